This is an optimization exercise on Yosys and OpenROAD, whose aim is a short achievable clock period and few clock cycles, not a production implementation. At most, simulation tests tie the RTL to the original design; equivalence was not proved. The runs stand in the order in which they began. Some may have run side by side, so a run need not build on the results above it, and the first need not be the original design. The series may have gaps, and a smaller design here may also do less where the tests do not look. Function not checked in run 2: the RTL went through the layout flow alone.

<file path="design/flow/design.v">
package isa_pkg;
    localparam int word_w      = 16;               
    localparam int reg_idx_w   = 4;                
    localparam int num_regs    = 1 << reg_idx_w;   
    localparam int pc_w        = 11;               
    localparam int imm_w       = 5;                
    localparam int opcode_w    = 3;
    localparam int mult_stages = 2;
    localparam int mult_half_w = word_w / 2;       
    typedef logic signed [word_w-1:0] word_t;
    typedef logic [reg_idx_w-1:0]     reg_idx_t;
    typedef logic [pc_w-1:0]          pc_t;
    typedef logic [opcode_w-1:0]      opcode_t;
    localparam opcode_t op_arith    = 3'b000;      
    localparam opcode_t op_slt_mult = 3'b001;      
    localparam opcode_t op_beq      = 3'b100;      
    typedef struct packed {
        opcode_t  opcode;
        reg_idx_t rs;
        reg_idx_t rt;
        reg_idx_t rd;
        logic     func;    
    } instr_r_t;
    typedef struct packed {
        opcode_t                 opcode;
        reg_idx_t                rs;
        reg_idx_t                rt;
        logic signed [imm_w-1:0] imm;   
    } instr_b_t;
    typedef union packed {
        instr_r_t r;
        instr_b_t b;
    } instr_u;
    localparam logic [1:0] st_idle  = 2'd0;        
    localparam logic [1:0] st_fetch = 2'd1;        
    localparam logic [1:0] st_exe   = 2'd2;        
    localparam logic [1:0] st_alu   = 2'd3;        
endpackage
`timescale 1ns/1ns
module fetch_ctrl
(
    input  logic            clk,
    input  logic            rst_n,
    input  logic            run,
    input  logic            instr_valid,
    input  isa_pkg::instr_u instr_data,
    input  isa_pkg::word_t  rs_data,
    input  isa_pkg::word_t  rt_data,
    input  logic            exec_done,
    output logic            fetch_req,
    output isa_pkg::pc_t    fetch_addr,
    output isa_pkg::instr_u instr,
    output logic            exec_start,
    output logic            io_stall
);
    logic [1:0]      state;
    logic [1:0]      state_nxt;
    isa_pkg::instr_u instr_q;
    isa_pkg::pc_t    pc;
    isa_pkg::pc_t    pc_inc;
    isa_pkg::pc_t    br_off;
    isa_pkg::pc_t    pc_nxt;
    logic            is_alu;
    logic            br_taken;
    logic            retire;
    assign is_alu = (instr_q.r.opcode == isa_pkg::op_arith) ||
                    (instr_q.r.opcode == isa_pkg::op_slt_mult);
    assign br_taken = (instr_q.b.opcode == isa_pkg::op_beq) && (rs_data == rt_data);
    assign pc_inc = pc + isa_pkg::pc_t'(1);
    assign br_off = {{(isa_pkg::pc_w - isa_pkg::imm_w){instr_q.b.imm[isa_pkg::imm_w-1]}},
                     instr_q.b.imm};
    assign pc_nxt = br_taken ? pc_inc + br_off : pc_inc;    
    assign retire = ((state == isa_pkg::st_exe) && !is_alu) ||
                    ((state == isa_pkg::st_alu) && exec_done);
    always_comb
    begin
        state_nxt = state;
        case (state)
            isa_pkg::st_idle:
            begin
                if (run)
                    state_nxt = isa_pkg::st_fetch;
            end
            isa_pkg::st_fetch:
            begin
                if (instr_valid)
                    state_nxt = isa_pkg::st_exe;
            end
            isa_pkg::st_exe:
            begin
                if (is_alu)
                    state_nxt = isa_pkg::st_alu;
                else
                    state_nxt = run ? isa_pkg::st_fetch : isa_pkg::st_idle;
            end
            isa_pkg::st_alu:
            begin
                if (exec_done)
                    state_nxt = run ? isa_pkg::st_fetch : isa_pkg::st_idle;
            end
            default: state_nxt = isa_pkg::st_idle;
        endcase
    end
    always_ff @(posedge clk or negedge rst_n)
    begin
        if (!rst_n)
        begin
            state     <= isa_pkg::st_idle;
            fetch_req <= 1'b0;
            pc        <= '0;
        end
        else
        begin
            state     <= state_nxt;
            fetch_req <= (state_nxt == isa_pkg::st_fetch) && (state != isa_pkg::st_fetch);
            if (retire)
                pc <= pc_nxt;   
        end
    end
    always_ff @(posedge clk)
    begin
        if ((state == isa_pkg::st_fetch) && instr_valid)
            instr_q <= instr_data;
    end
    assign fetch_addr = pc;                           
    assign instr      = instr_q;
    assign exec_start = (state == isa_pkg::st_exe);   
    assign io_stall   = !retire;                      
endmodule
`timescale 1ns/1ns
module reg_file
(
    input  logic              clk,
    input  logic              rst_n,
    input  isa_pkg::reg_idx_t rs_idx,
    input  isa_pkg::reg_idx_t rt_idx,
    input  logic              we,
    input  isa_pkg::reg_idx_t wr_idx,
    input  isa_pkg::word_t    wr_data,
    input  logic              host_we,
    input  isa_pkg::reg_idx_t host_idx,
    input  isa_pkg::word_t    host_data,
    output isa_pkg::word_t    rs_data,
    output isa_pkg::word_t    rt_data
);
    isa_pkg::word_t regs [isa_pkg::num_regs];
    always_ff @(posedge clk or negedge rst_n)
    begin
        if (!rst_n)
        begin
            for (int i = 0; i < isa_pkg::num_regs; i++)
            begin
                regs[i] <= '0;
            end
        end
        else if (we)
        begin
            regs[wr_idx] <= wr_data;       
        end
        else if (host_we)
        begin
            regs[host_idx] <= host_data;   
        end
    end
    assign rs_data = regs[rs_idx];
    assign rt_data = regs[rt_idx];
endmodule
`timescale 1ns/1ns
module exec_unit
(
    input  logic              clk,
    input  logic              rst_n,
    input  logic              exec_start,
    input  isa_pkg::instr_u   instr,
    input  isa_pkg::word_t    rs_data,
    input  isa_pkg::word_t    rt_data,
    output logic              exec_done,
    output isa_pkg::reg_idx_t wr_idx,
    output isa_pkg::word_t    wr_data,
    output logic              we
);
    isa_pkg::word_t    op_a;
    isa_pkg::word_t    op_b;
    isa_pkg::reg_idx_t dst_q;
    isa_pkg::opcode_t  opc_q;
    logic              func_q;
    logic                              simple_start;
    logic                              mult_start;
    logic                              alu_pend;
    logic [isa_pkg::mult_stages-1:0]   mult_pipe;    
    logic [isa_pkg::word_w-1:0]      a_u;
    logic [isa_pkg::word_w-1:0]      b_u;
    logic [isa_pkg::word_w-1:0]      pp_lo_d;
    logic [isa_pkg::mult_half_w-1:0] pp_hi_d;
    logic [isa_pkg::word_w-1:0]      pp_lo_q;
    logic [isa_pkg::mult_half_w-1:0] pp_hi_q;
    isa_pkg::word_t sum;
    isa_pkg::word_t diff;
    isa_pkg::word_t slt_res;
    isa_pkg::word_t prod;
    assign simple_start = exec_start &&
                          ((instr.r.opcode == isa_pkg::op_arith) ||
                           ((instr.r.opcode == isa_pkg::op_slt_mult) && !instr.r.func));
    assign mult_start   = exec_start &&
                          (instr.r.opcode == isa_pkg::op_slt_mult) && instr.r.func;
    always_ff @(posedge clk)
    begin
        if (exec_start)
        begin
            op_a   <= rs_data;
            op_b   <= rt_data;
            dst_q  <= instr.r.rd;
            opc_q  <= instr.r.opcode;
            func_q <= instr.r.func;
        end
    end
    always_ff @(posedge clk or negedge rst_n)
    begin
        if (!rst_n)
        begin
            alu_pend  <= 1'b0;
            mult_pipe <= '0;
        end
        else
        begin
            alu_pend  <= simple_start;   
            mult_pipe <= {mult_pipe[isa_pkg::mult_stages-2:0], mult_start};
        end
    end
    assign a_u = op_a;
    assign b_u = op_b;
    assign pp_lo_d = a_u * {{isa_pkg::mult_half_w{1'b0}},
                            b_u[isa_pkg::mult_half_w-1:0]};
    assign pp_hi_d = a_u[isa_pkg::mult_half_w-1:0] *
                     b_u[isa_pkg::word_w-1:isa_pkg::mult_half_w];
    always_ff @(posedge clk)
    begin
        pp_lo_q <= pp_lo_d;
        pp_hi_q <= pp_hi_d;
    end
    assign prod = pp_lo_q + {pp_hi_q, {isa_pkg::mult_half_w{1'b0}}};   
    assign sum     = op_a + op_b;                                  
    assign diff    = op_a - op_b;
    assign slt_res = (op_a < op_b) ? isa_pkg::word_t'(1) : '0;   
    always_comb
    begin
        if (mult_pipe[isa_pkg::mult_stages-1])
            wr_data = prod;
        else if (opc_q == isa_pkg::op_slt_mult)
            wr_data = slt_res;
        else if (func_q)
            wr_data = diff;
        else
            wr_data = sum;
    end
    assign exec_done = alu_pend || mult_pipe[isa_pkg::mult_stages-1];
    assign we        = exec_done;   
    assign wr_idx    = dst_q;
endmodule
`timescale 1ns/1ns
module isa_core
(
    input  logic              clk,
    input  logic              rst_n,
    input  logic              run,
    input  logic              host_we,
    input  isa_pkg::reg_idx_t host_idx,
    input  isa_pkg::word_t    host_data,
    input  logic              instr_valid,
    input  isa_pkg::instr_u   instr_data,
    output logic              fetch_req,
    output isa_pkg::pc_t      fetch_addr,
    output logic              wb_valid,
    output isa_pkg::reg_idx_t wb_idx,
    output isa_pkg::word_t    wb_data,
    output logic              io_stall
);
    isa_pkg::instr_u   instr;        
    logic              exec_start;
    logic              exec_done;
    isa_pkg::word_t    rs_data;
    isa_pkg::word_t    rt_data;
    logic              ex_we;
    isa_pkg::reg_idx_t ex_wr_idx;
    isa_pkg::word_t    ex_wr_data;
    fetch_ctrl u_fetch_ctrl (
        .clk         (clk),
        .rst_n       (rst_n),
        .run         (run),
        .instr_valid (instr_valid),
        .instr_data  (instr_data),
        .rs_data     (rs_data),
        .rt_data     (rt_data),
        .exec_done   (exec_done),
        .fetch_req   (fetch_req),
        .fetch_addr  (fetch_addr),
        .instr       (instr),
        .exec_start  (exec_start),
        .io_stall    (io_stall)
    );
    reg_file u_reg_file (
        .clk       (clk),
        .rst_n     (rst_n),
        .rs_idx    (instr.r.rs),
        .rt_idx    (instr.r.rt),
        .we        (ex_we),
        .wr_idx    (ex_wr_idx),
        .wr_data   (ex_wr_data),
        .host_we   (host_we && !run),
        .host_idx  (host_idx),
        .host_data (host_data),
        .rs_data   (rs_data),
        .rt_data   (rt_data)
    );
    exec_unit u_exec_unit (
        .clk        (clk),
        .rst_n      (rst_n),
        .exec_start (exec_start),
        .instr      (instr),
        .rs_data    (rs_data),
        .rt_data    (rt_data),
        .exec_done  (exec_done),
        .wr_idx     (ex_wr_idx),
        .wr_data    (ex_wr_data),
        .we         (ex_we)
    );
    assign wb_valid = ex_we;        
    assign wb_idx   = ex_wr_idx;
    assign wb_data  = ex_wr_data;
endmodule
</file>
<file path="design/flow/run.sh">
#!/bin/bash
# synth_recipe.tcl (not shown) runs the flow's synth.tcl, then flattens the netlist and writes it again
# the make line also repeats each setting of config.mk as NAME=value (left out here)
make -C /OpenROAD-flow-scripts/flow DESIGN_CONFIG=/design/flow/config.mk WORK_HOME=/design/flow/orfs CLKGATE_MAP_FILE= SYNTH_SCRIPT=/design/flow/synth_recipe.tcl finish
</file>
<file path="design/flow/config.mk">
export PLATFORM = sky130hd
export DESIGN_NAME = isa_core
export DESIGN_NICKNAME = isa_core
export VERILOG_FILES = /design/flow/design.v
export SDC_FILE = /design/flow/constraint.sdc
export NUM_CORES = 4
export LEC_CHECK = 0
export CAP_MARGIN = 20
export CORE_MARGIN = 2
export CORE_UTILIZATION = 40
export SLEW_MARGIN = 20
</file>
<file path="design/flow/constraint.sdc">
create_clock -name core_clock -period 5.5 [get_ports {clk}]
set_input_delay 1.1000 -clock core_clock [delete_from_list [all_inputs] [get_ports {clk}]]
set_output_delay 1.1000 -clock core_clock [all_outputs]
set_load 0.01 [all_outputs]
</file>
==> results.sh, run 1 <==
export IMPL_final_hold_viol_count=0
export IMPL_antenna_found_initial=1
export IMPL_die_y_um=249.0
export IMPL_async_flop_share_pct=77.34
export IMPL_gr_usage_all_layers_pct=29.23
export IMPL_synth_top_area_share_pct=28.45
export IMPL_synth_flop_cell="dfrtp_1"
export IMPL_drc=0
export IMPL_yosysWarnings=4
export IMPL_max_stage_delay_ps=540
export IMPL_first_global_vias=20430
export IMPL_startpoint_type="register"
export IMPL_htreeDepth=2
export IMPL_gr_total_overflow=0
export IMPL_final_max_slew_viol_count=0
export IMPL_gp_congestion=0.9648
export IMPL_cts_sinks=353
export IMPL_crit_path_max_fanout=5
export IMPL_critPathKind="register to output pin"
export IMPL_rows=89
export IMPL_grt_pass1_wl_um=135400
export IMPL_setup_viol=0
export IMPL_drive_above_1_share_pct=13.07
export IMPL_cts_clk_slew_worst_paths_ps=60
export IMPL_synth_cells=2545
export IMPL_wire_per_inst_um=26.93
export IMPL_finalSetupTns_ps=0
export IMPL_hold_buffers=0
export IMPL_dpl_hpwl_um=66340
export IMPL_vias=20700
export IMPL_crit_top_cell="a21oi_1"
export IMPL_initial_core_util_pct=40.54
export IMPL_relSlewSlack_pct=23.64
export IMPL_dr_pass1_iters=6
export IMPL_worstPathArrival_ps=4170
export IMPL_period_share_pct=95.74
export IMPL_area_growth_syn_to_layout_pct=14.37
export IMPL_totalWireLength_um=92170
export IMPL_io_pins=75
export IMPL_status="no timing/DRC/antenna violations"
export IMPL_skew_ps=31.93
export IMPL_synth_seq_cells=353
export IMPL_via_per_inst=6.048
export IMPL_fmax_ghz=0.1899
export IMPL_ant_nets=0
export IMPL_rsz0062_at_grt="false"
export IMPL_slowest_stage="clkdlybuf4s50_1"
export IMPL_hp_class="register to register"
export IMPL_coreArea_um2=59240
export IMPL_die_w_um=249.0
export IMPL_cap_violations=0
export IMPL_port_buffers=74
export IMPL_clock_tree_root_cell="clkbuf_16"
export IMPL_drtIter0Drc=2157
export IMPL_crit_chain="ha_1 -> fa_1 -> nand2b_1 -> a21oi_1 -> o21bai_1 -> a21oi_1 -> o21a_1 -> o311a_1 -> or3_1 -> a211o_1 -> nand2_1 -> clkdlybuf4s50_1"
export IMPL_worstSkewPairLatency_ps=600
export IMPL_synth_most_common_cell="nand2_1"
export IMPL_synthTopCellsByArea="dfrtp_1, edfxtp_1, fa_1"
export IMPL_fin_crit_ps=5265
export IMPL_cts_buffers=44
export IMPL_cp_end_kind="output pin"
export IMPL_synthTopCellsByCount="nand2_1, dfrtp_1, o21ai_0"
export IMPL_synth_edff_count=56
export IMPL_netlist_area_um2=24010
export IMPL_die_area_um2=62010
export IMPL_tightest_slew_ps=1145
export IMPL_synth_top_cell_by_area="dfrtp_1"
export IMPL_clockBufferDepth=3
export IMPL_synth_cell_types=98
export IMPL_grt_start_max_net_pins=168
export IMPL_synth_avg_cell_area_um2=9.436
export IMPL_synth_seq_area_share_pct=37.45
export IMPL_final_nets=2818
export IMPL_worstPathRequired_ps=4400
export IMPL_cts_tree="done"
[cells by family after synthesis]
kind of cell	after synthesis	synth area share, %
compound gates	682	19.17
flops	353	37.45
buf+inv	329	6.028
xor+xnor	80	2.918
mux	176	7.951
fa+ha+maj	165	10.97
simple gates	760	15.51
[critical path, delay by kind of cell (launching register included)]
| kind | cells | cell delay, ps |
|---|---|---|
| AOI/OAI and AO/OA | 6 | 1280 |
| buffers and inverters | 1 | 540 |
| adders and majority gates | 2 | 750 |
| and+or+nand+nor | 3 | 550 |
| DFF | 1 | 460 |
[cell type report]
cell class | count | area [um2]
Antenna cell | 2 | 5.005
Clock buffer | 62 | 1290
Clock inverter | 20 | 211.5
Fill cell | 5682 | 31780
Inverter | 160 | 600.6
Multi-Input combinational cell | 1863 | 13730
Sequential cell | 353 | 8994
Tap cell | 773 | 967.2
Timing Repair Buffer | 190 | 1670
[cells in the final DEF (no fill, tap or decap), drive strengths merged, types with 29 or more instances in the layout]
cell type        n
ha              89
and2            96
a21oi           78
nor2           104
nor3            32
a221oi          29
clkdlybuf4s50   73
nand2          313
xnor2           68
mux2           102
clkbuf          62
a22oi           39
buf            117
a22o            29
mux2i           73
nand2b          35
nor2b           41
fa              76
a31oi           31
edfxtp          56
dfrtp          273
nand3           43
o21ai          246
inv            163
[flip-flops by register name (all words and copies together), names as in the netlist, 2 cells and up]
| name | count |
|---|---|
| u_exec_unit.pp_lo_q | 16 |
| u_fetch_ctrl.pc | 11 |
| u_exec_unit.opc_q | 3 |
| u_exec_unit.op_a | 16 |
| u_exec_unit.dst_q | 4 |
| u_exec_unit.mult_pipe | 2 |
| u_exec_unit.pp_hi_q | 8 |
| u_fetch_ctrl.state | 2 |
| u_reg_file.regs | 256 |
| u_exec_unit.op_b | 16 |
| u_fetch_ctrl.instr_q | 16 |
[final timing paths]
path	start	endpoint	depth (start not counted)	slack [ps]
worst max-delay path	u_exec_unit.op_b[0]$_DFFE_PP_	wb_data[8]	12	230
worst min-delay path	u_exec_unit.mult_pipe[0]$_DFF_PN0_	u_exec_unit.mult_pipe[1]$_DFF_PN0_	0	360
worst max register to register	u_exec_unit.op_a[4]$_DFFE_PP_	u_exec_unit.pp_lo_q[15]$_DFF_P_	17	730
worst min register to register	u_exec_unit.mult_pipe[0]$_DFF_PN0_	u_exec_unit.mult_pipe[1]$_DFF_PN0_	0	360
max in group asynchronous	rst_n	u_reg_file.regs[5][13]$_DFFE_PN0P_	2	3590
min in group asynchronous	rst_n	u_reg_file.regs[9][10]$_DFFE_PN0P_	1	490
[what timing repair did]
item	CTS	global route
pin swaps	0	1
gates resized for setup	1	4
cloned	0	0
setup buffers	2	2
endpoints found under the setup margin	2	6
[through the flow]
step / setup WS [ps] / std cells / hold WS (ps) / util, % / cell area [um2]
2_1_floorplan: 996.9 / 2545 / 331.2 / - / 24010
5_1_grt: 16.02 / 3421 / 373.5 / 46.35 / 27460
3_5_place_dp: 557.9 / 3335 / 350.4 / 43.71 / 25900
4_1_cts: 3.600 / 3419 / 363.5 / 46.28 / 27420
3_3_place_gp: 656.8 / 3335 / 332.9 / 43.71 / 25900
6_report: 234.6 / 3423 / 364.0 / 46.36 / 27470
[metal layers]
layer | GRT usage (%) | up-vias | wire (um) | part of all wire [%]
met2 | 46.51 | 1012 | 41720 | 45
met3 | 4.984 | 275 | 7176 | 7.8
met1 | 38.01 | 10220 | 37570 | 41
met5 | 0 | - | 18 | 0.020
met4 | 15.99 | 2 | 5680 | 6.2
li1 | - | 9198 | - | -
Testbench counts, summed over its fixed seeds: cycles 30,031.
Power of run 1 is not shown: the default activity estimate is doubtful for this run.
==> inputs of run 2 (changes only) <==
==> design/flow/design.v (replaced) <==
package isa_pkg;
    localparam int word_w      = 16;               
    localparam int reg_idx_w   = 4;                
    localparam int num_regs    = 1 << reg_idx_w;   
    localparam int pc_w        = 11;               
    localparam int imm_w       = 5;                
    localparam int opcode_w    = 3;
    localparam int mult_stages = 2;
    localparam int mult_half_w = word_w / 2;       
    typedef logic signed [word_w-1:0] word_t;
    typedef logic [reg_idx_w-1:0]     reg_idx_t;
    typedef logic [pc_w-1:0]          pc_t;
    typedef logic [opcode_w-1:0]      opcode_t;
    localparam opcode_t op_arith    = 3'b000;      
    localparam opcode_t op_slt_mult = 3'b001;      
    localparam opcode_t op_beq      = 3'b100;      
    typedef struct packed {
        opcode_t  opcode;
        reg_idx_t rs;
        reg_idx_t rt;
        reg_idx_t rd;
        logic     func;    
    } instr_r_t;
    typedef struct packed {
        opcode_t                 opcode;
        reg_idx_t                rs;
        reg_idx_t                rt;
        logic signed [imm_w-1:0] imm;   
    } instr_b_t;
    typedef union packed {
        instr_r_t r;
        instr_b_t b;
    } instr_u;
    localparam logic [1:0] st_idle  = 2'd0;        
    localparam logic [1:0] st_fetch = 2'd1;        
    localparam logic [1:0] st_exe   = 2'd2;        
    localparam logic [1:0] st_alu   = 2'd3;        
endpackage
`timescale 1ns/1ns
module fetch_ctrl
(
    input  logic              run,
    input  logic              instr_valid,
    input  isa_pkg::instr_u   instr_data,
    input  logic              need_q,      
    input  logic              br_ready,    
    input  logic [3:0]        eqg_q,       
    input  logic              m1,          
    input  isa_pkg::reg_idx_t m1_rd,
    input  isa_pkg::pc_t      pc_q,        
    input  isa_pkg::pc_t      tgt_q,       
    output logic              fetch_req,
    output isa_pkg::pc_t      fa,
    output isa_pkg::pc_t      tgt_in,      
    output logic              ready        
);
    isa_pkg::reg_idx_t rs;
    isa_pkg::reg_idx_t rt;
    logic              beq;
    logic              uncond;
    logic              cond;
    logic              haz;
    logic              taken;
    logic [5:0]        lo;
    logic [5:0]        hi;
    assign rs     = instr_data.r.rs;
    assign rt     = instr_data.r.rt;
    assign beq    = (instr_data.r.opcode == isa_pkg::op_beq);
    assign uncond = beq && (rs == rt);
    assign cond   = beq && (rs != rt);
    assign haz    = m1 && ((rs == m1_rd) || (rt == m1_rd));
    assign lo = {1'b0, pc_q[4:0]} + {1'b0, instr_data.b.imm};
    always_comb
    begin
        case ({instr_data.b.imm[4], lo[5]})
            2'b01:   hi = pc_q[10:5] + 6'd1;
            2'b10:   hi = pc_q[10:5] - 6'd1;
            default: hi = pc_q[10:5];
        endcase
    end
    assign tgt_in = {hi, lo[4:0]};
    assign taken     = br_ready && (&eqg_q);
    assign ready     = need_q || (instr_valid && !cond && !haz) || br_ready;
    assign fa        = taken ? tgt_q : ((instr_valid && uncond) ? tgt_in : pc_q);
    assign fetch_req = run && ready;
endmodule
`timescale 1ns/1ns
module reg_file
(
    input  logic              clk,
    input  logic              rst_n,
    input  logic              we,
    input  isa_pkg::reg_idx_t wr_idx,
    input  isa_pkg::word_t    wr_data,
    input  logic              host_we,
    input  isa_pkg::reg_idx_t host_idx,
    input  isa_pkg::word_t    host_data,
    output logic [isa_pkg::num_regs-1:0][isa_pkg::word_w-1:0] regs
);
    always_ff @(posedge clk or negedge rst_n)
    begin
        if (!rst_n)
        begin
            for (int i = 0; i < isa_pkg::num_regs; i++)
                regs[i] <= '0;
        end
        else if (we)
            regs[wr_idx] <= wr_data;       
        else if (host_we)
            regs[host_idx] <= host_data;   
    end
endmodule
module op_read
(
    input  isa_pkg::reg_idx_t in_rs,
    input  isa_pkg::reg_idx_t in_rt,
    input  isa_pkg::reg_idx_t e1_rs,
    input  isa_pkg::reg_idx_t e1_rt,
    input  logic              e1_wait,
    input  logic              e1_wr,       
    input  logic              e1_mul,
    input  isa_pkg::reg_idx_t e1_rd,
    input  logic              e2_wr,       
    input  logic              e2_mul,
    input  isa_pkg::reg_idx_t e2_rd,
    input  logic [isa_pkg::word_w-1:0] e2_res_q,
    input  logic [isa_pkg::num_regs-1:0][isa_pkg::word_w-1:0] regs,
    output logic [isa_pkg::word_w-1:0] na,
    output logic [isa_pkg::word_w-1:0] nb,
    output logic [1:0]        sta,
    output logic [1:0]        stb,
    output logic [3:0]        eqg
);
    isa_pkg::reg_idx_t ia;
    isa_pkg::reg_idx_t ib;
    logic              e1ok;
    assign ia   = e1_wait ? e1_rs : in_rs;
    assign ib   = e1_wait ? e1_rt : in_rt;
    assign e1ok = !e1_wait;                
    always_comb
    begin
        if (e1ok && e1_wr && (e1_rd == ia))
        begin
            sta = e1_mul ? 2'd3 : 2'd1;
            na  = regs[ia];
        end
        else if (e2_wr && (e2_rd == ia))
        begin
            sta = e2_mul ? 2'd2 : 2'd0;
            na  = e2_res_q;
        end
        else
        begin
            sta = 2'd0;
            na  = regs[ia];
        end
        if (e1ok && e1_wr && (e1_rd == ib))
        begin
            stb = e1_mul ? 2'd3 : 2'd1;
            nb  = regs[ib];
        end
        else if (e2_wr && (e2_rd == ib))
        begin
            stb = e2_mul ? 2'd2 : 2'd0;
            nb  = e2_res_q;
        end
        else
        begin
            stb = 2'd0;
            nb  = regs[ib];
        end
        for (int k = 0; k < 4; k++)
            eqg[k] = (na[4*k +: 4] == nb[4*k +: 4]);
    end
endmodule
`timescale 1ns/1ns
module ex_operands
(
    input  logic [isa_pkg::word_w-1:0] a_q,
    input  logic [isa_pkg::word_w-1:0] b_q,
    input  logic [1:0]                 bpa_q,
    input  logic [1:0]                 bpb_q,
    input  logic [isa_pkg::word_w-1:0] e2_res_q,
    input  logic [isa_pkg::word_w-1:0] wbdata_q,
    output logic [isa_pkg::word_w-1:0] xa,
    output logic [isa_pkg::word_w-1:0] xb
);
    always_comb
    begin
        case (bpa_q)
            2'd1:    xa = e2_res_q;
            2'd2:    xa = wbdata_q;
            default: xa = a_q;
        endcase
        case (bpb_q)
            2'd1:    xb = e2_res_q;
            2'd2:    xb = wbdata_q;
            default: xb = b_q;
        endcase
    end
endmodule
module ex_alu
(
    input  logic [isa_pkg::word_w-1:0] a_q,
    input  logic [isa_pkg::word_w-1:0] b_q,
    input  logic [1:0]                 bpa_q,
    input  logic [1:0]                 bpb_q,
    input  logic [isa_pkg::word_w-1:0] e2_res_q,
    input  logic [isa_pkg::word_w-1:0] wbdata_q,
    input  logic                       slt_op,
    input  logic                       sub_op,
    output logic [isa_pkg::word_w-1:0] res
);
    localparam int W = isa_pkg::word_w;
    logic [W-1:0] xa;
    logic [W-1:0] xb;
    logic [W-1:0] sum;
    logic [W-1:0] diff;
    logic         slt;
    ex_operands u_ops (
        .a_q (a_q), .b_q (b_q), .bpa_q (bpa_q), .bpb_q (bpb_q),
        .e2_res_q (e2_res_q), .wbdata_q (wbdata_q), .xa (xa), .xb (xb)
    );
    assign sum  = xa + xb;
    assign diff = xa - xb;
    assign slt  = (xa[W-1] & !xb[W-1]) | (!(xa[W-1] ^ xb[W-1]) & diff[W-1]);
    assign res  = slt_op ? {{(W-1){1'b0}}, slt} : (sub_op ? diff : sum);
endmodule
module csa3
(
    input  logic [isa_pkg::word_w-1:0] x,
    input  logic [isa_pkg::word_w-1:0] y,
    input  logic [isa_pkg::word_w-1:0] z,
    output logic [isa_pkg::word_w-1:0] s,
    output logic [isa_pkg::word_w-1:0] c
);
    logic [isa_pkg::word_w-1:0] maj;
    assign s   = x ^ y ^ z;
    assign maj = (x & y) | (x & z) | (y & z);
    assign c   = {maj[isa_pkg::word_w-2:0], 1'b0};
endmodule
module mul_rows
(
    input  logic [isa_pkg::word_w-1:0] a_q,
    input  logic [isa_pkg::word_w-1:0] b_q,
    input  logic [1:0]                 bpa_q,
    input  logic [1:0]                 bpb_q,
    input  logic [isa_pkg::word_w-1:0] e2_res_q,
    input  logic [isa_pkg::word_w-1:0] wbdata_q,
    output logic [2:0][isa_pkg::word_w-1:0] rows
);
    localparam int W = isa_pkg::word_w;
    logic [W-1:0]      xa;
    logic [W-1:0]      xb;
    logic [8:0][W-1:0] pp;
    logic [5:0][W-1:0] r6;
    logic [3:0][W-1:0] r4;
    ex_operands u_ops (
        .a_q (a_q), .b_q (b_q), .bpa_q (bpa_q), .bpb_q (bpb_q),
        .e2_res_q (e2_res_q), .wbdata_q (wbdata_q), .xa (xa), .xb (xb)
    );
    always_comb
    begin
        logic [W:0]   bx;
        logic         one;
        logic         two;
        logic         neg;
        logic [W-1:0] m;
        bx    = {xb, 1'b0};
        pp[8] = '0;
        for (int j = 0; j < 8; j++)
        begin
            one = bx[2*j+1] ^ bx[2*j];
            two = (bx[2*j+2] & !bx[2*j+1] & !bx[2*j]) | (!bx[2*j+2] & bx[2*j+1] & bx[2*j]);
            neg = bx[2*j+2];
            m   = ({W{one}} & xa) | ({W{two}} & {xa[W-2:0], 1'b0});
            m   = m ^ {W{neg}};
            pp[j]      = m << (2*j);
            pp[8][2*j] = neg;      
        end
    end
    csa3 u_c0 (.x(pp[0]), .y(pp[1]), .z(pp[2]), .s(r6[0]), .c(r6[1]));
    csa3 u_c1 (.x(pp[3]), .y(pp[4]), .z(pp[5]), .s(r6[2]), .c(r6[3]));
    csa3 u_c2 (.x(pp[6]), .y(pp[7]), .z(pp[8]), .s(r6[4]), .c(r6[5]));
    csa3 u_c3 (.x(r6[0]), .y(r6[1]), .z(r6[2]), .s(r4[0]), .c(r4[1]));
    csa3 u_c4 (.x(r6[3]), .y(r6[4]), .z(r6[5]), .s(r4[2]), .c(r4[3]));
    csa3 u_c5 (.x(r4[0]), .y(r4[1]), .z(r4[2]), .s(rows[0]), .c(rows[1]));
    assign rows[2] = r4[3];
endmodule
module ex2_result
(
    input  logic [2:0][isa_pkg::word_w-1:0] mr_q,
    input  logic                            e2_mul,
    input  logic [isa_pkg::word_w-1:0]      e2_res_q,
    output logic [isa_pkg::word_w-1:0]      res
);
    logic [isa_pkg::word_w-1:0] s;
    logic [isa_pkg::word_w-1:0] c;
    csa3 u_c (.x(mr_q[0]), .y(mr_q[1]), .z(mr_q[2]), .s(s), .c(c));
    assign res = e2_mul ? (s + c) : e2_res_q;
endmodule
`timescale 1ns/1ns
module isa_core
(
    input  logic              clk,
    input  logic              rst_n,
    input  logic              run,
    input  logic              host_we,
    input  isa_pkg::reg_idx_t host_idx,
    input  isa_pkg::word_t    host_data,
    input  logic              instr_valid,
    input  isa_pkg::instr_u   instr_data,
    output logic              fetch_req,
    output isa_pkg::pc_t      fetch_addr,
    output logic              wb_valid,
    output isa_pkg::reg_idx_t wb_idx,
    output isa_pkg::word_t    wb_data,
    output logic              io_stall
);
    localparam int W = isa_pkg::word_w;
    logic              need_q;     
    isa_pkg::pc_t      pc_q;       
    isa_pkg::pc_t      tgt_q;      
    logic              e1_v;       
    logic              e1_wait;    
    logic              e1_we;      
    logic              e1_mul;
    logic              e1_slt;
    logic              e1_sub;
    logic              e1_br;      
    isa_pkg::reg_idx_t e1_rd;
    isa_pkg::reg_idx_t e1_rs;
    isa_pkg::reg_idx_t e1_rt;
    logic [W-1:0]      a_q;
    logic [W-1:0]      b_q;
    logic [1:0]        bpa_q;      
    logic [1:0]        bpb_q;
    logic [3:0]        eqg_q;      
    logic              e2_v;
    logic              e2_we;
    logic              e2_mul;
    isa_pkg::reg_idx_t e2_rd;
    logic [W-1:0]      e2_res_q;
    logic [2:0][W-1:0] mr_q;       
    logic              r_q;
    logic              wbv_q;
    isa_pkg::reg_idx_t wbidx_q;
    logic [W-1:0]      wbdata_q;
    logic [isa_pkg::num_regs-1:0][W-1:0] regs;
    logic              e1_go;
    assign e1_go = e1_v && !e1_wait;
    logic         br_ready;
    logic         ready;
    isa_pkg::pc_t fa;
    isa_pkg::pc_t tgt_in;
    assign br_ready = e1_go && e1_br;
    fetch_ctrl u_fetch_ctrl (
        .run         (run),
        .instr_valid (instr_valid),
        .instr_data  (instr_data),
        .need_q      (need_q),
        .br_ready    (br_ready),
        .eqg_q       (eqg_q),
        .m1          (e1_go && e1_mul),
        .m1_rd       (e1_rd),
        .pc_q        (pc_q),
        .tgt_q       (tgt_q),
        .fetch_req   (fetch_req),
        .fa          (fa),
        .tgt_in      (tgt_in),
        .ready       (ready)
    );
    assign fetch_addr = fa;
    isa_pkg::opcode_t in_op;
    logic             in_cond;
    logic             in_alu;
    assign in_op   = instr_data.r.opcode;
    assign in_cond = (in_op == isa_pkg::op_beq) && (instr_data.r.rs != instr_data.r.rt);
    assign in_alu  = (in_op == isa_pkg::op_arith) || (in_op == isa_pkg::op_slt_mult);
    logic [W-1:0] na;
    logic [W-1:0] nb;
    logic [1:0]   sta;
    logic [1:0]   stb;
    logic [3:0]   eqg;
    logic         haz1;
    op_read u_op_read (
        .in_rs    (instr_data.r.rs),
        .in_rt    (instr_data.r.rt),
        .e1_rs    (e1_rs),
        .e1_rt    (e1_rt),
        .e1_wait  (e1_wait),
        .e1_wr    (e1_go && e1_we),
        .e1_mul   (e1_mul),
        .e1_rd    (e1_rd),
        .e2_wr    (e2_v && e2_we),
        .e2_mul   (e2_mul),
        .e2_rd    (e2_rd),
        .e2_res_q (e2_res_q),
        .regs     (regs),
        .na       (na),
        .nb       (nb),
        .sta      (sta),
        .stb      (stb),
        .eqg      (eqg)
    );
    assign haz1 = (sta == 2'd3) || (stb == 2'd3);
    logic [W-1:0]      e1_res;
    logic [2:0][W-1:0] rows;
    logic [W-1:0]      e2_res;
    ex_alu u_ex_alu (
        .a_q      (a_q),
        .b_q      (b_q),
        .bpa_q    (bpa_q),
        .bpb_q    (bpb_q),
        .e2_res_q (e2_res_q),
        .wbdata_q (wbdata_q),
        .slt_op   (e1_slt),
        .sub_op   (e1_sub),
        .res      (e1_res)
    );
    mul_rows u_mul_rows (
        .a_q      (a_q),
        .b_q      (b_q),
        .bpa_q    (bpa_q),
        .bpb_q    (bpb_q),
        .e2_res_q (e2_res_q),
        .wbdata_q (wbdata_q),
        .rows     (rows)
    );
    ex2_result u_ex2_result (
        .mr_q     (mr_q),
        .e2_mul   (e2_mul),
        .e2_res_q (e2_res_q),
        .res      (e2_res)
    );
    logic wait_nxt;
    always_comb
    begin
        if (e1_wait)
            wait_nxt = e1_br && ((sta != 2'd0) || (stb != 2'd0));
        else
            wait_nxt = instr_valid && (haz1 || (in_cond && ((sta != 2'd0) || (stb != 2'd0))));
    end
    always_ff @(posedge clk or negedge rst_n)
    begin
        if (!rst_n)
        begin
            need_q  <= 1'b1;
            pc_q    <= '0;
            e1_v    <= 1'b0;
            e1_wait <= 1'b0;
            e2_v    <= 1'b0;
            r_q     <= 1'b0;
            wbv_q   <= 1'b0;
        end
        else
        begin
            need_q  <= (ready && !run) || (instr_valid && !in_cond && haz1);
            pc_q    <= fetch_req ? isa_pkg::pc_t'(fa + isa_pkg::pc_t'(1)) : fa;
            if (!e1_wait)
                e1_v <= instr_valid;
            e1_wait <= wait_nxt;
            e2_v    <= e1_go;
            r_q     <= e2_v;
            wbv_q   <= e2_v && e2_we;
        end
    end
    always_ff @(posedge clk)
    begin
        if (instr_valid)
            tgt_q <= tgt_in;
        a_q   <= na;
        b_q   <= nb;
        bpa_q <= sta;     
        bpb_q <= stb;
        eqg_q <= eqg;
        if (!e1_wait)
        begin
            e1_we  <= in_alu;
            e1_mul <= (in_op == isa_pkg::op_slt_mult) && instr_data.r.func;
            e1_slt <= (in_op == isa_pkg::op_slt_mult) && !instr_data.r.func;
            e1_sub <= instr_data.r.func;
            e1_br  <= in_cond;
            e1_rd  <= instr_data.r.rd;
            e1_rs  <= instr_data.r.rs;
            e1_rt  <= instr_data.r.rt;
        end
        e2_we    <= e1_we;
        e2_mul   <= e1_mul;
        e2_rd    <= e1_rd;
        e2_res_q <= e1_res;
        mr_q     <= rows;
        wbidx_q  <= e2_rd;
        wbdata_q <= e2_res;
    end
    reg_file u_reg_file (
        .clk       (clk),
        .rst_n     (rst_n),
        .we        (e2_v && e2_we),
        .wr_idx    (e2_rd),
        .wr_data   (e2_res),
        .host_we   (host_we && !run),
        .host_idx  (host_idx),
        .host_data (host_data),
        .regs      (regs)
    );
    assign io_stall = !r_q;
    assign wb_valid = wbv_q;
    assign wb_idx   = wbidx_q;
    assign wb_data  = wbdata_q;
endmodule
==> design/flow/flow/run.sh (new file) <==
#!/bin/bash
# Layout flow: the standard flow (standard.sh, all steps) with one change
# to synthesis: adders are left to abc as plain logic instead of being mapped
# to the library's full/half adder cells (ADDER_MAP_FILE empty), which gives
# faster carry logic. Registers and everything else are as in the standard
# flow. The full make output goes to run_standard.log in the work folder;
# each tool's own log is under orfs/logs/.
set -euo pipefail
cd "$(dirname "$0")/.."
ADDER_MAP_FILE= bash standard.sh > run_standard.log 2>&1
==> design/flow/standard.sh (new file) <==
#!/bin/bash
# synth_recipe.tcl (not shown) runs the flow's synth.tcl, then flattens the netlist and writes it again
# the make line also repeats each setting of config.mk as NAME=value (left out here)
make -C /OpenROAD-flow-scripts/flow DESIGN_CONFIG=/design/flow/config.mk WORK_HOME=/design/flow/orfs CLKGATE_MAP_FILE= SYNTH_SCRIPT=/design/flow/synth_recipe.tcl "${@:-finish}"
--- a/design/flow/config.mk
+++ b/design/flow/config.mk
@@ -10,2 +10,5 @@
 export CORE_UTILIZATION = 40
+export SETUP_SLACK_MARGIN = 3.0
 export SLEW_MARGIN = 20
+export SYNTH_HIERARCHICAL = 1
+export TNS_END_PERCENT = 100
removed: design/flow/run.sh
==> run 2 against run 1 <==
Global-route usage increased by 4.7 points. Wire length increased by 80%. Cell count increased by 67%. Maximum frequency up 38%. Critical path depth fell by 2.
==> results.sh, run 2 <==
export IMPL_slowest_stage="a31oi_4"
export IMPL_place_ws_ps=633.4
export IMPL_port_buffers=74
export IMPL_ant_nets=0
export IMPL_synthAdderAreaFrac_pct=3.583
export IMPL_drtIter0Drc=5711
export IMPL_synth_flop_cell="dfrtp_1"
export IMPL_worstReg2RegStart="e2_res_q[2]$_DFF_P_"
export IMPL_cts_buffers=52
export IMPL_drc=0
export IMPL_skew_ps=34.24
export IMPL_synth_avg_cell_area_um2=8.914
export IMPL_die_area_um2=90030
export IMPL_worstSkewPairLatency_ps=650
export IMPL_synth_most_common_cell="nand2_1"
export IMPL_synth_area_mux_share_pct=11.60
export IMPL_die_w_um=300.1
export IMPL_layout_common_cells="nand2_1, buf_4, dfrtp_1"
export IMPL_final_hold_viol_count=0
export IMPL_finalSetupTns_ps=0
export IMPL_synthXorXnorAreaFrac_pct=11.39
export IMPL_rows=108
export IMPL_synth_cells=3933
export IMPL_final_max_slew_viol_count=0
export IMPL_fmax_ghz=0.2615
export IMPL_rsz0062_at_grt="true"
export IMPL_async_flop_share_pct=63.34
export IMPL_dr_pass1_iters=12
export IMPL_tightest_slew_ps=1124
export IMPL_antenna_found_initial=6
export IMPL_largest_reg_flops=256
export IMPL_synthTopCellsByCount="nand2_1, mux2i_1, dfrtp_1"
export IMPL_status="no timing/DRC/antenna violations"
export IMPL_io_pins=75
export IMPL_synth_comb_area_leader="compound AO/OA/AOI/OAI gates"
export IMPL_gr_total_overflow=0
export IMPL_timing_rr_end="mr_q[23]$_DFF_P_"
export IMPL_largest_register="u_reg_file.regs"
export IMPL_grt_pass1_wl_um=229800
export IMPL_totalWireLength_um=165600
export IMPL_synthTopCellsByArea="dfrtp_1, mux2i_1, nand2_1"
export IMPL_startpoint="instr_data[1]"
export IMPL_reg_top3="u_reg_file.regs: 256 flops, mr_q: 48 flops"
export IMPL_crit_path_max_fanout=4
export IMPL_clock_tree_root_cell="clkbuf_16"
export IMPL_cts_tree="done"
export IMPL_period_share_pct=69.54
export IMPL_via_per_inst=6.570
export IMPL_setup_slack_ps=1675
export IMPL_startpoint_type="input pin"
export IMPL_crit_top_cell="a31oi_4"
export IMPL_grt_start_max_net_pins=121
export IMPL_vias=37550
export IMPL_synth_top_cell_by_area="dfrtp_1"
export IMPL_first_global_vias=34480
export IMPL_synth_top_area_share_pct=19.41
export IMPL_worstPathRequired_ps=4400
export IMPL_yosysWarnings=12
export IMPL_synth_compound_area_share_pct=20.37
export IMPL_max_stage_delay_ps=320
export IMPL_final_nets=4561
export IMPL_cts_clk_slew_worst_paths_ps=50
export IMPL_dpl_hpwl_um=90330
export IMPL_critPathTopFamily="compound AO/OA/AOI/OAI gates"
export IMPL_worst_path_buf_inv=3
export IMPL_synth_seq_area_share_pct=29.31
export IMPL_synth_edff_count=28
export IMPL_synth_cell_types=120
export IMPL_clockBufferDepth=3
export IMPL_critPathKind="input pin to output pin"
export IMPL_yosys_area_share_simple_pct=17.64
export IMPL_die_y_um=300.1
export IMPL_fin_crit_ps=3825
export IMPL_hp_class="input pin to async pin"
export IMPL_relSlewSlack_pct=24.61
export IMPL_worstPathArrival_ps=2720
export IMPL_gr_usage_all_layers_pct=33.95
export IMPL_initial_core_util_pct=40.41
export IMPL_crit_chain="buf_8 -> a31oi_4 -> o31ai_4 -> buf_4 -> a31oi_4 -> a22o_1 -> and2b_1 -> xnor2_1 -> o21ai_2 -> buf_2"
export IMPL_mostFrequentLayoutCell="nand2_1"
export IMPL_setup_viol=0
export IMPL_htreeDepth=2
export IMPL_reg2reg_depth=9
export IMPL_synth_seq_cells=431
export IMPL_drive_above_1_share_pct=33.56
export IMPL_coreArea_um2=86750
export IMPL_cts_sinks=431
export IMPL_hold_slack_ps=349.3
export IMPL_cap_violations=0
export IMPL_wire_per_inst_um=28.98
export IMPL_netlist_area_um2=35060
export IMPL_hold_buffers=0
export IMPL_r2r_setup_slack_ps=1930
export IMPL_area_growth_syn_to_layout_pct=41.36
export IMPL_cp_end_kind="output pin"
export IMPL_gp_congestion=0.9968
==> run 2: cell types whose count changed after synthesis, sizes merged, moves of 125 or more <==
cell,previous run,this run
nand3,43,260
maj3,0,125
nand2,313,722
o21ai,246,77
mux2i,73,352
a21oi,78,235
==> run 2: through the flow <==
step	area [um2]	util, %	std cells
after floorplan	36470	-	4059
after global placement	37580	43.32	5043
after detailed placement	37590	43.33	5043
after CTS	46060	53.09	5542
after global routing	49560	57.12	5714
final	49560	57.12	5715
==> run 2: Yosys stat by module, one instance, submodules excluded <==
module,flip-flops and latches,cells,copies in the design,cell area (um2)
csa3,0,33,7,541.8
ex2_result,0,112,1,822.0
ex_alu,0,309,1,1939
ex_operands,0,108,2,1134
fetch_ctrl,0,120,1,813.3
isa_core,175,231,1,4254
mul_rows,0,319,1,2261
op_read,0,1029,1,5478
reg_file,256,1366,1,13430
==> run 2: worst reg2reg max path, delay by kind of cell, from the launching register on <==
family,cells,cell delay (ps)
fa+ha+maj,2,650
xor+xnor,1,430
buf+inv,2,590
mux,2,390
compound gates,2,690
flops,1,720
==> run 2: worst max path at each step <==
| stage | end | slack, ps | cells after the start |
|---|---|---|---|
| floorplan | fetch_addr[9] | 2010 | 7 |
| finish | fetch_addr[7] | 1680 | 10 |
| global route | fetch_addr[7] | 1590 | 10 |
| global placement | fetch_addr[7] | 640 | 9 |
| detailed placement | fetch_addr[7] | 630 | 9 |
| CTS | fetch_addr[7] | 1690 | 9 |
==> run 2: per-layer routing <==
layer | up-vias | global-route usage, % | routed length (um)
met4 | 16 | 18.95 | 12660
met3 | 817 | 12.17 | 22320
met2 | 2812 | 51.43 | 70880
met5 | - | 0.1058 | 250
li1 | 15580 | - | -
met1 | 18320 | 41.90 | 59510
==> run 2: logic make-up (layout without fill, tap and decap cells) <==
kind of cell	Yosys count	in the layout
xor+xnor	263	263
buf+inv	409	877
fa+ha+maj	125	125
mux	384	408
other cells	8	135
flops	431	431
simple gates	1342	1348
compound gates	971	973
==> run 2: cell type report <==
| class | count | area [um2] |
|---|---|---|
| tap | 1155 | 1445 |
| clock buffer | 73 | 1533 |
| antenna | 1 | 2.502 |
| fill | 7110 | 37200 |
| sequential | 431 | 10350 |
| inverter | 36 | 147.6 |
| multi-input combinational | 3251 | 27850 |
| clock inverter | 20 | 255.2 |
| timing repair buffer | 748 | 7971 |
==> run 2: what timing repair did <==
action	in CTS	in global routing
gates cloned	47	13
setup buffers	359	159
endpoints found under the setup margin	398	338
pin swaps	209	233
gates resized for setup	757	394
Power of run 2 is not shown: the default activity estimate is doubtful for this run.
==> inputs of run 3 (changes only) <==
--- a/design/flow/design.v
+++ b/design/flow/design.v
@@ -51,4 +51,7 @@
     input  isa_pkg::pc_t      tgt_q,       
+    input  logic [5:0]        hp_q,        
+    input  logic [5:0]        hm_q,        
     output logic              fetch_req,
-    output isa_pkg::pc_t      fa,
+    output isa_pkg::pc_t      fetch_addr,  
+    output isa_pkg::pc_t      fa,          
     output isa_pkg::pc_t      tgt_in,      
@@ -59,14 +62,27 @@
     logic              beq;
-    logic              uncond;
     logic              cond;
     logic              haz;
-    logic              taken;
     logic [5:0]        lo;
-    logic [5:0]        hi;
-    assign rs     = instr_data.r.rs;
-    assign rt     = instr_data.r.rt;
-    assign beq    = (instr_data.r.opcode == isa_pkg::op_beq);
-    assign uncond = beq && (rs == rt);
-    assign cond   = beq && (rs != rt);
-    assign haz    = m1 && ((rs == m1_rd) || (rt == m1_rd));
+    logic              uncond;
+    logic [2:0]        taken;
+    isa_pkg::pc_t      nt;
+    assign rs   = instr_data.r.rs;
+    assign rt   = instr_data.r.rt;
+    assign beq  = (instr_data.r.opcode == isa_pkg::op_beq);
+    assign cond = beq && (rs != rt);
+    assign haz  = m1 && ((rs == m1_rd) || (rt == m1_rd));
+    assign ready     = need_q || (instr_valid && !cond && !haz) || br_ready;
+    logic e_st;
+    logic e_sd;
+    logic e_td;
+    logic op_beq;
+    eq4 u_e_st (.x(rs), .y(rt),    .eq(e_st));
+    eq4 u_e_sd (.x(rs), .y(m1_rd), .eq(e_sd));
+    eq4 u_e_td (.x(rt), .y(m1_rd), .eq(e_td));
+    is_beq u_fr_beq (.valid(1'b1), .op(instr_data.r.opcode), .y(op_beq));
+    fr_gate u_fr_gate (
+        .run (run), .instr_valid (instr_valid), .need_q (need_q), .br_ready (br_ready),
+        .op_beq (op_beq), .e_st (e_st), .m1 (m1), .e_sd (e_sd), .e_td (e_td),
+        .fetch_req (fetch_req)
+    );
     assign lo = {1'b0, pc_q[4:0]} + {1'b0, instr_data.b.imm};
@@ -75,12 +91,105 @@
         case ({instr_data.b.imm[4], lo[5]})
-            2'b01:   hi = pc_q[10:5] + 6'd1;
-            2'b10:   hi = pc_q[10:5] - 6'd1;
-            default: hi = pc_q[10:5];
+            2'b01:   tgt_in = {hp_q, lo[4:0]};
+            2'b10:   tgt_in = {hm_q, lo[4:0]};
+            default: tgt_in = {pc_q[10:5], lo[4:0]};
         endcase
     end
-    assign tgt_in = {hi, lo[4:0]};
-    assign taken     = br_ready && (&eqg_q);
-    assign ready     = need_q || (instr_valid && !cond && !haz) || br_ready;
-    assign fa        = taken ? tgt_q : ((instr_valid && uncond) ? tgt_in : pc_q);
-    assign fetch_req = run && ready;
+    assign uncond = instr_valid && beq && (rs == rt);
+    assign fa     = (br_ready && (&eqg_q)) ? tgt_q : (uncond ? tgt_in : pc_q);
+    for (genvar g = 0; g < 3; g++)
+    begin : g_br
+        and5 u_taken (.x({br_ready, eqg_q}), .y(taken[g]));
+    end
+    for (genvar k = 0; k < isa_pkg::pc_w; k++)
+    begin : g_fa
+        fa_bit #(.K(k)) u_fa_bit (
+            .instr_valid (instr_valid),
+            .instr_data  (instr_data),
+            .pc_q        (pc_q),
+            .hp_q        (hp_q[(k >= 5) ? k - 5 : 0]),
+            .hm_q        (hm_q[(k >= 5) ? k - 5 : 0]),
+            .nt          (nt[k])
+        );
+        mux2 u_fa_mux (.s(taken[k / 4]), .a(nt[k]), .b(tgt_q[k]), .y(fetch_addr[k]));
+    end
+endmodule
+module and5
+(
+    input  logic [4:0] x,
+    output logic       y
+);
+    assign y = &x;
+endmodule
+module mux2
+(
+    input  logic s,
+    input  logic a,
+    input  logic b,
+    output logic y
+);
+    assign y = s ? b : a;
+endmodule
+module fa_bit
+#(
+    parameter int K = 0
+)
+(
+    input  logic            instr_valid,
+    input  isa_pkg::instr_u instr_data,
+    input  isa_pkg::pc_t    pc_q,
+    input  logic            hp_q,      
+    input  logic            hm_q,      
+    output logic            nt
+);
+    logic       beq;
+    logic [5:0] lo;
+    logic       t;
+    assign beq    = instr_valid && (instr_data.r.opcode == isa_pkg::op_beq);
+    assign lo     = {1'b0, pc_q[4:0]} + {1'b0, instr_data.b.imm};
+    always_comb
+    begin
+        if (K < 5)
+            t = lo[K];
+        else
+        begin
+            case ({instr_data.b.imm[4], lo[5]})
+                2'b01:   t = hp_q;
+                2'b10:   t = hm_q;
+                default: t = pc_q[K];
+            endcase
+        end
+    end
+    assign nt = beq ? t : pc_q[K];
+endmodule
+module is_beq
+(
+    input  logic             valid,
+    input  isa_pkg::opcode_t op,
+    output logic             y
+);
+    assign y = valid && (op == isa_pkg::op_beq);
+endmodule
+module eq4
+(
+    input  logic [3:0] x,
+    input  logic [3:0] y,
+    output logic       eq
+);
+    assign eq = (x == y);
+endmodule
+module fr_gate
+(
+    input  logic run,
+    input  logic instr_valid,
+    input  logic need_q,
+    input  logic br_ready,
+    input  logic op_beq,
+    input  logic e_st,
+    input  logic m1,
+    input  logic e_sd,
+    input  logic e_td,
+    output logic fetch_req
+);
+    assign fetch_req = run && (need_q || br_ready ||
+                               (instr_valid && !(op_beq && !e_st) && !(m1 && (e_sd || e_td))));
 endmodule
@@ -126,2 +235,5 @@
     input  logic [isa_pkg::word_w-1:0] e2_res_q,
+    input  logic              wb_wr,       
+    input  isa_pkg::reg_idx_t wb_rd,
+    input  logic [isa_pkg::word_w-1:0] wbdata_q,
     input  logic [isa_pkg::num_regs-1:0][isa_pkg::word_w-1:0] regs,
@@ -130,4 +242,3 @@
     output logic [1:0]        sta,
-    output logic [1:0]        stb,
-    output logic [3:0]        eqg
+    output logic [1:0]        stb
 );
@@ -151,2 +262,7 @@
         end
+        else if (wb_wr && (wb_rd == ia))
+        begin
+            sta = 2'd0;
+            na  = wbdata_q;
+        end
         else
@@ -166,2 +282,7 @@
         end
+        else if (wb_wr && (wb_rd == ib))
+        begin
+            stb = 2'd0;
+            nb  = wbdata_q;
+        end
         else
@@ -171,4 +292,32 @@
         end
+    end
+endmodule
+module br_pre
+(
+    input  logic [isa_pkg::word_w-1:0] na,
+    input  logic [isa_pkg::word_w-1:0] nb,
+    input  logic [1:0]                 sta,
+    input  logic [1:0]                 stb,
+    input  logic [isa_pkg::word_w-1:0] e1_res,
+    input  logic [isa_pkg::word_w-1:0] e2_res,
+    output logic [3:0]                 eqg
+);
+    logic [isa_pkg::word_w-1:0] x;
+    logic [isa_pkg::word_w-1:0] y;
+    logic                       same;
+    always_comb
+    begin
+        case (sta)
+            2'd1:    x = e1_res;
+            2'd2:    x = e2_res;
+            default: x = na;
+        endcase
+        case (stb)
+            2'd1:    y = e1_res;
+            2'd2:    y = e2_res;
+            default: y = nb;
+        endcase
+        same = (sta == stb) && (sta != 2'd0);    
         for (int k = 0; k < 4; k++)
-            eqg[k] = (na[4*k +: 4] == nb[4*k +: 4]);
+            eqg[k] = same || (x[4*k +: 4] == y[4*k +: 4]);
     end
@@ -323,2 +472,4 @@
     isa_pkg::pc_t      tgt_q;      
+    logic [5:0]        hp_q;       
+    logic [5:0]        hm_q;       
     logic              e1_v;       
@@ -367,3 +518,6 @@
         .tgt_q       (tgt_q),
+        .hp_q        (hp_q),
+        .hm_q        (hm_q),
         .fetch_req   (fetch_req),
+        .fetch_addr  (fetch_addr),
         .fa          (fa),
@@ -372,3 +526,2 @@
     );
-    assign fetch_addr = fa;
     isa_pkg::opcode_t in_op;
@@ -383,3 +536,2 @@
     logic [1:0]   stb;
-    logic [3:0]   eqg;
     logic         haz1;
@@ -398,2 +550,5 @@
         .e2_res_q (e2_res_q),
+        .wb_wr    (wbv_q),
+        .wb_rd    (wbidx_q),
+        .wbdata_q (wbdata_q),
         .regs     (regs),
@@ -402,4 +557,3 @@
         .sta      (sta),
-        .stb      (stb),
-        .eqg      (eqg)
+        .stb      (stb)
     );
@@ -409,2 +563,3 @@
     logic [W-1:0]      e2_res;
+    logic [3:0]        eqg;
     ex_alu u_ex_alu (
@@ -429,2 +584,11 @@
     );
+    br_pre u_br_pre (
+        .na       (na),
+        .nb       (nb),
+        .sta      (sta),
+        .stb      (stb),
+        .e1_res   (e1_res),
+        .e2_res   (e2_res),
+        .eqg      (eqg)
+    );
     ex2_result u_ex2_result (
@@ -435,3 +599,5 @@
     );
-    logic wait_nxt;
+    logic         wait_nxt;
+    isa_pkg::pc_t pc_nxt;
+    assign pc_nxt = fetch_req ? isa_pkg::pc_t'(fa + isa_pkg::pc_t'(1)) : fa;
     always_comb
@@ -439,5 +605,5 @@
         if (e1_wait)
-            wait_nxt = e1_br && ((sta != 2'd0) || (stb != 2'd0));
+            wait_nxt = 1'b0;    
         else
-            wait_nxt = instr_valid && (haz1 || (in_cond && ((sta != 2'd0) || (stb != 2'd0))));
+            wait_nxt = instr_valid && haz1;
     end
@@ -449,2 +615,4 @@
             pc_q    <= '0;
+            hp_q    <= 6'd1;
+            hm_q    <= 6'h3f;
             e1_v    <= 1'b0;
@@ -458,3 +626,5 @@
             need_q  <= (ready && !run) || (instr_valid && !in_cond && haz1);
-            pc_q    <= fetch_req ? isa_pkg::pc_t'(fa + isa_pkg::pc_t'(1)) : fa;
+            pc_q    <= pc_nxt;
+            hp_q    <= pc_nxt[10:5] + 6'd1;
+            hm_q    <= pc_nxt[10:5] - 6'd1;
             if (!e1_wait)
@@ -498,5 +668,5 @@
         .rst_n     (rst_n),
-        .we        (e2_v && e2_we),
-        .wr_idx    (e2_rd),
-        .wr_data   (e2_res),
+        .we        (wbv_q),
+        .wr_idx    (wbidx_q),
+        .wr_data   (wbdata_q),
         .host_we   (host_we && !run),
==> run 3 against run 2 <==
Final area grew 6.4%. Sequential cell count grew 11. Worst hold slack gained 21 ps. Cell count grew 6.5%. Area after synthesis grew 9.7%. Worst setup slack gained 67 ps. Register-to-register slack lost 110 ps. Sequential share of layout area shrank 0.66 points. First-iteration DRC count shrank 0.11%.
==> results.sh, run 3 <==
export IMPL_status="no timing/DRC/antenna violations"
export IMPL_initial_core_util_pct=40.40
export IMPL_cap_violations=0
export IMPL_critPathTopFamily="simple AND/OR/NAND/NOR gates"
export IMPL_mostFrequentLayoutCell="nand2_1"
export IMPL_drtIter0Drc=5705
export IMPL_cp_end_kind="output pin"
export IMPL_reg_top3="u_reg_file.regs: 256 flops, mr_q: 48 flops"
export IMPL_timing_rr_end="eqg_q[2]$_DFF_P_"
export IMPL_vias=40280
export IMPL_hold_depth=0
export IMPL_finalSetupTns_ps=0
export IMPL_final_max_slew_viol_count=0
export IMPL_die_y_um=314.0
export IMPL_tightest_slew_ps=1080
export IMPL_dpl_hpwl_um=94070
export IMPL_hold_slack_ps=369.9
export IMPL_crit_path_max_fanout=4
export IMPL_cts_clk_slew_worst_paths_ps=60
export IMPL_netlist_area_um2=38440
export IMPL_ant_nets=0
export IMPL_worst_path_buf_inv=2
export IMPL_cts_tree="done"
export IMPL_synth_avg_cell_area_um2=9.114
export IMPL_grt_pass1_wl_um=245800
export IMPL_largest_reg_flops=256
export IMPL_worstReg2RegStart="bpa_q[1]$_DFF_P_"
export IMPL_rows=113
export IMPL_first_global_vias=37100
export IMPL_die_area_um2=98600
export IMPL_synthTopCellsByArea="dfrtp_1, mux2i_1, xor3_1"
export IMPL_cp_num_cells=7
export IMPL_largest_register="u_reg_file.regs"
export IMPL_worstPathRequired_ps=4400
export IMPL_cts_buffers=56
export IMPL_yosysWarnings=24
export IMPL_dr_pass1_iters=9
export IMPL_synth_cell_types=130
export IMPL_crit_chain="buf_6 -> or4bb_4 -> or4b_1 -> o31ai_1 -> or3_1 -> mux2_4 -> buf_6"
export IMPL_final_hold_viol_count=0
export IMPL_slowest_stage="or4bb_4"
export IMPL_skew_ps=39.73
export IMPL_layout_common_cells="nand2_1, buf_4, mux2i_1"
export IMPL_cts_sinks=442
export IMPL_area_growth_syn_to_layout_pct=37.12
export IMPL_antenna_found_initial=10
export IMPL_setup_viol=0
export IMPL_synth_top_area_share_pct=18.03
export IMPL_htreeDepth=2
export IMPL_synth_seq_area_share_pct=27.47
export IMPL_die_w_um=314.0
export IMPL_synth_flop_cell="dfrtp_1"
export IMPL_final_nets=4817
export IMPL_seq_area_um2=10660
export IMPL_synth_cells=4218
export IMPL_drc=0
export IMPL_startpoint_type="input pin"
export IMPL_worstPathArrival_ps=2660
export IMPL_coreArea_um2=95150
export IMPL_reg2reg_depth=17
export IMPL_grt_start_max_net_pins=85
export IMPL_synthTopCellsByCount="nand2_1, mux2i_1, dfrtp_1"
export IMPL_hp_class="register to register"
export IMPL_io_pins=75
export IMPL_drive_above_1_share_pct=31.13
export IMPL_fmax_ghz=0.2661
export IMPL_port_buffers=74
export IMPL_synth_seq_cells=442
export IMPL_hold_buffers=0
export IMPL_gp_congestion=0.9257
export IMPL_worstSkewPairLatency_ps=680
export IMPL_clockBufferDepth=3
export IMPL_rsz0062_at_grt="true"
export IMPL_period_share_pct=68.33
export IMPL_synth_top_cell_by_area="dfrtp_1"
export IMPL_multi_input_area_um2=29880
export IMPL_relSlewSlack_pct=27.78
export IMPL_r2r_setup_slack_ps=1820
export IMPL_crit_top_cell="buf_6"
export IMPL_min_delay_start="e1_we$_DFFE_PN_"
export IMPL_wire_per_inst_um=28.78
export IMPL_gr_usage_all_layers_pct=32.83
export IMPL_synth_edff_count=28
export IMPL_async_flop_share_pct=64.25
export IMPL_gr_total_overflow=0
export IMPL_synth_most_common_cell="nand2_1"
export IMPL_fillers=8006
export IMPL_fin_crit_ps=3758
export IMPL_clock_tree_root_cell="clkbuf_16"
export IMPL_holdPathEnd="e2_we$_DFF_P_"
export IMPL_totalWireLength_um=175200
export IMPL_via_per_inst=6.616
export IMPL_critPathKind="input pin to output pin"
export IMPL_max_stage_delay_ps=550
run 3: what timing repair did:
action	in CTS	in global routing
setup buffers	373	109
endpoints found under the setup margin	417	292
pin swaps	242	184
gates resized for setup	883	265
gates cloned	42	12
run 3: metrics by stage:
stage               worst slack, ps  utilization (%)  instances  cell area [um2]
finish                         1742            55.40       6088            52710
global route                   1686            55.39       6086            52710
CTS                            1678            52.91       5963            50340
detailed placement            534.1            43.30       5447            41200
global placement              519.0            43.28       5446            41180
floorplan                      1958                -       4344            39750
run 3: worst max path at each step:
stage / startpoint / slack, ps / to
CTS: instr_data[14] / 1680 / fetch_addr[3]
floorplan: instr_data[13] / 1960 / fetch_addr[3]
global route: instr_data[13] / 1690 / fetch_addr[3]
detailed placement: instr_data[3] / 530 / fetch_addr[5]
global placement: instr_data[3] / 520 / fetch_addr[5]
finish: instr_data[13] / 1740 / fetch_addr[3]
run 3: cell type report:
class / count / share of cell area [%]
clock inverters: 16 / 0.3679
clock buffers: 85 / 3.211
diodes: 4 / 0.01899
flip-flops and latches: 442 / 20.23
inverters: 49 / 0.3703
repair buffers: 756 / 16.12
multi-input cells: 3471 / 56.68
well taps: 1265 / 3.003
run 3: logic make-up (layout without fill, tap and decap cells):
group / Yosys count / in the layout / share of synthesized area, %
AO/OA/AOI/OAI: 1130 / 1130 / 22.19
multiplexers: 551 / 558 / 14.96
adder cells (fa/ha/maj): 125 / 125 / 3.268
XOR/XNOR: 282 / 282 / 10.85
other: 9 / 139 / 0.08787
flip-flops: 442 / 442 / 27.47
buffers and inverters: 443 / 906 / 6.099
AND/OR/NAND/NOR: 1236 / 1241 / 15.09
run 3: modules after synthesis (local to each module, per instance), a selection:
module / flops+latches / times used / area, um2
reg_file: 256 / 1 / 13430
op_read: 0 / 1 / 5529
isa_core: 186 / 1 / 4742
ex_alu: 0 / 1 / 1939
ex_operands: 0 / 2 / 1134
fetch_ctrl: 0 / 1 / 850.8
ex2_result: 0 / 1 / 822.0
eq4: 0 / 3 / 47.55
fr_gate: 0 / 1 / 28.78
is_beq: 0 / 1 / 12.51
and5: 0 / 3 / 12.51
run 3: per-layer routing:
| metal | track usage [%] | part of all wire [%] | vias to the layer above |
|---|---|---|---|
| li1 | - | - | 16860 |
| met3 | 9.638 | 13 | 898 |
| met4 | 18.43 | 7.7 | 12 |
| met2 | 50.19 | 43 | 2940 |
| met1 | 41.44 | 37 | 19570 |
| met5 | 0 | 0.046 | - |
Testbench counts for the RTL of run 3, summed over its fixed seeds: cycles 10,145.
Power of run 3 is not shown: the default activity estimate is doubtful for this run.
==> inputs of run 4 (changes only) <==
--- a/design/flow/design.v
+++ b/design/flow/design.v
@@ -50,2 +50,3 @@
     input  isa_pkg::pc_t      pc_q,        
+    input  isa_pkg::pc_t      pcn_q,       
     input  isa_pkg::pc_t      tgt_q,       
@@ -107,3 +108,3 @@
             .instr_data  (instr_data),
-            .pc_q        (pc_q),
+            .pc_q        (~pcn_q),
             .hp_q        (hp_q[(k >= 5) ? k - 5 : 0]),
@@ -329,4 +330,4 @@
     input  logic [isa_pkg::word_w-1:0] b_q,
-    input  logic [1:0]                 bpa_q,
-    input  logic [1:0]                 bpb_q,
+    input  logic [2:0]                 sela_q,
+    input  logic [2:0]                 selb_q,
     input  logic [isa_pkg::word_w-1:0] e2_res_q,
@@ -336,15 +337,5 @@
 );
-    always_comb
-    begin
-        case (bpa_q)
-            2'd1:    xa = e2_res_q;
-            2'd2:    xa = wbdata_q;
-            default: xa = a_q;
-        endcase
-        case (bpb_q)
-            2'd1:    xb = e2_res_q;
-            2'd2:    xb = wbdata_q;
-            default: xb = b_q;
-        endcase
-    end
+    localparam int W = isa_pkg::word_w;
+    assign xa = ({W{sela_q[0]}} & a_q) | ({W{sela_q[1]}} & e2_res_q) | ({W{sela_q[2]}} & wbdata_q);
+    assign xb = ({W{selb_q[0]}} & b_q) | ({W{selb_q[1]}} & e2_res_q) | ({W{selb_q[2]}} & wbdata_q);
 endmodule
@@ -354,4 +345,4 @@
     input  logic [isa_pkg::word_w-1:0] b_q,
-    input  logic [1:0]                 bpa_q,
-    input  logic [1:0]                 bpb_q,
+    input  logic [2:0]                 sela_q,
+    input  logic [2:0]                 selb_q,
     input  logic [isa_pkg::word_w-1:0] e2_res_q,
@@ -369,3 +360,3 @@
     ex_operands u_ops (
-        .a_q (a_q), .b_q (b_q), .bpa_q (bpa_q), .bpb_q (bpb_q),
+        .a_q (a_q), .b_q (b_q), .sela_q (sela_q), .selb_q (selb_q),
         .e2_res_q (e2_res_q), .wbdata_q (wbdata_q), .xa (xa), .xb (xb)
@@ -394,7 +385,7 @@
     input  logic [isa_pkg::word_w-1:0] b_q,
-    input  logic [1:0]                 bpa_q,
-    input  logic [1:0]                 bpb_q,
+    input  logic [2:0]                 sela_q,
+    input  logic [2:0]                 selb_q,
     input  logic [isa_pkg::word_w-1:0] e2_res_q,
     input  logic [isa_pkg::word_w-1:0] wbdata_q,
-    output logic [2:0][isa_pkg::word_w-1:0] rows
+    output logic [3:0][isa_pkg::word_w-1:0] rows
 );
@@ -405,5 +396,4 @@
     logic [5:0][W-1:0] r6;
-    logic [3:0][W-1:0] r4;
     ex_operands u_ops (
-        .a_q (a_q), .b_q (b_q), .bpa_q (bpa_q), .bpb_q (bpb_q),
+        .a_q (a_q), .b_q (b_q), .sela_q (sela_q), .selb_q (selb_q),
         .e2_res_q (e2_res_q), .wbdata_q (wbdata_q), .xa (xa), .xb (xb)
@@ -433,6 +423,4 @@
     csa3 u_c2 (.x(pp[6]), .y(pp[7]), .z(pp[8]), .s(r6[4]), .c(r6[5]));
-    csa3 u_c3 (.x(r6[0]), .y(r6[1]), .z(r6[2]), .s(r4[0]), .c(r4[1]));
-    csa3 u_c4 (.x(r6[3]), .y(r6[4]), .z(r6[5]), .s(r4[2]), .c(r4[3]));
-    csa3 u_c5 (.x(r4[0]), .y(r4[1]), .z(r4[2]), .s(rows[0]), .c(rows[1]));
-    assign rows[2] = r4[3];
+    csa3 u_c3 (.x(r6[0]), .y(r6[1]), .z(r6[2]), .s(rows[0]), .c(rows[1]));
+    csa3 u_c4 (.x(r6[3]), .y(r6[4]), .z(r6[5]), .s(rows[2]), .c(rows[3]));
 endmodule
@@ -440,3 +428,3 @@
 (
-    input  logic [2:0][isa_pkg::word_w-1:0] mr_q,
+    input  logic [3:0][isa_pkg::word_w-1:0] mr_q,
     input  logic                            e2_mul,
@@ -445,5 +433,8 @@
 );
+    logic [isa_pkg::word_w-1:0] s3;
+    logic [isa_pkg::word_w-1:0] c3;
     logic [isa_pkg::word_w-1:0] s;
     logic [isa_pkg::word_w-1:0] c;
-    csa3 u_c (.x(mr_q[0]), .y(mr_q[1]), .z(mr_q[2]), .s(s), .c(c));
+    csa3 u_c3 (.x(mr_q[0]), .y(mr_q[1]), .z(mr_q[2]), .s(s3), .c(c3));
+    csa3 u_c  (.x(s3),      .y(c3),      .z(mr_q[3]), .s(s),  .c(c));
     assign res = e2_mul ? (s + c) : e2_res_q;
@@ -471,2 +462,3 @@
     isa_pkg::pc_t      pc_q;       
+    isa_pkg::pc_t      pcn_q;      
     isa_pkg::pc_t      tgt_q;      
@@ -486,4 +478,4 @@
     logic [W-1:0]      b_q;
-    logic [1:0]        bpa_q;      
-    logic [1:0]        bpb_q;
+    logic [2:0]        sela_q;     
+    logic [2:0]        selb_q;
     logic [3:0]        eqg_q;      
@@ -494,3 +486,3 @@
     logic [W-1:0]      e2_res_q;
-    logic [2:0][W-1:0] mr_q;       
+    logic [3:0][W-1:0] mr_q;       
     logic              r_q;
@@ -517,2 +509,3 @@
         .pc_q        (pc_q),
+        .pcn_q       (pcn_q),
         .tgt_q       (tgt_q),
@@ -561,3 +554,3 @@
     logic [W-1:0]      e1_res;
-    logic [2:0][W-1:0] rows;
+    logic [3:0][W-1:0] rows;
     logic [W-1:0]      e2_res;
@@ -567,4 +560,4 @@
         .b_q      (b_q),
-        .bpa_q    (bpa_q),
-        .bpb_q    (bpb_q),
+        .sela_q   (sela_q),
+        .selb_q   (selb_q),
         .e2_res_q (e2_res_q),
@@ -578,4 +571,4 @@
         .b_q      (b_q),
-        .bpa_q    (bpa_q),
-        .bpb_q    (bpb_q),
+        .sela_q   (sela_q),
+        .selb_q   (selb_q),
         .e2_res_q (e2_res_q),
@@ -615,2 +608,3 @@
             pc_q    <= '0;
+            pcn_q   <= '1;
             hp_q    <= 6'd1;
@@ -627,2 +621,3 @@
             pc_q    <= pc_nxt;
+            pcn_q   <= ~pc_nxt;
             hp_q    <= pc_nxt[10:5] + 6'd1;
@@ -643,4 +638,4 @@
         b_q   <= nb;
-        bpa_q <= sta;     
-        bpb_q <= stb;
+        sela_q <= (sta == 2'd1) ? 3'b010 : ((sta == 2'd2) ? 3'b100 : 3'b001);
+        selb_q <= (stb == 2'd1) ? 3'b010 : ((stb == 2'd2) ? 3'b100 : 3'b001);
         eqg_q <= eqg;
==> design/flow/flow/run.sh (replaced) <==
#!/bin/bash
# Layout flow: the standard flow (standard.sh, all steps) with two changes,
# set in flow/extra.mk:
#  - adders are left to abc as plain logic (ADDER_MAP_FILE empty) instead of
#    being mapped to the library's full/half adder cells: faster carry logic;
#  - the slow or3/or4 cells and the delay cells are added to DONT_USE_CELLS.
# Registers and everything else are as in the standard flow. The make output
# goes to run_standard.log in the work folder; each tool's own log is under
# orfs/logs/.
set -euo pipefail
cd "$(dirname "$0")/.."
{ echo "include $PWD/config.mk"; cat flow/extra.mk; } > own_config.mk
sed "s|DESIGN_CONFIG=[^ ]*|DESIGN_CONFIG=$PWD/own_config.mk|" standard.sh > own_standard.sh
bash own_standard.sh > run_standard.log 2>&1
==> design/flow/flow/extra.mk (new file) <==
# Synthesis and sizing changes of this flow (see run.sh).
export ADDER_MAP_FILE =
export DONT_USE_CELLS = sky130_fd_sc_hd__or4_1 sky130_fd_sc_hd__or4_2 sky130_fd_sc_hd__or4_4 sky130_fd_sc_hd__or4b_1 sky130_fd_sc_hd__or4b_2 sky130_fd_sc_hd__or4b_4 sky130_fd_sc_hd__or4bb_1 sky130_fd_sc_hd__or4bb_2 sky130_fd_sc_hd__or4bb_4 sky130_fd_sc_hd__or3_1 sky130_fd_sc_hd__or3_2 sky130_fd_sc_hd__or3_4 sky130_fd_sc_hd__or3b_1 sky130_fd_sc_hd__or3b_2 sky130_fd_sc_hd__or3b_4 sky130_fd_sc_hd__clkdlybuf4s15_1 sky130_fd_sc_hd__clkdlybuf4s15_2 sky130_fd_sc_hd__clkdlybuf4s18_1 sky130_fd_sc_hd__clkdlybuf4s18_2 sky130_fd_sc_hd__clkdlybuf4s25_1 sky130_fd_sc_hd__clkdlybuf4s25_2 sky130_fd_sc_hd__clkdlybuf4s50_1 sky130_fd_sc_hd__clkdlybuf4s50_2 sky130_fd_sc_hd__dlygate4sd1_1 sky130_fd_sc_hd__dlygate4sd2_1 sky130_fd_sc_hd__dlygate4sd3_1 sky130_fd_sc_hd__dlymetal6s2s_1 sky130_fd_sc_hd__dlymetal6s4s_1 sky130_fd_sc_hd__dlymetal6s6s_1
==> run 4 against run 3 <==
Core utilization fell by 4.7 points. Wire length fell by 12%. Cell count rose by 0.54%. Critical endpoint is now fetch_addr[9]. Die area fell by 1.2%. Global-route usage fell by 2.9 points. Clock-buffer cell count fell by 1. Clock skew fell by 4.3 ps. Synthesized cell count rose by 0.73%. First-iteration DRC count barely moved.
==> results.sh, run 4 <==
export IMPL_drtIter0Drc=5709
export IMPL_synthTopCellsByCount="nand2_1, mux2i_1, dfrtp_1"
export IMPL_cp_end_kind="output pin"
export IMPL_die_area_um2=97440
export IMPL_place_ws_ps=1051
export IMPL_layout_common_cells="nand2_1, mux2i_1, buf_1"
export IMPL_reg2reg_depth=15
export IMPL_synth_flop_cell="dfrtp_1"
export IMPL_cts_tree="done"
export IMPL_die_w_um=312.2
export IMPL_drc=0
export IMPL_die_y_um=312.2
export IMPL_period_share_pct=69.62
export IMPL_timing_rr_end="eqg_q[3]$_DFF_P_"
export IMPL_yosysWarnings=23
export IMPL_crit_path_max_fanout=7
export IMPL_dr_pass1_iters=11
export IMPL_relSlewSlack_pct=16.51
export IMPL_final_nets=4849
export IMPL_synth_top_area_share_pct=18.25
export IMPL_area_growth_syn_to_layout_pct=26.30
export IMPL_setup_slack_ps=1671
export IMPL_final_hold_viol_count=0
export IMPL_setup_viol=0
export IMPL_synth_most_common_cell="nand2_1"
export IMPL_antenna_found_initial=1
export IMPL_finalSetupTns_ps=0
export IMPL_coreArea_um2=94590
export IMPL_io_pins=75
export IMPL_cts_clk_slew_worst_paths_ps=60
export IMPL_rows=113
export IMPL_synth_avg_cell_area_um2=8.940
export IMPL_initial_core_util_pct=40.16
export IMPL_netlist_area_um2=37990
export IMPL_fin_crit_ps=3829
export IMPL_synth_top_cell_by_area="dfrtp_1"
export IMPL_worstPathRequired_ps=4400
export IMPL_synth_seq_area_share_pct=29.44
export IMPL_fmax_ghz=0.2611
export IMPL_port_buffers=74
export IMPL_startpoint_type="register"
export IMPL_r2r_setup_slack_ps=1790
export IMPL_ant_nets=0
export IMPL_totalWireLength_um=154400
export IMPL_drive_above_1_share_pct=24.77
export IMPL_worstReg2RegStart="mr_q[32]$_DFF_P_"
export IMPL_via_per_inst=6.309
export IMPL_largest_reg_flops=256
export IMPL_mostFrequentLayoutCell="nand2_1"
export IMPL_clockBufferDepth=3
export IMPL_wire_per_inst_um=25.22
export IMPL_cts_sinks=470
export IMPL_min_delay_start="e2_rd[3]$_DFF_P_"
export IMPL_synth_cell_types=133
export IMPL_synth_seq_cells=470
export IMPL_cap_violations=0
export IMPL_holdPathEnd="wbidx_q[3]$_DFF_P_"
export IMPL_seq_area_um2=11270
export IMPL_reg_top3="u_reg_file.regs: 256 flops, mr_q: 64 flops"
export IMPL_critPathKind="register to output pin"
export IMPL_hp_class="register to register"
export IMPL_async_flop_share_pct=62.55
export IMPL_antenna_cells=0
export IMPL_fillers=8527
export IMPL_grt_pass1_wl_um=226400
export IMPL_gr_usage_all_layers_pct=29.94
export IMPL_vias=38620
export IMPL_gr_total_overflow=0
export IMPL_synth_edff_count=28
export IMPL_synthTopCellsByArea="dfrtp_1, mux2i_1, dfxtp_1"
export IMPL_largest_register="u_reg_file.regs"
export IMPL_tightest_slew_ps=1252
export IMPL_rsz0062_at_grt="true"
export IMPL_worstSkewPairLatency_ps=680
export IMPL_status="no timing/DRC/antenna violations"
export IMPL_multi_input_area_um2=27440
export IMPL_cts_buffers=57
export IMPL_clock_tree_root_cell="clkbuf_16"
export IMPL_htreeDepth=2
export IMPL_hold_depth=0
export IMPL_synth_cells=4249
export IMPL_gp_congestion=0.9219
export IMPL_skew_ps=35.41
export IMPL_first_global_vias=36340
export IMPL_grt_start_max_net_pins=99
export IMPL_worstPathArrival_ps=2730
export IMPL_final_max_slew_viol_count=0
export IMPL_dpl_hpwl_um=91800
-- run 4: final cells by class --
| class | count | area share (%) |
|---|---|---|
| multi-input combinational | 3399 | 57.19 |
| sequential | 470 | 23.50 |
| timing repair buffer | 742 | 10.68 |
| clock buffer | 84 | 3.693 |
| tap | 1265 | 3.299 |
| inverter | 129 | 1.085 |
| clock inverter | 23 | 0.4407 |
| timing repair inverter | 9 | 0.1252 |
-- run 4: logic make-up after synthesis --
kind of cell	count (synthesis)	share of synthesized area, %
adders and majority gates	125	3.314
muxes	362	10.14
and+or+nand+nor	1303	16.07
xor gates and xnor gates	286	11.08
buffers and inverters	512	6.380
AOI/OAI and AO/OA	1182	23.48
other	9	0.08893
DFF	470	29.44
-- run 4: metal layers --
layer	vias to the layer above	track usage [%]	share of wire (%)
met1	18730	40.32	40
met3	558	6.111	11
li1	16850	-	-
met2	2481	45.70	44
met4	4	14.89	5.8
met5	-	0	0.018
-- run 4: worst max path at each step --
stage,from,endpoint,slack [ps],cells past startpoint
after floorplan,instr_data[12],eqg_q[0]$_DFF_P_,1940,12
after global placement,instr_data[3],fetch_addr[10],1040,8
after detailed placement,instr_data[9],eqg_q[2]$_DFF_P_,1050,11
after CTS,pcn_q[3]$_DFF_PN1_,fetch_addr[9],1670,9
after global routing,pcn_q[3]$_DFF_PN1_,fetch_addr[5],1570,9
final,pcn_q[3]$_DFF_PN1_,fetch_addr[9],1670,9
-- run 4: modules after synthesis, one instance, submodules excluded, a selection --
module	area, um2	cells	flip-flops and latches	copies in the design
ex_operands	479.2	70	0	2
mul_rows	2261	318	0	1
ex2_result	839.6	114	0	1
fr_gate	28.78	4	0	1
br_pre	1316	132	0	1
isa_core	5356	306	214	1
eq4	47.55	5	0	3
-- run 4: stage by stage --
| step | instances | utilization (%) | cell area [um2] | hold slack [ps] |
|---|---|---|---|---|
| after detailed placement | 5447 | 41.83 | 39560 | 347.6 |
| after CTS | 5953 | 48.63 | 45990 | 363.7 |
| after global routing | 6121 | 50.72 | 47980 | 383.0 |
| final | 6121 | 50.72 | 47980 | 382.3 |
| after global placement | 5447 | 41.82 | 39560 | 352.6 |
| after floorplan | 4375 | - | 39130 | 339.3 |
-- run 4: critical path: stages, from the launching register on --
cell and delay (ps):
dfstp_2 550, clkinvlp_4 100, buf_6 150, a22oi_2 200, o211ai_2 150, a31oi_1 180, a41oi_1 70, o221a_1 250
mux2_4 260, buf_2 150
-- run 4: timing repair --
item,4_1_cts,5_1_grt
hold buffers,0,0
resized for setup,618,257
endpoints found under the setup margin,432,241
pin swaps,209,170
gates cloned,20,8
setup buffers,379,159
Testbench counts for the RTL of run 4, summed over its fixed seeds: cycles 10,145.
Power of run 4 is not shown: the default activity estimate is doubtful for this run.
==> inputs of run 5 (changes only) <==
--- a/design/flow/design.v
+++ b/design/flow/design.v
@@ -68,3 +68,2 @@
     logic [2:0]        taken;
-    isa_pkg::pc_t      nt;
     assign rs   = instr_data.r.rs;
@@ -103,13 +102,39 @@
     end
-    for (genvar k = 0; k < isa_pkg::pc_w; k++)
-    begin : g_fa
-        fa_bit #(.K(k)) u_fa_bit (
+    isa_pkg::pc_t pcf;
+    logic [4:0]   u;
+    logic [1:0]   s_t;
+    logic [1:0]   s_p;
+    logic [1:0]   s_m;
+    logic [1:0]   s_c;
+    assign pcf = ~pcn_q;
+    for (genvar k = 0; k < 5; k++)
+    begin : g_lo
+        lo_bit #(.K(k)) u_lo_bit (
             .instr_valid (instr_valid),
             .instr_data  (instr_data),
-            .pc_q        (~pcn_q),
-            .hp_q        (hp_q[(k >= 5) ? k - 5 : 0]),
-            .hm_q        (hm_q[(k >= 5) ? k - 5 : 0]),
-            .nt          (nt[k])
+            .pc_lo       (pcf[4:0]),
+            .u           (u[k])
+        );
+        xmux u_fa_mux (.s(taken[k / 4]), .a(pcf[k]), .x(u[k]), .b(tgt_q[k]), .y(fetch_addr[k]));
+    end
+    for (genvar g = 0; g < 2; g++)
+    begin : g_hs
+        hi_sel u_hi_sel (
+            .instr_valid (instr_valid),
+            .instr_data  (instr_data),
+            .pc_lo       (pcf[4:0]),
+            .taken       (taken[1 + g]),
+            .s_t         (s_t[g]),
+            .s_p         (s_p[g]),
+            .s_m         (s_m[g]),
+            .s_c         (s_c[g])
+        );
+    end
+    for (genvar k = 5; k < isa_pkg::pc_w; k++)
+    begin : g_hi
+        ao4 u_fa_ao (
+            .s ({s_t[(k < 8) ? 0 : 1], s_p[(k < 8) ? 0 : 1], s_m[(k < 8) ? 0 : 1], s_c[(k < 8) ? 0 : 1]}),
+            .d ({tgt_q[k], hp_q[k - 5], hm_q[k - 5], pcf[k]}),
+            .y (fetch_addr[k])
         );
-        mux2 u_fa_mux (.s(taken[k / 4]), .a(nt[k]), .b(tgt_q[k]), .y(fetch_addr[k]));
     end
@@ -132,3 +157,3 @@
 endmodule
-module fa_bit
+module lo_bit
 #(
@@ -139,6 +164,4 @@
     input  isa_pkg::instr_u instr_data,
-    input  isa_pkg::pc_t    pc_q,
-    input  logic            hp_q,      
-    input  logic            hm_q,      
-    output logic            nt
+    input  logic [4:0]      pc_lo,
+    output logic            u
 );
@@ -146,19 +169,45 @@
     logic [5:0] lo;
-    logic       t;
-    assign beq    = instr_valid && (instr_data.r.opcode == isa_pkg::op_beq);
-    assign lo     = {1'b0, pc_q[4:0]} + {1'b0, instr_data.b.imm};
-    always_comb
-    begin
-        if (K < 5)
-            t = lo[K];
-        else
-        begin
-            case ({instr_data.b.imm[4], lo[5]})
-                2'b01:   t = hp_q;
-                2'b10:   t = hm_q;
-                default: t = pc_q[K];
-            endcase
-        end
-    end
-    assign nt = beq ? t : pc_q[K];
+    assign beq = instr_valid && (instr_data.r.opcode == isa_pkg::op_beq);
+    assign lo  = {1'b0, pc_lo} + {1'b0, instr_data.b.imm};
+    assign u   = beq && (lo[K] ^ pc_lo[K]);
+endmodule
+module xmux
+(
+    input  logic s,
+    input  logic a,
+    input  logic x,
+    input  logic b,
+    output logic y
+);
+    assign y = s ? b : (a ^ x);
+endmodule
+module hi_sel
+(
+    input  logic            instr_valid,
+    input  isa_pkg::instr_u instr_data,
+    input  logic [4:0]      pc_lo,
+    input  logic            taken,
+    output logic            s_t,
+    output logic            s_p,
+    output logic            s_m,
+    output logic            s_c
+);
+    logic       beq;
+    logic [5:0] lo;
+    logic       i4;
+    assign beq = instr_valid && (instr_data.r.opcode == isa_pkg::op_beq);
+    assign lo  = {1'b0, pc_lo} + {1'b0, instr_data.b.imm};
+    assign i4  = instr_data.b.imm[4];
+    assign s_t = taken;
+    assign s_p = !taken && beq && lo[5] && !i4;
+    assign s_m = !taken && beq && !lo[5] && i4;
+    assign s_c = !taken && !(beq && (lo[5] ^ i4));
+endmodule
+module ao4
+(
+    input  logic [3:0] s,
+    input  logic [3:0] d,
+    output logic       y
+);
+    assign y = |(s & d);
 endmodule
@@ -245,44 +294,65 @@
 );
-    isa_pkg::reg_idx_t ia;
-    isa_pkg::reg_idx_t ib;
-    logic              e1ok;
-    assign ia   = e1_wait ? e1_rs : in_rs;
-    assign ib   = e1_wait ? e1_rt : in_rt;
-    assign e1ok = !e1_wait;                
+    logic [isa_pkg::word_w-1:0] da;
+    logic [isa_pkg::word_w-1:0] db;
+    logic [isa_pkg::word_w-1:0] wa;
+    logic [isa_pkg::word_w-1:0] wb;
+    logic [1:0]                 dsa;
+    logic [1:0]                 dsb;
+    logic [1:0]                 wsa;
+    logic [1:0]                 wsb;
+    rd_port u_da (.idx(in_rs), .e1ok(1'b1), .e1_wr(e1_wr), .e1_mul(e1_mul), .e1_rd(e1_rd),
+                  .e2_wr(e2_wr), .e2_mul(e2_mul), .e2_rd(e2_rd), .e2_res_q(e2_res_q),
+                  .wb_wr(wb_wr), .wb_rd(wb_rd), .wbdata_q(wbdata_q), .regs(regs),
+                  .val(da), .st(dsa));
+    rd_port u_db (.idx(in_rt), .e1ok(1'b1), .e1_wr(e1_wr), .e1_mul(e1_mul), .e1_rd(e1_rd),
+                  .e2_wr(e2_wr), .e2_mul(e2_mul), .e2_rd(e2_rd), .e2_res_q(e2_res_q),
+                  .wb_wr(wb_wr), .wb_rd(wb_rd), .wbdata_q(wbdata_q), .regs(regs),
+                  .val(db), .st(dsb));
+    rd_port u_wa (.idx(e1_rs), .e1ok(1'b0), .e1_wr(e1_wr), .e1_mul(e1_mul), .e1_rd(e1_rd),
+                  .e2_wr(e2_wr), .e2_mul(e2_mul), .e2_rd(e2_rd), .e2_res_q(e2_res_q),
+                  .wb_wr(wb_wr), .wb_rd(wb_rd), .wbdata_q(wbdata_q), .regs(regs),
+                  .val(wa), .st(wsa));
+    rd_port u_wb (.idx(e1_rt), .e1ok(1'b0), .e1_wr(e1_wr), .e1_mul(e1_mul), .e1_rd(e1_rd),
+                  .e2_wr(e2_wr), .e2_mul(e2_mul), .e2_rd(e2_rd), .e2_res_q(e2_res_q),
+                  .wb_wr(wb_wr), .wb_rd(wb_rd), .wbdata_q(wbdata_q), .regs(regs),
+                  .val(wb), .st(wsb));
+    assign na  = e1_wait ? wa  : da;
+    assign nb  = e1_wait ? wb  : db;
+    assign sta = e1_wait ? wsa : dsa;
+    assign stb = e1_wait ? wsb : dsb;
+endmodule
+module rd_port
+(
+    input  isa_pkg::reg_idx_t idx,
+    input  logic              e1ok,        
+    input  logic              e1_wr,
+    input  logic              e1_mul,
+    input  isa_pkg::reg_idx_t e1_rd,
+    input  logic              e2_wr,
+    input  logic              e2_mul,
+    input  isa_pkg::reg_idx_t e2_rd,
+    input  logic [isa_pkg::word_w-1:0] e2_res_q,
+    input  logic              wb_wr,
+    input  isa_pkg::reg_idx_t wb_rd,
+    input  logic [isa_pkg::word_w-1:0] wbdata_q,
+    input  logic [isa_pkg::num_regs-1:0][isa_pkg::word_w-1:0] regs,
+    output logic [isa_pkg::word_w-1:0] val,
+    output logic [1:0]        st
+);
     always_comb
     begin
-        if (e1ok && e1_wr && (e1_rd == ia))
-        begin
-            sta = e1_mul ? 2'd3 : 2'd1;
-            na  = regs[ia];
-        end
-        else if (e2_wr && (e2_rd == ia))
+        if (e1ok && e1_wr && (e1_rd == idx))
         begin
-            sta = e2_mul ? 2'd2 : 2'd0;
-            na  = e2_res_q;
+            st  = e1_mul ? 2'd3 : 2'd1;
+            val = regs[idx];
         end
-        else if (wb_wr && (wb_rd == ia))
+        else if (e2_wr && (e2_rd == idx))
         begin
-            sta = 2'd0;
-            na  = wbdata_q;
+            st  = e2_mul ? 2'd2 : 2'd0;
+            val = e2_res_q;
         end
-        else
-        begin
-            sta = 2'd0;
-            na  = regs[ia];
-        end
-        if (e1ok && e1_wr && (e1_rd == ib))
+        else if (wb_wr && (wb_rd == idx))
         begin
-            stb = e1_mul ? 2'd3 : 2'd1;
-            nb  = regs[ib];
-        end
-        else if (e2_wr && (e2_rd == ib))
-        begin
-            stb = e2_mul ? 2'd2 : 2'd0;
-            nb  = e2_res_q;
-        end
-        else if (wb_wr && (wb_rd == ib))
-        begin
-            stb = 2'd0;
-            nb  = wbdata_q;
+            st  = 2'd0;
+            val = wbdata_q;
         end
@@ -290,4 +360,4 @@
         begin
-            stb = 2'd0;
-            nb  = regs[ib];
+            st  = 2'd0;
+            val = regs[idx];
         end
@@ -301,24 +371,89 @@
     input  logic [1:0]                 stb,
-    input  logic [isa_pkg::word_w-1:0] e1_res,
-    input  logic [isa_pkg::word_w-1:0] e2_res,
-    output logic [3:0]                 eqg
-);
-    logic [isa_pkg::word_w-1:0] x;
-    logic [isa_pkg::word_w-1:0] y;
-    logic                       same;
+    input  logic [isa_pkg::word_w-1:0] a_q,
+    input  logic [isa_pkg::word_w-1:0] b_q,
+    input  logic [2:0]                 sela_q,
+    input  logic [2:0]                 selb_q,
+    input  logic [isa_pkg::word_w-1:0] e2_res_q,
+    input  logic [isa_pkg::word_w-1:0] wbdata_q,
+    input  logic                       e1_sub,
+    input  logic                       e1_slt,
+    input  logic [isa_pkg::word_w-1:0] ms,        
+    input  logic [isa_pkg::word_w-1:0] mc,
+    output logic [3:0]                 eqg,
+    output logic                       brwait
+);
+    logic [isa_pkg::word_w-1:0] xa;
+    logic [isa_pkg::word_w-1:0] xb;
+    logic [6:0][3:0]            cand;
+    logic [6:0]                 sel;
+    ex_operands u_ops (
+        .a_q (a_q), .b_q (b_q), .sela_q (sela_q), .selb_q (selb_q),
+        .e2_res_q (e2_res_q), .wbdata_q (wbdata_q), .xa (xa), .xb (xb)
+    );
+    br_cand u_cand (.na(na), .nb(nb), .xa(xa), .xb(xb), .ms(ms), .mc(mc), .cand(cand));
     always_comb
     begin
-        case (sta)
-            2'd1:    x = e1_res;
-            2'd2:    x = e2_res;
-            default: x = na;
-        endcase
-        case (stb)
-            2'd1:    y = e1_res;
-            2'd2:    y = e2_res;
-            default: y = nb;
+        sel = '0;
+        case ({sta, stb})
+            4'b0000: sel[0] = 1'b1;
+            4'b0100: sel[e1_sub ? 2 : 1] = 1'b1;
+            4'b0001: sel[e1_sub ? 4 : 3] = 1'b1;
+            4'b1000: sel[5] = 1'b1;
+            4'b0010: sel[6] = 1'b1;
+            default: sel = '0;       
         endcase
-        same = (sta == stb) && (sta != 2'd0);    
-        for (int k = 0; k < 4; k++)
-            eqg[k] = same || (x[4*k +: 4] == y[4*k +: 4]);
+        brwait = (((sta == 2'd1) || (stb == 2'd1)) && e1_slt) ||
+                 ({sta, stb} == 4'b0110) || ({sta, stb} == 4'b1001);
+    end
+    br_sel u_sel (.sel(sel), .cand(cand), .eqg(eqg));
+endmodule
+module br_cand
+(
+    input  logic [isa_pkg::word_w-1:0] na,
+    input  logic [isa_pkg::word_w-1:0] nb,
+    input  logic [isa_pkg::word_w-1:0] xa,
+    input  logic [isa_pkg::word_w-1:0] xb,
+    input  logic [isa_pkg::word_w-1:0] ms,
+    input  logic [isa_pkg::word_w-1:0] mc,
+    output logic [6:0][3:0]            cand
+);
+    for (genvar k = 0; k < 4; k++)
+    begin : g_n
+        assign cand[0][k] = (na[4*k +: 4] == nb[4*k +: 4]);
+    end
+    sum_chk u_c1 (.p(xa), .q(xb), .z(nb), .ok(cand[1]));
+    sum_chk u_c2 (.p(nb), .q(xb), .z(xa), .ok(cand[2]));
+    sum_chk u_c3 (.p(xa), .q(xb), .z(na), .ok(cand[3]));
+    sum_chk u_c4 (.p(na), .q(xb), .z(xa), .ok(cand[4]));
+    sum_chk u_c5 (.p(ms), .q(mc), .z(nb), .ok(cand[5]));
+    sum_chk u_c6 (.p(ms), .q(mc), .z(na), .ok(cand[6]));
+endmodule
+module sum_chk
+(
+    input  logic [isa_pkg::word_w-1:0] p,
+    input  logic [isa_pkg::word_w-1:0] q,
+    input  logic [isa_pkg::word_w-1:0] z,
+    output logic [3:0]                 ok
+);
+    localparam int W = isa_pkg::word_w;
+    logic [W-1:0] cin;
+    logic [W-1:0] bit_ok;
+    assign cin    = {((p[W-2:0] & q[W-2:0]) | ((p[W-2:0] | q[W-2:0]) & ~z[W-2:0])), 1'b0};
+    assign bit_ok = ~(p ^ q ^ z ^ cin);
+    for (genvar k = 0; k < 4; k++)
+    begin : g_n
+        assign ok[k] = &bit_ok[4*k +: 4];
+    end
+endmodule
+module br_sel
+(
+    input  logic [6:0]      sel,
+    input  logic [6:0][3:0] cand,
+    output logic [3:0]      eqg
+);
+    always_comb
+    begin
+        eqg = {4{sel == 7'd0}};
+        for (int i = 0; i < 7; i++)
+            eqg = eqg | ({4{sel[i]}} & cand[i]);
     end
@@ -431,3 +566,5 @@
     input  logic [isa_pkg::word_w-1:0]      e2_res_q,
-    output logic [isa_pkg::word_w-1:0]      res
+    output logic [isa_pkg::word_w-1:0]      res,
+    output logic [isa_pkg::word_w-1:0]      s,      
+    output logic [isa_pkg::word_w-1:0]      c
 );
@@ -435,4 +572,2 @@
     logic [isa_pkg::word_w-1:0] c3;
-    logic [isa_pkg::word_w-1:0] s;
-    logic [isa_pkg::word_w-1:0] c;
     csa3 u_c3 (.x(mr_q[0]), .y(mr_q[1]), .z(mr_q[2]), .s(s3), .c(c3));
@@ -557,2 +692,5 @@
     logic [3:0]        eqg;
+    logic [W-1:0]      ms;
+    logic [W-1:0]      mc;
+    logic              brwait;
     ex_alu u_ex_alu (
@@ -582,5 +720,14 @@
         .stb      (stb),
-        .e1_res   (e1_res),
-        .e2_res   (e2_res),
-        .eqg      (eqg)
+        .a_q      (a_q),
+        .b_q      (b_q),
+        .sela_q   (sela_q),
+        .selb_q   (selb_q),
+        .e2_res_q (e2_res_q),
+        .wbdata_q (wbdata_q),
+        .e1_sub   (e1_sub),
+        .e1_slt   (e1_slt),
+        .ms       (ms),
+        .mc       (mc),
+        .eqg      (eqg),
+        .brwait   (brwait)
     );
@@ -590,3 +737,5 @@
         .e2_res_q (e2_res_q),
-        .res      (e2_res)
+        .res      (e2_res),
+        .s        (ms),
+        .c        (mc)
     );
@@ -600,3 +749,3 @@
         else
-            wait_nxt = instr_valid && haz1;
+            wait_nxt = instr_valid && (haz1 || (in_cond && brwait));
     end
--- a/design/flow/flow/run.sh
+++ b/design/flow/flow/run.sh
@@ -5,3 +5,4 @@
 #    being mapped to the library's full/half adder cells: faster carry logic;
-#  - the slow or3/or4 cells and the delay cells are added to DONT_USE_CELLS.
+#  - slow cells (or3, or4, nor4, a2111o(i), o2111a) and the delay cells are
+#    added to DONT_USE_CELLS.
 # Registers and everything else are as in the standard flow. The make output
==> design/flow/flow/extra.mk (replaced) <==
# Synthesis and sizing changes of this flow (see run.sh).
export ADDER_MAP_FILE =
export DONT_USE_CELLS = sky130_fd_sc_hd__or4_1 sky130_fd_sc_hd__or4_2 sky130_fd_sc_hd__or4_4 sky130_fd_sc_hd__or4b_1 sky130_fd_sc_hd__or4b_2 sky130_fd_sc_hd__or4b_4 sky130_fd_sc_hd__or4bb_1 sky130_fd_sc_hd__or4bb_2 sky130_fd_sc_hd__or4bb_4 sky130_fd_sc_hd__or3_1 sky130_fd_sc_hd__or3_2 sky130_fd_sc_hd__or3_4 sky130_fd_sc_hd__or3b_1 sky130_fd_sc_hd__or3b_2 sky130_fd_sc_hd__or3b_4 sky130_fd_sc_hd__clkdlybuf4s15_1 sky130_fd_sc_hd__clkdlybuf4s15_2 sky130_fd_sc_hd__clkdlybuf4s18_1 sky130_fd_sc_hd__clkdlybuf4s18_2 sky130_fd_sc_hd__clkdlybuf4s25_1 sky130_fd_sc_hd__clkdlybuf4s25_2 sky130_fd_sc_hd__clkdlybuf4s50_1 sky130_fd_sc_hd__clkdlybuf4s50_2 sky130_fd_sc_hd__dlygate4sd1_1 sky130_fd_sc_hd__dlygate4sd2_1 sky130_fd_sc_hd__dlygate4sd3_1 sky130_fd_sc_hd__dlymetal6s2s_1 sky130_fd_sc_hd__dlymetal6s4s_1 sky130_fd_sc_hd__dlymetal6s6s_1 sky130_fd_sc_hd__a2111o_1 sky130_fd_sc_hd__a2111o_2 sky130_fd_sc_hd__a2111o_4 sky130_fd_sc_hd__a2111oi_0 sky130_fd_sc_hd__a2111oi_1 sky130_fd_sc_hd__a2111oi_2 sky130_fd_sc_hd__a2111oi_4 sky130_fd_sc_hd__nor4_1 sky130_fd_sc_hd__nor4_2 sky130_fd_sc_hd__nor4_4 sky130_fd_sc_hd__nor4b_1 sky130_fd_sc_hd__nor4b_2 sky130_fd_sc_hd__nor4b_4 sky130_fd_sc_hd__nor4bb_1 sky130_fd_sc_hd__nor4bb_2 sky130_fd_sc_hd__nor4bb_4 sky130_fd_sc_hd__o2111a_1 sky130_fd_sc_hd__o2111a_2 sky130_fd_sc_hd__o2111a_4
==> run 5 against run 4 <==
Worst hold slack worse by 15 ps. Global-route usage is 0.93 points higher. Via count grew 17%. Clock-buffer cell count decreased by 2. Critical path type is now register to register. Worst setup slack better by 55 ps. First-iteration DRC count rose by 26%. Synthesized cell count grew 8.0%.
==> results.sh, run 5 <==
export IMPL_cts_clk_slew_worst_paths_ps=60
export IMPL_worstReg2RegStart="e1_rs[0]$_DFFE_PN_"
export IMPL_io_pins=75
export IMPL_relSlewSlack_pct=22.81
export IMPL_met3_usage_pct=8.073
export IMPL_die_y_um=342.3
export IMPL_layout_common_cells="nand2_1, buf_1, xnor2_1"
export IMPL_largest_reg_flops=256
export IMPL_synth_cells=4587
export IMPL_synth_cell_types=121
export IMPL_rows=124
export IMPL_final_nets=5382
export IMPL_multi_input_area_um2=34970
export IMPL_seq_area_um2=11310
export IMPL_die_w_um=342.3
export IMPL_fin_crit_ps=3774
export IMPL_startpoint="e1_rs[0]$_DFFE_PN_"
export IMPL_synth_top_cell_by_area="dfrtp_1"
export IMPL_die_area_um2=117100
export IMPL_crit_top_cell="xnor2_1"
export IMPL_synth_top_area_share_pct=15.15
export IMPL_grt_pass1_wl_um=275300
export IMPL_skew_ps=59.54
export IMPL_drc=0
export IMPL_met2_usage_pct=46.92
export IMPL_first_global_vias=42290
export IMPL_cap_violations=0
export IMPL_synth_avg_cell_area_um2=9.978
export IMPL_netlist_area_um2=45770
export IMPL_crit_path_max_fanout=8
export IMPL_status="no timing/DRC/antenna violations"
export IMPL_final_hold_viol_count=0
export IMPL_crit_chain="buf_6 -> buf_8 -> buf_12 -> mux4_2 -> a22oi_2 -> nand2_2 -> a221o_2 -> mux2_4 -> xnor2_2 -> xnor2_1 -> xnor2_1 -> and4_1 -> a222oi_1 -> nand4_1"
export IMPL_clock_tree_root_cell="clkbuf_16"
export IMPL_coreArea_um2=113900
export IMPL_fmax_ghz=0.2650
export IMPL_grt_met1_usage_pct=39.27
export IMPL_dr_pass1_iters=11
export IMPL_placement_cell_area_um2=47520
export IMPL_cts_sinks=470
export IMPL_top_usage_layer="met2"
export IMPL_largest_register="u_reg_file.regs"
export IMPL_drtIter0Drc=7177
export IMPL_wire_per_inst_um=27.98
export IMPL_mostFrequentLayoutCell="nand2_1"
export IMPL_hold_buffers=0
export IMPL_synth_seq_cells=470
export IMPL_dpl_hpwl_um=115600
export IMPL_antenna_found_initial=6
export IMPL_synth_edff_count=28
export IMPL_max_stage_delay_ps=500
export IMPL_synthTopCellsByArea="dfrtp_1, mux4_2, xnor2_1"
export IMPL_synth_seq_area_share_pct=24.43
export IMPL_worstSkewPairLatency_ps=690
export IMPL_hp_class="register to register"
export IMPL_port_buffers=74
export IMPL_via_per_inst=6.538
export IMPL_gr_total_overflow=0
export IMPL_final_max_slew_viol_count=0
export IMPL_dpl_cell_count=6030
export IMPL_grt_start_max_net_pins=113
export IMPL_vias=45130
export IMPL_slowest_stage="mux4_2"
export IMPL_totalWireLength_um=193100
export IMPL_synth_most_common_cell="nand2_1"
export IMPL_tightest_slew_ps=1158
export IMPL_initial_core_util_pct=40.19
export IMPL_clockBufferDepth=3
export IMPL_cp_end_kind="register"
export IMPL_synth_flop_cell="dfrtp_1"
export IMPL_cts_buffers=59
export IMPL_worstPathArrival_ps=4310
export IMPL_reg_top3="u_reg_file.regs: 256 flops, mr_q: 64 flops"
export IMPL_rsz0062_at_grt="true"
export IMPL_ant_nets=0
export IMPL_gr_usage_all_layers_pct=30.88
export IMPL_async_flop_share_pct=62.55
export IMPL_synthTopCellsByCount="nand2_1, xnor2_1, a22oi_1"
export IMPL_startpoint_type="register"
export IMPL_setup_viol=0
export IMPL_period_share_pct=68.62
export IMPL_area_growth_syn_to_layout_pct=26.90
export IMPL_yosysWarnings=13
export IMPL_fillers=10150
export IMPL_fin_area_um2=58080
export IMPL_worstPathRequired_ps=6030
export IMPL_critPathKind="register to register"
export IMPL_drive_above_1_share_pct=31.91
export IMPL_antenna_cells=0
export IMPL_htreeDepth=2
export IMPL_fin_cells=6902
export IMPL_cts_tree="done"
export IMPL_gp_congestion=0.9238
export IMPL_finalSetupTns_ps=0
export IMPL_min_delay_start="e1_we$_DFFE_PN_"
==> run 5: kinds of logic after synthesis <==
family	share of synthesized area, %
and+or+nand+nor	12.18
other	0.09022
AOI/OAI and AO/OA	21.34
adders and majority gates	3.953
muxes	17.23
xor gates and xnor gates	14.40
buffers and inverters	6.386
DFF	24.43
==> run 5: timing repair <==
item / in CTS / in global routing
gates cloned: 35 / 12
setup buffers: 477 / 237
pin swaps: 276 / 234
gates resized for setup: 762 / 416
setup endpoints to repair: 431 / 289
==> run 5: cell type report <==
type                            instances  share of cell area, %
Clock buffer                           82                  2.794
Clock inverter                         28                 0.5709
Inverter                              230                  1.573
Multi-Input combinational cell       3629                  60.21
Sequential cell                       470                  19.47
Tap cell                             1512                  3.257
Timing Repair Buffer                  944                  12.04
Timing Repair inverter                  7                0.08617
==> run 5: worst paths after layout <==
path	cells past startpoint	slack, ps	end
worst max-delay path	14	1730	eqg_q[1]$_DFF_P_
worst min-delay path	0	370	e2_we$_DFF_P_
worst max register to register	14	1730	eqg_q[1]$_DFF_P_
worst min register to register	0	370	e2_we$_DFF_P_
max in group asynchronous	2	3840	u_reg_file.regs[188]$_DFFE_PN0P_
min in group asynchronous	1	510	hp_q[5]$_DFF_PN0_
==> run 5: worst max-delay path: cells and delay by family, from the launching register on <==
kind	cells	cell delay [ps]
AOI/OAI and AO/OA	3	1030
DFF	1	400
muxes	2	850
xor gates and xnor gates	3	450
and+or+nand+nor	3	440
buffers and inverters	3	440
==> run 5: per-stage QoR <==
stage | hold slack [ps] | util [%] | setup slack [ps]
2_1_floorplan | 339.3 | - | 1463
3_3_place_gp | 357.2 | 41.72 | 594.7
3_5_place_dp | 362.0 | 41.73 | 590.6
4_1_cts | 367.4 | 48.51 | 1849
5_1_grt | 391.2 | 51.00 | 1664
6_report | 367.4 | 51.00 | 1726
==> run 5: per-layer routing <==
metal | vias to the layer above | wire [um]
met5 | - | 58
li1 | 19070 | -
met2 | 3195 | 85250
met4 | 8 | 14650
met1 | 22010 | 70140
met3 | 838 | 23000
==> run 5: per-module statistics from Yosys, one instance, submodules excluded, excerpt <==
module	cells	times used	cell area, um2	flops+latches
csa3	33	7	541.8	0
ex2_result	117	1	838.3	0
ex_operands	70	3	479.2	0
ex_alu	314	1	1967	0
is_beq	1	1	12.51	0
and5	3	3	12.51	0
fetch_ctrl	123	1	869.6	0
br_sel	20	1	142.6	0
br_cand	20	1	175.2	0
op_read	42	1	596.8	0
eq4	5	3	43.79	0
Testbench counts for the RTL of run 5, summed over its fixed seeds: cycles 10,189.
Power of run 5 is not shown: the default activity estimate is doubtful for this run.
==> inputs of run 6 (changes only) <==
--- a/design/flow/design.v
+++ b/design/flow/design.v
@@ -275,5 +275,7 @@
     input  isa_pkg::reg_idx_t in_rt,
-    input  isa_pkg::reg_idx_t e1_rs,
-    input  isa_pkg::reg_idx_t e1_rt,
     input  logic              e1_wait,
+    input  logic [isa_pkg::word_w-1:0] a_q,        
+    input  logic [isa_pkg::word_w-1:0] b_q,
+    input  logic [1:0]        sta_q,
+    input  logic [1:0]        stb_q,
     input  logic              e1_wr,       
@@ -302,3 +304,3 @@
     logic [1:0]                 wsb;
-    rd_port u_da (.idx(in_rs), .e1ok(1'b1), .e1_wr(e1_wr), .e1_mul(e1_mul), .e1_rd(e1_rd),
+    rd_port u_da (.idx(in_rs), .e1_wr(e1_wr), .e1_mul(e1_mul), .e1_rd(e1_rd),
                   .e2_wr(e2_wr), .e2_mul(e2_mul), .e2_rd(e2_rd), .e2_res_q(e2_res_q),
@@ -306,3 +308,3 @@
                   .val(da), .st(dsa));
-    rd_port u_db (.idx(in_rt), .e1ok(1'b1), .e1_wr(e1_wr), .e1_mul(e1_mul), .e1_rd(e1_rd),
+    rd_port u_db (.idx(in_rt), .e1_wr(e1_wr), .e1_mul(e1_mul), .e1_rd(e1_rd),
                   .e2_wr(e2_wr), .e2_mul(e2_mul), .e2_rd(e2_rd), .e2_res_q(e2_res_q),
@@ -310,10 +312,17 @@
                   .val(db), .st(dsb));
-    rd_port u_wa (.idx(e1_rs), .e1ok(1'b0), .e1_wr(e1_wr), .e1_mul(e1_mul), .e1_rd(e1_rd),
-                  .e2_wr(e2_wr), .e2_mul(e2_mul), .e2_rd(e2_rd), .e2_res_q(e2_res_q),
-                  .wb_wr(wb_wr), .wb_rd(wb_rd), .wbdata_q(wbdata_q), .regs(regs),
-                  .val(wa), .st(wsa));
-    rd_port u_wb (.idx(e1_rt), .e1ok(1'b0), .e1_wr(e1_wr), .e1_mul(e1_mul), .e1_rd(e1_rd),
-                  .e2_wr(e2_wr), .e2_mul(e2_mul), .e2_rd(e2_rd), .e2_res_q(e2_res_q),
-                  .wb_wr(wb_wr), .wb_rd(wb_rd), .wbdata_q(wbdata_q), .regs(regs),
-                  .val(wb), .st(wsb));
+    always_comb
+    begin
+        case (sta_q)
+            2'd1:    wa = e2_res_q;
+            2'd2:    wa = wbdata_q;
+            default: wa = a_q;
+        endcase
+        case (stb_q)
+            2'd1:    wb = e2_res_q;
+            2'd2:    wb = wbdata_q;
+            default: wb = b_q;
+        endcase
+        wsa = (sta_q == 2'd3) ? 2'd2 : 2'd0;
+        wsb = (stb_q == 2'd3) ? 2'd2 : 2'd0;
+    end
     assign na  = e1_wait ? wa  : da;
@@ -326,3 +335,2 @@
     input  isa_pkg::reg_idx_t idx,
-    input  logic              e1ok,        
     input  logic              e1_wr,
@@ -343,3 +351,3 @@
     begin
-        if (e1ok && e1_wr && (e1_rd == idx))
+        if (e1_wr && (e1_rd == idx))
         begin
@@ -609,4 +617,4 @@
     isa_pkg::reg_idx_t e1_rd;
-    isa_pkg::reg_idx_t e1_rs;
-    isa_pkg::reg_idx_t e1_rt;
+    logic [1:0]        sta_q;      
+    logic [1:0]        stb_q;
     logic [W-1:0]      a_q;
@@ -668,5 +676,7 @@
         .in_rt    (instr_data.r.rt),
-        .e1_rs    (e1_rs),
-        .e1_rt    (e1_rt),
         .e1_wait  (e1_wait),
+        .a_q      (a_q),
+        .b_q      (b_q),
+        .sta_q    (sta_q),
+        .stb_q    (stb_q),
         .e1_wr    (e1_go && e1_we),
@@ -787,2 +797,4 @@
         b_q   <= nb;
+        sta_q  <= sta;
+        stb_q  <= stb;
         sela_q <= (sta == 2'd1) ? 3'b010 : ((sta == 2'd2) ? 3'b100 : 3'b001);
@@ -798,4 +810,2 @@
             e1_rd  <= instr_data.r.rd;
-            e1_rs  <= instr_data.r.rs;
-            e1_rt  <= instr_data.r.rt;
         end
==> run 6 against run 5 <==
Via count shrank 8.0%. Area after synthesis shrank 10%. Clock skew grew 21 ps. Sequential share of layout area grew 1.5 points. Non-clock buffer count shrank 73. Register-to-register slack is essentially flat. Maximum frequency shrank 3.6%. Critical path depth grew 3. Global-route usage grew 0.11 points. Cell count shrank 6.7%. Critical path type is now input pin to register.
==> results.sh, run 6 <==
export IMPL_dr_pass1_iters=11
export IMPL_cts_sinks=466
export IMPL_wire_per_inst_um=26.92
export IMPL_cts_buffers=60
export IMPL_synth_top_cell_by_area="dfrtp_1"
export IMPL_area_growth_syn_to_layout_pct=29.17
export IMPL_gr_total_overflow=0
export IMPL_gp_congestion=0.9838
export IMPL_crit_top_cell="buf_12"
export IMPL_mostFrequentLayoutCell="nand2_1"
export IMPL_rsz0062_at_grt="true"
export IMPL_synth_edff_count=20
export IMPL_crit_path_max_fanout=5
export IMPL_hold_buffers=0
export IMPL_clock_tree_root_cell="clkbuf_16"
export IMPL_synth_most_common_cell="nand2_1"
export IMPL_synth_seq_area_share_pct=26.76
export IMPL_drc=0
export IMPL_initial_core_util_pct=40.43
export IMPL_critPathKind="input pin to register"
export IMPL_worst_path_buf_inv=5
export IMPL_largest_register="u_reg_file.regs"
export IMPL_fin_area_um2=53200
export IMPL_status="no timing/DRC/antenna violations"
export IMPL_dpl_cell_count=5637
export IMPL_die_area_um2=105600
export IMPL_period_share_pct=71.21
export IMPL_worstSkewPairLatency_ps=720
export IMPL_reg_top3="u_reg_file.regs: 256 flops, mr_q: 64 flops"
export IMPL_grt_start_max_net_pins=108
export IMPL_synth_cells=4304
export IMPL_relSlewSlack_pct=14.68
export IMPL_fillers=9099
export IMPL_seq_area_um2=11150
export IMPL_drtIter0Drc=6080
export IMPL_clockBufferDepth=3
export IMPL_first_global_vias=38580
export IMPL_final_max_slew_viol_count=0
export IMPL_synthTopCellsByCount="nand2_1, xnor2_1, dfrtp_1"
export IMPL_synth_cell_types=115
export IMPL_tightest_slew_ps=1280
export IMPL_totalWireLength_um=173300
export IMPL_cts_clk_slew_worst_paths_ps=60
export IMPL_synth_avg_cell_area_um2=9.570
export IMPL_synthTopCellsByArea="dfrtp_1, dfxtp_1, xnor2_1"
export IMPL_max_stage_delay_ps=520
export IMPL_gr_usage_all_layers_pct=30.99
export IMPL_critPathTopFamily="compound AO/OA/AOI/OAI gates"
export IMPL_grt_pass1_wl_um=251500
export IMPL_crit_chain="clkbuf_16 -> buf_12 -> buf_12 -> mux4_2 -> a22oi_2 -> nand2_2 -> a221o_1 -> o22ai_4 -> buf_2 -> buf_6 -> a21oi_4 -> nand2b_1 -> o21a_1 -> mux2_4 -> a221oi_2 -> a222oi_1 -> nand4_1"
export IMPL_fmax_ghz=0.2553
export IMPL_multi_input_area_um2=30960
export IMPL_io_pins=75
export IMPL_synth_flop_cell="dfrtp_1"
export IMPL_fin_cells=6440
export IMPL_skew_ps=80.53
export IMPL_hp_class="register to register"
export IMPL_startpoint_type="input pin"
export IMPL_yosysWarnings=14
export IMPL_rows=117
export IMPL_port_buffers=74
export IMPL_slowest_stage="mux4_2"
export IMPL_cap_violations=0
export IMPL_htreeDepth=2
export IMPL_largest_reg_flops=256
export IMPL_die_w_um=324.9
export IMPL_dpl_hpwl_um=104400
export IMPL_cp_end_kind="register"
export IMPL_layout_common_cells="nand2_1, buf_1, xnor2_1"
export IMPL_worstPathArrival_ps=4540
export IMPL_netlist_area_um2=41190
export IMPL_synth_top_area_share_pct=16.83
export IMPL_placement_cell_area_um2=42970
export IMPL_final_hold_viol_count=0
export IMPL_die_y_um=324.9
export IMPL_worstPathRequired_ps=6120
export IMPL_final_nets=5057
export IMPL_setup_viol=0
export IMPL_cts_tree="done"
export IMPL_antenna_found_initial=8
export IMPL_vias=41530
export IMPL_fin_crit_ps=3917
export IMPL_coreArea_um2=101900
export IMPL_ant_nets=0
export IMPL_async_flop_share_pct=63.09
export IMPL_drive_above_1_share_pct=29.12
export IMPL_synth_seq_cells=466
export IMPL_via_per_inst=6.448
export IMPL_r2r_setup_slack_ps=1720
export IMPL_finalSetupTns_ps=0
==> run 6: logic make-up (layout without fill, tap and decap cells) <==
kind of cell,Yosys count,in the layout,share of synthesized area [%]
flip-flops,466,466,26.76
AO/OA/AOI/OAI,1245,1246,22.88
multiplexers,285,285,10.88
XOR/XNOR,534,534,15.69
AND/OR/NAND/NOR,1000,1004,12.65
buffers and inverters,585,1216,6.656
adder cells (fa/ha/maj),180,180,4.392
other,9,141,0.08201
==> run 6: layer usage <==
metal	GRT usage, %	wire, um	share of wire (%)	vias up
met5	0	51	0.029	-
met3	8.586	21350	12	781
met4	17.75	12800	7.4	2
li1	-	-	-	17600
met1	39.55	64370	37	20210
met2	47.07	74760	43	2936
==> run 6: path summary, 6_finish.rpt <==
path | start | end | cells after the start
max in group asynchronous | rst_n | u_reg_file.regs[214]$_DFFE_PN0P_ | 2
hold reg to reg | e1_we$_DFFE_PN_ | e2_we$_DFF_P_ | 0
hold / removal | e1_we$_DFFE_PN_ | e2_we$_DFF_P_ | 0
setup / recovery | instr_data[9] | eqg_q[0]$_DFF_P_ | 17
min in group asynchronous | rst_n | u_reg_file.regs[31]$_DFFE_PN0P_ | 1
setup reg to reg | e1_rd[1]$_DFFE_PN_ | eqg_q[0]$_DFF_P_ | 18
==> run 6: modules after synthesis (local to each module, per instance), excerpt <==
module,cell area [um2],flip-flops and latches
ex_alu,1967,0
fr_gate,28.78,0
op_read,993.5,0
fetch_ctrl,869.6,0
is_beq,12.51,0
mul_rows,2261,0
==> run 6: area by class of cell <==
class | count | share of cell area [%]
timing repair inverter | 7 | 0.09877
antenna | 6 | 0.02822
inverter | 226 | 1.667
clock buffer | 83 | 3.307
clock inverter | 29 | 0.7996
sequential | 466 | 20.95
timing repair buffer | 871 | 11.73
tap | 1368 | 3.217
multi-input combinational | 3384 | 58.20
==> run 6: metrics by stage <==
step	setup slack, ps	utilization (%)	hold WS, ps
floorplan	1493	-	339.3
global placement	585.4	42.17	352.9
detailed placement	524.5	42.18	349.0
CTS	1698	50.17	374.2
global route	1505	52.21	397.2
finish	1583	52.22	373.7
==> run 6: repair_timing <==
action,CTS,global route
setup buffers,477,178
endpoints found under the setup margin,429,344
gates cloned,25,5
pin swaps,304,233
gates resized for setup,834,307
Testbench counts for the RTL of run 6, summed over its fixed seeds: cycles 10,189.
Power of run 6 is not shown: the default activity estimate is doubtful for this run.
==> inputs of run 7 (changes only) <==
--- a/design/flow/design.v
+++ b/design/flow/design.v
@@ -394,4 +394,4 @@
     logic [isa_pkg::word_w-1:0] xb;
-    logic [6:0][3:0]            cand;
-    logic [6:0]                 sel;
+    logic [8:0][3:0]            cand;
+    logic [8:0]                 sel;
     ex_operands u_ops (
@@ -406,4 +406,4 @@
             4'b0000: sel[0] = 1'b1;
-            4'b0100: sel[e1_sub ? 2 : 1] = 1'b1;
-            4'b0001: sel[e1_sub ? 4 : 3] = 1'b1;
+            4'b0100: sel[e1_slt ? 7 : (e1_sub ? 2 : 1)] = 1'b1;
+            4'b0001: sel[e1_slt ? 8 : (e1_sub ? 4 : 3)] = 1'b1;
             4'b1000: sel[5] = 1'b1;
@@ -412,4 +412,3 @@
         endcase
-        brwait = (((sta == 2'd1) || (stb == 2'd1)) && e1_slt) ||
-                 ({sta, stb} == 4'b0110) || ({sta, stb} == 4'b1001);
+        brwait = ({sta, stb} == 4'b0110) || ({sta, stb} == 4'b1001);
     end
@@ -425,4 +424,7 @@
     input  logic [isa_pkg::word_w-1:0] mc,
-    output logic [6:0][3:0]            cand
+    output logic [8:0][3:0]            cand
 );
+    localparam int W = isa_pkg::word_w;
+    logic slt;
+    assign slt = (xa[W-1] & !xb[W-1]) | (!(xa[W-1] ^ xb[W-1]) & (xa[W-2:0] < xb[W-2:0]));
     for (genvar k = 0; k < 4; k++)
@@ -437,2 +439,4 @@
     sum_chk u_c6 (.p(ms), .q(mc), .z(na), .ok(cand[6]));
+    slt_chk u_c7 (.slt(slt), .z(nb), .ok(cand[7]));
+    slt_chk u_c8 (.slt(slt), .z(na), .ok(cand[8]));
 endmodule
@@ -455,6 +459,18 @@
 endmodule
+module slt_chk
+(
+    input  logic                       slt,
+    input  logic [isa_pkg::word_w-1:0] z,
+    output logic [3:0]                 ok
+);
+    assign ok[0] = (z[3:1] == 3'd0) && (z[0] == slt);
+    for (genvar k = 1; k < 4; k++)
+    begin : g_n
+        assign ok[k] = (z[4*k +: 4] == 4'd0);
+    end
+endmodule
 module br_sel
 (
-    input  logic [6:0]      sel,
-    input  logic [6:0][3:0] cand,
+    input  logic [8:0]      sel,
+    input  logic [8:0][3:0] cand,
     output logic [3:0]      eqg
@@ -463,4 +479,4 @@
     begin
-        eqg = {4{sel == 7'd0}};
-        for (int i = 0; i < 7; i++)
+        eqg = {4{sel == 9'd0}};
+        for (int i = 0; i < 9; i++)
             eqg = eqg | ({4{sel[i]}} & cand[i]);
==> run 7 against run 6 <==
Sequential cell count unchanged. Final area increased by 1.7%. Worst setup slack got worse by 12 ps. Synthesized cell count increased by 1.8%. Clock skew decreased by 15 ps. Critical path depth unchanged. Worst hold slack improved by 16 ps. Maximum frequency decreased by 0.30%.
==> results.sh, run 7 <==
export IMPL_clock_tree_root_cell="clkbuf_16"
export IMPL_ant_nets=0
export IMPL_wl_met1_um=65740
export IMPL_relSlewSlack_pct=19.12
export IMPL_crit_chain="buf_8 -> buf_6 -> buf_1 -> xnor2_1 -> nand3_2 -> nor2_2 -> and2_4 -> a221o_1 -> o22ai_2 -> a21oi_4 -> inv_1 -> maj3_1 -> xnor2_1 -> and4_1 -> a22o_1 -> a221oi_2 -> nand4_1"
export IMPL_layout_common_cells="nand2_1, buf_1, xnor2_1"
export IMPL_setup_viol=0
export IMPL_fin_crit_ps=3929
export IMPL_synthTopCellsByCount="nand2_1, xnor2_1, dfrtp_1"
export IMPL_largest_reg_flops=256
export IMPL_fmax_ghz=0.2545
export IMPL_crit_top_cell="xnor2_1"
export IMPL_area_growth_syn_to_layout_pct=29.74
export IMPL_clockBufferDepth=3
export IMPL_drtIter0Drc=6288
export IMPL_critPathTopFamily="compound AO/OA/AOI/OAI gates"
export IMPL_via_per_inst=6.424
export IMPL_startpoint_type="input pin"
export IMPL_crit_path_max_fanout=15
export IMPL_synth_edff_count=20
export IMPL_antenna_found_initial=5
export IMPL_totalWireLength_um=170800
export IMPL_dr_pass1_iters=14
export IMPL_synth_cell_types=114
export IMPL_io_pins=75
export IMPL_die_y_um=327.0
export IMPL_synthTopCellsByArea="dfrtp_1, dfxtp_1, xnor2_1"
export IMPL_synth_avg_cell_area_um2=9.522
export IMPL_period_share_pct=71.43
export IMPL_seq_area_um2=11140
export IMPL_cap_violations=0
export IMPL_dpl_hpwl_um=104000
export IMPL_finalSetupTns_ps=0
export IMPL_multi_input_area_um2=31780
export IMPL_worstSkewPairLatency_ps=710
export IMPL_cp_end_kind="register"
export IMPL_synth_seq_cells=466
export IMPL_synth_most_common_cell="nand2_1"
export IMPL_synth_top_cell_by_area="dfrtp_1"
export IMPL_worst_path_buf_inv=4
export IMPL_gp_congestion=0.9435
export IMPL_die_area_um2=106900
export IMPL_top_layer="met5"
export IMPL_worstPathArrival_ps=4440
export IMPL_port_buffers=74
export IMPL_reg_top3="u_reg_file.regs: 256 flops, mr_q: 64 flops"
export IMPL_wl_met3_um=20680
export IMPL_rows=118
export IMPL_drc=0
export IMPL_cp_num_cells=17
export IMPL_synth_seq_area_share_pct=26.42
export IMPL_grt_pass1_wl_um=244600
export IMPL_cts_tree="done"
export IMPL_critPathKind="input pin to register"
export IMPL_wire_per_inst_um=26.13
export IMPL_slowest_stage="a221o_1"
export IMPL_yosysWarnings=14
export IMPL_fillers=9100
export IMPL_tightest_slew_ps=1212
export IMPL_async_flop_share_pct=63.09
export IMPL_final_hold_viol_count=0
export IMPL_hp_class="register to register"
export IMPL_synth_top_area_share_pct=16.61
export IMPL_skew_ps=65.59
export IMPL_synth_flop_cell="dfrtp_1"
export IMPL_rsz0062_at_grt="true"
export IMPL_worstPathRequired_ps=6010
export IMPL_vias=41990
export IMPL_initial_core_util_pct=40.32
export IMPL_final_nets=5146
export IMPL_wl_met2_um=73400
export IMPL_gr_total_overflow=0
export IMPL_drive_above_1_share_pct=29.92
export IMPL_htreeDepth=2
export IMPL_first_global_vias=37790
export IMPL_die_w_um=327.0
export IMPL_cts_buffers=58
export IMPL_coreArea_um2=103500
export IMPL_synth_cells=4382
export IMPL_status="no timing/DRC/antenna violations"
export IMPL_gr_usage_all_layers_pct=29.71
export IMPL_cts_sinks=466
export IMPL_netlist_area_um2=41730
export IMPL_max_stage_delay_ps=390
export IMPL_reg2reg_depth=15
export IMPL_grt_start_max_net_pins=121
export IMPL_largest_register="u_reg_file.regs"
export IMPL_cts_clk_slew_worst_paths_ps=60
export IMPL_mostFrequentLayoutCell="nand2_1"
export IMPL_final_max_slew_viol_count=0
export IMPL_hold_depth=0
==> run 7: cell types whose count changed after synthesis, sizes merged, moves of 5 or more <==
cell,before,now
nor3,38,53
inv,225,235
maj3,180,188
nand2b,83,91
a221oi,19,24
a22o,49,54
or2,12,20
xor2,73,83
==> run 7: worst register-to-register path, cell delays in order, from the launching register on <==
cell and delay [ps]:
edfxtp_1 410, inv_1 90, a222oi_1 400, nand4_2 260, buf_6 200, and2_4 210
a221o_1 510, o22ai_2 270, a21oi_4 100, buf_2 190, xnor2_1 130, xnor2_1 150
xnor2_1 140, and4_1 200, a222oi_1 300, nand4_1 120
==> run 7: routing by layer <==
metal,vias to the layer above,track usage (%)
li1,17900,-
met1,20450,40.07
met2,2968,44.24
met3,666,7.055
met4,2,15.49
met5,-,0
==> run 7: through the flow <==
stage | worst slack, ps | util, % | cell area (um2) | hold slack (ps) | std cells
2_1_floorplan | 1431 | - | 43010 | 339.3 | 4508
3_3_place_gp | 397.5 | 42.12 | 43590 | 376.0 | 5737
3_5_place_dp | 436.8 | 42.14 | 43610 | 375.8 | 5738
4_1_cts | 1726 | 49.05 | 50760 | 395.5 | 6220
5_1_grt | 1444 | 52.30 | 54130 | 399.4 | 6534
6_report | 1571 | 52.31 | 54130 | 390.0 | 6537
==> run 7: path summary, 6_finish.rpt <==
check	from	to	slack (ps)
max in group asynchronous	rst_n	u_reg_file.regs[57]$_DFFE_PN0P_	3800
hold reg to reg	e2_rd[3]$_DFF_P_	wbidx_q[3]$_DFF_P_	390
hold / removal	e2_rd[3]$_DFF_P_	wbidx_q[3]$_DFF_P_	390
setup reg to reg	e1_rd[0]$_DFFE_PN_	eqg_q[1]$_DFF_P_	1640
setup / recovery	instr_data[12]	eqg_q[1]$_DFF_P_	1570
min in group asynchronous	rst_n	u_reg_file.regs[100]$_DFFE_PN0P_	450
==> run 7: cells by family (layout without fill, tap and decap cells) <==
kind of cell    count (synthesis)  in the layout  synth area share [%]
xor+xnor                      543            543                 15.68
flops                         466            466                 26.42
simple gates                 1039           1046                 13.04
fa+ha+maj                     188            188                 4.537
compound gates               1256           1259                 22.83
buf+inv                       596           1231                 6.669
other cells                     9            139               0.08096
mux                           285            285                 10.74
==> run 7: cell type report <==
class / instances / area share [%]
Antenna cell: 4 / 0.01849
Clock buffer: 84 / 3.220
Clock inverter: 24 / 0.4854
Inverter: 237 / 1.680
Multi-Input combinational cell: 3456 / 58.70
Sequential cell: 466 / 20.58
Tap cell: 1380 / 3.190
Timing Repair Buffer: 878 / 12.02
Timing Repair inverter: 8 / 0.1109
==> run 7: what timing repair did <==
item,in CTS,in global routing
pin swaps,189,287
gates resized for setup,775,464
cloned,28,10
setup buffers,346,303
hold buffers,0,0
endpoints found under the setup margin,431,297
==> run 7: per-module statistics from Yosys, one instance, submodules excluded, excerpt <==
module,copies in the design,area [um2],flip-flops and latches
hi_sel,2,135.1,0
csa3,7,541.8,0
reg_file,1,13470,256
rd_port,2,2440,0
fr_gate,1,28.78,0
eq4,3,43.79,0
mul_rows,1,2261,0
ex_operands,3,479.2,0
Testbench counts for the RTL of run 7, summed over its fixed seeds: cycles 10,145.
Power of run 7 is not shown: the default activity estimate is doubtful for this run.
==> inputs of run 8 (changes only) <==
--- a/design/flow/design.v
+++ b/design/flow/design.v
@@ -50,3 +50,2 @@
     input  isa_pkg::pc_t      pc_q,        
-    input  isa_pkg::pc_t      pcn_q,       
     input  isa_pkg::pc_t      tgt_q,       
@@ -68,2 +67,3 @@
     logic [2:0]        taken;
+    isa_pkg::pc_t      nt;
     assign rs   = instr_data.r.rs;
@@ -102,39 +102,13 @@
     end
-    isa_pkg::pc_t pcf;
-    logic [4:0]   u;
-    logic [1:0]   s_t;
-    logic [1:0]   s_p;
-    logic [1:0]   s_m;
-    logic [1:0]   s_c;
-    assign pcf = ~pcn_q;
-    for (genvar k = 0; k < 5; k++)
-    begin : g_lo
-        lo_bit #(.K(k)) u_lo_bit (
+    for (genvar k = 0; k < isa_pkg::pc_w; k++)
+    begin : g_fa
+        fa_bit #(.K(k)) u_fa_bit (
             .instr_valid (instr_valid),
             .instr_data  (instr_data),
-            .pc_lo       (pcf[4:0]),
-            .u           (u[k])
-        );
-        xmux u_fa_mux (.s(taken[k / 4]), .a(pcf[k]), .x(u[k]), .b(tgt_q[k]), .y(fetch_addr[k]));
-    end
-    for (genvar g = 0; g < 2; g++)
-    begin : g_hs
-        hi_sel u_hi_sel (
-            .instr_valid (instr_valid),
-            .instr_data  (instr_data),
-            .pc_lo       (pcf[4:0]),
-            .taken       (taken[1 + g]),
-            .s_t         (s_t[g]),
-            .s_p         (s_p[g]),
-            .s_m         (s_m[g]),
-            .s_c         (s_c[g])
-        );
-    end
-    for (genvar k = 5; k < isa_pkg::pc_w; k++)
-    begin : g_hi
-        ao4 u_fa_ao (
-            .s ({s_t[(k < 8) ? 0 : 1], s_p[(k < 8) ? 0 : 1], s_m[(k < 8) ? 0 : 1], s_c[(k < 8) ? 0 : 1]}),
-            .d ({tgt_q[k], hp_q[k - 5], hm_q[k - 5], pcf[k]}),
-            .y (fetch_addr[k])
+            .pc_q        (pc_q),
+            .hp_q        (hp_q[(k >= 5) ? k - 5 : 0]),
+            .hm_q        (hm_q[(k >= 5) ? k - 5 : 0]),
+            .nt          (nt[k])
         );
+        mux2 u_fa_mux (.s(taken[k / 4]), .a(nt[k]), .b(tgt_q[k]), .y(fetch_addr[k]));
     end
@@ -157,3 +131,3 @@
 endmodule
-module lo_bit
+module fa_bit
 #(
@@ -164,4 +138,6 @@
     input  isa_pkg::instr_u instr_data,
-    input  logic [4:0]      pc_lo,
-    output logic            u
+    input  isa_pkg::pc_t    pc_q,
+    input  logic            hp_q,      
+    input  logic            hm_q,      
+    output logic            nt
 );
@@ -169,45 +145,19 @@
     logic [5:0] lo;
-    assign beq = instr_valid && (instr_data.r.opcode == isa_pkg::op_beq);
-    assign lo  = {1'b0, pc_lo} + {1'b0, instr_data.b.imm};
-    assign u   = beq && (lo[K] ^ pc_lo[K]);
-endmodule
-module xmux
-(
-    input  logic s,
-    input  logic a,
-    input  logic x,
-    input  logic b,
-    output logic y
-);
-    assign y = s ? b : (a ^ x);
-endmodule
-module hi_sel
-(
-    input  logic            instr_valid,
-    input  isa_pkg::instr_u instr_data,
-    input  logic [4:0]      pc_lo,
-    input  logic            taken,
-    output logic            s_t,
-    output logic            s_p,
-    output logic            s_m,
-    output logic            s_c
-);
-    logic       beq;
-    logic [5:0] lo;
-    logic       i4;
-    assign beq = instr_valid && (instr_data.r.opcode == isa_pkg::op_beq);
-    assign lo  = {1'b0, pc_lo} + {1'b0, instr_data.b.imm};
-    assign i4  = instr_data.b.imm[4];
-    assign s_t = taken;
-    assign s_p = !taken && beq && lo[5] && !i4;
-    assign s_m = !taken && beq && !lo[5] && i4;
-    assign s_c = !taken && !(beq && (lo[5] ^ i4));
-endmodule
-module ao4
-(
-    input  logic [3:0] s,
-    input  logic [3:0] d,
-    output logic       y
-);
-    assign y = |(s & d);
+    logic       t;
+    assign beq    = instr_valid && (instr_data.r.opcode == isa_pkg::op_beq);
+    assign lo     = {1'b0, pc_q[4:0]} + {1'b0, instr_data.b.imm};
+    always_comb
+    begin
+        if (K < 5)
+            t = lo[K];
+        else
+        begin
+            case ({instr_data.b.imm[4], lo[5]})
+                2'b01:   t = hp_q;
+                2'b10:   t = hm_q;
+                default: t = pc_q[K];
+            endcase
+        end
+    end
+    assign nt = beq ? t : pc_q[K];
 endmodule
@@ -275,7 +225,5 @@
     input  isa_pkg::reg_idx_t in_rt,
+    input  isa_pkg::reg_idx_t e1_rs,
+    input  isa_pkg::reg_idx_t e1_rt,
     input  logic              e1_wait,
-    input  logic [isa_pkg::word_w-1:0] a_q,        
-    input  logic [isa_pkg::word_w-1:0] b_q,
-    input  logic [1:0]        sta_q,
-    input  logic [1:0]        stb_q,
     input  logic              e1_wr,       
@@ -296,71 +244,44 @@
 );
-    logic [isa_pkg::word_w-1:0] da;
-    logic [isa_pkg::word_w-1:0] db;
-    logic [isa_pkg::word_w-1:0] wa;
-    logic [isa_pkg::word_w-1:0] wb;
-    logic [1:0]                 dsa;
-    logic [1:0]                 dsb;
-    logic [1:0]                 wsa;
-    logic [1:0]                 wsb;
-    rd_port u_da (.idx(in_rs), .e1_wr(e1_wr), .e1_mul(e1_mul), .e1_rd(e1_rd),
-                  .e2_wr(e2_wr), .e2_mul(e2_mul), .e2_rd(e2_rd), .e2_res_q(e2_res_q),
-                  .wb_wr(wb_wr), .wb_rd(wb_rd), .wbdata_q(wbdata_q), .regs(regs),
-                  .val(da), .st(dsa));
-    rd_port u_db (.idx(in_rt), .e1_wr(e1_wr), .e1_mul(e1_mul), .e1_rd(e1_rd),
-                  .e2_wr(e2_wr), .e2_mul(e2_mul), .e2_rd(e2_rd), .e2_res_q(e2_res_q),
-                  .wb_wr(wb_wr), .wb_rd(wb_rd), .wbdata_q(wbdata_q), .regs(regs),
-                  .val(db), .st(dsb));
+    isa_pkg::reg_idx_t ia;
+    isa_pkg::reg_idx_t ib;
+    logic              e1ok;
+    assign ia   = e1_wait ? e1_rs : in_rs;
+    assign ib   = e1_wait ? e1_rt : in_rt;
+    assign e1ok = !e1_wait;                
     always_comb
     begin
-        case (sta_q)
-            2'd1:    wa = e2_res_q;
-            2'd2:    wa = wbdata_q;
-            default: wa = a_q;
-        endcase
-        case (stb_q)
-            2'd1:    wb = e2_res_q;
-            2'd2:    wb = wbdata_q;
-            default: wb = b_q;
-        endcase
-        wsa = (sta_q == 2'd3) ? 2'd2 : 2'd0;
-        wsb = (stb_q == 2'd3) ? 2'd2 : 2'd0;
-    end
-    assign na  = e1_wait ? wa  : da;
-    assign nb  = e1_wait ? wb  : db;
-    assign sta = e1_wait ? wsa : dsa;
-    assign stb = e1_wait ? wsb : dsb;
-endmodule
-module rd_port
-(
-    input  isa_pkg::reg_idx_t idx,
-    input  logic              e1_wr,
-    input  logic              e1_mul,
-    input  isa_pkg::reg_idx_t e1_rd,
-    input  logic              e2_wr,
-    input  logic              e2_mul,
-    input  isa_pkg::reg_idx_t e2_rd,
-    input  logic [isa_pkg::word_w-1:0] e2_res_q,
-    input  logic              wb_wr,
-    input  isa_pkg::reg_idx_t wb_rd,
-    input  logic [isa_pkg::word_w-1:0] wbdata_q,
-    input  logic [isa_pkg::num_regs-1:0][isa_pkg::word_w-1:0] regs,
-    output logic [isa_pkg::word_w-1:0] val,
-    output logic [1:0]        st
-);
-    always_comb
-    begin
-        if (e1_wr && (e1_rd == idx))
+        if (e1ok && e1_wr && (e1_rd == ia))
+        begin
+            sta = e1_mul ? 2'd3 : 2'd1;
+            na  = regs[ia];
+        end
+        else if (e2_wr && (e2_rd == ia))
+        begin
+            sta = e2_mul ? 2'd2 : 2'd0;
+            na  = e2_res_q;
+        end
+        else if (wb_wr && (wb_rd == ia))
+        begin
+            sta = 2'd0;
+            na  = wbdata_q;
+        end
+        else
         begin
-            st  = e1_mul ? 2'd3 : 2'd1;
-            val = regs[idx];
+            sta = 2'd0;
+            na  = regs[ia];
         end
-        else if (e2_wr && (e2_rd == idx))
+        if (e1ok && e1_wr && (e1_rd == ib))
         begin
-            st  = e2_mul ? 2'd2 : 2'd0;
-            val = e2_res_q;
+            stb = e1_mul ? 2'd3 : 2'd1;
+            nb  = regs[ib];
         end
-        else if (wb_wr && (wb_rd == idx))
+        else if (e2_wr && (e2_rd == ib))
         begin
-            st  = 2'd0;
-            val = wbdata_q;
+            stb = e2_mul ? 2'd2 : 2'd0;
+            nb  = e2_res_q;
+        end
+        else if (wb_wr && (wb_rd == ib))
+        begin
+            stb = 2'd0;
+            nb  = wbdata_q;
         end
@@ -368,4 +289,4 @@
         begin
-            st  = 2'd0;
-            val = regs[idx];
+            stb = 2'd0;
+            nb  = regs[ib];
         end
@@ -379,105 +300,24 @@
     input  logic [1:0]                 stb,
-    input  logic [isa_pkg::word_w-1:0] a_q,
-    input  logic [isa_pkg::word_w-1:0] b_q,
-    input  logic [2:0]                 sela_q,
-    input  logic [2:0]                 selb_q,
-    input  logic [isa_pkg::word_w-1:0] e2_res_q,
-    input  logic [isa_pkg::word_w-1:0] wbdata_q,
-    input  logic                       e1_sub,
-    input  logic                       e1_slt,
-    input  logic [isa_pkg::word_w-1:0] ms,        
-    input  logic [isa_pkg::word_w-1:0] mc,
-    output logic [3:0]                 eqg,
-    output logic                       brwait
-);
-    logic [isa_pkg::word_w-1:0] xa;
-    logic [isa_pkg::word_w-1:0] xb;
-    logic [8:0][3:0]            cand;
-    logic [8:0]                 sel;
-    ex_operands u_ops (
-        .a_q (a_q), .b_q (b_q), .sela_q (sela_q), .selb_q (selb_q),
-        .e2_res_q (e2_res_q), .wbdata_q (wbdata_q), .xa (xa), .xb (xb)
-    );
-    br_cand u_cand (.na(na), .nb(nb), .xa(xa), .xb(xb), .ms(ms), .mc(mc), .cand(cand));
+    input  logic [isa_pkg::word_w-1:0] e1_res,
+    input  logic [isa_pkg::word_w-1:0] e2_res,
+    output logic [3:0]                 eqg
+);
+    logic [isa_pkg::word_w-1:0] x;
+    logic [isa_pkg::word_w-1:0] y;
+    logic                       same;
     always_comb
     begin
-        sel = '0;
-        case ({sta, stb})
-            4'b0000: sel[0] = 1'b1;
-            4'b0100: sel[e1_slt ? 7 : (e1_sub ? 2 : 1)] = 1'b1;
-            4'b0001: sel[e1_slt ? 8 : (e1_sub ? 4 : 3)] = 1'b1;
-            4'b1000: sel[5] = 1'b1;
-            4'b0010: sel[6] = 1'b1;
-            default: sel = '0;       
+        case (sta)
+            2'd1:    x = e1_res;
+            2'd2:    x = e2_res;
+            default: x = na;
         endcase
-        brwait = ({sta, stb} == 4'b0110) || ({sta, stb} == 4'b1001);
-    end
-    br_sel u_sel (.sel(sel), .cand(cand), .eqg(eqg));
-endmodule
-module br_cand
-(
-    input  logic [isa_pkg::word_w-1:0] na,
-    input  logic [isa_pkg::word_w-1:0] nb,
-    input  logic [isa_pkg::word_w-1:0] xa,
-    input  logic [isa_pkg::word_w-1:0] xb,
-    input  logic [isa_pkg::word_w-1:0] ms,
-    input  logic [isa_pkg::word_w-1:0] mc,
-    output logic [8:0][3:0]            cand
-);
-    localparam int W = isa_pkg::word_w;
-    logic slt;
-    assign slt = (xa[W-1] & !xb[W-1]) | (!(xa[W-1] ^ xb[W-1]) & (xa[W-2:0] < xb[W-2:0]));
-    for (genvar k = 0; k < 4; k++)
-    begin : g_n
-        assign cand[0][k] = (na[4*k +: 4] == nb[4*k +: 4]);
-    end
-    sum_chk u_c1 (.p(xa), .q(xb), .z(nb), .ok(cand[1]));
-    sum_chk u_c2 (.p(nb), .q(xb), .z(xa), .ok(cand[2]));
-    sum_chk u_c3 (.p(xa), .q(xb), .z(na), .ok(cand[3]));
-    sum_chk u_c4 (.p(na), .q(xb), .z(xa), .ok(cand[4]));
-    sum_chk u_c5 (.p(ms), .q(mc), .z(nb), .ok(cand[5]));
-    sum_chk u_c6 (.p(ms), .q(mc), .z(na), .ok(cand[6]));
-    slt_chk u_c7 (.slt(slt), .z(nb), .ok(cand[7]));
-    slt_chk u_c8 (.slt(slt), .z(na), .ok(cand[8]));
-endmodule
-module sum_chk
-(
-    input  logic [isa_pkg::word_w-1:0] p,
-    input  logic [isa_pkg::word_w-1:0] q,
-    input  logic [isa_pkg::word_w-1:0] z,
-    output logic [3:0]                 ok
-);
-    localparam int W = isa_pkg::word_w;
-    logic [W-1:0] cin;
-    logic [W-1:0] bit_ok;
-    assign cin    = {((p[W-2:0] & q[W-2:0]) | ((p[W-2:0] | q[W-2:0]) & ~z[W-2:0])), 1'b0};
-    assign bit_ok = ~(p ^ q ^ z ^ cin);
-    for (genvar k = 0; k < 4; k++)
-    begin : g_n
-        assign ok[k] = &bit_ok[4*k +: 4];
-    end
-endmodule
-module slt_chk
-(
-    input  logic                       slt,
-    input  logic [isa_pkg::word_w-1:0] z,
-    output logic [3:0]                 ok
-);
-    assign ok[0] = (z[3:1] == 3'd0) && (z[0] == slt);
-    for (genvar k = 1; k < 4; k++)
-    begin : g_n
-        assign ok[k] = (z[4*k +: 4] == 4'd0);
-    end
-endmodule
-module br_sel
-(
-    input  logic [8:0]      sel,
-    input  logic [8:0][3:0] cand,
-    output logic [3:0]      eqg
-);
-    always_comb
-    begin
-        eqg = {4{sel == 9'd0}};
-        for (int i = 0; i < 9; i++)
-            eqg = eqg | ({4{sel[i]}} & cand[i]);
+        case (stb)
+            2'd1:    y = e1_res;
+            2'd2:    y = e2_res;
+            default: y = nb;
+        endcase
+        same = (sta == stb) && (sta != 2'd0);    
+        for (int k = 0; k < 4; k++)
+            eqg[k] = same || (x[4*k +: 4] == y[4*k +: 4]);
     end
@@ -548,3 +388,3 @@
     input  logic [isa_pkg::word_w-1:0] wbdata_q,
-    output logic [3:0][isa_pkg::word_w-1:0] rows
+    output logic [2:0][isa_pkg::word_w-1:0] rows
 );
@@ -555,2 +395,3 @@
     logic [5:0][W-1:0] r6;
+    logic [3:0][W-1:0] r4;
     ex_operands u_ops (
@@ -582,4 +423,6 @@
     csa3 u_c2 (.x(pp[6]), .y(pp[7]), .z(pp[8]), .s(r6[4]), .c(r6[5]));
-    csa3 u_c3 (.x(r6[0]), .y(r6[1]), .z(r6[2]), .s(rows[0]), .c(rows[1]));
-    csa3 u_c4 (.x(r6[3]), .y(r6[4]), .z(r6[5]), .s(rows[2]), .c(rows[3]));
+    csa3 u_c3 (.x(r6[0]), .y(r6[1]), .z(r6[2]), .s(r4[0]), .c(r4[1]));
+    csa3 u_c4 (.x(r6[3]), .y(r6[4]), .z(r6[5]), .s(r4[2]), .c(r4[3]));
+    csa3 u_c5 (.x(r4[0]), .y(r4[1]), .z(r4[2]), .s(rows[0]), .c(rows[1]));
+    assign rows[2] = r4[3];
 endmodule
@@ -587,13 +430,10 @@
 (
-    input  logic [3:0][isa_pkg::word_w-1:0] mr_q,
+    input  logic [2:0][isa_pkg::word_w-1:0] mr_q,
     input  logic                            e2_mul,
     input  logic [isa_pkg::word_w-1:0]      e2_res_q,
-    output logic [isa_pkg::word_w-1:0]      res,
-    output logic [isa_pkg::word_w-1:0]      s,      
-    output logic [isa_pkg::word_w-1:0]      c
-);
-    logic [isa_pkg::word_w-1:0] s3;
-    logic [isa_pkg::word_w-1:0] c3;
-    csa3 u_c3 (.x(mr_q[0]), .y(mr_q[1]), .z(mr_q[2]), .s(s3), .c(c3));
-    csa3 u_c  (.x(s3),      .y(c3),      .z(mr_q[3]), .s(s),  .c(c));
+    output logic [isa_pkg::word_w-1:0]      res
+);
+    logic [isa_pkg::word_w-1:0] s;
+    logic [isa_pkg::word_w-1:0] c;
+    csa3 u_c (.x(mr_q[0]), .y(mr_q[1]), .z(mr_q[2]), .s(s), .c(c));
     assign res = e2_mul ? (s + c) : e2_res_q;
@@ -621,3 +461,2 @@
     isa_pkg::pc_t      pc_q;       
-    isa_pkg::pc_t      pcn_q;      
     isa_pkg::pc_t      tgt_q;      
@@ -633,4 +472,4 @@
     isa_pkg::reg_idx_t e1_rd;
-    logic [1:0]        sta_q;      
-    logic [1:0]        stb_q;
+    isa_pkg::reg_idx_t e1_rs;
+    isa_pkg::reg_idx_t e1_rt;
     logic [W-1:0]      a_q;
@@ -645,3 +484,3 @@
     logic [W-1:0]      e2_res_q;
-    logic [3:0][W-1:0] mr_q;       
+    logic [2:0][W-1:0] mr_q;       
     logic              r_q;
@@ -668,3 +507,2 @@
         .pc_q        (pc_q),
-        .pcn_q       (pcn_q),
         .tgt_q       (tgt_q),
@@ -692,7 +530,5 @@
         .in_rt    (instr_data.r.rt),
+        .e1_rs    (e1_rs),
+        .e1_rt    (e1_rt),
         .e1_wait  (e1_wait),
-        .a_q      (a_q),
-        .b_q      (b_q),
-        .sta_q    (sta_q),
-        .stb_q    (stb_q),
         .e1_wr    (e1_go && e1_we),
@@ -715,8 +551,5 @@
     logic [W-1:0]      e1_res;
-    logic [3:0][W-1:0] rows;
+    logic [2:0][W-1:0] rows;
     logic [W-1:0]      e2_res;
     logic [3:0]        eqg;
-    logic [W-1:0]      ms;
-    logic [W-1:0]      mc;
-    logic              brwait;
     ex_alu u_ex_alu (
@@ -746,14 +579,5 @@
         .stb      (stb),
-        .a_q      (a_q),
-        .b_q      (b_q),
-        .sela_q   (sela_q),
-        .selb_q   (selb_q),
-        .e2_res_q (e2_res_q),
-        .wbdata_q (wbdata_q),
-        .e1_sub   (e1_sub),
-        .e1_slt   (e1_slt),
-        .ms       (ms),
-        .mc       (mc),
-        .eqg      (eqg),
-        .brwait   (brwait)
+        .e1_res   (e1_res),
+        .e2_res   (e2_res),
+        .eqg      (eqg)
     );
@@ -763,5 +587,3 @@
         .e2_res_q (e2_res_q),
-        .res      (e2_res),
-        .s        (ms),
-        .c        (mc)
+        .res      (e2_res)
     );
@@ -775,3 +597,3 @@
         else
-            wait_nxt = instr_valid && (haz1 || (in_cond && brwait));
+            wait_nxt = instr_valid && haz1;
     end
@@ -783,3 +605,2 @@
             pc_q    <= '0;
-            pcn_q   <= '1;
             hp_q    <= 6'd1;
@@ -796,3 +617,2 @@
             pc_q    <= pc_nxt;
-            pcn_q   <= ~pc_nxt;
             hp_q    <= pc_nxt[10:5] + 6'd1;
@@ -813,4 +633,2 @@
         b_q   <= nb;
-        sta_q  <= sta;
-        stb_q  <= stb;
         sela_q <= (sta == 2'd1) ? 3'b010 : ((sta == 2'd2) ? 3'b100 : 3'b001);
@@ -826,2 +644,4 @@
             e1_rd  <= instr_data.r.rd;
+            e1_rs  <= instr_data.r.rs;
+            e1_rt  <= instr_data.r.rt;
         end
--- a/design/flow/flow/run.sh
+++ b/design/flow/flow/run.sh
@@ -5,4 +5,3 @@
 #    being mapped to the library's full/half adder cells: faster carry logic;
-#  - slow cells (or3, or4, nor4, a2111o(i), o2111a) and the delay cells are
-#    added to DONT_USE_CELLS.
+#  - the slow or3/or4 cells and the delay cells are added to DONT_USE_CELLS.
 # Registers and everything else are as in the standard flow. The make output
==> design/flow/flow/extra.mk (replaced) <==
# Synthesis and sizing changes of this flow (see run.sh).
export ADDER_MAP_FILE =
export DONT_USE_CELLS = sky130_fd_sc_hd__or4_1 sky130_fd_sc_hd__or4_2 sky130_fd_sc_hd__or4_4 sky130_fd_sc_hd__or4b_1 sky130_fd_sc_hd__or4b_2 sky130_fd_sc_hd__or4b_4 sky130_fd_sc_hd__or4bb_1 sky130_fd_sc_hd__or4bb_2 sky130_fd_sc_hd__or4bb_4 sky130_fd_sc_hd__or3_1 sky130_fd_sc_hd__or3_2 sky130_fd_sc_hd__or3_4 sky130_fd_sc_hd__or3b_1 sky130_fd_sc_hd__or3b_2 sky130_fd_sc_hd__or3b_4 sky130_fd_sc_hd__clkdlybuf4s15_1 sky130_fd_sc_hd__clkdlybuf4s15_2 sky130_fd_sc_hd__clkdlybuf4s18_1 sky130_fd_sc_hd__clkdlybuf4s18_2 sky130_fd_sc_hd__clkdlybuf4s25_1 sky130_fd_sc_hd__clkdlybuf4s25_2 sky130_fd_sc_hd__clkdlybuf4s50_1 sky130_fd_sc_hd__clkdlybuf4s50_2 sky130_fd_sc_hd__dlygate4sd1_1 sky130_fd_sc_hd__dlygate4sd2_1 sky130_fd_sc_hd__dlygate4sd3_1 sky130_fd_sc_hd__dlymetal6s2s_1 sky130_fd_sc_hd__dlymetal6s4s_1 sky130_fd_sc_hd__dlymetal6s6s_1
==> run 8 against run 7 <==
Sequential share of layout area is 1.5 points higher. Clock-buffer cell count shrank 12. Synthesized cell count shrank 3.8%. Via count is 6.5% lower. Die area decreased by 10%. Wire length decreased by 4.0%. Critical endpoint is now mr_q[11]$_DFF_P_. Global-route usage increased by 2.6 points. Register-to-register slack improved by 60 ps. Critical path type is now register to register.
==> results.sh, run 8 <==
export IMPL_reg2reg_depth=12
export IMPL_skew_ps=74.72
export IMPL_gp_congestion=0.9604
export IMPL_hold_slack_ps=369.3
export IMPL_synthXorXnorAreaFrac_pct=11.17
export IMPL_dpl_hpwl_um=98410
export IMPL_clockBufferDepth=3
export IMPL_synth_compound_area_share_pct=24.02
export IMPL_port_buffers=74
export IMPL_totalWireLength_um=163900
export IMPL_die_area_um2=96080
export IMPL_rsz0062_at_grt="true"
export IMPL_final_nets=4860
export IMPL_io_pins=75
export IMPL_worstPathRequired_ps=6000
export IMPL_final_max_slew_viol_count=0
export IMPL_startpoint="selb_q[0]$_SDFF_PN0_"
export IMPL_synth_top_area_share_pct=18.51
export IMPL_gr_total_overflow=0
export IMPL_critPathKind="register to register"
export IMPL_vias=39250
export IMPL_die_y_um=310.0
export IMPL_first_global_vias=36660
export IMPL_hold_depth=0
export IMPL_synth_flop_cell="dfrtp_1"
export IMPL_final_hold_viol_count=0
export IMPL_reg_top3="u_reg_file.regs: 256 flops, mr_q: 48 flops"
export IMPL_fmax_ghz=0.2634
export IMPL_synth_cells=4214
export IMPL_ant_nets=0
export IMPL_final_core_util_pct=52.04
export IMPL_initial_core_util_pct=40.24
export IMPL_period_share_pct=69.03
export IMPL_cts_buffers=55
export IMPL_cts_sinks=444
export IMPL_synth_comb_area_leader="compound AO/OA/AOI/OAI gates"
export IMPL_setup_viol=0
export IMPL_worstPathArrival_ps=4300
export IMPL_synth_edff_count=28
export IMPL_setup_slack_ps=1704
export IMPL_synth_cell_types=135
export IMPL_hp_class="register to register"
export IMPL_seq_area_um2=10690
export IMPL_fin_crit_ps=3796
export IMPL_synth_avg_cell_area_um2=8.886
export IMPL_rows=112
export IMPL_synth_seq_cells=444
export IMPL_finalSetupTns_ps=0
export IMPL_fillers=8457
export IMPL_async_flop_share_pct=63.96
export IMPL_via_per_inst=6.412
export IMPL_synth_top_cell_by_area="dfrtp_1"
export IMPL_startpoint_type="register"
export IMPL_largest_reg_flops=256
export IMPL_mostFrequentLayoutCell="nand2_1"
export IMPL_synthTopCellsByCount="nand2_1, mux2i_1, dfrtp_1"
export IMPL_cts_clk_slew_worst_paths_ps=70
export IMPL_crit_path_max_fanout=7
export IMPL_synth_seq_area_share_pct=28.30
export IMPL_drive_above_1_share_pct=25.98
export IMPL_relSlewSlack_pct=16.80
export IMPL_synthTopCellsByArea="dfrtp_1, mux2i_1, nand2_1"
export IMPL_worstReg2RegStart="selb_q[0]$_SDFF_PN0_"
export IMPL_status="no timing/DRC/antenna violations"
export IMPL_die_w_um=310.0
export IMPL_gr_usage_all_layers_pct=32.35
export IMPL_yosysWarnings=23
export IMPL_clock_tree_root_cell="clkbuf_16"
export IMPL_cts_tree="done"
export IMPL_synth_area_mux_share_pct=10.29
export IMPL_dr_pass1_iters=13
export IMPL_netlist_area_um2=37450
export IMPL_grt_pass1_wl_um=236000
export IMPL_multi_input_area_um2=27980
export IMPL_worstSkewPairLatency_ps=690
export IMPL_synthAdderAreaFrac_pct=3.361
export IMPL_yosys_area_share_simple_pct=16.42
export IMPL_area_growth_syn_to_layout_pct=29.30
export IMPL_place_ws_ps=867.8
export IMPL_layout_common_cells="nand2_1, mux2i_1, buf_1"
export IMPL_largest_register="u_reg_file.regs"
export IMPL_antenna_found_initial=4
export IMPL_tightest_slew_ps=1248
export IMPL_wire_per_inst_um=26.77
export IMPL_hold_buffers=0
export IMPL_cp_endpoint="mr_q[11]$_DFF_P_"
export IMPL_drtIter0Drc=5594
export IMPL_timing_rr_end="mr_q[11]$_DFF_P_"
export IMPL_drc=0
export IMPL_htreeDepth=2
export IMPL_synth_most_common_cell="nand2_1"
export IMPL_coreArea_um2=93050
export IMPL_cp_end_kind="register"
export IMPL_cap_violations=0
export IMPL_grt_start_max_net_pins=102
export IMPL_r2r_setup_slack_ps=1700
-- run 8: cell types whose count changed after synthesis, moves of 32 or more --
| cell | previous run | this run |
|---|---|---|
| inv_1 | 235 | 108 |
| nor2_1 | 149 | 117 |
| and4_1 | 56 | 1 |
| maj3_1 | 179 | 121 |
| o22ai_1 | 82 | 36 |
| a221o_1 | 66 | 32 |
| mux4_2 | 128 | 9 |
| mux2i_1 | 140 | 316 |
| nand3_1 | 35 | 178 |
| nand2_1 | 412 | 714 |
| nand2b_1 | 89 | 40 |
| xnor2_1 | 341 | 96 |
| a222oi_1 | 136 | 99 |
| a22oi_1 | 225 | 193 |
-- run 8: logic make-up (layout without fill, tap and decap cells) --
kind of cell / count (synthesis) / count (layout)
simple gates: 1306 / 1309
flops: 444 / 444
fa+ha+maj: 125 / 125
compound gates: 1189 / 1189
xor+xnor: 283 / 283
mux: 362 / 365
buf+inv: 496 / 1016
other cells: 9 / 137
-- run 8: area by class of cell --
| type | count | area share, % |
|---|---|---|
| multi-input combinational | 3406 | 57.78 |
| clock inverter | 32 | 0.8321 |
| antenna | 2 | 0.01034 |
| timing repair buffer | 797 | 11.92 |
| inverter | 112 | 0.9044 |
| tap | 1254 | 3.240 |
| timing repair inverter | 3 | 0.04651 |
| sequential | 444 | 22.09 |
| clock buffer | 72 | 3.184 |
-- run 8: timing repair --
item,4_1_cts,5_1_grt
gates cloned,22,7
resized for setup,706,306
setup endpoints to repair,410,277
endpoints found under the hold margin,0,0
pin swaps,263,181
setup buffers,436,136
-- run 8: Yosys stat by module (local to each module, per instance), a selection --
module | flops+latches | times used | area, um2
and5 | 0 | 3 | 12.51
op_read | 0 | 1 | 5548
eq4 | 0 | 3 | 47.55
is_beq | 0 | 1 | 12.51
br_pre | 0 | 1 | 1316
ex_alu | 0 | 1 | 1949
fr_gate | 0 | 1 | 28.78
mux2 | 0 | 11 | 15.01
reg_file | 256 | 1 | 13520
isa_core | 188 | 1 | 4860
ex2_result | 0 | 1 | 839.6
mul_rows | 0 | 1 | 2261
-- run 8: through the flow --
stage	std cells	cell area [um2]
after detailed placement	5415	39150
after floorplan	4340	38630
after CTS	5977	46370
after global placement	5413	39130
final	6122	48420
after global routing	6121	48420
-- run 8: metal layers --
metal  global-route usage [%]  wire [um]  part of all wire [%]
met1                    41.54      62140                    38
met3                    9.181      20240                    12
met4                    18.94      11660                   7.1
met5                        0         41                 0.025
met2                    48.43      69820                    43
-- run 8: worst min-delay path by stage --
stage,from,to,slack [ps]
after floorplan,e1_we$_DFFE_PN_,e2_we$_DFF_P_,340
after global placement,e1_we$_DFFE_PN_,e2_we$_DFF_P_,350
after detailed placement,e1_we$_DFFE_PN_,e2_we$_DFF_P_,350
after CTS,e1_we$_DFFE_PN_,e2_we$_DFF_P_,370
after global routing,e2_v$_DFF_PN0_,r_q$_DFF_PN0_,390
final,e1_we$_DFFE_PN_,e2_we$_DFF_P_,370
-- run 8: critical path: stages (launching register included) --
cell and delay, ps:
dfxtp_4 360, buf_2 130, buf_6 120, a222oi_1 610, inv_2 140, buf_6 170, xor2_4 180, and2_4 170
a222oi_1 280, buf_2 220, xor3_2 380, xor3_1 450, xor3_1 430
Testbench counts for the RTL of run 8, summed over its fixed seeds: cycles 10,145.
Power of run 8 is not shown: the default activity estimate is doubtful for this run.

-- separate check: timing with driven ports --
Ports are ideal in the flow. The routed layouts listed here were re-timed in OpenROAD. Step 1, drivers: a clkbuf_16 drives clk and a buf_2 each remaining input, both assumed. Step 2 moves the port delays by t, midway between the first and last clock arrival at a register: inputs arrive t later, outputs are due t later. That takes back most of the time a late clock gives input paths. Slacks: ideal / step 1 / step 2; pairs: ideal / step 1.
run	shift t [ns]	setup slack, ns	hold WS [ns]	latest minus earliest clock arrival (ns)
run 1	0.643	0.235 / 0.176 / 0.728	0.364 / 0.364 / 0.364	0.033 / 0.032
run 2	0.703	1.675 / 1.625 / 1.594	0.349 / 0.348 / 0.367	0.034 / 0.034
run 3	0.724	1.742 / 1.711 / 1.543	0.370 / 0.370 / 0.370	0.044 / 0.043
run 4	0.730	1.671 / 1.603 / 1.505	0.382 / 0.382 / 0.382	0.042 / 0.042
run 5	0.734	1.726 / 1.582 / 0.848	0.367 / 0.367 / 0.367	0.060 / 0.060
run 6	0.750	1.583 / 1.502 / 0.752	0.374 / 0.356 / 0.374	0.087 / 0.087
run 7	0.746	1.571 / 1.383 / 0.637	0.390 / 0.390 / 0.390	0.071 / 0.071
run 8	0.716	1.704 / 1.704 / 1.351	0.369 / 0.369 / 0.369	0.079 / 0.079
After both steps every run listed still meets setup and hold. The setup slack of run 7, which loses most, moves by -0.188 ns with the drivers and by -0.934 ns with both steps.
